Background: an optimization exercise with open tools, aiming at small area. Do not read the settings as production practice.
RTL that was checked went through simulation tests only; none was proved equivalent to the original.
Order is by start time. A run may have started before the one above it ended, and the first run may already hold edits.
Not every run is shown, and edits may drop behaviour that the tests do not exercise.
Function not checked in runs 1 to 4 and 8: the RTL went through the layout flow alone.
Power figures rest on the tool's default switching activity, not on a simulated workload.

==> flow/design.v <==
`timescale 1ns/10ps
module exec_stage (
  input  logic        clk,
  input  logic        reset,
  input  logic        in_valid,
  input  logic [5:0]  op1,
  input  logic [7:0]  op2,
  input  logic [15:0] imm,
  input  logic [31:0] rs_val,
  input  logic [31:0] rt_val,
  input  logic [31:0] pc,
  output logic        out_valid,
  output logic [31:0] result,
  output logic        wr_reg,
  output logic        redirect,
  output logic [31:0] redirect_pc
);
  logic alur, br, jal, sw, imm_add, imm_log;
  logic r_cmp, r_add, r_sub, r_log, r_shr, r_shl;
  assign alur    = (op1 == 6'h00);
  assign br      = (op1[5:2] == 4'b0010);
  assign jal     = (op1 == 6'h0c);
  assign sw      = (op1 == 6'h1a);
  assign imm_add = (op1 == 6'h12) | (op1 == 6'h1a) | (op1 == 6'h20);
  assign imm_log = (op1 == 6'h24) | (op1 == 6'h25) | (op1 == 6'h26);
  assign r_cmp   = alur & (op2[7:2] == 6'b000010);
  assign r_add   = alur & (op2 == 8'h20);
  assign r_sub   = alur & (op2 == 8'h28);
  assign r_log   = alur & (op2[7:4] == 4'h2) & op2[2] & (op2[1:0] != 2'b11);
  assign r_shr   = alur & (op2 == 8'h30);
  assign r_shl   = alur & (op2 == 8'h31);
  logic [31:0] simm, bsel;
  assign simm = {{16{imm[15]}}, imm};
  assign bsel = (imm_add | imm_log) ? simm : rt_val;
  logic        sub;
  logic [31:0] a_add, b_add, sum;
  assign sub   = r_sub | r_cmp | br;
  assign a_add = jal ? pc : rs_val;
  assign b_add = jal ? 32'd4 : (bsel ^ {32{sub}});
  assign sum   = a_add + b_add + {31'd0, sub};
  logic eq, lt, cmp;
  logic [1:0] cc;
  assign eq = (rs_val == rt_val);
  assign lt = (rs_val[31] ^ rt_val[31]) ? rs_val[31] : sum[31];
  assign cc = alur ? op2[1:0] : op1[1:0];
  always_comb
    case (cc)
      2'd0: cmp = eq;
      2'd1: cmp = lt;
      2'd2: cmp = lt | eq;
      default: cmp = ~eq;
    endcase
  logic [31:0] lg;
  always_comb begin
    case (cc)
      2'd0: lg = rs_val & bsel;
      2'd1: lg = rs_val | bsel;
      default: lg = rs_val ^ bsel;
    endcase
    if (alur & op2[3]) lg = ~lg;
  end
  logic [31:0] shx, shy, sra, sll;
  logic        fill, big;
  always_comb
    for (int i = 0; i < 32; i++) shx[i] = r_shl ? rs_val[31-i] : rs_val[i];
  assign fill = r_shr & rs_val[31];
  assign big  = |rt_val[31:5];
  assign shy  = big ? {32{fill}} : 32'($signed({fill, shx}) >>> rt_val[4:0]);
  assign sra  = shy;
  always_comb
    for (int i = 0; i < 32; i++) sll[i] = shy[31-i];
  logic [31:0] res_n;
  always_comb begin
    res_n = '0;
    if (r_add | r_sub | imm_add | jal) res_n = sum;
    if (r_log | imm_log)               res_n = lg;
    if (r_cmp)                         res_n = {31'd0, cmp};
    if (r_shr)                         res_n = sra;
    if (r_shl)                         res_n = sll;
  end
  logic [31:0] tgt_n;
  assign tgt_n = (jal ? rs_val : pc) + {simm[29:0], 2'b00} + (jal ? 32'd0 : 32'd4);
  logic taken_n;
  assign taken_n = jal | (br & cmp);
  logic        v1, w1, r1;
  logic [31:0] res1, tgt1;
  always_ff @(posedge clk or posedge reset)
    if (reset) begin
      v1 <= 1'b0;
      w1 <= 1'b0;
      r1 <= 1'b0;
    end else begin
      v1 <= in_valid;
      w1 <= in_valid & ~(br | sw);
      r1 <= in_valid & taken_n;
    end
  always_ff @(posedge clk) begin
    res1 <= res_n;
    tgt1 <= tgt_n;
  end
  always_ff @(posedge clk or posedge reset)
    if (reset) begin
      out_valid <= 1'b0;
      wr_reg    <= 1'b0;
      redirect  <= 1'b0;
    end else begin
      out_valid <= v1 & ~redirect;
      wr_reg    <= w1 & ~redirect;
      redirect  <= r1 & ~redirect;
    end
  always_ff @(posedge clk) begin
    result      <= res1;
    redirect_pc <= tgt1;
  end
endmodule
==> flow/run.sh <==
#!/bin/bash
# synth_recipe.tcl (not shown) runs the flow's synth.tcl, then flattens the netlist and writes it again
# the make line also repeats each setting of config.mk as NAME=value (left out here)
make -C /OpenROAD-flow-scripts/flow DESIGN_CONFIG=/design/flow/config.mk WORK_HOME=/design/flow/orfs CLKGATE_MAP_FILE= SYNTH_SCRIPT=/design/flow/synth_recipe.tcl finish
==> flow/config.mk <==
export PLATFORM = sky130hd
export DESIGN_NAME = exec_stage
export DESIGN_NICKNAME = exec_stage
export VERILOG_FILES = /design/flow/design.v
export SDC_FILE = /design/flow/constraint.sdc
export NUM_CORES = 4
export LEC_CHECK = 0
export CAP_MARGIN = 20
export CORE_MARGIN = 2
export CORE_UTILIZATION = 40
export SLEW_MARGIN = 20
==> flow/constraint.sdc <==
create_clock -name core_clock -period 5.0 [get_ports {clk}]
set_input_delay 1.0000 -clock core_clock [delete_from_list [all_inputs] [get_ports {clk}]]
set_output_delay 1.0000 -clock core_clock [all_outputs]
set_load 0.01 [all_outputs]
==> metrics.yaml, run 1 <==
status:
  status: "finished clean"
critical_path:
  critPathArrivalTime_ns: 5.15
  worstSetupPathType: "primary input to register"
  r2r_start: "redirect$_DFF_PP0_"
  timing.reg2reg.setup_slack_ns: 4.40
  crit_family: "compound AO/OA/AOI/OAI gates"
  critPathMaxStageDelay_ns: 0.42
  rr_worst_depth: 1
  path_max_fanout: 7
  critPathLaunchType: "primary input"
  worstPathRequired_ns: 5.29
  path_buf_inv: 4
  rr_endpoint: "wr_reg$_DFF_PP0_"
  cp_slowest_cell: "clkdlybuf4s50_1"
  end_kind: "register"
  crit_path_cell_trace: "clkdlybuf4s50_1 > or2_4 > nor3_4 > a31o_4 > inv_4 > buf_12 > xnor2_1 > nor2_1 > ha_1 > o21a_1 > o211a_1 > buf_4 > a21o_1 > a221o_1 > a221oi_2 > o221a_2 > o21bai_1 > a21oi_1 > xor2_1 > o221ai_1"
synth:
  yosysWarningCount: 1
  synth_area_leader_cell: "dfxtp_1"
  async_flop_share_pct: 4.478
  synth_cell_type_count: 80
  synth_cells: 1595
  synth_most_common_cell: "nand2_1"
  ys_ff_latch: 134
  ys.flop_type: "dfxtp_1"
  synth-edff-count: 0
  synth_commonest_cells: "nand2_1, ha_1, o21ai_0"
  synthesis.nets: 1878
  synth_area_per_cell_um2: 8.125
  syn_area_um2: 12960
  synth_top_area_share_pct: 19.77
  synthTopCellsByArea: "dfxtp_1, ha_1, xnor2_1, o21ai_0, mux4_2"
  ys_seq_area_share_pct: 20.93
placed_design:
  gp_congestion: 1.051
  port_buffers: 195
  placed_cell_area_um2: 17000
  hpwl_um: 44500
pwr:
  vdd.ir_drop.worst_mv: 0.2612
  p_leak_nw: 7.976
  combPwrFrac_pct: 42.6
  power_frac_seq_pct: 29.2
  swShare_pct: 33.98
  p_int_mw: 2.915
  p_clk_share_pct: 28.1
  p_sw_mw: 1.500
  power-per-cell-area_nw_per_um2: 246.1
clocking:
  clk_pin_slew_ns: 0.07
  cts_max_level: 4
  insertion_delay_ns: 0.46
  root_buffer: "clkbuf_16"
  cts_tree: "done"
  cts.path.max_buffers: 2
  cts_sinks: 134
  numCtsBuffers: 17
  hold_buffers: 0
hold_path:
  holdPathEnd: "redirect_pc[8]$_DFF_P_"
  holdCritStartpoint: "tgt1[8]$_DFF_P_"
  hold_path_class: "register to register"
  min_path_cells: 0
global_route:
  grt_pass1_wl_um: 82830
  use_met1_pct: 44.12
  busiest_layer: "met2"
  grt_pass1_vias: 13769
  overflow: 0
  grt_util_met3_pct: 5.864
  grt_max_degree: 53
  globalRouteMet2Util_pct: 50.75
  grt_usage_pct: 32.86
  antenna_found_initial: 2
floorplanning:
  dieHeight_um: 184
  row_count: 65
  die_area_um2: 33860
  io_pins: 196
  die_w_um: 184
  coreArea_um2: 31720
  start_util_pct: 40.86
sta:
  fmax_ghz: 0.2057
  drv_slew: 0
  finalHoldViolations: 0
  worst_pin_slew_ns: 0.9362
  setup_viol: 0
  fin_crit_sh_pct: 97.24
  maxSlewHeadroom_pct: 37.58
  fin_crit_ns: 4.862
  tns_ns: 0
  skew_ns: 0.01393
finish:
  synthToLayoutAreaGrowth_pct: 38.42
  nNetsFinal: 2252
  final_cell_area_um2: 17940
  n_fill_cell: 2983
  ff_latch_area_um2: 2713
  final_layout_size_suffix_gt1_share_pct: 19.98
  multi_input_area_um2: 9798
detailed_routing:
  drc_errors: 0
  vias_per_cell: 5.853
  routedWlPerCell_um: 23.06
  drt_iter0_markers: 1297
  finalWirelength_um: 55000
  vias: 13960
  postRouteAntennaNets: 0
  dr.pass1.iters: 5
run:
  cap_violations: 0
-- power by group through the flow --
stage	Sequential, mW	Clock, mW	Combinational (mW)
2_1_floorplan	1.35	0	0.892
3_3_place_gp	1.31	0	1.79
3_5_place_dp	1.31	0	1.80
4_1_cts	1.29	1.27	1.84
5_1_grt	1.31	1.32	2.03
6_report	1.29	1.24	1.88
-- layout make-up --
class | instances | share of cell area [%]
timing repair buffer | 448 | 22.26
clock inverter | 13 | 0.7393
antenna | 1 | 0.01395
inverter | 93 | 1.974
sequential | 134 | 15.12
clock buffer | 19 | 2.469
multi-input combinational | 1275 | 54.62
tap | 402 | 2.804
-- placed cells by master (no fill, tap or decap), types with 7 or more instances in the layout --
master,synthesis,final
a211oi_1,33,30
a21o_1,24,24
a21oi_1,130,125
a31oi_1,11,10
buf_12,0,8
buf_4,1,241
clkbuf_16,0,17
clkdlybuf4s50_1,0,186
dfxtp_1,128,128
dlymetal6s2s_1,0,7
ha_1,150,149
inv_1,91,89
mux2i_1,64,51
mux2i_4,0,7
mux4_2,31,31
nand2_1,152,151
nand2b_1,13,13
nand3_1,15,15
nand4_1,13,13
nor2_1,110,108
nor2b_1,11,10
nor3_1,20,17
nor4_1,17,17
o211ai_1,26,26
o21a_1,11,11
o21ai_0,146,143
o21ai_1,6,7
o22ai_1,24,24
xnor2_1,101,101
xor2_1,52,52
-- cell families after synthesis --
logic type               share of synthesized area, %
AO/OA/AOI/OAI                                   22.45
adder cells (fa/ha/maj)                         15.18
buffers and inverters                           5.677
multiplexers                                    10.97
XOR/XNOR                                        10.34
flip-flops                                      20.93
AND/OR/NAND/NOR                                 14.46
-- layer usage --
layer | wire [um] | vias to the layer above
met1 | 23420 | 6628
li1 | - | 6468
met4 | 2697 | 0
met5 | 0 | -
met2 | 23930 | 732
met3 | 4956 | 132
-- timing repair --
action / CTS / global route
resized for setup: 25 / 36
gates cloned: 1 / 0
setup endpoints to repair: 14 / 26
setup buffers: 9 / 1
pin swaps: 21 / 18
-- metrics by stage --
stage	hold slack, ns	std cells	worst slack [ns]	power (mW)	util (%)
finish	0.3230	2385	0.1381	4.415	56.56
global route	0.3288	2384	-0.001560	4.656	56.55
CTS	0.3255	2383	-0.005307	4.410	56.06
detailed placement	0.3121	2341	-0.6952	3.115	53.59
global placement	0.3110	2341	-0.6272	3.105	53.59
floorplan	0.3096	1595	0.004700	2.240	-
-- worst max-delay path by stage --
stage | end | cells after the start | slack [ns] | startpoint
6_report | res1[28]$_DFF_P_ | 20 | 0.14 | op2[7]
5_1_grt | res1[28]$_DFF_P_ | 20 | -0.002 | op2[7]
3_3_place_gp | tgt1[29]$_DFF_P_ | 23 | -0.63 | op1[2]
2_1_floorplan | res1[28]$_DFF_P_ | 20 | 0.005 | op1[2]
4_1_cts | tgt1[31]$_DFF_P_ | 23 | -0.005 | op1[2]
3_5_place_dp | tgt1[31]$_DFF_P_ | 23 | -0.70 | op1[2]
==> inputs of run 2 (changes only) <==
--- a/flow/config.mk
+++ b/flow/config.mk
@@ -8,4 +8,5 @@
 export CAP_MARGIN = 20
 export CORE_MARGIN = 2
 export CORE_UTILIZATION = 40
+export GPL_TIMING_DRIVEN = 0
 export SLEW_MARGIN = 20
==> run 2 against run 1 <==
Effect of this change: the layout now fails its checks (negative setup slack); synthesized cell count unchanged; largest power group unchanged; clock skew down 0.0087 ns; setup slack got worse by 0.29 ns; sequential power is essentially flat.
==> metrics.yaml, run 2 <==
placed_design:
  port_buffers: 189  # -3.1%
  hpwl_um: 44110  # -0.86%
  gp_congestion: 1.028  # -2.2%
clocking:
  clk_pin_slew_ns: 0.06  # about the same
  cts.path.max_buffers: 2  # unchanged
  cts_tree: "done"
  root_buffer: "clkbuf_16"
  cts_sinks: 134  # unchanged
  numCtsBuffers: 17  # unchanged
  insertion_delay_ns: 0.44  # -0.02 ns
  cts_max_level: 4  # unchanged
synth:
  synth_cell_type_count: 80  # unchanged
  synth_commonest_cells: "nand2_1, ha_1, o21ai_0"
  synth_area_leader_cell: "dfxtp_1"
  ys.flop_type: "dfxtp_1"
  synthTopCellsByArea: "dfxtp_1, ha_1, xnor2_1, o21ai_0, mux4_2"
  yosysWarningCount: 1  # unchanged
  synth_most_common_cell: "nand2_1"
  syn_area_um2: 12960  # unchanged
  synth_cells: 1595  # unchanged
  synthesis.nets: 1878  # unchanged
  synth_top_area_share_pct: 19.77  # unchanged
  async_flop_share_pct: 4.478  # unchanged
  synth_area_per_cell_um2: 8.125  # unchanged
  synth-edff-count: 0  # unchanged
  ys_ff_latch: 134  # unchanged
  ys_seq_area_share_pct: 20.93  # unchanged
sta:
  worst_pin_slew_ns: 1.122  # +0.1857 ns
  finalHoldViolations: 0  # unchanged
  fmax_ghz: 0.1942  # -5.6%
  drv_slew: 0  # unchanged
  rsz0062_at_grt: "yes"
  setup_viol: 4  # +4
  fin_crit_ns: 5.150  # +0.2879 ns
  fin_crit_sh_pct: 103.0  # +5.8 points
  skew_ns: 0.005271  # -0.008664 ns
  worst_slack_ns: -0.1499  # -0.2879 ns
  maxSlewHeadroom_pct: 25.20  # -12 points
  hold_ws_ns: 0.3226  # -0.0004140 ns
  tns_ns: -0.2642  # -0.2642 ns
detailed_routing:
  finalWirelength_um: 54750  # -0.46%
  drc_errors: 0  # unchanged
  vias: 13479  # -3.4%
  postRouteAntennaNets: 0  # unchanged
  dr.pass1.iters: 6  # +1
  vias_per_cell: 6.012  # +2.7%
  dr_wl_met2_um: 22900  # -4.3%
  routed.top_layer: "met4"
  wl_met3_um: 5807  # +17%
  routedWlPerCell_um: 24.42  # +5.9%
  met1_length_um: 23330  # -0.37%
  drt_iter0_markers: 1315  # +1.4%
finish:
  mostFrequentLayoutCell: "clkdlybuf4s50_1"
  n_antenna_cell: 0  # -1
  mostFrequentLayoutCells: "clkdlybuf4s50_1, nand2_1, ha_1"
  final_layout_size_suffix_gt1_share_pct: 12.23  # -7.8 points
  nNetsFinal: 2111  # -6.3%
  synthToLayoutAreaGrowth_pct: 29.62
global_route:
  grt_pass1_vias: 12799  # -7.0%
  overflow: 0  # unchanged
  antenna_found_initial: 0  # -2
  grt_pass1_wl_um: 79520  # -4.0%
  grt_max_degree: 20  # -62%
  grt_usage_pct: 31.97  # -0.89 points
hold_path:
  hold_path_class: "register to register"
critical_path:
  worstPathRequired_ns: 5.27  # -0.02 ns
  critPathLaunchType: "primary input"
  path_max_fanout: 6  # -1
  crit_start: "op1[0]"
  rr_worst_depth: 1  # unchanged
  crit_family: "compound AO/OA/AOI/OAI gates"
  rr_endpoint: "wr_reg$_DFF_PP0_"
  critPathMaxStageDelay_ns: 0.40  # -0.02 ns
  r2r_start: "redirect$_DFF_PP0_"
  timing.reg2reg.setup_slack_ns: 4.40  # about the same
  cp.depth: 20  # unchanged
  critPathArrivalTime_ns: 5.42  # +0.27 ns
  end_kind: "register"
  worstSetupPathType: "primary input to register"
  crit_end: "res1[28]$_DFF_P_"
  cp_slowest_cell: "a2111oi_4"
  path_buf_inv: 4  # unchanged
  crit_path_cell_trace: "buf_12 > inv_4 > maj3_2 > a21oi_4 > buf_6 > clkbuf_16 > mux2i_4 > xnor2_1 > nor2_1 > ha_2 > a2111oi_4 > o21ai_2 > a21o_1 > a221o_1 > a221oi_4 > o221a_4 > o21bai_1 > a21oi_2 > xor2_2 > o221ai_2"
floorplanning:
  die_w_um: 184  # unchanged
  row_count: 65  # unchanged
  coreArea_um2: 31720  # unchanged
  die_area_um2: 33860  # unchanged
  io_pins: 196  # unchanged
  dieHeight_um: 184  # unchanged
  start_util_pct: 40.86  # unchanged
pwr:
  power-per-cell-area_nw_per_um2: 254.1  # +3.2%
  power.total_mw: 4.268  # -3.3%
  p_leak_nw: 7.122  # -11%
  vdd.ir_drop.worst_mv: 0.2328  # -11%
run:
  cap_violations: 0  # unchanged
status:
  status: "complete, but fails checks"
  so_faults: "negative setup slack"
-- run 2: changes by cell type in the layout (fill, tap and decap cells not counted), sizes merged --
cell	before	now
dlygate4sd2	0	4
clkdlybuf4s15	0	2
bufinv	2	1
clkbuf	19	88
buf	255	58
dlymetal6s2s	7	2
clkinv	11	4
diode	1	0
clkinvlp	1	2
clkdlybuf4s50	186	178
-- run 2: stage by stage --
| stage | cells | setup WS, ns | instance area [um^2] | utilization (%) |
|---|---|---|---|---|
| 6_report | 2242 | -0.1499 | 16800 | 52.96 |
| 3_3_place_gp | 2186 | -1.962 | 15460 | 48.75 |
| 3_5_place_dp | 2186 | -2.052 | 15480 | 48.80 |
| 4_1_cts | 2230 | 0.0003020 | 16570 | 52.23 |
| 5_1_grt | 2242 | -0.1917 | 16800 | 52.96 |
| 2_1_floorplan | 1595 | 0.004700 | 13070 | - |
-- run 2: worst min path at each step --
stage,from,end,slack [ns],depth (start not counted)
after floorplan,tgt1[0]$_DFF_P_,redirect_pc[0]$_DFF_P_,0.31,0
after global placement,res1[22]$_DFF_P_,result[22]$_DFF_P_,0.31,0
after detailed placement,tgt1[16]$_DFF_P_,redirect_pc[16]$_DFF_P_,0.31,0
after CTS,tgt1[18]$_DFF_P_,redirect_pc[18]$_DFF_P_,0.32,0
after global routing,tgt1[18]$_DFF_P_,redirect_pc[18]$_DFF_P_,0.33,0
final,tgt1[18]$_DFF_P_,redirect_pc[18]$_DFF_P_,0.32,0
-- run 2: repair_timing --
action	in CTS	in global routing
resized for setup	98	52
setup endpoints to repair	50	21
gates cloned	1	0
setup buffers	22	12
hold buffers	0	0
pin swaps	26	18
-- run 2: metal layers --
layer  track usage, %  vias to the layer above
met2            46.96                      777
met1            43.58                     6415
li1                 -                     6187
met5                0                        -
met4            16.16                        0
met3            7.508                      100
-- run 2: power breakdown --
part	internal [mW]	switching [mW]	total (mW)
clock network	0.774	0.452	1.23
logic	0.783	0.971	1.75
registers	1.25	0.0426	1.29
-- run 2: final cells by class --
class                      instances  area, um^2
timing repair buffer             224        2182
inverter                          93       359.1
fill                            2992       14920
multi-input combinational       1275        9960
buffer                            83       491.7
tap                              402       503.0
clock inverter                     6       63.81
sequential                       134        2713
clock buffer                      25       526.8
-- run 2: cell families (layout without fill, tap and decap cells) --
group	count (synthesis)	count (layout)	share of synthesized area [%]
AOI/OAI and AO/OA	473	473	22.45
and+or+nand+nor	393	393	14.46
buffers and inverters	186	431	5.677
adders and majority gates	155	155	15.18
xor gates and xnor gates	153	153	10.34
DFF	134	134	20.93
muxes	101	101	10.97
==> inputs of run 3 (changes only) <==
==> flow/design.v (replaced) <==
`timescale 1ns/10ps
module exec_stage (
  input  logic        clk,
  input  logic        reset,
  input  logic        in_valid,
  input  logic [5:0]  op1,
  input  logic [7:0]  op2,
  input  logic [15:0] imm,
  input  logic [31:0] rs_val,
  input  logic [31:0] rt_val,
  input  logic [31:0] pc,
  output logic        out_valid,
  output logic [31:0] result,
  output logic        wr_reg,
  output logic        redirect,
  output logic [31:0] redirect_pc
);
  logic alur, br, jal, sw, i_add, i_log;
  logic r_cmp, r_add, r_sub, r_log, r_shr, r_shl;
  assign alur  = (op1 == 6'h00);
  assign br    = (op1[5:2] == 4'b0010);
  assign jal   = (op1 == 6'h0c);
  assign sw    = (op1 == 6'h1a);
  assign i_add = (op1 == 6'h12) | (op1 == 6'h1a) | (op1 == 6'h20);
  assign i_log = (op1 == 6'h24) | (op1 == 6'h25) | (op1 == 6'h26);
  assign r_cmp = alur & (op2[7:2] == 6'b000010);
  assign r_add = alur & (op2 == 8'h20);
  assign r_sub = alur & (op2 == 8'h28);
  assign r_log = alur & (op2[7:4] == 4'h2) & op2[2] & (op2[1:0] != 2'b11);
  assign r_shr = alur & (op2 == 8'h30);
  assign r_shl = alur & (op2 == 8'h31);
  logic selrt, selimm, seljal, sub;
  assign selimm = op1[5] | op1[4];
  assign seljal = ~op1[5] & ~op1[4] & op1[3] & op1[2];
  assign selrt  = ~op1[5] & ~op1[4] & ~(op1[3] & op1[2]);
  assign sub    = alur ? op2[3] : (~op1[4] & op1[3] & ~op1[2]);
  logic [31:0] simm, bsel, aa, bb, ap, ag, sum;
  assign simm = {{16{imm[15]}}, imm};
  assign bsel = selimm ? simm : rt_val;
  assign aa   = rs_val;
  assign bb   = (({32{selrt}} & rt_val) | ({32{selimm}} & simm) | ({32{seljal}} & {simm[29:0], 2'b00}))
                ^ {32{sub}};
  assign ap   = aa ^ bb;
  assign ag   = aa & bb;
  wire ma_G0 = ag[0] | (ap[0] & sub);
  wire ma_G1_1 = ag[1] | (ap[1] & ma_G0);
  wire ma_P1_1 = ap[1] & ap[0];
  wire ma_G3_2 = ag[3] | (ap[3] & ag[2]);
  wire ma_P3_2 = ap[3] & ap[2];
  wire ma_G5_3 = ag[5] | (ap[5] & ag[4]);
  wire ma_P5_3 = ap[5] & ap[4];
  wire ma_G7_4 = ag[7] | (ap[7] & ag[6]);
  wire ma_P7_4 = ap[7] & ap[6];
  wire ma_G9_5 = ag[9] | (ap[9] & ag[8]);
  wire ma_P9_5 = ap[9] & ap[8];
  wire ma_G11_6 = ag[11] | (ap[11] & ag[10]);
  wire ma_P11_6 = ap[11] & ap[10];
  wire ma_G13_7 = ag[13] | (ap[13] & ag[12]);
  wire ma_P13_7 = ap[13] & ap[12];
  wire ma_G15_8 = ag[15] | (ap[15] & ag[14]);
  wire ma_P15_8 = ap[15] & ap[14];
  wire ma_G17_9 = ag[17] | (ap[17] & ag[16]);
  wire ma_P17_9 = ap[17] & ap[16];
  wire ma_G19_10 = ag[19] | (ap[19] & ag[18]);
  wire ma_P19_10 = ap[19] & ap[18];
  wire ma_G21_11 = ag[21] | (ap[21] & ag[20]);
  wire ma_P21_11 = ap[21] & ap[20];
  wire ma_G23_12 = ag[23] | (ap[23] & ag[22]);
  wire ma_P23_12 = ap[23] & ap[22];
  wire ma_G25_13 = ag[25] | (ap[25] & ag[24]);
  wire ma_P25_13 = ap[25] & ap[24];
  wire ma_G27_14 = ag[27] | (ap[27] & ag[26]);
  wire ma_P27_14 = ap[27] & ap[26];
  wire ma_G29_15 = ag[29] | (ap[29] & ag[28]);
  wire ma_P29_15 = ap[29] & ap[28];
  wire ma_G31_16 = ag[31] | (ap[31] & ag[30]);
  wire ma_P31_16 = ap[31] & ap[30];
  wire ma_G2_17 = ag[2] | (ap[2] & ma_G1_1);
  wire ma_P2_17 = ap[2] & ma_P1_1;
  wire ma_G3_18 = ma_G3_2 | (ma_P3_2 & ma_G1_1);
  wire ma_P3_18 = ma_P3_2 & ma_P1_1;
  wire ma_G6_19 = ag[6] | (ap[6] & ma_G5_3);
  wire ma_P6_19 = ap[6] & ma_P5_3;
  wire ma_G7_20 = ma_G7_4 | (ma_P7_4 & ma_G5_3);
  wire ma_P7_20 = ma_P7_4 & ma_P5_3;
  wire ma_G10_21 = ag[10] | (ap[10] & ma_G9_5);
  wire ma_P10_21 = ap[10] & ma_P9_5;
  wire ma_G11_22 = ma_G11_6 | (ma_P11_6 & ma_G9_5);
  wire ma_P11_22 = ma_P11_6 & ma_P9_5;
  wire ma_G14_23 = ag[14] | (ap[14] & ma_G13_7);
  wire ma_P14_23 = ap[14] & ma_P13_7;
  wire ma_G15_24 = ma_G15_8 | (ma_P15_8 & ma_G13_7);
  wire ma_P15_24 = ma_P15_8 & ma_P13_7;
  wire ma_G18_25 = ag[18] | (ap[18] & ma_G17_9);
  wire ma_P18_25 = ap[18] & ma_P17_9;
  wire ma_G19_26 = ma_G19_10 | (ma_P19_10 & ma_G17_9);
  wire ma_P19_26 = ma_P19_10 & ma_P17_9;
  wire ma_G22_27 = ag[22] | (ap[22] & ma_G21_11);
  wire ma_P22_27 = ap[22] & ma_P21_11;
  wire ma_G23_28 = ma_G23_12 | (ma_P23_12 & ma_G21_11);
  wire ma_P23_28 = ma_P23_12 & ma_P21_11;
  wire ma_G26_29 = ag[26] | (ap[26] & ma_G25_13);
  wire ma_P26_29 = ap[26] & ma_P25_13;
  wire ma_G27_30 = ma_G27_14 | (ma_P27_14 & ma_G25_13);
  wire ma_P27_30 = ma_P27_14 & ma_P25_13;
  wire ma_G30_31 = ag[30] | (ap[30] & ma_G29_15);
  wire ma_P30_31 = ap[30] & ma_P29_15;
  wire ma_G31_32 = ma_G31_16 | (ma_P31_16 & ma_G29_15);
  wire ma_P31_32 = ma_P31_16 & ma_P29_15;
  wire ma_G4_33 = ag[4] | (ap[4] & ma_G3_18);
  wire ma_P4_33 = ap[4] & ma_P3_18;
  wire ma_G5_34 = ma_G5_3 | (ma_P5_3 & ma_G3_18);
  wire ma_P5_34 = ma_P5_3 & ma_P3_18;
  wire ma_G6_35 = ma_G6_19 | (ma_P6_19 & ma_G3_18);
  wire ma_P6_35 = ma_P6_19 & ma_P3_18;
  wire ma_G7_36 = ma_G7_20 | (ma_P7_20 & ma_G3_18);
  wire ma_P7_36 = ma_P7_20 & ma_P3_18;
  wire ma_G12_37 = ag[12] | (ap[12] & ma_G11_22);
  wire ma_P12_37 = ap[12] & ma_P11_22;
  wire ma_G13_38 = ma_G13_7 | (ma_P13_7 & ma_G11_22);
  wire ma_P13_38 = ma_P13_7 & ma_P11_22;
  wire ma_G14_39 = ma_G14_23 | (ma_P14_23 & ma_G11_22);
  wire ma_P14_39 = ma_P14_23 & ma_P11_22;
  wire ma_G15_40 = ma_G15_24 | (ma_P15_24 & ma_G11_22);
  wire ma_P15_40 = ma_P15_24 & ma_P11_22;
  wire ma_G20_41 = ag[20] | (ap[20] & ma_G19_26);
  wire ma_P20_41 = ap[20] & ma_P19_26;
  wire ma_G21_42 = ma_G21_11 | (ma_P21_11 & ma_G19_26);
  wire ma_P21_42 = ma_P21_11 & ma_P19_26;
  wire ma_G22_43 = ma_G22_27 | (ma_P22_27 & ma_G19_26);
  wire ma_P22_43 = ma_P22_27 & ma_P19_26;
  wire ma_G23_44 = ma_G23_28 | (ma_P23_28 & ma_G19_26);
  wire ma_P23_44 = ma_P23_28 & ma_P19_26;
  wire ma_G28_45 = ag[28] | (ap[28] & ma_G27_30);
  wire ma_P28_45 = ap[28] & ma_P27_30;
  wire ma_G29_46 = ma_G29_15 | (ma_P29_15 & ma_G27_30);
  wire ma_P29_46 = ma_P29_15 & ma_P27_30;
  wire ma_G30_47 = ma_G30_31 | (ma_P30_31 & ma_G27_30);
  wire ma_P30_47 = ma_P30_31 & ma_P27_30;
  wire ma_G31_48 = ma_G31_32 | (ma_P31_32 & ma_G27_30);
  wire ma_P31_48 = ma_P31_32 & ma_P27_30;
  wire ma_G8_49 = ag[8] | (ap[8] & ma_G7_36);
  wire ma_P8_49 = ap[8] & ma_P7_36;
  wire ma_G9_50 = ma_G9_5 | (ma_P9_5 & ma_G7_36);
  wire ma_P9_50 = ma_P9_5 & ma_P7_36;
  wire ma_G10_51 = ma_G10_21 | (ma_P10_21 & ma_G7_36);
  wire ma_P10_51 = ma_P10_21 & ma_P7_36;
  wire ma_G11_52 = ma_G11_22 | (ma_P11_22 & ma_G7_36);
  wire ma_P11_52 = ma_P11_22 & ma_P7_36;
  wire ma_G12_53 = ma_G12_37 | (ma_P12_37 & ma_G7_36);
  wire ma_P12_53 = ma_P12_37 & ma_P7_36;
  wire ma_G13_54 = ma_G13_38 | (ma_P13_38 & ma_G7_36);
  wire ma_P13_54 = ma_P13_38 & ma_P7_36;
  wire ma_G14_55 = ma_G14_39 | (ma_P14_39 & ma_G7_36);
  wire ma_P14_55 = ma_P14_39 & ma_P7_36;
  wire ma_G15_56 = ma_G15_40 | (ma_P15_40 & ma_G7_36);
  wire ma_P15_56 = ma_P15_40 & ma_P7_36;
  wire ma_G24_57 = ag[24] | (ap[24] & ma_G23_44);
  wire ma_P24_57 = ap[24] & ma_P23_44;
  wire ma_G25_58 = ma_G25_13 | (ma_P25_13 & ma_G23_44);
  wire ma_P25_58 = ma_P25_13 & ma_P23_44;
  wire ma_G26_59 = ma_G26_29 | (ma_P26_29 & ma_G23_44);
  wire ma_P26_59 = ma_P26_29 & ma_P23_44;
  wire ma_G27_60 = ma_G27_30 | (ma_P27_30 & ma_G23_44);
  wire ma_P27_60 = ma_P27_30 & ma_P23_44;
  wire ma_G28_61 = ma_G28_45 | (ma_P28_45 & ma_G23_44);
  wire ma_P28_61 = ma_P28_45 & ma_P23_44;
  wire ma_G29_62 = ma_G29_46 | (ma_P29_46 & ma_G23_44);
  wire ma_P29_62 = ma_P29_46 & ma_P23_44;
  wire ma_G30_63 = ma_G30_47 | (ma_P30_47 & ma_G23_44);
  wire ma_P30_63 = ma_P30_47 & ma_P23_44;
  wire ma_G31_64 = ma_G31_48 | (ma_P31_48 & ma_G23_44);
  wire ma_P31_64 = ma_P31_48 & ma_P23_44;
  wire ma_G16_65 = ag[16] | (ap[16] & ma_G15_56);
  wire ma_P16_65 = ap[16] & ma_P15_56;
  wire ma_G17_66 = ma_G17_9 | (ma_P17_9 & ma_G15_56);
  wire ma_P17_66 = ma_P17_9 & ma_P15_56;
  wire ma_G18_67 = ma_G18_25 | (ma_P18_25 & ma_G15_56);
  wire ma_P18_67 = ma_P18_25 & ma_P15_56;
  wire ma_G19_68 = ma_G19_26 | (ma_P19_26 & ma_G15_56);
  wire ma_P19_68 = ma_P19_26 & ma_P15_56;
  wire ma_G20_69 = ma_G20_41 | (ma_P20_41 & ma_G15_56);
  wire ma_P20_69 = ma_P20_41 & ma_P15_56;
  wire ma_G21_70 = ma_G21_42 | (ma_P21_42 & ma_G15_56);
  wire ma_P21_70 = ma_P21_42 & ma_P15_56;
  wire ma_G22_71 = ma_G22_43 | (ma_P22_43 & ma_G15_56);
  wire ma_P22_71 = ma_P22_43 & ma_P15_56;
  wire ma_G23_72 = ma_G23_44 | (ma_P23_44 & ma_G15_56);
  wire ma_P23_72 = ma_P23_44 & ma_P15_56;
  wire ma_G24_73 = ma_G24_57 | (ma_P24_57 & ma_G15_56);
  wire ma_P24_73 = ma_P24_57 & ma_P15_56;
  wire ma_G25_74 = ma_G25_58 | (ma_P25_58 & ma_G15_56);
  wire ma_P25_74 = ma_P25_58 & ma_P15_56;
  wire ma_G26_75 = ma_G26_59 | (ma_P26_59 & ma_G15_56);
  wire ma_P26_75 = ma_P26_59 & ma_P15_56;
  wire ma_G27_76 = ma_G27_60 | (ma_P27_60 & ma_G15_56);
  wire ma_P27_76 = ma_P27_60 & ma_P15_56;
  wire ma_G28_77 = ma_G28_61 | (ma_P28_61 & ma_G15_56);
  wire ma_P28_77 = ma_P28_61 & ma_P15_56;
  wire ma_G29_78 = ma_G29_62 | (ma_P29_62 & ma_G15_56);
  wire ma_P29_78 = ma_P29_62 & ma_P15_56;
  wire ma_G30_79 = ma_G30_63 | (ma_P30_63 & ma_G15_56);
  wire ma_P30_79 = ma_P30_63 & ma_P15_56;
  wire ma_G31_80 = ma_G31_64 | (ma_P31_64 & ma_G15_56);
  wire ma_P31_80 = ma_P31_64 & ma_P15_56;
  wire [32:0] ma_c;
  assign ma_c[0] = sub;
  assign ma_c[1] = ma_G0;
  assign ma_c[2] = ma_G1_1;
  assign ma_c[3] = ma_G2_17;
  assign ma_c[4] = ma_G3_18;
  assign ma_c[5] = ma_G4_33;
  assign ma_c[6] = ma_G5_34;
  assign ma_c[7] = ma_G6_35;
  assign ma_c[8] = ma_G7_36;
  assign ma_c[9] = ma_G8_49;
  assign ma_c[10] = ma_G9_50;
  assign ma_c[11] = ma_G10_51;
  assign ma_c[12] = ma_G11_52;
  assign ma_c[13] = ma_G12_53;
  assign ma_c[14] = ma_G13_54;
  assign ma_c[15] = ma_G14_55;
  assign ma_c[16] = ma_G15_56;
  assign ma_c[17] = ma_G16_65;
  assign ma_c[18] = ma_G17_66;
  assign ma_c[19] = ma_G18_67;
  assign ma_c[20] = ma_G19_68;
  assign ma_c[21] = ma_G20_69;
  assign ma_c[22] = ma_G21_70;
  assign ma_c[23] = ma_G22_71;
  assign ma_c[24] = ma_G23_72;
  assign ma_c[25] = ma_G24_73;
  assign ma_c[26] = ma_G25_74;
  assign ma_c[27] = ma_G26_75;
  assign ma_c[28] = ma_G27_76;
  assign ma_c[29] = ma_G28_77;
  assign ma_c[30] = ma_G29_78;
  assign ma_c[31] = ma_G30_79;
  assign ma_c[32] = ma_G31_80;
  assign sum = ap ^ ma_c[31:0];
  logic eq, lt, cmp;
  logic [1:0] cc;
  assign cc = alur ? op2[1:0] : op1[1:0];
  assign eq = &ap;
  assign lt = ap[31] ? sum[31] : rs_val[31];
  always_comb
    case (cc)
      2'd0: cmp = eq;
      2'd1: cmp = lt;
      2'd2: cmp = lt | eq;
      default: cmp = ~eq;
    endcase
  logic [31:0] lg;
  always_comb begin
    case (cc)
      2'd0: lg = rs_val & bsel;
      2'd1: lg = rs_val | bsel;
      default: lg = rs_val ^ bsel;
    endcase
    if (alur & op2[3]) lg = ~lg;
  end
  logic [31:0] shx, s0, s1, s2, s3, shy;
  logic        fill, big;
  always_comb
    for (int i = 0; i < 32; i++) shx[i] = r_shl ? rs_val[31-i] : rs_val[i];
  assign fill = r_shr & rs_val[31];
  assign big  = |rt_val[31:5];
  assign s0  = rt_val[4] ? {{16{fill}}, shx[31:16]} : shx;
  assign s1  = rt_val[3] ? {{8{fill}}, s0[31:8]} : s0;
  assign s2  = rt_val[2] ? {{4{fill}}, s1[31:4]} : s1;
  assign s3  = rt_val[1] ? {{2{fill}}, s2[31:2]} : s2;
  assign shy = big ? {32{fill}} : (rt_val[0] ? {fill, s3[31:1]} : s3);
  logic [29:0] ta, tb, tp, tg, tsum;
  logic [31:0] pcn;
  assign ta = pc[31:2];
  assign tb = jal ? 30'd0 : simm[29:0];
  assign tp = ta ^ tb;
  assign tg = ta & tb;
  assign tsum = ta + tb + 30'd1;
  assign pcn = {tsum, pc[1:0]};
  logic [31:0] res_n, tgt_n;
  always_comb begin
    res_n = '0;
    if (r_add | r_sub | i_add) res_n = sum;
    if (r_log | i_log)         res_n = lg;
    if (r_cmp)                 res_n = {31'd0, cmp};
    if (r_shr)                 res_n = shy;
    if (r_shl)                 for (int i = 0; i < 32; i++) res_n[i] = shy[31-i];
    if (jal)                   res_n = pcn;
  end
  assign tgt_n = jal ? sum : pcn;
  logic        v1, w1, r1;
  logic [31:0] res1, tgt1;
  always_ff @(posedge clk or posedge reset)
    if (reset) begin
      v1 <= 1'b0;
      w1 <= 1'b0;
      r1 <= 1'b0;
    end else begin
      v1 <= in_valid;
      w1 <= in_valid & ~(br | sw);
      r1 <= in_valid & (jal | (br & cmp));
    end
  always_ff @(posedge clk) begin
    res1 <= res_n;
    tgt1 <= tgt_n;
  end
  always_ff @(posedge clk or posedge reset)
    if (reset) begin
      out_valid <= 1'b0;
      wr_reg    <= 1'b0;
      redirect  <= 1'b0;
    end else begin
      out_valid <= v1 & ~redirect;
      wr_reg    <= w1 & ~redirect;
      redirect  <= r1 & ~redirect;
    end
  always_ff @(posedge clk) begin
    result      <= res1;
    redirect_pc <= tgt1;
  end
endmodule
--- a/flow/config.mk
+++ b/flow/config.mk
@@ -8,5 +8,4 @@
 export CAP_MARGIN = 20
 export CORE_MARGIN = 2
 export CORE_UTILIZATION = 40
-export GPL_TIMING_DRIVEN = 0
 export SLEW_MARGIN = 20
==> run 3 against run 2 <==
Effect of this change: global-route usage increased by 6.3 points; flip-flop and latch count stayed put; non-clock buffer count up 166; maximum frequency increased by 6.0%; hold slack got worse by 0.0019 ns; first-iteration DRC count rose by 40%; the run now finishes clean; area after synthesis increased by 1.9%; via count up 14%; largest power group unchanged; critical endpoint is now res1[9]$_DFF_P_; largest cell class unchanged; clock skew is 0.0015 ns higher; total power up 8.1%; design area up 7.9%; critical path depth decreased by 4.
==> metrics.yaml, run 3 <==
synth:
  synth_top_area_share_pct: 19.40  # -0.37 points
  synth_cells: 1713  # +7.4%
  synthesis.nets: 1971  # +5.0%
  yosysWarningCount: 1  # unchanged
  synthSimpleGateAreaFrac_pct: 19.66  # +5.2 points
  synth_commonest_cells: "nand2_1, a21oi_1, dfxtp_1"
  synth_fa_ha_area_share_pct: 12.56  # -2.6 points
  ys_seq_area_share_pct: 20.54  # -0.39 points
  syn_area_um2: 13210  # +1.9%
  synth_area_per_cell_um2: 7.711  # -5.1%
  async_flop_share_pct: 4.478  # unchanged
  synth_cell_type_count: 89  # +11%
  ys.flop_type: "dfxtp_1"
  synth-xor-area-share_pct: 7.360  # -3.0 points
  synthTopCellsByArea: "dfxtp_1, ha_1, nand2_1, a21oi_1, mux2i_1"
  synth-edff-count: 0  # unchanged
  synth_comb_area_leader: "compound AO/OA/AOI/OAI gates"
  synth-compound-area-share_pct: 26.16  # +3.7 points
  synth_area_leader_cell: "dfxtp_1"
  synth_most_common_cell: "nand2_1"
  ys_ff_latch: 134  # unchanged
  yosys-mux-area-fraction_pct: 7.966  # -3.0 points
finish:
  final_layout_size_suffix_gt1_share_pct: 18.13  # +5.9 points
  mostFrequentLayoutCell: "buf_4"
  final_util_pct: 55.72  # +2.8 points
  nNetsFinal: 2358  # +12%
  n_fill_cell: 3076  # +2.8%
  synthToLayoutAreaGrowth_pct: 37.25
  mostFrequentLayoutCells: "buf_4, nand2_1, clkdlybuf4s50_1"
  final_cell_area_um2: 18130  # +7.9%
floorplanning:
  start_util_pct: 40.60  # -0.26 points
  row_count: 66  # +1.5%
  coreArea_um2: 32540  # +2.6%
  dieHeight_um: 185.7  # +0.93%
  io_pins: 196  # unchanged
  die_area_um2: 34490  # +1.9%
  die_w_um: 185.7  # +0.93%
global_route:
  use_met1_pct: 54.11  # +11 points
  overflow: 0  # unchanged
  grt_pass1_vias: 14403  # +13%
  grt_max_degree: 57  # +190%
  globalRouteMet2Util_pct: 56.89  # +9.9 points
  grt_usage_pct: 38.27  # +6.3 points
  grt_pass1_wl_um: 95720  # +20%
  busiest_layer: "met2"
  grt_util_met3_pct: 5.322  # -2.2 points
  antenna_found_initial: 2  # +2
status:
  status: "finished clean"
critical_path:
  timing.reg2reg.setup_slack_ns: 4.39  # about the same
  r2r_start: "redirect$_DFF_PP0_"
  worstSetupPathType: "primary input to register"
  rr_worst_depth: 1  # unchanged
  crit_start: "op1[2]"
  critPathArrivalTime_ns: 5.18  # -0.24 ns
  worstPathRequired_ns: 5.33  # +0.06 ns
  critPathLaunchType: "primary input"
  rr_endpoint: "wr_reg$_DFF_PP0_"
  end_kind: "register"
  path_max_fanout: 11  # +5
hold_path:
  holdPathEnd: "result[4]$_DFF_P_"
  holdCritStartpoint: "res1[4]$_DFF_P_"
  hold_path_class: "register to register"
  min_path_cells: 0  # unchanged
pwr:
  vdd.ir_drop.worst_mv: 0.2693  # +16%
  p_leak_nw: 7.881  # +11%
  power.total_mw: 4.612  # +8.1%
  power-per-cell-area_nw_per_um2: 254.4  # +0.13%
placed_design:
  placed_cell_area_um2: 17480  # +13%
  post-place-ws_ns: -0.2969  # +1.755 ns
  hpwl_um: 55010  # +25%
  gp_congestion: 1.027  # about the same
  port_buffers: 195  # +3.2%
sta:
  worst_slack_ns: 0.1429  # +0.2928 ns
  fmax_ghz: 0.2059  # +6.0%
  drv_slew: 0  # unchanged
  fin_crit_ns: 4.857  # -0.2928 ns
  setup_viol: 0  # -4
  maxSlewHeadroom_pct: 34.06  # +8.9 points
  skew_ns: 0.006794  # +0.001524 ns
  tns_ns: 0  # +0.2642 ns
  fin_crit_sh_pct: 97.14  # -5.9 points
  finalHoldViolations: 0  # unchanged
  rsz0062_at_grt: "no"
  worst_pin_slew_ns: 0.9801  # -0.1419 ns
clocking:
  cts_max_level: 4  # unchanged
  cts_tree: "done"
  clk_pin_slew_ns: 0.06  # about the same
  root_buffer: "clkbuf_16"
  hold_buffers: 0  # unchanged
  numCtsBuffers: 17  # unchanged
  cts_sinks: 134  # unchanged
  insertion_delay_ns: 0.42  # -0.02 ns
  cts.path.max_buffers: 2  # unchanged
detailed_routing:
  vias_per_cell: 6.023  # +0.19%
  routedWlPerCell_um: 26.06  # +6.7%
  dr.pass1.iters: 7  # +1
  finalWirelength_um: 66640  # +22%
  postRouteAntennaNets: 0  # unchanged
  drc_errors: 0  # unchanged
  drt_iter0_markers: 1837  # +40%
  vias: 15402  # +14%
run:
  cap_violations: 0  # unchanged
run 3: area by class of cell:
type / instances / area (um^2) / share of cell area, %
antenna: 2 / 5.005 / 0.02761
sequential: 134 / 2713 / 14.96
clock buffer: 19 / 432.9 / 2.388
inverter: 82 / 307.8 / 1.698
clock inverter: 13 / 173.9 / 0.9594
multi-input combinational: 1392 / 9814 / 54.14
timing repair buffer: 473 / 4129 / 22.78
tap: 442 / 553.0 / 3.051
run 3: worst max-delay path by stage:
stage | endpoint | cells past startpoint
2_1_floorplan | res1[30]$_DFF_P_ | 20
3_3_place_gp | res1[22]$_DFF_P_ | 17
3_5_place_dp | res1[9]$_DFF_P_ | 16
4_1_cts | res1[9]$_DFF_P_ | 16
5_1_grt | res1[18]$_DFF_P_ | 17
6_report | res1[9]$_DFF_P_ | 16
run 3: routing by layer:
metal	up-vias	routed length (um)
met4	0	3734
met3	165	6398
met2	994	27480
met1	7243	29030
li1	7000	-
met5	-	0
run 3: critical path: stages:
cell and delay, ns:
clkdlybuf4s50_1 0.43, buf_4 0.18, nor3_2 0.27, buf_4 0.26, a31o_2 0.25, xnor2_1 0.13, fa_1 0.40, a211oi_1 0.29
o211ai_1 0.20, and2_1 0.21, fa_1 0.40, xor2_1 0.47, a221oi_2 0.20, a21oi_1 0.16, o21ai_0 0.12, a21oi_1 0.20
run 3: stage by stage:
step                instances  hold WS [ns]
global route             2555        0.3227
detailed placement       2523        0.3121
CTS                      2555        0.3208
global placement         2523        0.3096
floorplan                1713        0.3096
finish                   2557        0.3207
run 3: cell families (layout without fill, tap and decap cells):
group                    after synthesis  count (layout)
AO/OA/AOI/OAI                        522             522
multiplexers                          81              81
AND/OR/NAND/NOR                      549             549
other                                  0               2
buffers and inverters                187             587
flip-flops                           134             134
XOR/XNOR                             111             111
adder cells (fa/ha/maj)              129             129
run 3: timing repair:
action                     CTS  global route
gates resized for setup      0             7
setup endpoints to repair    0            11
setup buffers                0             0
run 3: where the power goes:
group / switching [mW] / leakage, nW / internal [mW]
combinational: 1.16 / 6.46 / 0.922
sequential: 0.0370 / 1.13 / 1.21
clock: 0.486 / 0.284 / 0.790
total: 1.69 / 7.88 / 2.93
==> inputs of run 4 (changes only) <==
--- a/flow/config.mk
+++ b/flow/config.mk
@@ -8,4 +8,5 @@
 export CAP_MARGIN = 20
 export CORE_MARGIN = 2
 export CORE_UTILIZATION = 40
+export GPL_TIMING_DRIVEN = 0
 export SLEW_MARGIN = 20
==> run 4 against run 3 <==
Effect of this change: the layout now fails its checks (negative setup slack); area after synthesis did not move; global-route usage rose by 0.58 points; highest routed layer is now met5; sequential share of layout area rose by 1.0 points.
==> metrics.yaml, run 4 <==
status:
  status: "complete, but fails checks"
  so_faults: "negative setup slack"
sta:
  setup_viol: 1  # +1
  fin_crit_sh_pct: 103.2  # +6.1 points
  skew_ns: 0.01503  # +0.008231 ns
  maxSlewHeadroom_pct: 26.90  # -7.2 points
  fin_crit_ns: 5.161  # +0.3040 ns
  fmax_ghz: 0.1938  # -5.9%
  finalHoldViolations: 0  # unchanged
  worst_pin_slew_ns: 1.087  # +0.1064 ns
  worst_slack_ns: -0.1611  # -0.3040 ns
  hold_ws_ns: 0.3243  # +0.003556 ns
  drv_slew: 0  # unchanged
  rsz0062_at_grt: "yes"
synth:
  synth_comb_area_leader: "compound AO/OA/AOI/OAI gates"
  synthSimpleGateAreaFrac_pct: 19.66  # unchanged
  synth_most_common_cell: "nand2_1"
  syn_area_um2: 13210  # unchanged
  synth_area_per_cell_um2: 7.711  # unchanged
  synth_fa_ha_area_share_pct: 12.56  # unchanged
  async_flop_share_pct: 4.478  # unchanged
  synth_cells: 1713  # unchanged
  yosysWarningCount: 1  # unchanged
  synth_commonest_cells: "nand2_1, a21oi_1, dfxtp_1"
  yosys-mux-area-fraction_pct: 7.966  # unchanged
  ys_ff_latch: 134  # unchanged
  synthesis.nets: 1971  # unchanged
  synth-xor-area-share_pct: 7.360  # unchanged
  synth_cell_type_count: 89  # unchanged
  synth_top_area_share_pct: 19.40  # unchanged
  synth-compound-area-share_pct: 26.16  # unchanged
  ys.flop_type: "dfxtp_1"
  synth-edff-count: 0  # unchanged
  synthTopCellsByArea: "dfxtp_1, ha_1, nand2_1, a21oi_1, mux2i_1"
  ys_seq_area_share_pct: 20.54  # unchanged
  synth_area_leader_cell: "dfxtp_1"
floorplanning:
  start_util_pct: 40.60  # unchanged
  row_count: 66  # unchanged
  die_area_um2: 34490  # unchanged
  die_w_um: 185.7  # unchanged
  coreArea_um2: 32540  # unchanged
  dieHeight_um: 185.7  # unchanged
  io_pins: 196  # unchanged
placed_design:
  port_buffers: 191  # -2.1%
  hpwl_um: 55200  # +0.34%
  gp_congestion: 1.024  # -0.34%
global_route:
  antenna_found_initial: 4  # +2
  grt_pass1_wl_um: 96180  # +0.48%
  grt_max_degree: 29  # -49%
  grt_pass1_vias: 14163  # -1.7%
  grt_usage_pct: 38.85  # +0.58 points
  overflow: 0  # unchanged
hold_path:
  hold_path_class: "register to register"
critical_path:
  end_kind: "register"
  critPathLaunchType: "primary input"
  worstPathRequired_ns: 5.22  # -0.11 ns
  worstSetupPathType: "primary input to register"
  critPathArrivalTime_ns: 5.38  # +0.20 ns
  path_max_fanout: 10  # -1
finish:
  synthToLayoutAreaGrowth_pct: 28.25
  mostFrequentLayoutCell: "nand2_1"
  final_layout_size_suffix_gt1_share_pct: 10.74  # -7.4 points
  nNetsFinal: 2209  # -6.3%
  n_fill_cell: 3244  # +5.5%
  final_util_pct: 52.07  # -3.7 points
  mostFrequentLayoutCells: "nand2_1, clkdlybuf4s50_1, a21oi_1"
detailed_routing:
  vias: 15174  # -1.5%
  finalWirelength_um: 67880  # +1.9%
  drc_errors: 0  # unchanged
  routedWlPerCell_um: 28.20  # +8.2%
  postRouteAntennaNets: 0  # unchanged
  drt_iter0_markers: 2175  # +18%
  vias_per_cell: 6.304  # +4.7%
  dr.pass1.iters: 6  # -1
clocking:
  cts_tree: "done"
  cts_sinks: 134  # unchanged
  clk_pin_slew_ns: 0.06  # about the same
  hold_buffers: 0  # unchanged
  cts.path.max_buffers: 2  # unchanged
  root_buffer: "clkbuf_16"
  numCtsBuffers: 17  # unchanged
  cts_max_level: 4  # unchanged
  insertion_delay_ns: 0.43  # about the same
run:
  cap_violations: 0  # unchanged
pwr:
  p_leak_nw: 7.058  # -10%
  power-per-cell-area_nw_per_um2: 259.3  # +1.9%
  vdd.ir_drop.worst_mv: 0.2701  # +0.30%
## run 4: cell counts after synthesis
No cell type changed its count.
## run 4: power breakdown
group	switching [mW]	internal (mW)
logic	1.16	0.723
registers	0.0337	1.21
clock network	0.499	0.763
## run 4: through the flow
stage	cell area, um^2	std cells	power (mW)	worst slack (ns)	TNS, ns
5_1_grt	16940	2406	4.552	-0.1846	-0.1846
3_5_place_dp	15690	2348	2.990	-2.106	-88.40
3_3_place_gp	15670	2346	2.984	-2.188	-91.47
6_report	16940	2407	4.392	-0.1611	-0.1611
2_1_floorplan	13210	1713	2.198	0.1056	0
4_1_cts	16700	2391	4.311	0.01637	0
## run 4: path summary, 6_finish.rpt
check                                   start                       to  slack, ns  depth (start not counted)
max                                    op1[0]         res1[20]$_DFF_P_      -0.16                         20
min                          tgt1[15]$_DFF_P_  redirect_pc[15]$_DFF_P_       0.32                          0
max reg2reg                redirect$_DFF_PP0_      out_valid$_DFF_PP0_       4.40                          1
min reg2reg                  tgt1[15]$_DFF_P_  redirect_pc[15]$_DFF_P_       0.32                          0
max in group asynchronous               reset             w1$_DFF_PP0_       4.03                          2
min in group asynchronous               reset      out_valid$_DFF_PP0_       0.79                          2
## run 4: cell families (layout without fill, tap and decap cells)
family,after synthesis,count (layout)
and+or+nand+nor,549,549
AOI/OAI and AO/OA,522,522
buffers and inverters,187,438
DFF,134,134
adders and majority gates,129,129
xor gates and xnor gates,111,111
muxes,81,81
other,0,1
## run 4: metal layers
| metal | GRT usage (%) | vias up | part of all wire (%) |
|---|---|---|---|
| met2 | 57.46 | 1035 | 41 |
| met4 | 20.94 | 2 | 6.3 |
| met1 | 53.74 | 7226 | 43 |
| li1 | - | 6711 | - |
| met3 | 6.359 | 200 | 10 |
| met5 | 0 | - | 0.027 |
## run 4: critical path, stage by stage
cell	delay, ns
buf_4	0.15
nor3_4	0.26
buf_6	0.15
nand4_1	0.19
clkbuf_8	0.23
buf_8	0.15
buf_8	0.15
nand2_1	0.08
ha_2	0.18
inv_1	0.05
fa_2	0.35
a21o_1	0.18
o21a_2	0.25
o211ai_1	0.25
nand2_1	0.15
a21o_1	0.20
a21oi_2	0.16
xnor2_2	0.09
a222oi_1	0.90
o211ai_1	0.26
## run 4: repair_timing
item                       CTS  global route
setup endpoints to repair   61            22
pin swaps                   10            19
cloned                       0             1
resized for setup           97            44
setup buffers               15            14
## run 4: area by class of cell
class	instances	area (um^2)	share of cell area [%]
antenna	1	2.502	0.01477
buffer	101	613.1	3.619
clock buffer	18	439.2	2.593
clock inverter	14	166.4	0.9823
inverter	82	307.8	1.817
multi-input combinational	1392	9991	58.98
sequential	134	2713	16.01
tap	442	553.0	3.265
timing repair buffer	223	2155	12.72
==> inputs of run 5 (changes only) <==
--- a/flow/design.v
+++ b/flow/design.v
@@ -33,10 +33,9 @@
   assign selimm = op1[5] | op1[4];
   assign seljal = ~op1[5] & ~op1[4] & op1[3] & op1[2];
   assign selrt  = ~op1[5] & ~op1[4] & ~(op1[3] & op1[2]);
-  assign sub    = alur ? op2[3] : (~op1[4] & op1[3] & ~op1[2]);
-  logic [31:0] simm, bsel, aa, bb, ap, ag, sum;
+  assign sub    = alur ? (op2[3] & ~op2[2]) : (~op1[4] & op1[3] & ~op1[2]);
+  logic [31:0] simm, aa, bb, ap, ag, sum;
   assign simm = {{16{imm[15]}}, imm};
-  assign bsel = selimm ? simm : rt_val;
   assign aa   = rs_val;
   assign bb   = (({32{selrt}} & rt_val) | ({32{selimm}} & simm) | ({32{seljal}} & {simm[29:0], 2'b00}))
                 ^ {32{sub}};
@@ -251,14 +250,20 @@
       default: cmp = ~eq;
     endcase
   logic [31:0] lg;
+  logic        t_and, t_xor, t_nor;
   always_comb begin
-    case (cc)
-      2'd0: lg = rs_val & bsel;
-      2'd1: lg = rs_val | bsel;
-      default: lg = rs_val ^ bsel;
+    t_and = 1'b0; t_xor = 1'b0; t_nor = 1'b0;
+    case ({alur & op2[3], cc})
+      3'b000: t_and = 1'b1;                   
+      3'b001: begin t_and = 1'b1; t_xor = 1'b1; end    
+      3'b010: t_xor = 1'b1;                   
+      3'b100: begin t_nor = 1'b1; t_xor = 1'b1; end    
+      3'b101: t_nor = 1'b1;                   
+      3'b110: begin t_nor = 1'b1; t_and = 1'b1; end    
+      default: ;
     endcase
-    if (alur & op2[3]) lg = ~lg;
   end
+  assign lg = ({32{t_and}} & ag) | ({32{t_xor}} & ap) | ({32{t_nor}} & ~(ap | ag));
   logic [31:0] shx, s0, s1, s2, s3, shy;
   logic        fill, big;
   always_comb
@@ -276,7 +281,182 @@
   assign tb = jal ? 30'd0 : simm[29:0];
   assign tp = ta ^ tb;
   assign tg = ta & tb;
-  assign tsum = ta + tb + 30'd1;
+  wire ta_G0 = tg[0] | (tp[0] & 1'b1);
+  wire ta_G1_1 = tg[1] | (tp[1] & ta_G0);
+  wire ta_P1_1 = tp[1] & tp[0];
+  wire ta_G3_2 = tg[3] | (tp[3] & tg[2]);
+  wire ta_P3_2 = tp[3] & tp[2];
+  wire ta_G5_3 = tg[5] | (tp[5] & tg[4]);
+  wire ta_P5_3 = tp[5] & tp[4];
+  wire ta_G7_4 = tg[7] | (tp[7] & tg[6]);
+  wire ta_P7_4 = tp[7] & tp[6];
+  wire ta_G9_5 = tg[9] | (tp[9] & tg[8]);
+  wire ta_P9_5 = tp[9] & tp[8];
+  wire ta_G11_6 = tg[11] | (tp[11] & tg[10]);
+  wire ta_P11_6 = tp[11] & tp[10];
+  wire ta_G13_7 = tg[13] | (tp[13] & tg[12]);
+  wire ta_P13_7 = tp[13] & tp[12];
+  wire ta_G15_8 = tg[15] | (tp[15] & tg[14]);
+  wire ta_P15_8 = tp[15] & tp[14];
+  wire ta_G17_9 = tg[17] | (tp[17] & tg[16]);
+  wire ta_P17_9 = tp[17] & tp[16];
+  wire ta_G19_10 = tg[19] | (tp[19] & tg[18]);
+  wire ta_P19_10 = tp[19] & tp[18];
+  wire ta_G21_11 = tg[21] | (tp[21] & tg[20]);
+  wire ta_P21_11 = tp[21] & tp[20];
+  wire ta_G23_12 = tg[23] | (tp[23] & tg[22]);
+  wire ta_P23_12 = tp[23] & tp[22];
+  wire ta_G25_13 = tg[25] | (tp[25] & tg[24]);
+  wire ta_P25_13 = tp[25] & tp[24];
+  wire ta_G27_14 = tg[27] | (tp[27] & tg[26]);
+  wire ta_P27_14 = tp[27] & tp[26];
+  wire ta_G29_15 = tg[29] | (tp[29] & tg[28]);
+  wire ta_P29_15 = tp[29] & tp[28];
+  wire ta_G2_16 = tg[2] | (tp[2] & ta_G1_1);
+  wire ta_P2_16 = tp[2] & ta_P1_1;
+  wire ta_G3_17 = ta_G3_2 | (ta_P3_2 & ta_G1_1);
+  wire ta_P3_17 = ta_P3_2 & ta_P1_1;
+  wire ta_G6_18 = tg[6] | (tp[6] & ta_G5_3);
+  wire ta_P6_18 = tp[6] & ta_P5_3;
+  wire ta_G7_19 = ta_G7_4 | (ta_P7_4 & ta_G5_3);
+  wire ta_P7_19 = ta_P7_4 & ta_P5_3;
+  wire ta_G10_20 = tg[10] | (tp[10] & ta_G9_5);
+  wire ta_P10_20 = tp[10] & ta_P9_5;
+  wire ta_G11_21 = ta_G11_6 | (ta_P11_6 & ta_G9_5);
+  wire ta_P11_21 = ta_P11_6 & ta_P9_5;
+  wire ta_G14_22 = tg[14] | (tp[14] & ta_G13_7);
+  wire ta_P14_22 = tp[14] & ta_P13_7;
+  wire ta_G15_23 = ta_G15_8 | (ta_P15_8 & ta_G13_7);
+  wire ta_P15_23 = ta_P15_8 & ta_P13_7;
+  wire ta_G18_24 = tg[18] | (tp[18] & ta_G17_9);
+  wire ta_P18_24 = tp[18] & ta_P17_9;
+  wire ta_G19_25 = ta_G19_10 | (ta_P19_10 & ta_G17_9);
+  wire ta_P19_25 = ta_P19_10 & ta_P17_9;
+  wire ta_G22_26 = tg[22] | (tp[22] & ta_G21_11);
+  wire ta_P22_26 = tp[22] & ta_P21_11;
+  wire ta_G23_27 = ta_G23_12 | (ta_P23_12 & ta_G21_11);
+  wire ta_P23_27 = ta_P23_12 & ta_P21_11;
+  wire ta_G26_28 = tg[26] | (tp[26] & ta_G25_13);
+  wire ta_P26_28 = tp[26] & ta_P25_13;
+  wire ta_G27_29 = ta_G27_14 | (ta_P27_14 & ta_G25_13);
+  wire ta_P27_29 = ta_P27_14 & ta_P25_13;
+  wire ta_G4_30 = tg[4] | (tp[4] & ta_G3_17);
+  wire ta_P4_30 = tp[4] & ta_P3_17;
+  wire ta_G5_31 = ta_G5_3 | (ta_P5_3 & ta_G3_17);
+  wire ta_P5_31 = ta_P5_3 & ta_P3_17;
+  wire ta_G6_32 = ta_G6_18 | (ta_P6_18 & ta_G3_17);
+  wire ta_P6_32 = ta_P6_18 & ta_P3_17;
+  wire ta_G7_33 = ta_G7_19 | (ta_P7_19 & ta_G3_17);
+  wire ta_P7_33 = ta_P7_19 & ta_P3_17;
+  wire ta_G12_34 = tg[12] | (tp[12] & ta_G11_21);
+  wire ta_P12_34 = tp[12] & ta_P11_21;
+  wire ta_G13_35 = ta_G13_7 | (ta_P13_7 & ta_G11_21);
+  wire ta_P13_35 = ta_P13_7 & ta_P11_21;
+  wire ta_G14_36 = ta_G14_22 | (ta_P14_22 & ta_G11_21);
+  wire ta_P14_36 = ta_P14_22 & ta_P11_21;
+  wire ta_G15_37 = ta_G15_23 | (ta_P15_23 & ta_G11_21);
+  wire ta_P15_37 = ta_P15_23 & ta_P11_21;
+  wire ta_G20_38 = tg[20] | (tp[20] & ta_G19_25);
+  wire ta_P20_38 = tp[20] & ta_P19_25;
+  wire ta_G21_39 = ta_G21_11 | (ta_P21_11 & ta_G19_25);
+  wire ta_P21_39 = ta_P21_11 & ta_P19_25;
+  wire ta_G22_40 = ta_G22_26 | (ta_P22_26 & ta_G19_25);
+  wire ta_P22_40 = ta_P22_26 & ta_P19_25;
+  wire ta_G23_41 = ta_G23_27 | (ta_P23_27 & ta_G19_25);
+  wire ta_P23_41 = ta_P23_27 & ta_P19_25;
+  wire ta_G28_42 = tg[28] | (tp[28] & ta_G27_29);
+  wire ta_P28_42 = tp[28] & ta_P27_29;
+  wire ta_G29_43 = ta_G29_15 | (ta_P29_15 & ta_G27_29);
+  wire ta_P29_43 = ta_P29_15 & ta_P27_29;
+  wire ta_G8_44 = tg[8] | (tp[8] & ta_G7_33);
+  wire ta_P8_44 = tp[8] & ta_P7_33;
+  wire ta_G9_45 = ta_G9_5 | (ta_P9_5 & ta_G7_33);
+  wire ta_P9_45 = ta_P9_5 & ta_P7_33;
+  wire ta_G10_46 = ta_G10_20 | (ta_P10_20 & ta_G7_33);
+  wire ta_P10_46 = ta_P10_20 & ta_P7_33;
+  wire ta_G11_47 = ta_G11_21 | (ta_P11_21 & ta_G7_33);
+  wire ta_P11_47 = ta_P11_21 & ta_P7_33;
+  wire ta_G12_48 = ta_G12_34 | (ta_P12_34 & ta_G7_33);
+  wire ta_P12_48 = ta_P12_34 & ta_P7_33;
+  wire ta_G13_49 = ta_G13_35 | (ta_P13_35 & ta_G7_33);
+  wire ta_P13_49 = ta_P13_35 & ta_P7_33;
+  wire ta_G14_50 = ta_G14_36 | (ta_P14_36 & ta_G7_33);
+  wire ta_P14_50 = ta_P14_36 & ta_P7_33;
+  wire ta_G15_51 = ta_G15_37 | (ta_P15_37 & ta_G7_33);
+  wire ta_P15_51 = ta_P15_37 & ta_P7_33;
+  wire ta_G24_52 = tg[24] | (tp[24] & ta_G23_41);
+  wire ta_P24_52 = tp[24] & ta_P23_41;
+  wire ta_G25_53 = ta_G25_13 | (ta_P25_13 & ta_G23_41);
+  wire ta_P25_53 = ta_P25_13 & ta_P23_41;
+  wire ta_G26_54 = ta_G26_28 | (ta_P26_28 & ta_G23_41);
+  wire ta_P26_54 = ta_P26_28 & ta_P23_41;
+  wire ta_G27_55 = ta_G27_29 | (ta_P27_29 & ta_G23_41);
+  wire ta_P27_55 = ta_P27_29 & ta_P23_41;
+  wire ta_G28_56 = ta_G28_42 | (ta_P28_42 & ta_G23_41);
+  wire ta_P28_56 = ta_P28_42 & ta_P23_41;
+  wire ta_G29_57 = ta_G29_43 | (ta_P29_43 & ta_G23_41);
+  wire ta_P29_57 = ta_P29_43 & ta_P23_41;
+  wire ta_G16_58 = tg[16] | (tp[16] & ta_G15_51);
+  wire ta_P16_58 = tp[16] & ta_P15_51;
+  wire ta_G17_59 = ta_G17_9 | (ta_P17_9 & ta_G15_51);
+  wire ta_P17_59 = ta_P17_9 & ta_P15_51;
+  wire ta_G18_60 = ta_G18_24 | (ta_P18_24 & ta_G15_51);
+  wire ta_P18_60 = ta_P18_24 & ta_P15_51;
+  wire ta_G19_61 = ta_G19_25 | (ta_P19_25 & ta_G15_51);
+  wire ta_P19_61 = ta_P19_25 & ta_P15_51;
+  wire ta_G20_62 = ta_G20_38 | (ta_P20_38 & ta_G15_51);
+  wire ta_P20_62 = ta_P20_38 & ta_P15_51;
+  wire ta_G21_63 = ta_G21_39 | (ta_P21_39 & ta_G15_51);
+  wire ta_P21_63 = ta_P21_39 & ta_P15_51;
+  wire ta_G22_64 = ta_G22_40 | (ta_P22_40 & ta_G15_51);
+  wire ta_P22_64 = ta_P22_40 & ta_P15_51;
+  wire ta_G23_65 = ta_G23_41 | (ta_P23_41 & ta_G15_51);
+  wire ta_P23_65 = ta_P23_41 & ta_P15_51;
+  wire ta_G24_66 = ta_G24_52 | (ta_P24_52 & ta_G15_51);
+  wire ta_P24_66 = ta_P24_52 & ta_P15_51;
+  wire ta_G25_67 = ta_G25_53 | (ta_P25_53 & ta_G15_51);
+  wire ta_P25_67 = ta_P25_53 & ta_P15_51;
+  wire ta_G26_68 = ta_G26_54 | (ta_P26_54 & ta_G15_51);
+  wire ta_P26_68 = ta_P26_54 & ta_P15_51;
+  wire ta_G27_69 = ta_G27_55 | (ta_P27_55 & ta_G15_51);
+  wire ta_P27_69 = ta_P27_55 & ta_P15_51;
+  wire ta_G28_70 = ta_G28_56 | (ta_P28_56 & ta_G15_51);
+  wire ta_P28_70 = ta_P28_56 & ta_P15_51;
+  wire ta_G29_71 = ta_G29_57 | (ta_P29_57 & ta_G15_51);
+  wire ta_P29_71 = ta_P29_57 & ta_P15_51;
+  wire [30:0] ta_c;
+  assign ta_c[0] = 1'b1;
+  assign ta_c[1] = ta_G0;
+  assign ta_c[2] = ta_G1_1;
+  assign ta_c[3] = ta_G2_16;
+  assign ta_c[4] = ta_G3_17;
+  assign ta_c[5] = ta_G4_30;
+  assign ta_c[6] = ta_G5_31;
+  assign ta_c[7] = ta_G6_32;
+  assign ta_c[8] = ta_G7_33;
+  assign ta_c[9] = ta_G8_44;
+  assign ta_c[10] = ta_G9_45;
+  assign ta_c[11] = ta_G10_46;
+  assign ta_c[12] = ta_G11_47;
+  assign ta_c[13] = ta_G12_48;
+  assign ta_c[14] = ta_G13_49;
+  assign ta_c[15] = ta_G14_50;
+  assign ta_c[16] = ta_G15_51;
+  assign ta_c[17] = ta_G16_58;
+  assign ta_c[18] = ta_G17_59;
+  assign ta_c[19] = ta_G18_60;
+  assign ta_c[20] = ta_G19_61;
+  assign ta_c[21] = ta_G20_62;
+  assign ta_c[22] = ta_G21_63;
+  assign ta_c[23] = ta_G22_64;
+  assign ta_c[24] = ta_G23_65;
+  assign ta_c[25] = ta_G24_66;
+  assign ta_c[26] = ta_G25_67;
+  assign ta_c[27] = ta_G26_68;
+  assign ta_c[28] = ta_G27_69;
+  assign ta_c[29] = ta_G28_70;
+  assign ta_c[30] = ta_G29_71;
+  assign tsum = tp ^ ta_c[29:0];
   assign pcn = {tsum, pc[1:0]};
   logic [31:0] res_n, tgt_n;
   always_comb begin
--- a/flow/config.mk
+++ b/flow/config.mk
@@ -5,6 +5,7 @@
 export SDC_FILE = /design/flow/constraint.sdc
 export NUM_CORES = 4
 export LEC_CHECK = 0
+export ABC_AREA = 1
 export CAP_MARGIN = 20
 export CORE_MARGIN = 2
 export CORE_UTILIZATION = 40
==> run 5 against run 4 <==
Effect of this change: setup slack improved by 0.42 ns; flip-flop and latch count did not move; now clean on timing, DRC and antenna; total power fell by 11%; die area fell by 12%; maximum frequency rose by 8.8%; non-clock buffer count fell by 30.
==> metrics.yaml, run 5 <==
synth:
  ys_seq_area_share_pct: 23.28  # +2.7 points
  synth_top_area_share_pct: 21.99  # +2.6 points
  synth_area_leader_cell: "dfxtp_1"
  synth-edff-count: 0  # unchanged
  async_flop_share_pct: 4.478  # unchanged
  synthTopCellsByArea: "dfxtp_1, nand3_1, nand2_1, ha_1, inv_1"
  synth_commonest_cells: "nand2_1, nand3_1, inv_1"
  synth_cells: 1848  # +7.9%
  yosysWarningCount: 1  # unchanged
  synthesis.nets: 2079  # +5.5%
  synth_area_per_cell_um2: 6.306  # -18%
  synth_cell_type_count: 49  # -45%
  ys.flop_type: "dfxtp_1"
  synth_most_common_cell: "nand2_1"
  syn_area_um2: 11650  # -12%
  ys_ff_latch: 134  # unchanged
detailed_routing:
  postRouteAntennaNets: 0  # unchanged
  dr.pass1.iters: 8  # +2
  drt_iter0_markers: 2001  # -8.0%
  finalWirelength_um: 54640  # -20%
  vias_per_cell: 5.692  # -9.7%
  routedWlPerCell_um: 22.18  # -21%
  drc_errors: 0  # unchanged
  vias: 14025  # -7.6%
global_route:
  antenna_found_initial: 0  # -4
  overflow: 0  # unchanged
  grt_usage_pct: 35.11  # -3.7 points
  grt_pass1_vias: 12803  # -9.6%
  grt_pass1_wl_um: 80170  # -17%
  grt_max_degree: 17  # -41%
clocking:
  root_buffer: "clkbuf_16"
  clk_pin_slew_ns: 0.06  # about the same
  cts_sinks: 134  # unchanged
  cts.path.max_buffers: 2  # unchanged
  hold_buffers: 0  # unchanged
  cts_tree: "done"
  numCtsBuffers: 17  # unchanged
  insertion_delay_ns: 0.42  # about the same
  cts_max_level: 4  # unchanged
hold_path:
  hold_path_class: "register to register"
  holdCritStartpoint: "tgt1[24]$_DFF_P_"
sta:
  skew_ns: 0.006073  # -0.008952 ns
  rsz0062_at_grt: "no"
  worst_pin_slew_ns: 0.8446  # -0.2419 ns
  fin_crit_sh_pct: 94.91  # -8.3 points
  finalHoldViolations: 0  # unchanged
  fmax_ghz: 0.2107  # +8.8%
  setup_viol: 0  # -1
  fin_crit_ns: 4.746  # -0.4156 ns
  maxSlewHeadroom_pct: 43.69  # +17 points
  drv_slew: 0  # unchanged
floorplanning:
  die_w_um: 174.7  # -5.9%
  die_area_um2: 30510  # -12%
  start_util_pct: 40.60  # about the same
  dieHeight_um: 174.7  # -5.9%
  row_count: 62  # -6.1%
  io_pins: 196  # unchanged
  coreArea_um2: 28700  # -12%
run:
  cap_violations: 0  # unchanged
finish:
  mostFrequentLayoutCell: "nand2_1"
  final_util_pct: 51.93  # -0.13 points
  synthToLayoutAreaGrowth_pct: 27.90
  mostFrequentLayoutCells: "nand2_1, nand3_1, inv_1"
  n_antenna_cell: 0  # -1
  nNetsFinal: 2299  # +4.1%
  final_layout_size_suffix_gt1_share_pct: 6.346  # -4.4 points
pwr:
  vdd.ir_drop.worst_mv: 0.2038  # -25%
  p_leak_nw: 7.401  # +4.9%
  power.total_mw: 3.899  # -11%
  power-per-cell-area_nw_per_um2: 261.6  # +0.89%
critical_path:
  critPathLaunchType: "primary input"
  crit_start: "op1[3]"
  critPathArrivalTime_ns: 5.06  # -0.32 ns
  end_kind: "register"
  worstSetupPathType: "primary input to register"
  path_max_fanout: 10  # unchanged
  r2r_start: "redirect$_DFF_PP0_"
  worstPathRequired_ns: 5.32  # +0.10 ns
status:
  status: "finished clean"
placed_design:
  hpwl_um: 44450  # -19%
  port_buffers: 191  # unchanged
  gp_congestion: 1.038  # +1.4%
-- run 5: cell types whose count changed after synthesis, sizes merged, moves of 26 or more --
cell	previous run	this run
inv	81	212
xnor2	67	41
nor2	126	58
xor2	44	13
mux2i	59	3
and2	43	1
nand4	14	48
ha	123	92
nand3	38	421
nand2	213	493
a21oi	158	65
a211oi	35	0
-- run 5: worst paths after layout --
check | endpoint | slack (ns) | cells past startpoint
min reg2reg | redirect_pc[24]$_DFF_P_ | 0.32 | 0
max | res1[16]$_DFF_P_ | 0.25 | 24
min | redirect_pc[24]$_DFF_P_ | 0.32 | 0
min in group asynchronous | wr_reg$_DFF_PP0_ | 0.76 | 2
max reg2reg | wr_reg$_DFF_PP0_ | 4.38 | 1
max in group asynchronous | redirect$_DFF_PP0_ | 4.06 | 2
-- run 5: final cells by class --
cell class	instances	area, um^2
Buffer	92	473.0
Clock buffer	17	425.4
Clock inverter	14	151.4
Fill cell	2998	13800
Inverter	213	799.5
Multi-Input combinational cell	1408	7854
Sequential cell	134	2713
Tap cell	384	480.5
Timing Repair Buffer	202	2009
-- run 5: timing repair --
action / 4_1_cts / 5_1_grt
setup buffers: 7 / 4
pin swaps: 7 / 6
gates resized for setup: 36 / 30
hold endpoints to repair: 0 / 0
setup endpoints to repair: 49 / 24
-- run 5: critical path: stages --
cell            delay [ns]
dlymetal6s2s_1        0.18
nor2_2                0.19
nand2_2               0.12
nor2_8                0.13
nand2_2               0.10
or2_1                 0.27
nand2_4               0.15
buf_6                 0.22
xnor2_1               0.12
ha_1                  0.39
nand2_1               0.11
inv_1                 0.06
nand2_1               0.12
nor2_4                0.19
nand2_1               0.09
nand2_2               0.15
buf_6                 0.17
inv_1                 0.07
fa_1                  0.59
o21ai_1               0.11
a21oi_2               0.24
nand2_1               0.13
o21ai_2               0.10
nand2_1               0.06
-- run 5: logic make-up after synthesis --
group,after synthesis,share of synthesized area [%]
simple gates,1046,40.31
buf+inv,306,10.52
compound gates,202,9.888
flops,134,23.28
fa+ha+maj,102,11.60
xor+xnor,54,4.058
mux,4,0.3543
-- run 5: per-stage QoR --
stage,instances,hold slack (ns),setup TNS (ns),area (um^2),setup WS (ns)
6_report,2464,0.3227,0,14910,0.2545
5_1_grt,2464,0.3246,0,14910,0.1704
4_1_cts,2461,0.3230,0,14780,0.009731
3_5_place_dp,2423,0.3121,-42.34,14050,-1.471
3_3_place_gp,2423,0.3102,-40.51,14050,-1.461
2_1_floorplan,1848,0.3096,0,11650,0.5218
-- run 5: per-layer routing --
| layer | vias to the layer above | track usage (%) | wire length (um) |
|---|---|---|---|
| met5 | - | 0 | 0 |
| li1 | 6583 | - | - |
| met2 | 841 | 51.75 | 22570 |
| met3 | 109 | 6.789 | 5685 |
| met4 | 0 | 17.08 | 2861 |
| met1 | 6492 | 48.91 | 23530 |
-- run 5: power by group --
part	total (mW)	internal (mW)	switching (mW)
clock network	1.24	0.736	0.504
registers	1.24	1.20	0.0314
logic	1.42	0.556	0.867
==> inputs of run 6 (changes only) <==
==> flow/design.v (replaced) <==
`timescale 1ns/10ps
module exec_stage (
  input  logic        clk,
  input  logic        reset,
  input  logic        in_valid,
  input  logic [5:0]  op1,
  input  logic [7:0]  op2,
  input  logic [15:0] imm,
  input  logic [31:0] rs_val,
  input  logic [31:0] rt_val,
  input  logic [31:0] pc,
  output logic        out_valid,
  output logic [31:0] result,
  output logic        wr_reg,
  output logic        redirect,
  output logic [31:0] redirect_pc
);
  logic alur, br, jal, sw, i_add, i_log;
  logic r_cmp, r_add, r_sub, r_log, r_shr, r_shl;
  assign alur  = (op1 == 6'h00);
  assign br    = (op1[5:2] == 4'b0010);
  assign jal   = (op1 == 6'h0c);
  assign sw    = (op1 == 6'h1a);
  assign i_add = (op1 == 6'h12) | (op1 == 6'h1a) | (op1 == 6'h20);
  assign i_log = (op1 == 6'h24) | (op1 == 6'h25) | (op1 == 6'h26);
  assign r_cmp = alur & (op2[7:2] == 6'b000010);
  assign r_add = alur & (op2 == 8'h20);
  assign r_sub = alur & (op2 == 8'h28);
  assign r_log = alur & (op2[7:4] == 4'h2) & op2[2] & (op2[1:0] != 2'b11);
  assign r_shr = alur & (op2 == 8'h30);
  assign r_shl = alur & (op2 == 8'h31);
  logic selimm, sel4, sub;
  assign selimm = op1[5] | op1[4];
  assign sel4   = op1[2];
  assign sub    = ~(op1[5] | op1[4] | op1[2]) & (op1[3] | (op2[3] & ~op2[2]));
  logic [31:0] simm, aa, bb, ap, ag, sum;
  assign simm = {{16{imm[15]}}, imm};
  assign aa   = rs_val;
  assign bb   = (selimm ? simm : (sel4 ? {simm[29:0], 2'b00} : rt_val)) ^ {32{sub}};
  assign ap   = aa ^ bb;
  assign ag   = aa & bb;
  wire ma_G0 = ag[0] | (ap[0] & sub);
  wire ma_Q4 = ag[4] | (ap[4] & ag[3]);
  wire ma_R4 = ap[4] & ap[3];
  wire ma_Q8 = ag[8] | (ap[8] & ag[7]);
  wire ma_R8 = ap[8] & ap[7];
  wire ma_Q16 = ag[16] | (ap[16] & ag[15]);
  wire ma_R16 = ap[16] & ap[15];
  wire ma_G1_4 = ag[1] | (ap[1] & ma_G0);
  wire ma_P1_4 = ap[1] & ap[0];
  wire ma_G3_5 = ag[3] | (ap[3] & ag[2]);
  wire ma_P3_5 = ap[3] & ap[2];
  wire ma_G5_6 = ag[5] | (ap[5] & ag[4]);
  wire ma_P5_6 = ap[5] & ap[4];
  wire ma_G7_7 = ag[7] | (ap[7] & ag[6]);
  wire ma_P7_7 = ap[7] & ap[6];
  wire ma_G9_8 = ag[9] | (ap[9] & ag[8]);
  wire ma_P9_8 = ap[9] & ap[8];
  wire ma_G11_9 = ag[11] | (ap[11] & ag[10]);
  wire ma_P11_9 = ap[11] & ap[10];
  wire ma_G13_10 = ag[13] | (ap[13] & ag[12]);
  wire ma_P13_10 = ap[13] & ap[12];
  wire ma_G15_11 = ag[15] | (ap[15] & ag[14]);
  wire ma_P15_11 = ap[15] & ap[14];
  wire ma_G17_12 = ag[17] | (ap[17] & ag[16]);
  wire ma_P17_12 = ap[17] & ap[16];
  wire ma_G19_13 = ag[19] | (ap[19] & ag[18]);
  wire ma_P19_13 = ap[19] & ap[18];
  wire ma_G21_14 = ag[21] | (ap[21] & ag[20]);
  wire ma_P21_14 = ap[21] & ap[20];
  wire ma_G23_15 = ag[23] | (ap[23] & ag[22]);
  wire ma_P23_15 = ap[23] & ap[22];
  wire ma_G25_16 = ag[25] | (ap[25] & ag[24]);
  wire ma_P25_16 = ap[25] & ap[24];
  wire ma_G27_17 = ag[27] | (ap[27] & ag[26]);
  wire ma_P27_17 = ap[27] & ap[26];
  wire ma_G29_18 = ag[29] | (ap[29] & ag[28]);
  wire ma_P29_18 = ap[29] & ap[28];
  wire ma_G31_19 = ag[31] | (ap[31] & ag[30]);
  wire ma_P31_19 = ap[31] & ap[30];
  wire ma_G2_20 = ag[2] | (ap[2] & ma_G1_4);
  wire ma_P2_20 = ap[2] & ma_P1_4;
  wire ma_G3_21 = ma_G3_5 | (ma_P3_5 & ma_G1_4);
  wire ma_P3_21 = ma_P3_5 & ma_P1_4;
  wire ma_G6_22 = ag[6] | (ap[6] & ma_G5_6);
  wire ma_P6_22 = ap[6] & ma_P5_6;
  wire ma_G7_23 = ma_G7_7 | (ma_P7_7 & ma_G5_6);
  wire ma_P7_23 = ma_P7_7 & ma_P5_6;
  wire ma_G10_24 = ag[10] | (ap[10] & ma_G9_8);
  wire ma_P10_24 = ap[10] & ma_P9_8;
  wire ma_G11_25 = ma_G11_9 | (ma_P11_9 & ma_G9_8);
  wire ma_P11_25 = ma_P11_9 & ma_P9_8;
  wire ma_G14_26 = ag[14] | (ap[14] & ma_G13_10);
  wire ma_P14_26 = ap[14] & ma_P13_10;
  wire ma_G15_27 = ma_G15_11 | (ma_P15_11 & ma_G13_10);
  wire ma_P15_27 = ma_P15_11 & ma_P13_10;
  wire ma_G18_28 = ag[18] | (ap[18] & ma_G17_12);
  wire ma_P18_28 = ap[18] & ma_P17_12;
  wire ma_G19_29 = ma_G19_13 | (ma_P19_13 & ma_G17_12);
  wire ma_P19_29 = ma_P19_13 & ma_P17_12;
  wire ma_G22_30 = ag[22] | (ap[22] & ma_G21_14);
  wire ma_P22_30 = ap[22] & ma_P21_14;
  wire ma_G23_31 = ma_G23_15 | (ma_P23_15 & ma_G21_14);
  wire ma_P23_31 = ma_P23_15 & ma_P21_14;
  wire ma_G26_32 = ag[26] | (ap[26] & ma_G25_16);
  wire ma_P26_32 = ap[26] & ma_P25_16;
  wire ma_G27_33 = ma_G27_17 | (ma_P27_17 & ma_G25_16);
  wire ma_P27_33 = ma_P27_17 & ma_P25_16;
  wire ma_G30_34 = ag[30] | (ap[30] & ma_G29_18);
  wire ma_P30_34 = ap[30] & ma_P29_18;
  wire ma_G31_35 = ma_G31_19 | (ma_P31_19 & ma_G29_18);
  wire ma_P31_35 = ma_P31_19 & ma_P29_18;
  wire ma_G4_36 = ma_Q4 | (ma_R4 & ma_G2_20);
  wire ma_P4_36 = ma_R4 & ma_P2_20;
  wire ma_G5_37 = ma_G5_6 | (ma_P5_6 & ma_G3_21);
  wire ma_P5_37 = ma_P5_6 & ma_P3_21;
  wire ma_G6_38 = ma_G6_22 | (ma_P6_22 & ma_G3_21);
  wire ma_P6_38 = ma_P6_22 & ma_P3_21;
  wire ma_G7_39 = ma_G7_23 | (ma_P7_23 & ma_G3_21);
  wire ma_P7_39 = ma_P7_23 & ma_P3_21;
  wire ma_G12_40 = ag[12] | (ap[12] & ma_G11_25);
  wire ma_P12_40 = ap[12] & ma_P11_25;
  wire ma_G13_41 = ma_G13_10 | (ma_P13_10 & ma_G11_25);
  wire ma_P13_41 = ma_P13_10 & ma_P11_25;
  wire ma_G14_42 = ma_G14_26 | (ma_P14_26 & ma_G11_25);
  wire ma_P14_42 = ma_P14_26 & ma_P11_25;
  wire ma_G15_43 = ma_G15_27 | (ma_P15_27 & ma_G11_25);
  wire ma_P15_43 = ma_P15_27 & ma_P11_25;
  wire ma_G20_44 = ag[20] | (ap[20] & ma_G19_29);
  wire ma_P20_44 = ap[20] & ma_P19_29;
  wire ma_G21_45 = ma_G21_14 | (ma_P21_14 & ma_G19_29);
  wire ma_P21_45 = ma_P21_14 & ma_P19_29;
  wire ma_G22_46 = ma_G22_30 | (ma_P22_30 & ma_G19_29);
  wire ma_P22_46 = ma_P22_30 & ma_P19_29;
  wire ma_G23_47 = ma_G23_31 | (ma_P23_31 & ma_G19_29);
  wire ma_P23_47 = ma_P23_31 & ma_P19_29;
  wire ma_G28_48 = ag[28] | (ap[28] & ma_G27_33);
  wire ma_P28_48 = ap[28] & ma_P27_33;
  wire ma_G29_49 = ma_G29_18 | (ma_P29_18 & ma_G27_33);
  wire ma_P29_49 = ma_P29_18 & ma_P27_33;
  wire ma_G30_50 = ma_G30_34 | (ma_P30_34 & ma_G27_33);
  wire ma_P30_50 = ma_P30_34 & ma_P27_33;
  wire ma_G31_51 = ma_G31_35 | (ma_P31_35 & ma_G27_33);
  wire ma_P31_51 = ma_P31_35 & ma_P27_33;
  wire ma_G8_52 = ma_Q8 | (ma_R8 & ma_G6_38);
  wire ma_P8_52 = ma_R8 & ma_P6_38;
  wire ma_G9_53 = ma_G9_8 | (ma_P9_8 & ma_G7_39);
  wire ma_P9_53 = ma_P9_8 & ma_P7_39;
  wire ma_G10_54 = ma_G10_24 | (ma_P10_24 & ma_G7_39);
  wire ma_P10_54 = ma_P10_24 & ma_P7_39;
  wire ma_G11_55 = ma_G11_25 | (ma_P11_25 & ma_G7_39);
  wire ma_P11_55 = ma_P11_25 & ma_P7_39;
  wire ma_G12_56 = ma_G12_40 | (ma_P12_40 & ma_G7_39);
  wire ma_P12_56 = ma_P12_40 & ma_P7_39;
  wire ma_G13_57 = ma_G13_41 | (ma_P13_41 & ma_G7_39);
  wire ma_P13_57 = ma_P13_41 & ma_P7_39;
  wire ma_G14_58 = ma_G14_42 | (ma_P14_42 & ma_G7_39);
  wire ma_P14_58 = ma_P14_42 & ma_P7_39;
  wire ma_G15_59 = ma_G15_43 | (ma_P15_43 & ma_G7_39);
  wire ma_P15_59 = ma_P15_43 & ma_P7_39;
  wire ma_G24_60 = ag[24] | (ap[24] & ma_G23_47);
  wire ma_P24_60 = ap[24] & ma_P23_47;
  wire ma_G25_61 = ma_G25_16 | (ma_P25_16 & ma_G23_47);
  wire ma_P25_61 = ma_P25_16 & ma_P23_47;
  wire ma_G26_62 = ma_G26_32 | (ma_P26_32 & ma_G23_47);
  wire ma_P26_62 = ma_P26_32 & ma_P23_47;
  wire ma_G27_63 = ma_G27_33 | (ma_P27_33 & ma_G23_47);
  wire ma_P27_63 = ma_P27_33 & ma_P23_47;
  wire ma_G28_64 = ma_G28_48 | (ma_P28_48 & ma_G23_47);
  wire ma_P28_64 = ma_P28_48 & ma_P23_47;
  wire ma_G29_65 = ma_G29_49 | (ma_P29_49 & ma_G23_47);
  wire ma_P29_65 = ma_P29_49 & ma_P23_47;
  wire ma_G30_66 = ma_G30_50 | (ma_P30_50 & ma_G23_47);
  wire ma_P30_66 = ma_P30_50 & ma_P23_47;
  wire ma_G31_67 = ma_G31_51 | (ma_P31_51 & ma_G23_47);
  wire ma_P31_67 = ma_P31_51 & ma_P23_47;
  wire ma_G16_68 = ma_Q16 | (ma_R16 & ma_G14_58);
  wire ma_P16_68 = ma_R16 & ma_P14_58;
  wire ma_G17_69 = ma_G17_12 | (ma_P17_12 & ma_G15_59);
  wire ma_P17_69 = ma_P17_12 & ma_P15_59;
  wire ma_G18_70 = ma_G18_28 | (ma_P18_28 & ma_G15_59);
  wire ma_P18_70 = ma_P18_28 & ma_P15_59;
  wire ma_G19_71 = ma_G19_29 | (ma_P19_29 & ma_G15_59);
  wire ma_P19_71 = ma_P19_29 & ma_P15_59;
  wire ma_G20_72 = ma_G20_44 | (ma_P20_44 & ma_G15_59);
  wire ma_P20_72 = ma_P20_44 & ma_P15_59;
  wire ma_G21_73 = ma_G21_45 | (ma_P21_45 & ma_G15_59);
  wire ma_P21_73 = ma_P21_45 & ma_P15_59;
  wire ma_G22_74 = ma_G22_46 | (ma_P22_46 & ma_G15_59);
  wire ma_P22_74 = ma_P22_46 & ma_P15_59;
  wire ma_G23_75 = ma_G23_47 | (ma_P23_47 & ma_G15_59);
  wire ma_P23_75 = ma_P23_47 & ma_P15_59;
  wire ma_G24_76 = ma_G24_60 | (ma_P24_60 & ma_G15_59);
  wire ma_P24_76 = ma_P24_60 & ma_P15_59;
  wire ma_G25_77 = ma_G25_61 | (ma_P25_61 & ma_G15_59);
  wire ma_P25_77 = ma_P25_61 & ma_P15_59;
  wire ma_G26_78 = ma_G26_62 | (ma_P26_62 & ma_G15_59);
  wire ma_P26_78 = ma_P26_62 & ma_P15_59;
  wire ma_G27_79 = ma_G27_63 | (ma_P27_63 & ma_G15_59);
  wire ma_P27_79 = ma_P27_63 & ma_P15_59;
  wire ma_G28_80 = ma_G28_64 | (ma_P28_64 & ma_G15_59);
  wire ma_P28_80 = ma_P28_64 & ma_P15_59;
  wire ma_G29_81 = ma_G29_65 | (ma_P29_65 & ma_G15_59);
  wire ma_P29_81 = ma_P29_65 & ma_P15_59;
  wire ma_G30_82 = ma_G30_66 | (ma_P30_66 & ma_G15_59);
  wire ma_P30_82 = ma_P30_66 & ma_P15_59;
  wire ma_G31_83 = ma_G31_67 | (ma_P31_67 & ma_G15_59);
  wire ma_P31_83 = ma_P31_67 & ma_P15_59;
  wire [32:0] ma_c;
  assign ma_c[0] = sub;
  assign ma_c[1] = ma_G0;
  assign ma_c[2] = ma_G1_4;
  assign ma_c[3] = ma_G2_20;
  assign ma_c[4] = ma_G3_21;
  assign ma_c[5] = ma_G4_36;
  assign ma_c[6] = ma_G5_37;
  assign ma_c[7] = ma_G6_38;
  assign ma_c[8] = ma_G7_39;
  assign ma_c[9] = ma_G8_52;
  assign ma_c[10] = ma_G9_53;
  assign ma_c[11] = ma_G10_54;
  assign ma_c[12] = ma_G11_55;
  assign ma_c[13] = ma_G12_56;
  assign ma_c[14] = ma_G13_57;
  assign ma_c[15] = ma_G14_58;
  assign ma_c[16] = ma_G15_59;
  assign ma_c[17] = ma_G16_68;
  assign ma_c[18] = ma_G17_69;
  assign ma_c[19] = ma_G18_70;
  assign ma_c[20] = ma_G19_71;
  assign ma_c[21] = ma_G20_72;
  assign ma_c[22] = ma_G21_73;
  assign ma_c[23] = ma_G22_74;
  assign ma_c[24] = ma_G23_75;
  assign ma_c[25] = ma_G24_76;
  assign ma_c[26] = ma_G25_77;
  assign ma_c[27] = ma_G26_78;
  assign ma_c[28] = ma_G27_79;
  assign ma_c[29] = ma_G28_80;
  assign ma_c[30] = ma_G29_81;
  assign ma_c[31] = ma_G30_82;
  assign ma_c[32] = ma_G31_83;
  assign sum = ap ^ ma_c[31:0];
  logic eq, lt, cmp;
  logic [1:0] cc;
  assign cc = alur ? op2[1:0] : op1[1:0];
  assign eq = &ap;
  assign lt = ap[31] ? sum[31] : rs_val[31];
  always_comb
    case (cc)
      2'd0: cmp = eq;
      2'd1: cmp = lt;
      2'd2: cmp = lt | eq;
      default: cmp = ~eq;
    endcase
  logic [31:0] lg;
  logic        t_and, t_xor, t_nor;
  always_comb begin
    t_and = 1'b0; t_xor = 1'b0; t_nor = 1'b0;
    case ({alur & op2[3], cc})
      3'b000: t_and = 1'b1;                           
      3'b001: begin t_and = 1'b1; t_xor = 1'b1; end   
      3'b010: t_xor = 1'b1;                           
      3'b100: begin t_nor = 1'b1; t_xor = 1'b1; end   
      3'b101: t_nor = 1'b1;                           
      3'b110: begin t_nor = 1'b1; t_and = 1'b1; end   
      default: ;
    endcase
  end
  assign lg = ({32{t_and}} & ag) | ({32{t_xor}} & ap) | ({32{t_nor}} & ~(ap | ag));
  logic [31:0] shx, shy;
  logic        fill, big;
  always_comb
    for (int i = 0; i < 32; i++) shx[i] = r_shl ? rs_val[31-i] : rs_val[i];
  assign fill = r_shr & rs_val[31];
  assign big  = |rt_val[31:5];
  logic [31:0] s0, s1, s2, s3;
  assign s0  = rt_val[4] ? {{16{fill}}, shx[31:16]} : shx;
  assign s1  = rt_val[3] ? {{8{fill}}, s0[31:8]} : s0;
  assign s2  = rt_val[2] ? {{4{fill}}, s1[31:4]} : s1;
  assign s3  = rt_val[1] ? {{2{fill}}, s2[31:2]} : s2;
  assign shy = big ? {32{fill}} : (rt_val[0] ? {fill, s3[31:1]} : s3);
  logic [29:0] ta, tb, tp, tg, tsum;
  logic [31:0] pcn;
  assign ta = pc[31:2];
  assign tb = op1[2] ? 30'd0 : simm[29:0];
  assign tp = ta ^ tb;
  assign tg = ta & tb;
  wire ta_G0 = tg[0] | (tp[0] & 1'b1);
  wire ta_G1_1 = tg[1] | (tp[1] & ta_G0);
  wire ta_P1_1 = tp[1] & tp[0];
  wire ta_G3_2 = tg[3] | (tp[3] & tg[2]);
  wire ta_P3_2 = tp[3] & tp[2];
  wire ta_G5_3 = tg[5] | (tp[5] & tg[4]);
  wire ta_P5_3 = tp[5] & tp[4];
  wire ta_G7_4 = tg[7] | (tp[7] & tg[6]);
  wire ta_P7_4 = tp[7] & tp[6];
  wire ta_G9_5 = tg[9] | (tp[9] & tg[8]);
  wire ta_P9_5 = tp[9] & tp[8];
  wire ta_G11_6 = tg[11] | (tp[11] & tg[10]);
  wire ta_P11_6 = tp[11] & tp[10];
  wire ta_G13_7 = tg[13] | (tp[13] & tg[12]);
  wire ta_P13_7 = tp[13] & tp[12];
  wire ta_G15_8 = tg[15] | (tp[15] & tg[14]);
  wire ta_P15_8 = tp[15] & tp[14];
  wire ta_G3_9 = ta_G3_2 | (ta_P3_2 & ta_G1_1);
  wire ta_P3_9 = ta_P3_2 & ta_P1_1;
  wire ta_G7_10 = ta_G7_4 | (ta_P7_4 & ta_G5_3);
  wire ta_P7_10 = ta_P7_4 & ta_P5_3;
  wire ta_G11_11 = ta_G11_6 | (ta_P11_6 & ta_G9_5);
  wire ta_P11_11 = ta_P11_6 & ta_P9_5;
  wire ta_G15_12 = ta_G15_8 | (ta_P15_8 & ta_G13_7);
  wire ta_P15_12 = ta_P15_8 & ta_P13_7;
  wire ta_G7_13 = ta_G7_10 | (ta_P7_10 & ta_G3_9);
  wire ta_P7_13 = ta_P7_10 & ta_P3_9;
  wire ta_G15_14 = ta_G15_12 | (ta_P15_12 & ta_G11_11);
  wire ta_P15_14 = ta_P15_12 & ta_P11_11;
  wire ta_G15_15 = ta_G15_14 | (ta_P15_14 & ta_G7_13);
  wire ta_P15_15 = ta_P15_14 & ta_P7_13;
  wire ta_G11_16 = ta_G11_11 | (ta_P11_11 & ta_G7_13);
  wire ta_P11_16 = ta_P11_11 & ta_P7_13;
  wire ta_G5_17 = ta_G5_3 | (ta_P5_3 & ta_G3_9);
  wire ta_P5_17 = ta_P5_3 & ta_P3_9;
  wire ta_G9_18 = ta_G9_5 | (ta_P9_5 & ta_G7_13);
  wire ta_P9_18 = ta_P9_5 & ta_P7_13;
  wire ta_G13_19 = ta_G13_7 | (ta_P13_7 & ta_G11_16);
  wire ta_P13_19 = ta_P13_7 & ta_P11_16;
  wire ta_G2_20 = tg[2] | (tp[2] & ta_G1_1);
  wire ta_P2_20 = tp[2] & ta_P1_1;
  wire ta_G4_21 = tg[4] | (tp[4] & ta_G3_9);
  wire ta_P4_21 = tp[4] & ta_P3_9;
  wire ta_G6_22 = tg[6] | (tp[6] & ta_G5_17);
  wire ta_P6_22 = tp[6] & ta_P5_17;
  wire ta_G8_23 = tg[8] | (tp[8] & ta_G7_13);
  wire ta_P8_23 = tp[8] & ta_P7_13;
  wire ta_G10_24 = tg[10] | (tp[10] & ta_G9_18);
  wire ta_P10_24 = tp[10] & ta_P9_18;
  wire ta_G12_25 = tg[12] | (tp[12] & ta_G11_16);
  wire ta_P12_25 = tp[12] & ta_P11_16;
  wire ta_G14_26 = tg[14] | (tp[14] & ta_G13_19);
  wire ta_P14_26 = tp[14] & ta_P13_19;
  wire [16:0] ta_c;
  assign ta_c[0] = 1'b1;
  assign ta_c[1] = ta_G0;
  assign ta_c[2] = ta_G1_1;
  assign ta_c[3] = ta_G2_20;
  assign ta_c[4] = ta_G3_9;
  assign ta_c[5] = ta_G4_21;
  assign ta_c[6] = ta_G5_17;
  assign ta_c[7] = ta_G6_22;
  assign ta_c[8] = ta_G7_13;
  assign ta_c[9] = ta_G8_23;
  assign ta_c[10] = ta_G9_18;
  assign ta_c[11] = ta_G10_24;
  assign ta_c[12] = ta_G11_16;
  assign ta_c[13] = ta_G12_25;
  assign ta_c[14] = ta_G13_19;
  assign ta_c[15] = ta_G14_26;
  assign ta_c[16] = ta_G15_15;
  assign tsum[15:0] = tp[15:0] ^ ta_c[15:0];
  logic tinc, tdec;
  logic [13:0] all1, all0;
  assign tinc = ta_c[16] & ~tb[15];
  assign tdec = ~ta_c[16] & tb[15];
  assign all1[0] = 1'b1;
  assign all0[0] = 1'b1;
  for (genvar i = 1; i < 14; i++) begin : g_incdec
    assign all1[i] = all1[i-1] & ta[15+i];
    assign all0[i] = all0[i-1] & ~ta[15+i];
  end
  assign tsum[29:16] = ta[29:16] ^ (({14{tinc}} & all1) | ({14{tdec}} & all0));
  assign pcn = {tsum, pc[1:0]};
  logic [31:0] res_n, tgt_n;
  always_comb begin
    res_n = '0;
    if (r_log | i_log)         res_n = lg;
    if (r_shr)                 res_n = shy;
    if (r_shl)                 for (int i = 0; i < 32; i++) res_n[i] = shy[31-i];
    if (jal)                   res_n = pcn;
    if (r_cmp)                 res_n = {31'd0, cmp};
    if (r_add | r_sub | i_add) res_n = sum;
  end
  assign tgt_n = op1[2] ? sum : pcn;
  logic        v1, w1, r1;
  logic [31:0] res1, tgt1;
  always_ff @(posedge clk or posedge reset)
    if (reset) begin
      v1 <= 1'b0;
      w1 <= 1'b0;
      r1 <= 1'b0;
    end else begin
      v1 <= in_valid;
      w1 <= in_valid & ~(br | sw);
      r1 <= in_valid & (jal | (br & cmp));
    end
  always_ff @(posedge clk) begin
    res1 <= res_n;
    tgt1 <= tgt_n;
  end
  always_ff @(posedge clk or posedge reset)
    if (reset) begin
      out_valid <= 1'b0;
      wr_reg    <= 1'b0;
      redirect  <= 1'b0;
    end else begin
      out_valid <= v1 & ~redirect;
      wr_reg    <= w1 & ~redirect;
      redirect  <= r1 & ~redirect;
    end
  always_ff @(posedge clk) begin
    result      <= res1;
    redirect_pc <= tgt1;
  end
endmodule
==> flow/flow/run.sh (new file) <==
#!/bin/bash
# The standard layout (standard.sh: ORFS synthesis to final layout), with the
# smallest buffer, sky130_fd_sc_hd__buf_1, as the buffer ORFS puts on every port.
# The full make output goes to standard_flow.log in this folder.
set -euo pipefail
bash standard.sh "BUFFER_PORTS_ARGS=-buffer_cell sky130_fd_sc_hd__buf_1" finish > standard_flow.log 2>&1
==> flow/standard.sh (new file) <==
#!/bin/bash
# synth_recipe.tcl (not shown) runs the flow's synth.tcl, then flattens the netlist and writes it again
# the make line also repeats each setting of config.mk as NAME=value (left out here)
make -C /OpenROAD-flow-scripts/flow DESIGN_CONFIG=/design/flow/config.mk WORK_HOME=/design/flow/orfs CLKGATE_MAP_FILE= SYNTH_SCRIPT=/design/flow/synth_recipe.tcl "${@:-finish}"
--- a/flow/config.mk
+++ b/flow/config.mk
@@ -10,4 +10,5 @@
 export CORE_MARGIN = 2
 export CORE_UTILIZATION = 40
 export GPL_TIMING_DRIVEN = 0
+export SETUP_SLACK_MARGIN = 0.15
 export SLEW_MARGIN = 20
removed: flow/run.sh
==> run 6 against run 5 <==
Effect of this change: still clean; non-clock buffer count increased by 3; clock-buffer cell count is 1 higher; sequential power about the same; clock power is essentially flat; wire length shrank 4.0%; first-iteration DRC count decreased by 34%; global-route usage is 0.21 points lower; hold slack got worse by 0.0043 ns; setup slack worse by 0.054 ns; register-to-register slack gained 0.02 ns; largest cell class unchanged.
==> metrics.yaml, run 6 <==
synth:
  synth_cell_type_count: 52  # +6.1%
  synth-edff-count: 0  # unchanged
  synthSimpleGateAreaFrac_pct: 40.30  # about the same
  synth_fa_ha_area_share_pct: 10.71  # -0.89 points
  async_flop_share_pct: 4.478  # unchanged
  ys_ff_latch: 134  # unchanged
  ys.flop_type: "dfxtp_1"
  synth_top_area_share_pct: 22.60  # +0.62 points
  yosysWarningCount: 1  # unchanged
  synth_area_per_cell_um2: 6.305  # about the same
  synthesis.nets: 2018  # -2.9%
  synthTopCellsByArea: "dfxtp_1, nand3_1, nand2_1, ha_1, inv_1"
  synth_commonest_cells: "nand2_1, nand3_1, inv_1"
  ys_seq_area_share_pct: 23.93  # +0.65 points
  yosys-mux-area-fraction_pct: 0.08830  # -0.27 points
  synth_cells: 1798  # -2.7%
  syn_area_um2: 11340  # -2.7%
  synth-compound-area-share_pct: 9.724  # -0.16 points
  synth_area_leader_cell: "dfxtp_1"
  synth_comb_area_leader: "simple AND/OR/NAND/NOR gates"
  synth_most_common_cell: "nand2_1"
  synth-xor-area-share_pct: 5.022  # +0.96 points
clocking:
  numCtsBuffers: 17  # unchanged
  cts_sinks: 134  # unchanged
  cts_max_level: 4  # unchanged
  root_buffer: "clkbuf_16"
  hold_buffers: 0  # unchanged
  cts.path.max_buffers: 2  # unchanged
  insertion_delay_ns: 0.44  # +0.02 ns
  cts_tree: "done"
  clk_pin_slew_ns: 0.07  # about the same
critical_path:
  path_max_fanout: 10  # unchanged
  end_kind: "register"
  cp_slowest_cell: "nor2_4"
  critPathArrivalTime_ns: 5.13  # +0.07 ns
  critPathLaunchType: "primary input"
  worstSetupPathType: "primary input to register"
  critPathMaxStageDelay_ns: 0.34  # -0.25 ns
  crit_path_cell_trace: "buf_1 > nor2_4 > inv_2 > nor2_4 > inv_1 > o221ai_1 > xor2_1 > inv_1 > ha_1 > a21oi_1 > nor2_1 > a211oi_1 > o21ai_2 > nand2_1 > nand2_2 > a21o_1 > a21oi_1 > xor2_2 > nand2b_1 > nand2_1"
  worstPathRequired_ns: 5.33  # about the same
global_route:
  grt_pass1_wl_um: 75720  # -5.6%
  grt_pass1_vias: 12217  # -4.6%
  grt_usage_pct: 34.90  # -0.21 points
  overflow: 0  # unchanged
  globalRouteMet2Util_pct: 56.05  # +4.3 points
  grt_max_degree: 17  # unchanged
  antenna_found_initial: 0  # unchanged
  busiest_layer: "met2"
  use_met1_pct: 46.41  # -2.5 points
  grt_util_met3_pct: 4.578  # -2.2 points
sta:
  fmax_ghz: 0.2084  # -1.1%
  worst_slack_ns: 0.2008  # -0.05371 ns
  fin_crit_ns: 4.799  # +0.05371 ns
  rsz0062_at_grt: "yes"
  finalHoldViolations: 0  # unchanged
  tns_ns: 0  # unchanged
  maxSlewHeadroom_pct: 37.03  # -6.7 points
  skew_ns: 0.01097  # +0.004894 ns
  fin_crit_sh_pct: 95.98  # +1.1 points
  worst_pin_slew_ns: 0.9445  # +0.09986 ns
  drv_slew: 0  # unchanged
  hold_ws_ns: 0.3184  # -0.004254 ns
  setup_viol: 0  # unchanged
floorplanning:
  coreArea_um2: 27860  # -2.9%
  row_count: 61  # -1.6%
  die_area_um2: 29700  # -2.7%
  io_pins: 196  # unchanged
  dieHeight_um: 172.3  # -1.3%
  start_util_pct: 40.69  # +0.090 points
  die_w_um: 172.3  # -1.3%
finish:
  nNetsFinal: 2246  # -2.3%
  final_layout_size_suffix_gt1_share_pct: 7.553  # +1.2 points
  n_antenna_cell: 0  # unchanged
  n_fill_cell: 2961  # -1.2%
  mostFrequentLayoutCell: "nand2_1"
  synthToLayoutAreaGrowth_pct: 18.53
  mostFrequentLayoutCells: "nand2_1, nand3_1, buf_1"
detailed_routing:
  dr.pass1.iters: 7  # -1
  drt_iter0_markers: 1330  # -34%
  vias: 13547  # -3.4%
  routedWlPerCell_um: 21.70  # -2.2%
  drc_errors: 0  # unchanged
  postRouteAntennaNets: 0  # unchanged
  vias_per_cell: 5.605  # -1.5%
  finalWirelength_um: 52440  # -4.0%
pwr:
  p_clk_share_pct: 34.9  # +3.1 points
  power-per-cell-area_nw_per_um2: 271.2  # +3.7%
  combPwrFrac_pct: 31.1  # -5.4 points
  vdd.ir_drop.worst_mv: 0.2007  # -1.5%
  p_int_mw: 2.245  # -10%
  p_sw_mw: 1.398  # -0.34%
  p_leak_nw: 6.230  # -16%
  power_frac_seq_pct: 34.0  # +2.3 points
  swShare_pct: 38.37  # +2.4 points
placed_design:
  hpwl_um: 43300  # -2.6%
  post-place-ws_ns: -1.569  # -0.09774 ns
  port_buffers: 192  # +0.52%
  gp_congestion: 0.9988  # -3.8%
hold_path:
  hold_path_class: "register to register"
status:
  status: "finished clean"
run:
  cap_violations: 0  # unchanged
## run 6: cell families (layout without fill, tap and decap cells)
group,Yosys count,after routing
and+or+nand+nor,1038,1038
buffers and inverters,286,527
AOI/OAI and AO/OA,183,183
DFF,134,134
adders and majority gates,91,91
xor gates and xnor gates,65,65
muxes,1,1
## run 6: critical path, delay by kind of cell
kind | cells | cell delay (ns)
compound gates | 6 | 1.45
simple gates | 7 | 1.18
buf+inv | 4 | 0.73
xor+xnor | 2 | 0.48
fa+ha+maj | 1 | 0.25
## run 6: what timing repair did
item / 4_1_cts / 5_1_grt
endpoints found under the hold margin: 0 / 0
setup buffers: 10 / 7
gates cloned: 0 / 0
gates resized for setup: 40 / 16
pin swaps: 15 / 15
setup endpoints to repair: 36 / 25
## run 6: worst paths after layout
| check | start | to | slack [ns] | cells past startpoint |
|---|---|---|---|---|
| max | op1[4] | res1[25]$_DFF_P_ | 0.20 | 20 |
| min | tgt1[12]$_DFF_P_ | redirect_pc[12]$_DFF_P_ | 0.32 | 0 |
| max reg2reg | redirect$_DFF_PP0_ | wr_reg$_DFF_PP0_ | 4.40 | 1 |
| min reg2reg | tgt1[12]$_DFF_P_ | redirect_pc[12]$_DFF_P_ | 0.32 | 0 |
| max in group asynchronous | reset | r1$_DFF_PP0_ | 4.38 | 2 |
| min in group asynchronous | reset | out_valid$_DFF_PP0_ | 0.43 | 2 |
## run 6: layout make-up
type                            instances  area [um^2]  area share (%)
Clock buffer                           18        439.2           3.268
Clock inverter                         14        133.9          0.9964
Sequential cell                       134         2713           20.19
Inverter                              198        747.0           5.559
Tap cell                              378        473.0           3.520
Buffer                                 88        485.5           3.613
Multi-Input combinational cell       1378         7596           56.53
Timing Repair Buffer                  209        849.6           6.323
## run 6: routing by layer
metal | vias to the layer above | part of all wire (%)
li1 | 6382 | -
met1 | 6340 | 43
met2 | 688 | 44
met3 | 137 | 7.3
met4 | 0 | 5.1
met5 | - | 0
## run 6: stage by stage
step                util (%)  instance area (um^2)  instances  power (mW)
floorplan                  -                 11340       1798       1.939
global placement       45.01                 12540       2368       2.321
detailed placement     45.01                 12540       2368       2.329
CTS                    47.85                 13330       2410       3.619
global route           48.23                 13440       2417       3.825
finish                 48.23                 13440       2417       3.643
## run 6: power by group through the flow
| stage | sequential, mW | clock, mW | combinational [mW] |
|---|---|---|---|
| floorplan | 1.29 | 0 | 0.644 |
| global placement | 1.26 | 0 | 1.06 |
| detailed placement | 1.26 | 0 | 1.07 |
| CTS | 1.24 | 1.28 | 1.10 |
| global route | 1.25 | 1.33 | 1.24 |
| finish | 1.24 | 1.27 | 1.13 |
==> inputs of run 7 (changes only) <==
--- a/flow/config.mk
+++ b/flow/config.mk
@@ -9,6 +9,7 @@
 export CAP_MARGIN = 20
 export CORE_MARGIN = 2
 export CORE_UTILIZATION = 40
+export CTS_BUF_LIST = sky130_fd_sc_hd__clkbuf_4 sky130_fd_sc_hd__clkbuf_8
 export GPL_TIMING_DRIVEN = 0
 export SETUP_SLACK_MARGIN = 0.15
 export SLEW_MARGIN = 20
==> run 7 against run 6 <==
Effect of this change: global-route usage decreased by 0.12 points; core utilization decreased by 0.82 points; clock skew increased by 0.0055 ns; critical path type unchanged; highest routed layer unchanged.
==> metrics.yaml, run 7 <==
status:
  status: "finished clean"
placed_design:
  gp_congestion: 0.9988  # unchanged
  hpwl_um: 43300  # unchanged
  port_buffers: 192  # unchanged
  placed_cell_area_um2: 12540  # unchanged
synth:
  ys.flop_type: "dfxtp_1"
  synth_area_per_cell_um2: 6.305  # unchanged
  synth_most_common_cell: "nand2_1"
  synth_cell_type_count: 52  # unchanged
  synth_fa_ha_area_share_pct: 10.71  # unchanged
  synth_top_area_share_pct: 22.60  # unchanged
  yosys-mux-area-fraction_pct: 0.08830  # unchanged
  synth-edff-count: 0  # unchanged
  synthesis.nets: 2018  # unchanged
  synth_commonest_cells: "nand2_1, nand3_1, inv_1"
  synth_area_leader_cell: "dfxtp_1"
  ys_ff_latch: 134  # unchanged
  synth-compound-area-share_pct: 9.724  # unchanged
  syn_area_um2: 11340  # unchanged
  synth_comb_area_leader: "simple AND/OR/NAND/NOR gates"
  synthSimpleGateAreaFrac_pct: 40.30  # unchanged
  synthTopCellsByArea: "dfxtp_1, nand3_1, nand2_1, ha_1, inv_1"
  yosysWarningCount: 1  # unchanged
  synth-xor-area-share_pct: 5.022  # unchanged
  synth_cells: 1798  # unchanged
  ys_seq_area_share_pct: 23.93  # unchanged
  async_flop_share_pct: 4.478  # unchanged
pwr:
  power.total_mw: 3.300  # -9.4%
  p_sw_mw: 1.350  # -3.4%
  p_clk_share_pct: 28.4  # -6.5 points
  combPwrFrac_pct: 34.1  # +3.0 points
  power_frac_seq_pct: 37.5  # +3.5 points
  vdd.ir_drop.worst_mv: 0.1871  # -6.8%
  power-per-cell-area_nw_per_um2: 249.8  # -7.9%
  swShare_pct: 40.91  # +2.5 points
  p_int_mw: 1.950  # -13%
  p_leak_nw: 6.126  # -1.7%
clocking:
  insertion_delay_ns: 0.46  # +0.02 ns
  numCtsBuffers: 17  # unchanged
  root_buffer: "clkbuf_8"
  cts_sinks: 134  # unchanged
  cts_tree: "done"
  clk_pin_slew_ns: 0.10  # +0.03 ns
  cts_max_level: 4  # unchanged
  cts.path.max_buffers: 2  # unchanged
run:
  cap_violations: 0  # unchanged
critical_path:
  critPathArrivalTime_ns: 5.09  # -0.04 ns
  critPathLaunchType: "primary input"
  critPathMaxStageDelay_ns: 0.38  # +0.04 ns
  path_max_fanout: 10  # unchanged
  crit_top_cell: "nand2_1"
  cp_slowest_cell: "a221o_1"
  worstSetupPathType: "primary input to register"
  worstPathRequired_ns: 5.36  # +0.03 ns
  end_kind: "register"
sta:
  hold_ws_ns: 0.3193  # +0.0009030 ns
  fin_crit_ns: 4.722  # -0.07705 ns
  skew_ns: 0.01644  # +0.005471 ns
  setup_viol: 0  # unchanged
  worst_pin_slew_ns: 0.9456  # +0.001058 ns
  maxSlewHeadroom_pct: 36.96  # -0.071 points
  finalHoldViolations: 0  # unchanged
  rsz0062_at_grt: "yes"
  fmax_ghz: 0.2118  # +1.6%
  tns_ns: 0  # unchanged
  drv_slew: 0  # unchanged
  fin_crit_sh_pct: 94.44  # -1.5 points
finish:
  final_cell_area_um2: 13210  # -1.7%
  final_layout_size_suffix_gt1_share_pct: 7.315  # -0.24 points
  mostFrequentLayoutCell: "nand2_1"
  synthToLayoutAreaGrowth_pct: 16.51
  mostFrequentLayoutCells: "nand2_1, nand3_1, buf_1"
  final_util_pct: 47.41  # -0.82 points
  nNetsFinal: 2244  # -0.089%
  n_fill_cell: 2994  # +1.1%
floorplanning:
  coreArea_um2: 27860  # unchanged
  row_count: 61  # unchanged
  die_area_um2: 29700  # unchanged
  dieHeight_um: 172.3  # unchanged
  io_pins: 196  # unchanged
  start_util_pct: 40.69  # unchanged
  die_w_um: 172.3  # unchanged
detailed_routing:
  routedWlPerCell_um: 21.66  # -0.17%
  vias: 13449  # -0.72%
  postRouteAntennaNets: 0  # unchanged
  finalWirelength_um: 52330  # -0.22%
  dr.pass1.iters: 6  # -1
  drt_iter0_markers: 1491  # +12%
  drc_errors: 0  # unchanged
  vias_per_cell: 5.567  # -0.68%
global_route:
  antenna_found_initial: 1  # +1
  grt_usage_pct: 34.78  # -0.12 points
  grt_pass1_vias: 12178  # -0.32%
  overflow: 0  # unchanged
  grt_max_degree: 17  # unchanged
  grt_pass1_wl_um: 75530  # -0.25%
hold_path:
  hold_path_class: "register to register"
## run 7: changes by cell type in the layout (fill, tap and decap cells not counted), sizes merged
cell    change
clkbuf      -1
buf         -1
diode       +1
## run 7: per-layer routing
metal  up-vias  global-route usage [%]  part of all wire, %
met4         0                   15.35                  4.8
met1      6281                   46.06                   43
met3       135                   4.738                  7.7
li1       6367                       -                    -
met5         -                       0                    0
met2       666                   56.31                   45
## run 7: logic make-up (layout without fill, tap and decap cells)
kind of cell,Yosys count,count (layout)
AND/OR/NAND/NOR,1038,1038
flip-flops,134,134
other,0,1
AO/OA/AOI/OAI,183,183
buffers and inverters,286,525
adder cells (fa/ha/maj),91,91
XOR/XNOR,65,65
multiplexers,1,1
## run 7: worst max-delay path: cells and delay by family
kind                       cells  cell delay (ns)
buffers and inverters          7             0.79
adders and majority gates      2             0.37
and+or+nand+nor               15             1.71
AOI/OAI and AO/OA              6             1.21
## run 7: power groups by stage
| stage | Sequential [mW] | Clock [mW] | Combinational, mW |
|---|---|---|---|
| 6_report | 1.24 | 0.937 | 1.13 |
| 2_1_floorplan | 1.29 | 0 | 0.644 |
| 3_3_place_gp | 1.26 | 0 | 1.06 |
| 4_1_cts | 1.24 | 0.951 | 1.09 |
| 3_5_place_dp | 1.26 | 0 | 1.07 |
| 5_1_grt | 1.25 | 0.992 | 1.24 |
## run 7: area by class of cell
| class | count | area (um^2) | area share [%] |
|---|---|---|---|
| clock inverter | 14 | 133.9 | 1.014 |
| antenna | 1 | 2.502 | 0.01895 |
| sequential | 134 | 2713 | 20.54 |
| timing repair buffer | 207 | 834.6 | 6.319 |
| multi-input combinational | 1378 | 7577 | 57.37 |
| clock buffer | 18 | 247.7 | 1.876 |
| tap | 378 | 473.0 | 3.581 |
| inverter | 198 | 747.0 | 5.656 |
| buffer | 88 | 479.2 | 3.628 |
## run 7: final timing paths
kind / startpoint / end / slack (ns) / cells after the start
setup / recovery: op1[2] / res1[31]$_DFF_P_ / 0.28 / 30
hold / removal: tgt1[12]$_DFF_P_ / redirect_pc[12]$_DFF_P_ / 0.32 / 0
setup reg to reg: redirect$_DFF_PP0_ / wr_reg$_DFF_PP0_ / 4.40 / 1
hold reg to reg: tgt1[12]$_DFF_P_ / redirect_pc[12]$_DFF_P_ / 0.32 / 0
max in group asynchronous: reset / wr_reg$_DFF_PP0_ / 4.42 / 2
min in group asynchronous: reset / out_valid$_DFF_PP0_ / 0.39 / 2
## run 7: per-stage QoR
stage / cells / setup slack, ns
floorplan: 1798 / 0.1690
global placement: 2368 / -1.505
detailed placement: 2368 / -1.569
CTS: 2410 / 0.1302
global route: 2415 / 0.1280
finish: 2416 / 0.2778
## run 7: timing repair
action,CTS,global route
setup buffers,10,5
hold buffers,0,0
endpoints found under the setup margin,35,24
pin swaps,12,13
resized for setup,32,21
==> inputs of run 8 (changes only) <==
--- a/flow/design.v
+++ b/flow/design.v
@@ -370,16 +370,18 @@
   end
   assign tsum[29:16] = ta[29:16] ^ (({14{tinc}} & all1) | ({14{tdec}} & all0));
   assign pcn = {tsum, pc[1:0]};
-  logic [31:0] res_n, tgt_n;
-  always_comb begin
-    res_n = '0;
-    if (r_log | i_log)         res_n = lg;
-    if (r_shr)                 res_n = shy;
-    if (r_shl)                 for (int i = 0; i < 32; i++) res_n[i] = shy[31-i];
-    if (jal)                   res_n = pcn;
-    if (r_cmp)                 res_n = {31'd0, cmp};
-    if (r_add | r_sub | i_add) res_n = sum;
-  end
+  logic [31:0] res_n, tgt_n, sh_rev;
+  logic        sel_sum, sel_log;
+  assign sel_sum = r_add | r_sub | i_add;
+  assign sel_log = r_log | i_log;
+  always_comb
+    for (int i = 0; i < 32; i++) sh_rev[i] = shy[31-i];
+  assign res_n = ({32{sel_sum}} & sum)
+               | ({32{sel_log}} & lg)
+               | ({32{r_shr}}   & shy)
+               | ({32{r_shl}}   & sh_rev)
+               | ({32{jal}}     & pcn)
+               | {31'd0, r_cmp & cmp};
   assign tgt_n = op1[2] ? sum : pcn;
   logic        v1, w1, r1;
   logic [31:0] res1, tgt1;
==> run 8 against run 7 <==
Effect of this change: setup slack improved by 0.12 ns; sequential power barely moved; first-iteration DRC count rose by 3.8%; clock power rose by 7%; hold slack improved by 0.0036 ns.
==> metrics.yaml, run 8 <==
status:
  status: "finished clean"
global_route:
  grt_max_degree: 17  # unchanged
  antenna_found_initial: 0  # -1
  grt_usage_pct: 32.44  # -2.3 points
  grt_pass1_wl_um: 70330  # -6.9%
  overflow: 0  # unchanged
  grt_pass1_vias: 11520  # -5.4%
finish:
  mostFrequentLayoutCell: "nand2_1"
  n_antenna_cell: 0  # -1
  synthToLayoutAreaGrowth_pct: 16.69
  ff_latch_area_um2: 2713  # unchanged
  n_fill_cell: 2958  # -1.2%
  nNetsFinal: 2130  # -5.1%
  mostFrequentLayoutCells: "nand2_1, nand3_1, buf_1"
  final_layout_size_suffix_gt1_share_pct: 8.944  # +1.6 points
  multi_input_area_um2: 7527  # -0.66%
critical_path:
  path_buf_inv: 6  # -1
  timing.reg2reg.setup_slack_ns: 4.39  # about the same
  critPathMaxStageDelay_ns: 0.22  # -0.16 ns
  crit_family: "simple AND/OR/NAND/NOR gates"
  critPathArrivalTime_ns: 4.93  # -0.16 ns
  worstPathRequired_ns: 5.33  # -0.03 ns
  worstSetupPathType: "primary input to register"
  crit_top_cell: "nand2_2"
  cp_slowest_cell: "nor2_2"
  critPathLaunchType: "primary input"
  path_max_fanout: 10  # unchanged
  end_kind: "register"
synth:
  ys.flop_type: "dfxtp_1"
  synth_most_common_cell: "nand2_1"
  synth_cells: 1689  # -6.1%
  synth-edff-count: 0  # unchanged
  ys_ff_latch: 134  # unchanged
  synth_top_area_share_pct: 22.76  # +0.16 points
  synth_cell_type_count: 58  # +12%
  ys_seq_area_share_pct: 24.09  # +0.16 points
  synthesis.nets: 1909  # -5.4%
  yosysWarningCount: 1  # unchanged
  synth_commonest_cells: "nand2_1, nand3_1, inv_1"
  async_flop_share_pct: 4.478  # unchanged
  synthTopCellsByArea: "dfxtp_1, nand3_1, nand2_1, ha_1, inv_1"
  syn_area_um2: 11260  # -0.68%
  synth_area_leader_cell: "dfxtp_1"
  synth_area_per_cell_um2: 6.666  # +5.7%
sta:
  fmax_ghz: 0.2172  # +2.6%
  finalHoldViolations: 0  # unchanged
  hold_ws_ns: 0.3229  # +0.003570 ns
  worst_pin_slew_ns: 0.7541  # -0.1915 ns
  fin_crit_sh_pct: 92.07  # -2.4 points
  rsz0062_at_grt: "yes"
  worst_slack_ns: 0.3966  # +0.1188 ns
  tns_ns: 0  # unchanged
  drv_slew: 0  # unchanged
  fin_crit_ns: 4.603  # -0.1188 ns
  skew_ns: 0.01248  # -0.003955 ns
  maxSlewHeadroom_pct: 49.42  # +12 points
  setup_viol: 0  # unchanged
pwr:
  p_leak_nw: 5.999  # -2.1%
  vdd.ir_drop.worst_mv: 0.1458  # -22%
  power-per-cell-area_nw_per_um2: 259.1  # +3.7%
clocking:
  cts_max_level: 4  # unchanged
  clk_pin_slew_ns: 0.08  # -0.02 ns
  cts.path.max_buffers: 2  # unchanged
  insertion_delay_ns: 0.46  # about the same
  cts_sinks: 134  # unchanged
  numCtsBuffers: 17  # unchanged
  cts_tree: "done"
  root_buffer: "clkbuf_8"
floorplanning:
  dieHeight_um: 171.8  # -0.34%
  die_w_um: 171.8  # -0.34%
  start_util_pct: 40.52  # -0.17 points
  row_count: 61  # unchanged
  die_area_um2: 29500  # -0.67%
  coreArea_um2: 27780  # -0.27%
  io_pins: 196  # unchanged
placed_design:
  post-place-ws_ns: -1.083  # +0.4853 ns
  gp_congestion: 0.9743  # -2.5%
  port_buffers: 191  # -0.52%
  hpwl_um: 40250  # -7.0%
run:
  cap_violations: 0  # unchanged
hold_path:
  hold_path_class: "register to register"
detailed_routing:
  drt_iter0_markers: 1548  # +3.8%
  dr.pass1.iters: 5  # -1
  vias_per_cell: 5.556  # -0.19%
  drc_errors: 0  # unchanged
  routedWlPerCell_um: 20.79  # -4.0%
  postRouteAntennaNets: 0  # unchanged
  finalWirelength_um: 47840  # -8.6%
  vias: 12785  # -4.9%
-- run 8: cell count changes after synthesis, moves of 7 or more --
cell     previous run  this run
nand2_1           461       365
nor2_1            133        96
nand4_1            29        64
nand3_1           373       347
inv_1             192       169
nand3_2             0        21
xnor2_1            10        24
xor2_1             55        41
buf_2              30        22
or2_2               9         1
a21oi_1            34        41
-- run 8: timing repair --
action,4_1_cts,5_1_grt
pin swaps,4,16
setup endpoints to repair,17,26
hold buffers,0,0
gates resized for setup,15,42
setup buffers,1,10
-- run 8: where the power goes --
group | total (mW) | internal, mW | switching [mW] | leakage (nW)
Combinational | 1.16 | 0.363 | 0.794 | 4.64
Clock | 1.00 | 0.555 | 0.450 | 0.223
Sequential | 1.24 | 1.21 | 0.0329 | 1.13
-- run 8: metal layers --
metal	up-vias	part of all wire (%)	GRT usage, %
met1	5823	47	48.72
met2	757	40	45.73
met3	54	10	6.328
met5	-	0	0
li1	6151	-	-
met4	0	3.1	10.74
-- run 8: worst paths after layout --
| check | from | to | depth (start not counted) |
|---|---|---|---|
| max | op1[2] | res1[29]$_DFF_P_ | 33 |
| min | res1[26]$_DFF_P_ | result[26]$_DFF_P_ | 0 |
| max reg2reg | redirect$_DFF_PP0_ | out_valid$_DFF_PP0_ | 1 |
| min reg2reg | res1[26]$_DFF_P_ | result[26]$_DFF_P_ | 0 |
| max in group asynchronous | reset | out_valid$_DFF_PP0_ | 2 |
| min in group asynchronous | reset | w1$_DFF_PP0_ | 2 |
-- run 8: cell type report --
type / instances / share of cell area (%)
buffer: 90 / 3.952
clock buffer: 18 / 1.838
clock inverter: 14 / 1.505
inverter: 177 / 5.076
multi-input combinational: 1288 / 57.30
sequential: 134 / 20.65
tap: 378 / 3.600
timing repair buffer: 202 / 6.086
-- run 8: logic make-up (layout without fill, tap and decap cells) --
family,count (synthesis),after routing,share of synthesized area [%]
flops,134,134,24.09
xor+xnor,65,65,5.057
fa+ha+maj,91,91,10.78
mux,4,4,0.3556
simple gates,937,937,39.18
buf+inv,267,501,10.22
compound gates,191,191,10.31
-- run 8: stage by stage --
step | instances | util [%] | power (mW) | cell area (um^2)
finish | 2301 | 47.29 | 3.404 | 13140
global route | 2301 | 47.29 | 3.586 | 13140
CTS | 2291 | 46.56 | 3.375 | 12940
detailed placement | 2258 | 44.81 | 2.363 | 12450
global placement | 2258 | 44.81 | 2.356 | 12450
floorplan | 1689 | - | 1.955 | 11260
==> inputs of run 9 (changes only) <==
--- a/flow/design.v
+++ b/flow/design.v
@@ -384,7 +384,7 @@
                | {31'd0, r_cmp & cmp};
   assign tgt_n = op1[2] ? sum : pcn;
   logic        v1, w1, r1;
-  logic [31:0] res1, tgt1;
+  logic [31:0] res1;
   always_ff @(posedge clk or posedge reset)
     if (reset) begin
       v1 <= 1'b0;
@@ -395,10 +395,10 @@
       w1 <= in_valid & ~(br | sw);
       r1 <= in_valid & (jal | (br & cmp));
     end
-  always_ff @(posedge clk) begin
+  always_ff @(posedge clk)
     res1 <= res_n;
-    tgt1 <= tgt_n;
-  end
+  logic redirect_n;
+  assign redirect_n = r1 & ~redirect;
   always_ff @(posedge clk or posedge reset)
     if (reset) begin
       out_valid <= 1'b0;
@@ -407,10 +407,11 @@
     end else begin
       out_valid <= v1 & ~redirect;
       wr_reg    <= w1 & ~redirect;
-      redirect  <= r1 & ~redirect;
+      redirect  <= redirect_n;
     end
-  always_ff @(posedge clk) begin
-    result      <= res1;
-    redirect_pc <= tgt1;
-  end
+  always_ff @(posedge clk)
+    result <= res1;
+  always_ff @(posedge clk)
+    if (!redirect_n)
+      redirect_pc <= tgt_n;
 endmodule
==> run 9 against run 8 <==
Effect of this change: still clean; first-iteration DRC count is 6.8% higher; wire length is 1.2% higher; sequential share of layout area is 1.3 points lower; maximum frequency is 2.4% lower; die area is 3.4% lower; clock power is 44% lower; combinational power hardly changed; total power is 20% lower; critical path type unchanged; global-route usage is 0.96 points higher.
==> metrics.yaml, run 9 <==
status:
  status: "finished clean"
detailed_routing:
  vias: 12974  # +1.5%
  routedWlPerCell_um: 21.72  # +4.5%
  drt_iter0_markers: 1654  # +6.8%
  finalWirelength_um: 48400  # +1.2%
  vias_per_cell: 5.823  # +4.8%
  dr.pass1.iters: 6  # +1
  postRouteAntennaNets: 0  # unchanged
  drc_errors: 0  # unchanged
finish:
  mostFrequentLayoutCell: "nand3_1"
  final_cell_area_um2: 12370  # -5.9%
  final_util_pct: 46.14  # -1.1 points
  synthToLayoutAreaGrowth_pct: 13.86
  mostFrequentLayoutCells: "nand3_1, nand2_1, inv_1"
  reg.largest.list: "redirect_pc x32, res1 x32, result x32"
  n_fill_cell: 2888  # -2.4%
  final_layout_size_suffix_gt1_share_pct: 5.299  # -3.6 points
  nNetsFinal: 2102  # -1.3%
  n_antenna_cell: 0  # unchanged
sta:
  hold_ws_ns: 0.3370  # +0.01413 ns
  fin_crit_sh_pct: 94.31  # +2.2 points
  fmax_ghz: 0.2121  # -2.4%
  rsz0062_at_grt: "no"
  maxSlewHeadroom_pct: 37.77  # -12 points
  skew_ns: 0.02370  # +0.01122 ns
  worst_pin_slew_ns: 0.9263  # +0.1722 ns
  worst_slack_ns: 0.2845  # -0.1121 ns
  fin_crit_ns: 4.716  # +0.1121 ns
  drv_slew: 0  # unchanged
  finalHoldViolations: 0  # unchanged
  setup_viol: 0  # unchanged
hold_path:
  holdPathEnd: "result[3]$_DFF_P_"
  holdCritStartpoint: "res1[3]$_DFF_P_"
  hold_path_class: "register to register"
  min_path_cells: 0  # unchanged
clocking:
  cts_sinks: 102  # -24%
  numCtsBuffers: 9  # -8
  clk_pin_slew_ns: 0.11  # +0.03 ns
  cts.path.max_buffers: 2  # unchanged
  cts_max_level: 3  # -1
  root_buffer: "clkbuf_8"
  cts_tree: "done"
  hold_buffers: 0  # unchanged
  insertion_delay_ns: 0.40  # -0.06 ns
synth:
  synth_area_per_cell_um2: 6.492  # -2.6%
  synthesis.nets: 1893  # -0.84%
  ys.flop_type: "dfxtp_1"
  synth_cell_type_count: 53  # -8.6%
  synth_most_common_cell: "nand3_1"
  synth-edff-count: 32  # +32
  synth_area_leader_cell: "nand3_1"
  syn_area_um2: 10860  # -3.5%
  ys_seq_area_share_pct: 22.03  # -2.1 points
  yosysWarningCount: 1  # unchanged
  synth_commonest_cells: "nand3_1, nand2_1, inv_1"
  synthTopCellsByArea: "nand3_1, dfxtp_1, nand2_1, ha_1, edfxtp_1"
  synth_cells: 1673  # -0.95%
  async_flop_share_pct: 5.882  # +1.4 points
  synth_top_area_share_pct: 17.56  # -5.2 points
  ys_ff_latch: 102  # -24%
pwr:
  swShare_pct: 44.02  # +6.5 points
  power-per-cell-area_nw_per_um2: 219.8  # -15%
  p_sw_mw: 1.197  # -6.3%
  p_leak_nw: 5.681  # -5.3%
  vdd.ir_drop.worst_mv: 0.1620  # +11%
  power_frac_seq_pct: 36.1  # -0.4 points
  combPwrFrac_pct: 43.5  # +9.5 points
  p_clk_share_pct: 20.4  # -9.1 points
  p_int_mw: 1.522  # -28%
placed_design:
  placed_cell_area_um2: 12010  # -3.5%
  post-place-ws_ns: -0.9853  # +0.09809 ns
  hpwl_um: 40680  # +1.1%
  port_buffers: 192  # +0.52%
  gp_congestion: 1.011  # +3.7%
global_route:
  grt_max_degree: 33  # +16
  antenna_found_initial: 0  # unchanged
  grt_usage_pct: 33.41  # +0.96 points
  grt_pass1_wl_um: 71270  # +1.3%
  overflow: 0  # unchanged
  grt_pass1_vias: 11540  # +0.17%
critical_path:
  r2r_start: "redirect$_DFF_PP0_"
  timing.reg2reg.setup_slack_ns: 3.43  # -0.96 ns
  critPathLaunchType: "primary input"
  cp_slowest_cell: "nor3_1"
  critPathArrivalTime_ns: 4.94  # about the same
  worstSetupPathType: "primary input to register"
  crit_path_cell_trace: "buf_1 > nor2_8 > inv_4 > nor2_4 > clkinv_4 > nor2_4 > clkinv_1 > clkbuf_4 > xor2_1 > inv_1 > fa_1 > nand3_1 > nand2_1 > nand4_1 > nand3_2 > a21oi_1 > xor2_1 > nor2_1 > nor3_1 > nand3_1"
  worstPathRequired_ns: 5.23  # -0.10 ns
  end_kind: "register"
  critPathMaxStageDelay_ns: 0.59  # +0.37 ns
  path_max_fanout: 10  # unchanged
  rr_endpoint: "redirect_pc[27]$_DFFE_PN_"
  rr_worst_depth: 2  # +1
floorplanning:
  die_w_um: 168.8  # -1.7%
  start_util_pct: 40.53  # about the same
  dieHeight_um: 168.8  # -1.7%
  row_count: 60  # -1.6%
  coreArea_um2: 26800  # -3.5%
  die_area_um2: 28490  # -3.4%
  io_pins: 196  # unchanged
run:
  cap_violations: 0  # unchanged
-- run 9: cell count changes in the layout (fill, tap and decap cells not counted), moves of 11 or more --
cell	change
xnor2_1	-11
xor2_1	+16
edfxtp_1	+32
nand3_2	-23
dfxtp_1	-64
a22oi_1	+12
a31oi_1	-12
nand2_1	-37
nand3_1	+37
inv_1	+44
-- run 9: area by class of cell --
type                       count  area, um^2  share of cell area [%]
buffer                        86       411.6                   3.329
clock buffer                   9       123.9                   1.002
clock inverter                 7       86.33                  0.6981
inverter                     224       850.8                   6.880
multi-input combinational   1261        7308                   59.10
sequential                   102        2392                   19.34
tap                          341       426.7                   3.450
timing repair buffer         198       767.0                   6.202
-- run 9: worst max-delay path, delay by kind of cell --
kind | cells | cell delay (ns)
and+or+nand+nor | 10 | 1.91
buffers and inverters | 6 | 0.85
xor gates and xnor gates | 2 | 0.53
adders and majority gates | 1 | 0.43
AOI/OAI and AO/OA | 1 | 0.20
-- run 9: worst max path at each step --
| stage | from | end | slack [ns] | cells after the start |
|---|---|---|---|---|
| 4_1_cts | op1[2] | res1[26]$_DFF_P_ | 0.18 | 27 |
| 2_1_floorplan | op1[2] | redirect_pc[31]$_DFFE_PN_ | 0.17 | 25 |
| 6_report | op1[5] | res1[9]$_DFF_P_ | 0.28 | 20 |
| 3_5_place_dp | op1[2] | res1[20]$_DFF_P_ | -0.99 | 24 |
| 5_1_grt | op1[2] | redirect_pc[31]$_DFFE_PN_ | 0.14 | 27 |
| 3_3_place_gp | op1[2] | res1[20]$_DFF_P_ | -0.94 | 24 |
-- run 9: stage by stage --
| step | setup TNS, ns | total power, mW | instances |
|---|---|---|---|
| after floorplan | 0 | 1.700 | 1673 |
| after detailed placement | -25.77 | 2.120 | 2206 |
| after CTS | 0 | 2.687 | 2224 |
| final | 0 | 2.718 | 2228 |
| after global routing | 0 | 2.861 | 2228 |
| after global placement | -24.17 | 2.116 | 2206 |
-- run 9: repair_timing --
action,4_1_cts,5_1_grt
setup buffers,2,4
pin swaps,4,5
setup endpoints to repair,37,32
gates resized for setup,20,18
-- run 9: routing by layer --
layer	wire, um	up-vias	global-route usage [%]
met4	2211	0	13.76
li1	-	6080	-
met3	4862	76	4.700
met1	22700	6030	51.24
met2	18620	788	46.15
met5	0	-	0
-- run 9: power groups by stage --
stage                     clock [mW]  combinational [mW]  sequential (mW)
after floorplan                    0               0.659             1.04
after detailed placement           0                1.12             1.00
after global routing           0.592                1.28            0.990
after global placement             0                1.12             1.00
final                          0.555                1.18            0.981
after CTS                      0.575                1.13            0.983
-- run 9: kinds of logic after synthesis --
group,share of synthesized area (%)
multiplexers,0.8294
flip-flops,22.03
XOR/XNOR,5.483
buffers and inverters,11.23
AND/OR/NAND/NOR,38.37
AO/OA/AOI/OAI,10.89
adder cells (fa/ha/maj),11.17
==> inputs of run 10 (changes only) <==
--- a/flow/config.mk
+++ b/flow/config.mk
@@ -10,6 +10,7 @@
 export CORE_MARGIN = 2
 export CORE_UTILIZATION = 40
 export CTS_BUF_LIST = sky130_fd_sc_hd__clkbuf_4 sky130_fd_sc_hd__clkbuf_8
+export CTS_CLUSTER_SIZE = 10
 export GPL_TIMING_DRIVEN = 0
 export SETUP_SLACK_MARGIN = 0.15
 export SLEW_MARGIN = 20
==> run 10 against run 9 <==
Effect of this change: still clean on timing, DRC and antenna; via count is the same; area after synthesis is the same; critical path depth is the same; critical endpoint unchanged.
==> metrics.yaml, run 10 <==
finish:
  final_layout_size_suffix_gt1_share_pct: 5.299  # unchanged
  n_fill_cell: 2888  # unchanged
  mostFrequentLayoutCell: "nand3_1"
  final_cell_area_um2: 12370  # unchanged
  synthToLayoutAreaGrowth_pct: 13.86  # unchanged
  reg.largest.list: "redirect_pc x32, res1 x32, result x32"
  n_antenna_cell: 0  # unchanged
  nNetsFinal: 2102  # unchanged
  mostFrequentLayoutCells: "nand3_1, nand2_1, inv_1"
global_route:
  grt_pass1_wl_um: 71270  # unchanged
  grt_pass1_vias: 11540  # unchanged
  antenna_found_initial: 0  # unchanged
  grt_max_degree: 33  # unchanged
  grt_usage_pct: 33.41  # unchanged
  overflow: 0  # unchanged
floorplanning:
  start_util_pct: 40.53  # unchanged
  row_count: 60  # unchanged
  die_area_um2: 28490  # unchanged
  io_pins: 196  # unchanged
  coreArea_um2: 26800  # unchanged
  die_w_um: 168.8  # unchanged
  dieHeight_um: 168.8  # unchanged
pwr:
  p_sw_mw: 1.197  # unchanged
  swShare_pct: 44.02  # unchanged
  p_int_mw: 1.522  # unchanged
  power-per-cell-area_nw_per_um2: 219.8  # unchanged
  p_clk_share_pct: 20.4  # about the same
  combPwrFrac_pct: 43.5  # about the same
  power_frac_seq_pct: 36.1  # about the same
  vdd.ir_drop.worst_mv: 0.1620  # unchanged
  p_leak_nw: 5.681  # unchanged
clocking:
  cts.path.max_buffers: 2  # unchanged
  cts_max_level: 3  # unchanged
  clk_pin_slew_ns: 0.11  # about the same
  insertion_delay_ns: 0.40  # about the same
  root_buffer: "clkbuf_8"
  hold_buffers: 0  # unchanged
  cts_tree: "done"
  numCtsBuffers: 9  # unchanged
  cts_sinks: 102  # unchanged
hold_path:
  min_path_cells: 0  # unchanged
  hold_path_class: "register to register"
  holdPathEnd: "result[3]$_DFF_P_"
  holdCritStartpoint: "res1[3]$_DFF_P_"
synth:
  synth-edff-count: 32  # unchanged
  synthTopCellsByArea: "nand3_1, dfxtp_1, nand2_1, ha_1, edfxtp_1"
  synth_commonest_cells: "nand3_1, nand2_1, inv_1"
  synth_area_per_cell_um2: 6.492  # unchanged
  synth_top_area_share_pct: 17.56  # unchanged
  synth_most_common_cell: "nand3_1"
  async_flop_share_pct: 5.882  # unchanged
  ys_seq_area_share_pct: 22.03  # unchanged
  synth_cell_type_count: 53  # unchanged
  syn_area_um2: 10860  # unchanged
  ys_ff_latch: 102  # unchanged
  ys.flop_type: "dfxtp_1"
  synth_cells: 1673  # unchanged
  synth_area_leader_cell: "nand3_1"
  synthesis.nets: 1893  # unchanged
  yosysWarningCount: 1  # unchanged
sta:
  fin_crit_sh_pct: 94.31  # unchanged
  maxSlewHeadroom_pct: 37.77  # unchanged
  fmax_ghz: 0.2121  # unchanged
  fin_crit_ns: 4.716  # unchanged
  hold_ws_ns: 0.3370  # unchanged
  worst_pin_slew_ns: 0.9263  # unchanged
  rsz0062_at_grt: "no"
  skew_ns: 0.02370  # unchanged
  tns_ns: 0  # unchanged
  finalHoldViolations: 0  # unchanged
  setup_viol: 0  # unchanged
  worst_slack_ns: 0.2845  # unchanged
  drv_slew: 0  # unchanged
detailed_routing:
  drt_iter0_markers: 1654  # unchanged
  drc_errors: 0  # unchanged
  routedWlPerCell_um: 21.72  # unchanged
  vias: 12974  # unchanged
  vias_per_cell: 5.823  # unchanged
  finalWirelength_um: 48400  # unchanged
  postRouteAntennaNets: 0  # unchanged
  dr.pass1.iters: 6  # unchanged
critical_path:
  end_kind: "register"
  path_max_fanout: 10  # unchanged
  r2r_start: "redirect$_DFF_PP0_"
  worstPathRequired_ns: 5.23  # about the same
  critPathArrivalTime_ns: 4.94  # about the same
  worstSetupPathType: "primary input to register"
  rr_worst_depth: 2  # unchanged
  rr_endpoint: "redirect_pc[27]$_DFFE_PN_"
  critPathLaunchType: "primary input"
  timing.reg2reg.setup_slack_ns: 3.43  # about the same
run:
  cap_violations: 0  # unchanged
placed_design:
  hpwl_um: 40680  # unchanged
  placed_cell_area_um2: 12010  # unchanged
  gp_congestion: 1.011  # unchanged
  post-place-ws_ns: -0.9853  # unchanged
  port_buffers: 192  # unchanged
status:
  status: "finished clean"
## run 10: cell counts in the layout (fill, tap and decap cells not counted)
No cell type changed its count.
## run 10: power groups by stage
| stage | clock, mW | combinational, mW | sequential (mW) |
|---|---|---|---|
| finish | 0.555 | 1.18 | 0.981 |
| global route | 0.592 | 1.28 | 0.990 |
| CTS | 0.575 | 1.13 | 0.983 |
| detailed placement | 0 | 1.12 | 1.00 |
| global placement | 0 | 1.12 | 1.00 |
| floorplan | 0 | 0.659 | 1.04 |
## run 10: through the flow
step | cells | power, mW | util (%)
3_3_place_gp | 2206 | 2.116 | 44.83
3_5_place_dp | 2206 | 2.120 | 44.83
4_1_cts | 2224 | 2.687 | 45.86
5_1_grt | 2228 | 2.861 | 46.14
2_1_floorplan | 1673 | 1.700 | -
6_report | 2228 | 2.718 | 46.14
## run 10: cell type report
| cell class | instances | area [um^2] | area share (%) |
|---|---|---|---|
| Multi-Input combinational cell | 1261 | 7308 | 59.10 |
| Clock inverter | 7 | 86.33 | 0.6981 |
| Clock buffer | 9 | 123.9 | 1.002 |
| Timing Repair Buffer | 198 | 767.0 | 6.202 |
| Buffer | 86 | 411.6 | 3.329 |
| Sequential cell | 102 | 2392 | 19.34 |
| Inverter | 224 | 850.8 | 6.880 |
| Tap cell | 341 | 426.7 | 3.450 |
## run 10: cells by family after synthesis
kind of cell	count (synthesis)	synth area share (%)
AND/OR/NAND/NOR	901	38.37
buffers and inverters	310	11.23
AO/OA/AOI/OAI	192	10.89
flip-flops	102	22.03
multiplexers	9	0.8294
adder cells (fa/ha/maj)	91	11.17
XOR/XNOR	68	5.483
## run 10: worst max-delay path by stage
stage	from	to	slack (ns)	depth (start not counted)
2_1_floorplan	op1[2]	redirect_pc[31]$_DFFE_PN_	0.17	25
3_3_place_gp	op1[2]	res1[20]$_DFF_P_	-0.94	24
3_5_place_dp	op1[2]	res1[20]$_DFF_P_	-0.99	24
4_1_cts	op1[2]	res1[26]$_DFF_P_	0.18	27
5_1_grt	op1[2]	redirect_pc[31]$_DFFE_PN_	0.14	27
6_report	op1[5]	res1[9]$_DFF_P_	0.28	20
## run 10: worst max-delay path: stages
cell	delay (ns)
buf_1	0.14
nor2_8	0.17
inv_4	0.08
nor2_4	0.16
clkinv_4	0.12
nor2_4	0.18
clkinv_1	0.16
clkbuf_4	0.25
xor2_1	0.24
inv_1	0.10
fa_1	0.43
nand3_1	0.09
nand2_1	0.12
nand4_1	0.15
nand3_2	0.14
a21oi_1	0.20
xor2_1	0.29
nor2_1	0.07
nor3_1	0.59
nand3_1	0.24
## run 10: metal layers
metal / track usage, % / part of all wire (%) / vias up
li1: - / - / 6080
met1: 51.24 / 47 / 6030
met2: 46.15 / 38 / 788
met3: 4.700 / 10 / 76
met4: 13.76 / 4.6 / 0
met5: 0 / 0 / -
## run 10: repair_timing
item | 4_1_cts | 5_1_grt
pin swaps | 4 | 5
setup buffers | 2 | 4
gates resized for setup | 20 | 18
gates cloned | 0 | 0
endpoints found under the setup margin | 37 | 32

==> afterwards: timing with drivers on the ports <==
The results above use ideal ports. As a check the final layouts listed here were re-extracted and re-timed, cells and wires unchanged.
Step 1 sets driving cells, clkbuf_16 on the clock port and buf_2 on the other inputs (assumed; they add their load-dependent delay and slew).
Step 2 also shifts input and output timing later by t, the mid clock arrival at the registers, as if the neighbouring blocks saw the same clock.
Slacks: ideal ports / drivers / drivers and shift; pairs: ideal ports / drivers.
run	t (ns)	slack for setup (ns)	worst setup path after step 2	clock arrival spread, ns
run 1	0.498	0.138 / 0.160 / -0.338	input to register	0.015 / 0.015
run 2	0.489	-0.150 / -0.168 / -0.657	input to register	0.012 / 0.012
run 3	0.465	0.143 / 0.170 / -0.295	input to register	0.013 / 0.013
run 4	0.465	-0.161 / -0.185 / -0.649	input to register	0.021 / 0.021
run 5	0.469	0.254 / 0.279 / -0.190	input to register	0.015 / 0.014
run 6	0.482	0.201 / 0.231 / -0.251	input to register	0.020 / 0.020
run 7	0.502	0.278 / 0.301 / -0.200	input to register	0.023 / 0.023
run 8	0.499	0.397 / 0.397 / -0.102	input to register	0.025 / 0.024
run 9	0.436	0.284 / 0.314 / -0.122	input to register	0.025 / 0.025
run 10	0.436	0.284 / 0.314 / -0.122	input to register	0.025 / 0.025
With both steps, setup timing fails in 8 of these runs, where it was met with ideal ports. For run 2, which loses most, drivers alone change the setup slack by -0.018 ns; drivers and shift together by -0.507 ns.
